What follows belongs to an exercise in optimizing a design on an open flow for small area, a short achievable clock period and few clock cycles; a production flow would make more cautious choices.
At most, simulation tests tie the RTL to the original design; equivalence was not proved.
The runs stand in the order in which they began. Some may have run side by side, so a run need not build on the results above it, and the first need not be the original design.
Not every run is shown, and edits may drop behaviour that the tests do not exercise.
The RTL of runs 3 and 4 was laid out without a check of its function.
No activity file was given, so power comes from the tool's default toggle rates.

===== config.mk =====
export PLATFORM = sky130hd
export DESIGN_NAME = gas_chamber_switch_controller
export DESIGN_NICKNAME = gas_chamber_switch_controller
export VERILOG_FILES = /design/flow/design.v
export SDC_FILE = /design/flow/constraint.sdc
export NUM_CORES = 4
export LEC_CHECK = 0
export CAP_MARGIN = 20
export CORE_MARGIN = 2
export CORE_UTILIZATION = 40
export SLEW_MARGIN = 20

===== constraint.sdc =====
create_clock -name core_clock -period 8.0 [get_ports {clk_i}]
set_input_delay 1.6000 -clock core_clock [delete_from_list [all_inputs] [get_ports {clk_i}]]
set_output_delay 1.6000 -clock core_clock [all_outputs]
set_load 0.01 [all_outputs]

===== design.v =====
`default_nettype none
package gcs_pkg;
  localparam int unsigned DIV_W = 21;
  localparam int unsigned DEN_W = 5;
  localparam int unsigned CNT_W = 5;
  localparam logic [3:0] ALL_OPEN_CODE = 4'd15;
  localparam logic [3:0] DUAL_OFFSET   = 4'd3;
  localparam logic [15:0] START_MIN    = 16'hFFFF;
  localparam logic [2:0] MODE_NONE     = 3'd0;
  localparam logic [2:0] MODE_PERIODIC = 3'd1;
  localparam logic [2:0] MODE_ADAPTIVE = 3'd2;
  localparam logic [2:0] MODE_ALL_OPEN = 3'd3;
  localparam logic [2:0] MODE_DUAL     = 3'd4;
  localparam logic CMD_READING = 1'b0;
  localparam logic CMD_FORCED  = 1'b1;
  typedef enum logic [2:0] {
    CFG_STRATEGY_MODE   = 3'd0,
    CFG_MONITORED_TYPE  = 3'd1,
    CFG_MIN_ACTIVE_MS   = 3'd2,
    CFG_DECAY_THRESHOLD = 3'd3,
    CFG_MIN_DIFFERENCE  = 3'd4,
    CFG_CHAMBERS_IN_USE = 3'd5,
    CFG_SENSORS_IN_USE  = 3'd6
  } cfg_idx_e;
  typedef enum logic [4:0] {
    S_IDLE,
    S_DETECT,
    S_A_RD,
    S_A_DT,
    S_A_MEAN,
    S_STRAT,
    S_ADAPT,
    S_AD_CUR,
    S_AD_CMP,
    S_AD_PEAK,
    S_SW_INIT,
    S_SW_RD,
    S_SW_DT,
    S_SW_MEAN,
    S_SW_NEXT,
    S_SW_END,
    S_DIV_GO,
    S_DIV_WAIT,
    S_DONE
  } state_e;
  typedef struct packed {
    logic        command;
    logic [2:0]  chamber_index;
    logic [3:0]  sensor_slot;
    logic [15:0] sensor_type;
    logic [15:0] voltage;
    logic        chamber_active;
    logic        last_reading;
    logic [31:0] now_ms;
  } in_item_t;
  typedef struct packed {
    logic [2:0]  active_chamber;
    logic        active_found;
    logic [15:0] monitored_average;
    logic        send_command;
    logic [3:0]  chamber_command;
  } out_item_t;
  typedef struct packed {
    logic             start;
    logic [DIV_W-1:0] dividend;
    logic [DEN_W-1:0] divisor;
  } div_req_t;
  typedef struct packed {
    logic             done;
    logic [DIV_W-1:0] quotient;
  } div_rsp_t;
endpackage
`default_nettype wire
`default_nettype none
module gcs_div (
  input  wire logic              clk_i,
  input  wire logic              rst_ni,
  input  wire gcs_pkg::div_req_t req_i,
  output gcs_pkg::div_rsp_t      rsp_o
);
  localparam int unsigned DW = gcs_pkg::DIV_W;
  localparam int unsigned NW = gcs_pkg::DEN_W;
  logic [DW-1:0] quo_q, quo_d;
  logic [NW-1:0] rem_q, rem_d;
  logic [NW-1:0] den_q, den_d;
  logic [4:0]    cnt_q, cnt_d;
  logic          busy_q, busy_d;
  logic          done_q, done_d;
  logic [NW:0]   shifted;
  logic [NW:0]   trial;
  always_comb begin
    quo_d   = quo_q;
    rem_d   = rem_q;
    den_d   = den_q;
    cnt_d   = cnt_q;
    busy_d  = busy_q;
    done_d  = 1'b0;
    shifted = {rem_q, quo_q[DW-1]};
    trial   = shifted - {1'b0, den_q};
    if (req_i.start) begin
      quo_d  = req_i.dividend;
      rem_d  = '0;
      den_d  = req_i.divisor;
      cnt_d  = 5'(DW);
      busy_d = 1'b1;
    end else if (busy_q) begin
      if (shifted >= {1'b0, den_q}) begin
        rem_d = trial[NW-1:0];
        quo_d = {quo_q[DW-2:0], 1'b1};
      end else begin
        rem_d = shifted[NW-1:0];
        quo_d = {quo_q[DW-2:0], 1'b0};
      end
      cnt_d = cnt_q - 5'd1;
      if (cnt_q == 5'd1) begin
        busy_d = 1'b0;
        done_d = 1'b1;
      end
    end
  end
  always_ff @(posedge clk_i or negedge rst_ni) begin
    if (!rst_ni) begin
      busy_q <= 1'b0;
      done_q <= 1'b0;
      cnt_q  <= '0;
    end else begin
      busy_q <= busy_d;
      done_q <= done_d;
      cnt_q  <= cnt_d;
    end
  end
  always_ff @(posedge clk_i) begin
    quo_q <= quo_d;
    rem_q <= rem_d;
    den_q <= den_d;
  end
  assign rsp_o.done     = done_q;
  assign rsp_o.quotient = quo_q;
endmodule
`default_nettype wire
`default_nettype none
module gcs_ram #(
  parameter int unsigned WIDTH = 32,
  parameter int unsigned DEPTH = 32
) (
  input  wire logic                     clk_i,
  input  wire logic                     we_i,
  input  wire logic [$clog2(DEPTH)-1:0] waddr_i,
  input  wire logic [WIDTH-1:0]         wdata_i,
  input  wire logic [$clog2(DEPTH)-1:0] raddr_i,
  output logic [WIDTH-1:0]              rdata_o
);
  logic [WIDTH-1:0] mem_q [DEPTH];
  always_ff @(posedge clk_i) begin
    if (we_i) begin
      mem_q[waddr_i] <= wdata_i;
    end
    rdata_o <= mem_q[raddr_i];
  end
endmodule
`default_nettype wire
`default_nettype none
module gas_chamber_switch_controller #(
  parameter int unsigned MAX_CHAMBERS = 4,
  parameter int unsigned MAX_SENSORS  = 8,
  parameter int unsigned WINDOW_DEPTH = 10
) (
  input  wire logic        clk_i,
  input  wire logic        rst_ni,
  input  wire logic        cfg_we_i,
  input  wire logic [2:0]  cfg_idx_i,
  input  wire logic [31:0] cfg_data_i,
  input  wire logic        in_valid_i,
  output logic             in_ready_o,
  input  wire logic        in_command_i,
  input  wire logic [2:0]  in_chamber_index_i,
  input  wire logic [3:0]  in_sensor_slot_i,
  input  wire logic [15:0] in_sensor_type_i,
  input  wire logic [15:0] in_voltage_i,
  input  wire logic        in_chamber_active_i,
  input  wire logic        in_last_reading_i,
  input  wire logic [31:0] in_now_ms_i,
  output logic             out_valid_o,
  input  wire logic        out_ready_i,
  output logic [2:0]       out_active_chamber_o,
  output logic             out_active_found_o,
  output logic [15:0]      out_monitored_average_o,
  output logic             out_send_command_o,
  output logic [3:0]       out_chamber_command_o
);
  gcs_pkg::in_item_t  in_data;
  gcs_pkg::out_item_t out_data;
  assign in_data.command        = in_command_i;
  assign in_data.chamber_index  = in_chamber_index_i;
  assign in_data.sensor_slot    = in_sensor_slot_i;
  assign in_data.sensor_type    = in_sensor_type_i;
  assign in_data.voltage        = in_voltage_i;
  assign in_data.chamber_active = in_chamber_active_i;
  assign in_data.last_reading   = in_last_reading_i;
  assign in_data.now_ms         = in_now_ms_i;
  assign out_active_chamber_o    = out_data.active_chamber;
  assign out_active_found_o      = out_data.active_found;
  assign out_monitored_average_o = out_data.monitored_average;
  assign out_send_command_o      = out_data.send_command;
  assign out_chamber_command_o   = out_data.chamber_command;
  localparam int unsigned DEPTH = MAX_CHAMBERS * MAX_SENSORS;
  localparam int unsigned AW    = $clog2(DEPTH);
  localparam int unsigned DW    = gcs_pkg::DIV_W;
  localparam int unsigned CW    = $clog2(WINDOW_DEPTH + 1);
  gcs_pkg::state_e state_q, state_d, ret_q, ret_d;
  logic [2:0]  mode_q, mode_d;
  logic [15:0] mtype_q, mtype_d;
  logic [31:0] min_ms_q, min_ms_d;
  logic [15:0] decay_q, decay_d;
  logic [15:0] mindiff_q, mindiff_d;
  logic [3:0]  nch_cfg_q, nch_cfg_d;
  logic [4:0]  nsn_cfg_q, nsn_cfg_d;
  logic [7:0]  flags_q, flags_d;
  logic [15:0] rwin_q [WINDOW_DEPTH];
  logic [15:0] rwin_d [WINDOW_DEPTH];
  logic [15:0] pwin_q [WINDOW_DEPTH];
  logic [15:0] pwin_d [WINDOW_DEPTH];
  logic [CW-1:0] rcnt_q, rcnt_d, pcnt_q, pcnt_d;
  logic [DW-1:0] rsum_q, rsum_d, psum_q, psum_d;
  logic [15:0] peak_q, peak_d, cur_q, cur_d;
  logic [31:0] last_q, last_d;
  logic        cmd_q, cmd_d;
  logic [31:0] now_q, now_d;
  logic [2:0]  ac_q, ac_d;
  logic        found_q, found_d;
  logic [4:0]  j_q, j_d;
  logic [3:0]  ch_q, ch_d;
  logic [DW-1:0] sum_q, sum_d;
  logic        match_q, match_d;
  logic [15:0] mval_q, mval_d;
  logic [15:0] reading_q, reading_d;
  logic        tia_q, tia_d;
  logic        forced_q, forced_d, dual_q, dual_d, umean_q, umean_d;
  logic [3:0]  best_q, best_d;
  logic [16:0] minv_q, minv_d;
  logic        send_q, send_d;
  logic [3:0]  code_q, code_d;
  logic [DW-1:0] num_q, num_d;
  logic [gcs_pkg::DEN_W-1:0] den_q, den_d;
  gcs_pkg::out_item_t odata_q, odata_d;
  logic        ovalid_q, ovalid_d;
  logic [3:0]  nch;
  logic [4:0]  nsn;
  logic        in_fire, out_fire, out_free, elapsed_gt;
  logic [31:0] rdata;
  logic [15:0] rd_volt, rd_type;
  logic [7:0]  waddr_full, raddr_full;
  logic [2:0]  rd_ch;
  logic        wr_en;
  logic [2:0]  det_ac;
  logic        det_found;
  logic        j_last;
  gcs_pkg::div_req_t div_req;
  gcs_pkg::div_rsp_t div_rsp;
  always_comb begin
    nch = nch_cfg_q;
    if (nch < 4'd2) nch = 4'd2;
    if (nch > 4'(MAX_CHAMBERS)) nch = 4'(MAX_CHAMBERS);
    nsn = nsn_cfg_q;
    if (nsn < 5'd1) nsn = 5'd1;
    if (nsn > 5'(MAX_SENSORS)) nsn = 5'(MAX_SENSORS);
  end
  assign in_fire    = in_valid_i && in_ready_o;
  assign out_fire   = out_valid_o && out_ready_i;
  assign out_free   = !ovalid_q || out_ready_i;
  assign elapsed_gt = (now_q - last_q) > min_ms_q;
  assign j_last     = (j_q + 5'd1) == nsn;
  assign rd_volt    = rdata[15:0];
  assign rd_type    = rdata[31:16];
  always_comb begin
    det_ac    = 3'd0;
    det_found = 1'b0;
    for (int i = 7; i >= 0; i--) begin
      if (flags_q[i] && (4'(i) < nch)) begin
        det_ac    = 3'(i);
        det_found = 1'b1;
      end
    end
  end
  assign wr_en = in_fire && (in_data.command == gcs_pkg::CMD_READING) &&
                 (4'(in_data.chamber_index) < 4'(MAX_CHAMBERS)) &&
                 (5'(in_data.sensor_slot) < 5'(MAX_SENSORS));
  assign waddr_full = 8'(in_data.chamber_index) * 8'(MAX_SENSORS) +
                      8'(in_data.sensor_slot);
  assign rd_ch      = (state_q == gcs_pkg::S_SW_RD) ? ch_q[2:0] : ac_q;
  assign raddr_full = 8'(rd_ch) * 8'(MAX_SENSORS) + 8'(j_q[3:0]);
  gcs_ram #(.WIDTH(32), .DEPTH(DEPTH)) u_store (
    .clk_i   (clk_i),
    .we_i    (wr_en),
    .waddr_i (waddr_full[AW-1:0]),
    .wdata_i ({in_data.sensor_type, in_data.voltage}),
    .raddr_i (raddr_full[AW-1:0]),
    .rdata_o (rdata)
  );
  gcs_div u_div (
    .clk_i  (clk_i),
    .rst_ni (rst_ni),
    .req_i  (div_req),
    .rsp_o  (div_rsp)
  );
  always_comb begin
    state_d = state_q;
    case (state_q)
      gcs_pkg::S_IDLE: begin
        if (in_fire && ((in_data.command == gcs_pkg::CMD_FORCED) ||
                        in_data.last_reading)) begin
          state_d = gcs_pkg::S_DETECT;
        end
      end
      gcs_pkg::S_DETECT: state_d = gcs_pkg::S_A_RD;
      gcs_pkg::S_A_RD:   state_d = gcs_pkg::S_A_DT;
      gcs_pkg::S_A_DT: begin
        if (!j_last) state_d = gcs_pkg::S_A_RD;
        else if (match_q || (mtype_q != 16'd0 && rd_type == mtype_q)) state_d = gcs_pkg::S_STRAT;
        else state_d = gcs_pkg::S_DIV_GO;
      end
      gcs_pkg::S_A_MEAN: state_d = gcs_pkg::S_STRAT;
      gcs_pkg::S_STRAT: begin
        if (cmd_q == gcs_pkg::CMD_FORCED) begin
          state_d = gcs_pkg::S_SW_INIT;
        end else begin
          case (mode_q)
            gcs_pkg::MODE_ADAPTIVE: state_d = gcs_pkg::S_ADAPT;
            gcs_pkg::MODE_DUAL: begin
              state_d = (ac_q == 3'd0) ? gcs_pkg::S_SW_INIT : gcs_pkg::S_ADAPT;
            end
            default: state_d = gcs_pkg::S_DONE;
          endcase
        end
      end
      gcs_pkg::S_ADAPT:  state_d = gcs_pkg::S_DIV_GO;
      gcs_pkg::S_AD_CUR: state_d = gcs_pkg::S_AD_CMP;
      gcs_pkg::S_AD_CMP: begin
        if (cur_q > peak_q) state_d = gcs_pkg::S_DIV_GO;
        else if ((17'(peak_q) > 17'(cur_q) + 17'(decay_q)) && elapsed_gt)
          state_d = gcs_pkg::S_SW_INIT;
        else state_d = gcs_pkg::S_DONE;
      end
      gcs_pkg::S_AD_PEAK: state_d = gcs_pkg::S_DONE;
      gcs_pkg::S_SW_INIT: state_d = gcs_pkg::S_SW_RD;
      gcs_pkg::S_SW_RD:   state_d = gcs_pkg::S_SW_DT;
      gcs_pkg::S_SW_DT: begin
        if (!j_last) state_d = gcs_pkg::S_SW_RD;
        else if (umean_q) state_d = gcs_pkg::S_DIV_GO;
        else state_d = gcs_pkg::S_SW_NEXT;
      end
      gcs_pkg::S_SW_MEAN: state_d = gcs_pkg::S_SW_NEXT;
      gcs_pkg::S_SW_NEXT: begin
        state_d = ((ch_q + 4'd1) < nch) ? gcs_pkg::S_SW_RD : gcs_pkg::S_SW_END;
      end
      gcs_pkg::S_SW_END: state_d = gcs_pkg::S_DONE;
      gcs_pkg::S_DIV_GO: state_d = gcs_pkg::S_DIV_WAIT;
      gcs_pkg::S_DIV_WAIT: begin
        if (div_rsp.done) state_d = ret_q;
      end
      gcs_pkg::S_DONE: begin
        if (out_free) state_d = gcs_pkg::S_IDLE;
      end
      default: state_d = gcs_pkg::S_IDLE;
    endcase
  end
  always_comb begin
    in_ready_o       = (state_q == gcs_pkg::S_IDLE);
    out_valid_o      = ovalid_q;
    out_data       = odata_q;
    div_req.start    = (state_q == gcs_pkg::S_DIV_GO);
    div_req.dividend = num_q;
    div_req.divisor  = den_q;
  end
  always_comb begin
    logic [16:0] mean17;
    logic [3:0]  nxt;
    mean17    = {1'b0, div_rsp.quotient[15:0]};
    nxt       = 4'd0;
    mode_d    = mode_q;
    mtype_d   = mtype_q;
    min_ms_d  = min_ms_q;
    decay_d   = decay_q;
    mindiff_d = mindiff_q;
    nch_cfg_d = nch_cfg_q;
    nsn_cfg_d = nsn_cfg_q;
    flags_d   = flags_q;
    for (int i = 0; i < WINDOW_DEPTH; i++) begin
      rwin_d[i] = rwin_q[i];
      pwin_d[i] = pwin_q[i];
    end
    rcnt_d    = rcnt_q;
    pcnt_d    = pcnt_q;
    rsum_d    = rsum_q;
    psum_d    = psum_q;
    peak_d    = peak_q;
    cur_d     = cur_q;
    last_d    = last_q;
    cmd_d     = cmd_q;
    now_d     = now_q;
    ac_d      = ac_q;
    found_d   = found_q;
    j_d       = j_q;
    ch_d      = ch_q;
    sum_d     = sum_q;
    match_d   = match_q;
    mval_d    = mval_q;
    reading_d = reading_q;
    tia_d     = tia_q;
    forced_d  = forced_q;
    dual_d    = dual_q;
    umean_d   = umean_q;
    best_d    = best_q;
    minv_d    = minv_q;
    send_d    = send_q;
    code_d    = code_q;
    num_d     = num_q;
    den_d     = den_q;
    ret_d     = ret_q;
    odata_d   = odata_q;
    ovalid_d  = ovalid_q && !out_fire;
    if (cfg_we_i) begin
      case (cfg_idx_i)
        gcs_pkg::CFG_STRATEGY_MODE:   mode_d    = cfg_data_i[2:0];
        gcs_pkg::CFG_MONITORED_TYPE:  mtype_d   = cfg_data_i[15:0];
        gcs_pkg::CFG_MIN_ACTIVE_MS:   min_ms_d  = cfg_data_i;
        gcs_pkg::CFG_DECAY_THRESHOLD: decay_d   = cfg_data_i[15:0];
        gcs_pkg::CFG_MIN_DIFFERENCE:  mindiff_d = cfg_data_i[15:0];
        gcs_pkg::CFG_CHAMBERS_IN_USE: nch_cfg_d = cfg_data_i[3:0];
        gcs_pkg::CFG_SENSORS_IN_USE:  nsn_cfg_d = cfg_data_i[4:0];
        default: ;
      endcase
    end
    case (state_q)
      gcs_pkg::S_IDLE: begin
        if (in_fire) begin
          cmd_d = in_data.command;
          now_d = in_data.now_ms;
          if (in_data.command == gcs_pkg::CMD_READING) begin
            flags_d[in_data.chamber_index] = in_data.chamber_active;
          end
        end
      end
      gcs_pkg::S_DETECT: begin
        ac_d    = det_ac;
        found_d = det_found;
        j_d     = 5'd0;
        sum_d   = '0;
        match_d = 1'b0;
        send_d  = 1'b0;
        code_d  = 4'd0;
      end
      gcs_pkg::S_A_DT: begin
        sum_d = sum_q + DW'(rd_volt);
        j_d   = j_q + 5'd1;
        if (!match_q && mtype_q != 16'd0 && rd_type == mtype_q) begin
          match_d = 1'b1;
          mval_d  = rd_volt;
        end
        if (j_last) begin
          if (match_d) begin
            reading_d = match_q ? mval_q : rd_volt;
            tia_d     = 1'b1;
          end else begin
            tia_d = 1'b0;
            num_d = sum_q + DW'(rd_volt);
            den_d = nsn;
            ret_d = gcs_pkg::S_A_MEAN;
          end
        end
      end
      gcs_pkg::S_A_MEAN: reading_d = div_rsp.quotient[15:0];
      gcs_pkg::S_STRAT: begin
        forced_d = 1'b0;
        dual_d   = 1'b0;
        if (cmd_q == gcs_pkg::CMD_FORCED) begin
          forced_d = 1'b1;
        end else begin
          case (mode_q)
            gcs_pkg::MODE_PERIODIC: begin
              if (elapsed_gt) begin
                nxt = 4'(ac_q) + 4'd1;
                if (nxt >= nch) nxt = 4'd0;
                send_d = 1'b1;
                code_d = nxt;
                last_d = now_q;
              end
            end
            gcs_pkg::MODE_ALL_OPEN: begin
              send_d = 1'b1;
              code_d = gcs_pkg::ALL_OPEN_CODE;
            end
            gcs_pkg::MODE_DUAL: begin
              dual_d   = 1'b1;
              forced_d = (ac_q == 3'd0);
            end
            default: ;
          endcase
        end
      end
      gcs_pkg::S_ADAPT: begin
        if (rcnt_q == CW'(WINDOW_DEPTH)) begin
          for (int i = 0; i < WINDOW_DEPTH - 1; i++) rwin_d[i] = rwin_q[i+1];
          rwin_d[WINDOW_DEPTH-1] = reading_q;
          rsum_d = rsum_q - DW'(rwin_q[0]) + DW'(reading_q);
        end else begin
          for (int i = 0; i < WINDOW_DEPTH; i++) begin
            if (rcnt_q == CW'(i)) rwin_d[i] = reading_q;
          end
          rcnt_d = rcnt_q + CW'(1);
          rsum_d = rsum_q + DW'(reading_q);
        end
        num_d = rsum_d;
        den_d = gcs_pkg::DEN_W'(rcnt_d);
        ret_d = gcs_pkg::S_AD_CUR;
      end
      gcs_pkg::S_AD_CUR: cur_d = div_rsp.quotient[15:0];
      gcs_pkg::S_AD_CMP: begin
        if (cur_q > peak_q) begin
          if (pcnt_q == CW'(WINDOW_DEPTH)) begin
            for (int i = 0; i < WINDOW_DEPTH - 1; i++) pwin_d[i] = pwin_q[i+1];
            pwin_d[WINDOW_DEPTH-1] = reading_q;
            psum_d = psum_q - DW'(pwin_q[0]) + DW'(reading_q);
          end else begin
            for (int i = 0; i < WINDOW_DEPTH; i++) begin
              if (pcnt_q == CW'(i)) pwin_d[i] = reading_q;
            end
            pcnt_d = pcnt_q + CW'(1);
            psum_d = psum_q + DW'(reading_q);
          end
          num_d = psum_d;
          den_d = gcs_pkg::DEN_W'(pcnt_d);
          ret_d = gcs_pkg::S_AD_PEAK;
        end
      end
      gcs_pkg::S_AD_PEAK: peak_d = div_rsp.quotient[15:0];
      gcs_pkg::S_SW_INIT: begin
        ch_d    = dual_q ? 4'd1 : 4'd0;
        best_d  = ch_d;
        umean_d = dual_q ? (mtype_q == 16'd0) : ((mtype_q == 16'd0) || !tia_q);
        minv_d  = umean_d ? 17'h10000 : {1'b0, gcs_pkg::START_MIN};
        j_d     = 5'd0;
        sum_d   = '0;
      end
      gcs_pkg::S_SW_DT: begin
        j_d = j_q + 5'd1;
        if (umean_q) begin
          sum_d = sum_q + DW'(rd_volt);
          if (j_last) begin
            num_d = sum_d;
            den_d = nsn;
            ret_d = gcs_pkg::S_SW_MEAN;
          end
        end else if (rd_type == mtype_q && {1'b0, rd_volt} < minv_q) begin
          minv_d = {1'b0, rd_volt};
          best_d = ch_q;
        end
      end
      gcs_pkg::S_SW_MEAN: begin
        if (mean17 < minv_q) begin
          minv_d = mean17;
          best_d = ch_q;
        end
      end
      gcs_pkg::S_SW_NEXT: begin
        ch_d  = ch_q + 4'd1;
        j_d   = 5'd0;
        sum_d = '0;
      end
      gcs_pkg::S_SW_END: begin
        if (forced_q || ((17'(cur_q) > minv_q) &&
                         ((17'(cur_q) - minv_q) > 17'(mindiff_q)))) begin
          send_d = 1'b1;
          code_d = best_q + (dual_q ? gcs_pkg::DUAL_OFFSET : 4'd0);
          last_d = now_q;
          peak_d = 16'd0;
          pcnt_d = '0;
          psum_d = '0;
        end
      end
      gcs_pkg::S_DONE: begin
        if (out_free) begin
          ovalid_d                  = 1'b1;
          odata_d.active_chamber    = ac_q;
          odata_d.active_found      = found_q;
          odata_d.monitored_average = cur_q;
          odata_d.send_command      = send_q;
          odata_d.chamber_command   = send_q ? code_q : 4'd0;
        end
      end
      default: ;
    endcase
  end
  always_ff @(posedge clk_i or negedge rst_ni) begin
    if (!rst_ni) begin
      state_q   <= gcs_pkg::S_IDLE;
      ret_q     <= gcs_pkg::S_IDLE;
      mode_q    <= gcs_pkg::MODE_NONE;
      mtype_q   <= '0;
      min_ms_q  <= '0;
      decay_q   <= '0;
      mindiff_q <= '0;
      nch_cfg_q <= 4'd4;
      nsn_cfg_q <= 5'd8;
      flags_q   <= '0;
      rcnt_q    <= '0;
      pcnt_q    <= '0;
      rsum_q    <= '0;
      psum_q    <= '0;
      peak_q    <= '0;
      cur_q     <= '0;
      last_q    <= '0;
      ovalid_q  <= 1'b0;
    end else begin
      state_q   <= state_d;
      ret_q     <= ret_d;
      mode_q    <= mode_d;
      mtype_q   <= mtype_d;
      min_ms_q  <= min_ms_d;
      decay_q   <= decay_d;
      mindiff_q <= mindiff_d;
      nch_cfg_q <= nch_cfg_d;
      nsn_cfg_q <= nsn_cfg_d;
      flags_q   <= flags_d;
      rcnt_q    <= rcnt_d;
      pcnt_q    <= pcnt_d;
      rsum_q    <= rsum_d;
      psum_q    <= psum_d;
      peak_q    <= peak_d;
      cur_q     <= cur_d;
      last_q    <= last_d;
      ovalid_q  <= ovalid_d;
    end
  end
  always_ff @(posedge clk_i) begin
    for (int i = 0; i < WINDOW_DEPTH; i++) begin
      rwin_q[i] <= rwin_d[i];
      pwin_q[i] <= pwin_d[i];
    end
    cmd_q     <= cmd_d;
    now_q     <= now_d;
    ac_q      <= ac_d;
    found_q   <= found_d;
    j_q       <= j_d;
    ch_q      <= ch_d;
    sum_q     <= sum_d;
    match_q   <= match_d;
    mval_q    <= mval_d;
    reading_q <= reading_d;
    tia_q     <= tia_d;
    forced_q  <= forced_d;
    dual_q    <= dual_d;
    umean_q   <= umean_d;
    best_q    <= best_d;
    minv_q    <= minv_d;
    send_q    <= send_d;
    code_q    <= code_d;
    num_q     <= num_d;
    den_q     <= den_d;
    odata_q   <= odata_d;
  end
endmodule
`default_nettype wire

===== run.sh =====
#!/bin/bash
# synth_recipe.tcl (not shown) runs the flow's synth.tcl, then flattens the netlist and writes it again
# the make line also repeats each setting of config.mk as NAME=value (left out here)
make -C /OpenROAD-flow-scripts/flow DESIGN_CONFIG=/design/flow/config.mk WORK_HOME=/design/flow/orfs CLKGATE_MAP_FILE= SYNTH_SCRIPT=/design/flow/synth_recipe.tcl finish

==> results.json, run 1 <==
{
  "postCtsSetupBuffers": 0,
  "cts_buffers": 187,
  "fin_crit_ns": 6.11,
  "grt_most_used_layer": "met2",
  "r2r_slack_ns": 1.89,
  "yosysWarnings": 7,
  "reg2reg_from": "now_q[0]",
  "grt_pass1_wl_mm": 322,
  "finalCritPeriodShare": 0.764,
  "postRouteAntennaNets": 0,
  "post-route-util": 0.457,
  "rsz0062_at_grt": "no",
  "fillers": 17900,
  "initial_core_util": 0.401,
  "coreArea_mm2": 0.204,
  "vias_per_cell": 5.58,
  "setup_violations": 0,
  "hold_viol_final": 0,
  "synth-seq-cells": 1815,
  "grt_pass1_vias": 48400,
  "cts_hold_buf": 0,
  "fp.dieW_um": 457,
  "required_ns": 8.75,
  "worst_pin_slew_ns": 1.11,
  "layout_common_cells": "edfxtp_1, nand2_1, a21o_1",
  "ys.flop_type": "edfxtp_1",
  "die_area_mm2": 0.209,
  "drv_cap": 0,
  "cts.repair.resized": 0,
  "status": "timing/DRC/antenna clean",
  "dr_total_vias": 49200,
  "slowest_delay_ns": 0.75,
  "wl_per_cell_um": 24.6,
  "routed_wl_mm": 217,
  "grt_overflow_total": 0,
  "cts_sinks": 1815,
  "grtUsageMet1": 0.281,
  "peakVddDrop_uv": 232,
  "hp-class": "register to register",
  "cts.clk_slew.worst_paths_ns": 0.06,
  "fmax_mhz": 164,
  "final_common_cell": "edfxtp_1",
  "antenna_found_initial": 8,
  "fin_worst_skew_ns": 0.0787,
  "nets": 6420,
  "drcViolationCount": 0,
  "grt_use_total": 0.205,
  "clock_latency_ns": 0.85,
  "hp-start": "den_q[3]",
  "ctsHtreeMaxLevel": 4,
  "gp_congestion": 0.862,
  "clock-root-buffer": "clkbuf_16",
  "setup-tns-final_ns": 0,
  "p_leak_nw": 35.2,
  "first_pass_iters": 6,
  "drive_above_1_share": 0.128,
  "synth_area_mm2": 0.0820,
  "critical_path_arrival_ns": 6.86,
  "synth_area_per_cell_um2": 14.2,
  "pwr_density_cell_mw_per_mm2": 328,
  "async_flop_share": 0.125,
  "io_pins": 141,
  "syn_inst": 5767,
  "rows": 166,
  "yosysSeqAreaShare": 0.647,
  "synth_cell_types": 95,
  "path_class": "register to register",
  "final-max-slew-violation-count": 0,
  "drtIter0Drc": 4533,
  "cpMaxStageDelayCell": "o41a_4",
  "grt_max_degree": 193,
  "areaGrowthSynthToFinish_pct": 13.9,
  "crit_chain": "inv_1 > ha_1 > inv_1 > fa_1 > a21oi_1 > o211ai_1 > a31oi_1 > a22oi_1 > a41oi_1 > a21oi_1 > a211o_1 > a21oi_1 > xnor2_1 > ha_1 > nand4_1 > or2_1 > nor4_2 > inv_1 > a31oi_1 > o21ai_1 > o41a_4 > mux2_4",
  "met3_usage": 0.0277,
  "gr-usage-met2": 0.339,
  "cts_tree": "done",
  "port_buffers": 140,
  "crit_fanout": 32,
  "slew_headroom": 0.259,
  "cp-start-kind": "register",
  "synth-edff-count": 1551,
  "crit_path_end_kind": "register",
  "cp-startpoint": "now_q[0]",
  "clockBufferDepth": 3,
  "dp_hpwl_mm": 144,
  "die-height_um": 457
}
==> Yosys cell counts (37+ instances only) <==
| master | n | area share |
|---|---|---|
| a21o_1 | 383 | 0.035 |
| a21oi_1 | 295 | 0.018 |
| buf_1 | 39 | 0.0018 |
| clkbuf_1 | 158 | 0.0072 |
| dfrtp_1 | 225 | 0.069 |
| dfxtp_1 | 37 | 0.0090 |
| edfxtp_1 | 1551 | 0.57 |
| fa_1 | 40 | 0.0098 |
| ha_1 | 302 | 0.046 |
| inv_1 | 302 | 0.014 |
| mux2_2 | 128 | 0.018 |
| mux2i_1 | 216 | 0.026 |
| mux4_2 | 128 | 0.035 |
| nand2_1 | 395 | 0.018 |
| nand2b_1 | 41 | 0.0031 |
| nand3_1 | 52 | 0.0032 |
| nor2_1 | 275 | 0.013 |
| nor3_1 | 51 | 0.0031 |
| o21ai_0 | 272 | 0.017 |
| o221ai_1 | 110 | 0.012 |
| o22ai_1 | 54 | 0.0041 |
| xnor2_1 | 95 | 0.010 |
| xor2_1 | 78 | 0.0083 |
==> through the flow <==
stage / instances / power, mW / area (um^2) / setup slack, ns / hold slack [ns]
detailed placement: 8455 / 22.1 / 87000 / 1.89 / 0.406
finish: 8815 / 30.6 / 93300 / 1.89 / 0.419
global route: 8811 / 32.0 / 93300 / 1.48 / 0.427
global placement: 8440 / 22.0 / 86700 / 1.95 / 0.406
CTS: 8799 / 30.8 / 93100 / 1.83 / 0.420
floorplan: 5769 / 18.2 / 82000 / 2.79 / 0.400
==> where the power goes <==
group          internal (mW)  leakage, nW  switching, mW
sequential              11.1         17.3          0.677
combinational           3.75         15.0           6.43
clock                   4.86         2.96           3.78
==> routing by layer <==
metal  vias to the layer above  part of all wire
met1                     25300              0.44
met5                         -                 0
met2                      1274              0.48
li1                      22400                 -
met4                         0             0.029
met3                       282             0.049
==> sequential cells by signal, indices dropped and copies added, names as in the netlist, 17 cells and up <==
register / count
num_q: 21
last_q: 32
rwin_q: 160
u_div.quo_q: 21
u_store.rdata_o: 32
u_store.mem_q: 1024
minv_q: 17
rsum_q: 21
min_ms_q: 32
sum_q: 21
now_q: 32
psum_q: 21
pwin_q: 160
odata_q: 25
==> layout make-up <==
cell class / instances / area [um^2] / share of cell area
diodes: 8 / 20.0 / 0.000215
clock buffers: 246 / 5160 / 0.0553
clock inverters: 98 / 950 / 0.0102
inverters: 304 / 1140 / 0.0122
multi-input cells: 3417 / 27300 / 0.292
flip-flops and latches: 1815 / 53000 / 0.568
well taps: 2688 / 3360 / 0.0360
repair buffers: 239 / 2420 / 0.0260
==> critical path, delay by kind of cell, from the launching register on <==
kind | cells | cell delay [ns]
buffers and inverters | 3 | 0.22
AO/OA/AOI/OAI | 11 | 3.30
adder cells (fa/ha/maj) | 3 | 0.85
XOR/XNOR | 1 | 0.09
AND/OR/NAND/NOR | 3 | 0.70
multiplexers | 1 | 0.40
flip-flops | 1 | 0.38
==> worst paths after layout <==
| path | cells after the start | endpoint |
|---|---|---|
| max | 22 | last_q[4] |
| min | 0 | u_div.den_q[3] |
| max reg2reg | 22 | last_q[4] |
| min reg2reg | 0 | u_div.den_q[3] |
| max in group asynchronous | 2 | mindiff_q[3] |
| min in group asynchronous | 1 | rsum_q[6] |
==> kinds of logic (layout without fill, tap and decap cells) <==
kind of cell    Yosys count  count (layout)  share of synthesized area
other cells               2              12                  0.0000916
buf+inv                 537             887                     0.0254
flops                  1815            1815                      0.647
xor+xnor                173             173                     0.0185
compound gates         1385            1385                      0.112
mux                     502             502                     0.0846
simple gates           1011            1011                     0.0564
fa+ha+maj               342             342                     0.0559
Testbench counts, summed over its fixed seeds: cycles 81,848.
==> inputs of run 2 (changes only) <==
==> design.v (replaced) <==
`default_nettype none
package gcs_pkg;
  localparam logic [3:0]  ALL_OPEN_CODE = 4'd15;
  localparam logic [3:0]  DUAL_OFFSET   = 4'd3;
  localparam logic [2:0] MODE_NONE     = 3'd0;
  localparam logic [2:0] MODE_PERIODIC = 3'd1;
  localparam logic [2:0] MODE_ADAPTIVE = 3'd2;
  localparam logic [2:0] MODE_ALL_OPEN = 3'd3;
  localparam logic [2:0] MODE_DUAL     = 3'd4;
  localparam logic [2:0] CFG_STRATEGY_MODE   = 3'd0;
  localparam logic [2:0] CFG_MONITORED_TYPE  = 3'd1;
  localparam logic [2:0] CFG_MIN_ACTIVE_MS   = 3'd2;
  localparam logic [2:0] CFG_DECAY_THRESHOLD = 3'd3;
  localparam logic [2:0] CFG_MIN_DIFFERENCE  = 3'd4;
  localparam logic [2:0] CFG_CHAMBERS_IN_USE = 3'd5;
  localparam logic [2:0] CFG_SENSORS_IN_USE  = 3'd6;
endpackage
`default_nettype wire
`default_nettype none
module gcs_div (
  input  wire logic        clk_i,
  input  wire logic        rst_ni,
  input  wire logic        start_i,
  input  wire logic [19:0] dividend_i,
  input  wire logic [3:0]  divisor_i,
  output logic             busy_o,
  output logic             last_o,      
  output logic [15:0]      quotient_o   
);
  logic [3:0]  rem_q, rem_d;
  logic [15:0] quo_q, quo_d;
  logic [3:0]  den_q;
  logic [2:0]  cnt_q;
  logic        busy_q;
  always_comb begin
    logic [4:0] r;
    rem_d = rem_q;
    quo_d = quo_q;
    for (int k = 0; k < 2; k++) begin
      r = {rem_d, quo_d[15]};
      quo_d = {quo_d[14:0], (r >= {1'b0, den_q})};
      rem_d = (r >= {1'b0, den_q}) ? 4'(r - {1'b0, den_q}) : r[3:0];
    end
  end
  always_ff @(posedge clk_i or negedge rst_ni) begin
    if (!rst_ni) begin
      busy_q <= 1'b0;
      cnt_q  <= '0;
    end else if (start_i) begin
      busy_q <= 1'b1;
      cnt_q  <= '0;
    end else if (busy_q) begin
      cnt_q  <= cnt_q + 3'd1;
      if (cnt_q == 3'd7) busy_q <= 1'b0;
    end
  end
  always_ff @(posedge clk_i) begin
    if (start_i) begin
      rem_q <= dividend_i[19:16];
      quo_q <= dividend_i[15:0];
      den_q <= divisor_i;
    end else if (busy_q) begin
      rem_q <= rem_d;
      quo_q <= quo_d;
    end
  end
  assign busy_o     = busy_q;
  assign last_o     = busy_q && (cnt_q == 3'd7);
  assign quotient_o = quo_d;
endmodule
`default_nettype wire
`default_nettype none
module gcs_ram (
  input  wire logic        clk_i,
  input  wire logic        we_i,
  input  wire logic [1:0]  wch_i,
  input  wire logic [2:0]  wslot_i,
  input  wire logic [31:0] wdata_i,
  input  wire logic [2:0]  rslot_i,
  output logic [3:0][31:0] rdata_o
);
  logic [31:0] mem_q [32];
  always_ff @(posedge clk_i) begin
    if (we_i) mem_q[{wch_i, wslot_i}] <= wdata_i;
  end
  always_comb begin
    for (int c = 0; c < 4; c++) rdata_o[c] = mem_q[{2'(c), rslot_i}];
  end
endmodule
`default_nettype wire
`default_nettype none
module gas_chamber_switch_controller (
  input  wire logic        clk_i,
  input  wire logic        rst_ni,
  input  wire logic        cfg_we_i,
  input  wire logic [2:0]  cfg_idx_i,
  input  wire logic [31:0] cfg_data_i,
  input  wire logic        in_valid_i,
  output logic             in_ready_o,
  input  wire logic        in_command_i,
  input  wire logic [2:0]  in_chamber_index_i,
  input  wire logic [3:0]  in_sensor_slot_i,
  input  wire logic [15:0] in_sensor_type_i,
  input  wire logic [15:0] in_voltage_i,
  input  wire logic        in_chamber_active_i,
  input  wire logic        in_last_reading_i,
  input  wire logic [31:0] in_now_ms_i,
  output logic             out_valid_o,
  input  wire logic        out_ready_i,
  output logic [2:0]       out_active_chamber_o,
  output logic             out_active_found_o,
  output logic [15:0]      out_monitored_average_o,
  output logic             out_send_command_o,
  output logic [3:0]       out_chamber_command_o
);
  typedef enum logic [3:0] {
    E_IDLE, E_SCAN, E_MDIV, E_AD1, E_AD2, E_WDIV, E_CMP1, E_CMP2,
    E_SWL, E_SWD1, E_SWD2, E_PER0, E_PER, E_RES
  } est_e;
  logic [2:0]  mode_q;
  logic [15:0] mtype_q;
  logic [31:0] min_ms_q;
  logic [15:0] decay_q;
  logic [15:0] mindiff_q;
  logic [1:0]  ncm1_q;    
  logic [2:0]  nsm1_q;    
  logic        mt0_q;     
  logic [3:0]  ns;
  assign ns = {1'b0, nsm1_q} + 4'd1;
  always_ff @(posedge clk_i or negedge rst_ni) begin
    if (!rst_ni) begin
      mode_q    <= gcs_pkg::MODE_NONE;
      mtype_q   <= '0;
      mt0_q     <= 1'b1;
      min_ms_q  <= '0;
      decay_q   <= '0;
      mindiff_q <= '0;
      ncm1_q    <= 2'd3;
      nsm1_q    <= 3'd7;
    end else if (cfg_we_i) begin
      case (cfg_idx_i)
        gcs_pkg::CFG_STRATEGY_MODE:   mode_q <= cfg_data_i[2:0];
        gcs_pkg::CFG_MONITORED_TYPE: begin
          mtype_q <= cfg_data_i[15:0];
          mt0_q   <= (cfg_data_i[15:0] == 16'd0);
        end
        gcs_pkg::CFG_MIN_ACTIVE_MS:   min_ms_q  <= cfg_data_i;
        gcs_pkg::CFG_DECAY_THRESHOLD: decay_q   <= cfg_data_i[15:0];
        gcs_pkg::CFG_MIN_DIFFERENCE:  mindiff_q <= cfg_data_i[15:0];
        gcs_pkg::CFG_CHAMBERS_IN_USE: begin
          if (cfg_data_i[3:0] < 4'd2)      ncm1_q <= 2'd1;
          else if (cfg_data_i[3:0] > 4'd4) ncm1_q <= 2'd3;
          else                             ncm1_q <= 2'(cfg_data_i[3:0] - 4'd1);
        end
        gcs_pkg::CFG_SENSORS_IN_USE: begin
          if (cfg_data_i[4:0] == 5'd0)     nsm1_q <= 3'd0;
          else if (cfg_data_i[4:0] > 5'd8) nsm1_q <= 3'd7;
          else                             nsm1_q <= 3'(cfg_data_i[4:0] - 5'd1);
        end
        default: ;
      endcase
    end
  end
  logic        rdy_q, irv_q;
  logic        ir_cmd, ir_act, ir_last;
  logic [2:0]  ir_ch;
  logic [3:0]  ir_slot;
  logic [15:0] ir_type, ir_volt;
  logic [31:0] ir_now;
  always_ff @(posedge clk_i) begin
    if (rdy_q) begin
      ir_cmd  <= in_command_i;
      ir_ch   <= in_chamber_index_i;
      ir_slot <= in_sensor_slot_i;
      ir_type <= in_sensor_type_i;
      ir_volt <= in_voltage_i;
      ir_act  <= in_chamber_active_i;
      ir_last <= in_last_reading_i;
      ir_now  <= in_now_ms_i;
    end
  end
  assign in_ready_o = rdy_q;
  est_e        st_q, st_d;
  logic        scan_q, scan_d;      
  logic [2:0]  sj_q, sj_d;
  logic [3:0]  flags_q;
  logic        cmd_q;               
  logic [31:0] now_q;
  logic [1:0]  ac_q;
  logic        found_q;
  logic [31:0] dms_q;               
  logic        el_q;                
  logic [18:0] s_q [4];             
  logic [15:0] m_q [4];             
  logic        fmf_q;
  logic [15:0] fmv_q;
  logic [2:0]  dc_q;                
  logic        tia_q, forced_q, dual_q, umean_q;
  logic [15:0] rd_q;
  logic [19:0] base_q;              
  logic        gtp_q;
  logic [16:0] s17_q;
  logic [1:0]  c_q, best_q;
  logic [16:0] minv_q;
  logic [16:0] dif_q;
  logic        gt_q;
  logic        send_q;
  logic [3:0]  code_q;
  logic [15:0] rwin_q [10];
  logic [15:0] pwin_q [10];
  logic [3:0]  rcnt_q, pcnt_q;
  logic [19:0] rsum_q, psum_q;
  logic [15:0] peak_q, cur_q;
  logic [31:0] last_q;
  logic        ov_q;
  logic [2:0]  o_ac_q;
  logic        o_found_q;
  logic [15:0] o_avg_q;
  logic        o_send_q;
  logic [3:0]  o_code_q;
  assign out_valid_o             = ov_q;
  assign out_active_chamber_o    = o_ac_q;
  assign out_active_found_o      = o_found_q;
  assign out_monitored_average_o = o_avg_q;
  assign out_send_command_o      = o_send_q;
  assign out_chamber_command_o   = o_code_q;
  logic out_free;
  assign out_free = !ov_q || out_ready_i;
  logic        ir_wr, ir_eval, hazard, consume, start;
  logic [3:0][31:0] rdata;
  assign ir_wr   = !ir_cmd && !ir_ch[2] && !ir_slot[3];
  assign ir_eval = ir_cmd || ir_last;
  assign hazard  = ir_wr && scan_q && (ir_slot[2:0] > sj_q) && (ir_slot[2:0] <= nsm1_q);
  assign consume = irv_q && !hazard && !(ir_eval && st_q != E_IDLE);
  assign start   = consume && ir_eval;
  gcs_ram u_store (
    .clk_i   (clk_i),
    .we_i    (consume && ir_wr),
    .wch_i   (ir_ch[1:0]),
    .wslot_i (ir_slot[2:0]),
    .wdata_i ({ir_type, ir_volt}),
    .rslot_i (sj_q),
    .rdata_o (rdata)
  );
  logic [3:0] flags_d;
  logic [1:0] det_ac;
  logic       det_found;
  always_comb begin
    flags_d = flags_q;
    if (consume && !ir_cmd && !ir_ch[2]) flags_d[ir_ch[1:0]] = ir_act;
    det_ac    = 2'd0;
    det_found = 1'b0;
    for (int i = 3; i >= 0; i--) begin
      if (flags_d[i] && (2'(i) <= ncm1_q)) begin
        det_ac    = 2'(i);
        det_found = 1'b1;
      end
    end
  end
  logic        wd_start, wd_busy, wd_last, wd_dest_q, wd_dest;
  logic [19:0] wd_num;
  logic [3:0]  wd_den;
  logic [15:0] wd_quo;
  gcs_div u_wdiv (
    .clk_i      (clk_i),
    .rst_ni     (rst_ni),
    .start_i    (wd_start),
    .dividend_i (wd_num),
    .divisor_i  (wd_den),
    .busy_o     (wd_busy),
    .last_o     (wd_last),
    .quotient_o (wd_quo)
  );
  logic [3:0]  match;
  always_comb begin
    for (int c = 0; c < 4; c++) match[c] = (rdata[c][31:16] == mtype_q);
  end
  logic [15:0] mean_ac;
  logic        tia_now;
  assign mean_ac = s_q[ac_q][15:0];
  assign tia_now = !mt0_q && (fmf_q || match[ac_q]);
  logic        push_r, push_p, do_send;
  logic [19:0] newsum;
  logic [16:0] val_c;
  assign newsum = base_q + 20'(rd_q);
  assign val_c  = umean_q ? {1'b0, s_q[c_q][15:0]} : {1'b0, m_q[c_q]};
  always_comb begin
    st_d     = st_q;
    scan_d   = scan_q;
    sj_d     = sj_q;
    push_r   = 1'b0;
    push_p   = 1'b0;
    do_send  = 1'b0;
    wd_start = 1'b0;
    wd_num   = newsum;
    wd_den   = rcnt_q;
    wd_dest  = 1'b0;
    if (scan_q) begin
      sj_d = sj_q + 3'd1;
      if (sj_q == nsm1_q) scan_d = 1'b0;
    end
    case (st_q)
      E_IDLE: begin
        if (start) begin
          if (ir_cmd || mode_q == gcs_pkg::MODE_ADAPTIVE || mode_q == gcs_pkg::MODE_DUAL) begin
            st_d   = E_SCAN;
            scan_d = 1'b1;
            sj_d   = 3'd0;
          end else if (mode_q == gcs_pkg::MODE_PERIODIC) begin
            st_d = E_PER0;
          end else begin
            st_d = E_RES;
          end
        end
      end
      E_SCAN: begin
        if (sj_q == nsm1_q) st_d = tia_now ? E_AD1 : E_MDIV;   
      end
      E_MDIV: begin
        if (dc_q == 3'd7) st_d = E_AD1;
      end
      E_AD1: begin
        if (cmd_q || (dual_q && ac_q == 2'd0)) begin
          if (!wd_busy) st_d = E_SWL;
        end else if (!wd_busy) begin
          st_d = E_AD2;
        end
      end
      E_AD2: begin
        push_r   = 1'b1;
        wd_start = 1'b1;
        wd_num   = newsum;
        wd_den   = (rcnt_q == 4'd10) ? 4'd10 : rcnt_q + 4'd1;
        wd_dest  = 1'b0;
        st_d     = E_WDIV;
      end
      E_WDIV: begin
        if (wd_last) st_d = E_CMP1;
      end
      E_CMP1: st_d = E_CMP2;
      E_CMP2: begin
        if (gtp_q) begin
          push_p   = 1'b1;
          wd_start = 1'b1;
          wd_num   = newsum;
          wd_den   = (pcnt_q == 4'd10) ? 4'd10 : pcnt_q + 4'd1;
          wd_dest  = 1'b1;
          st_d     = E_RES;
        end else if ((17'(peak_q) > s17_q) && el_q) begin
          st_d = E_SWL;
        end else begin
          st_d = E_RES;
        end
      end
      E_SWL: begin
        if (c_q == ncm1_q) st_d = E_SWD1;
      end
      E_SWD1: st_d = E_SWD2;
      E_SWD2: begin
        do_send = forced_q || (gt_q && (dif_q > 17'(mindiff_q)));
        st_d    = E_RES;
      end
      E_PER0: st_d = E_PER;
      E_PER:  st_d = E_RES;
      E_RES: begin
        if (out_free) st_d = E_IDLE;
      end
      default: st_d = E_IDLE;
    endcase
  end
  logic        irv_n, cmd_n, last_n, wr_n, haz_n, evb_n;
  logic [3:0]  slot_n;
  logic [2:0]  ch_n;
  always_comb begin
    irv_n  = rdy_q ? in_valid_i : (irv_q && !consume);
    cmd_n  = rdy_q ? in_command_i : ir_cmd;
    last_n = rdy_q ? in_last_reading_i : ir_last;
    slot_n = rdy_q ? in_sensor_slot_i : ir_slot;
    ch_n   = rdy_q ? in_chamber_index_i : ir_ch;
    wr_n   = !cmd_n && !ch_n[2] && !slot_n[3];
    haz_n  = wr_n && scan_d && (slot_n[2:0] > sj_d) && (slot_n[2:0] <= nsm1_q);
    evb_n  = (cmd_n || last_n) && (st_d != E_IDLE);
  end
  always_ff @(posedge clk_i or negedge rst_ni) begin
    if (!rst_ni) begin
      rdy_q   <= 1'b0;
      irv_q   <= 1'b0;
      st_q    <= E_IDLE;
      scan_q  <= 1'b0;
      sj_q    <= '0;
      flags_q <= '0;
      rcnt_q  <= '0;
      pcnt_q  <= '0;
      rsum_q  <= '0;
      psum_q  <= '0;
      peak_q  <= '0;
      cur_q   <= '0;
      last_q  <= '0;
      ov_q    <= 1'b0;
      wd_dest_q <= 1'b0;
    end else begin
      rdy_q   <= !irv_n || !(haz_n || evb_n);
      irv_q   <= irv_n;
      st_q    <= st_d;
      scan_q  <= scan_d;
      sj_q    <= sj_d;
      flags_q <= flags_d;
      if (wd_start) wd_dest_q <= wd_dest;
      if (wd_last) begin
        if (wd_dest_q) peak_q <= wd_quo;
        else           cur_q  <= wd_quo;
      end
      if (push_r) begin
        rsum_q <= newsum;
        if (rcnt_q != 4'd10) rcnt_q <= rcnt_q + 4'd1;
      end
      if (push_p) begin
        psum_q <= newsum;
        if (pcnt_q != 4'd10) pcnt_q <= pcnt_q + 4'd1;
      end
      if (do_send) begin
        last_q <= now_q;
        peak_q <= '0;
        pcnt_q <= '0;
        psum_q <= '0;
      end
      if (st_q == E_PER && el_q) last_q <= now_q;
      if (ov_q && out_ready_i) ov_q <= 1'b0;
      if (st_q == E_RES && out_free) ov_q <= 1'b1;
    end
  end
  always_ff @(posedge clk_i) begin
    if (push_r) begin
      rwin_q[0] <= rd_q;
      for (int i = 1; i < 10; i++) rwin_q[i] <= rwin_q[i-1];
    end
    if (push_p) begin
      pwin_q[0] <= rd_q;
      for (int i = 1; i < 10; i++) pwin_q[i] <= pwin_q[i-1];
    end
  end
  always_ff @(posedge clk_i) begin
    dms_q <= start ? ir_now - last_q : now_q - last_q;
    el_q  <= dms_q > min_ms_q;
    if (start) begin
      cmd_q    <= ir_cmd;
      now_q    <= ir_now;
      ac_q     <= det_ac;
      found_q  <= det_found;
      fmf_q    <= 1'b0;
      send_q   <= 1'b0;
      code_q   <= 4'd0;
      dual_q   <= !ir_cmd && (mode_q == gcs_pkg::MODE_DUAL);
      forced_q <= ir_cmd;
      dc_q     <= '0;
      for (int c = 0; c < 4; c++) begin
        s_q[c] <= '0;
        m_q[c] <= 16'hFFFF;
      end
      if (!ir_cmd && mode_q == gcs_pkg::MODE_ALL_OPEN) begin
        send_q <= 1'b1;
        code_q <= gcs_pkg::ALL_OPEN_CODE;
      end
    end
    if (scan_q) begin
      for (int c = 0; c < 4; c++) begin
        s_q[c] <= s_q[c] + 19'(rdata[c][15:0]);
        if (match[c] && rdata[c][15:0] < m_q[c]) m_q[c] <= rdata[c][15:0];
      end
      if (!fmf_q && match[ac_q]) begin
        fmf_q <= 1'b1;
        fmv_q <= rdata[ac_q][15:0];
      end
    end
    if (st_q == E_MDIV) begin
      dc_q <= dc_q + 3'd1;
      for (int c = 0; c < 4; c++) begin
        logic [2:0]  a;
        logic [15:0] q;
        logic [3:0]  r;
        a = s_q[c][18:16];
        q = s_q[c][15:0];
        for (int k = 0; k < 2; k++) begin
          r = {a, q[15]};
          q = {q[14:0], (r >= ns)};
          a = (r >= ns) ? 3'(r - ns) : r[2:0];
        end
        s_q[c] <= {a, q};
      end
    end
    if (st_q == E_SCAN && sj_q == nsm1_q) tia_q <= tia_now;
    if (st_q == E_AD1) begin
      rd_q   <= tia_q ? fmv_q : mean_ac;
      base_q <= rsum_q - ((rcnt_q == 4'd10) ? 20'(rwin_q[9]) : 20'd0);
      forced_q <= cmd_q || (dual_q && ac_q == 2'd0);
      umean_q  <= mt0_q || (!dual_q && !tia_q);
      c_q      <= dual_q ? 2'd1 : 2'd0;
      best_q   <= dual_q ? 2'd1 : 2'd0;
      minv_q   <= (mt0_q || (!dual_q && !tia_q)) ? 17'h1FFFF : 17'h0FFFF;
    end
    if (st_q == E_CMP1) begin
      gtp_q  <= cur_q > peak_q;
      s17_q  <= 17'(cur_q) + 17'(decay_q);
      base_q <= psum_q - ((pcnt_q == 4'd10) ? 20'(pwin_q[9]) : 20'd0);
    end
    if (st_q == E_SWL) begin
      c_q <= c_q + 2'd1;
      if (val_c < minv_q) begin
        minv_q <= val_c;
        best_q <= c_q;
      end
    end
    if (st_q == E_SWD1) begin
      gt_q  <= 17'(cur_q) > minv_q;
      dif_q <= 17'(cur_q) - minv_q;
    end
    if (do_send) begin
      send_q <= 1'b1;
      code_q <= {2'b00, best_q} + (dual_q ? gcs_pkg::DUAL_OFFSET : 4'd0);
    end
    if (st_q == E_PER && el_q) begin
      send_q <= 1'b1;
      code_q <= (ac_q == ncm1_q) ? 4'd0 : {2'b00, ac_q} + 4'd1;
    end
  end
  always_ff @(posedge clk_i) begin
    if (st_q == E_RES && out_free) begin
      o_ac_q    <= {1'b0, ac_q};
      o_found_q <= found_q;
      o_avg_q   <= cur_q;
      o_send_q  <= send_q;
      o_code_q  <= send_q ? code_q : 4'd0;
    end
  end
endmodule
`default_nettype wire
==> run 2 against run 1 <==
  * Final cell count grew 8.0%
  * First-iteration DRC count grew 7.2%
  * Die area is 8.9% higher
  * Hold slack worse by 0.076 ns
  * Sequential share of layout area up 0.65 points
  * Global-route usage grew 0.23 points
  * Critical path depth unchanged
  * Cell area grew 8.7%
  * Clock power is 14% higher
  * Area after synthesis grew 9.0%
  * Setup slack improved by 0.22 ns
  * Largest power group unchanged
==> results.json, run 2 <==
{
  "status": "timing/DRC/antenna clean",
  "multiInputGateArea_mm2": 0.0290,
  "cp-start-kind": "register",
  "clock-root-buffer": "clkbuf_16",
  "routed_wl_mm": 240,
  "crit_path_end_kind": "register",
  "critical_path_arrival_ns": 6.63,
  "grt_most_used_layer": "met2",
  "synth_cell_types": 88,
  "synth-seq-cells": 2018,
  "die-height_um": 477,
  "dp_slack_ns": 2.17,
  "layout_common_cells": "edfxtp_1, nand2_1, ha_1",
  "drcViolationCount": 0,
  "fin_worst_skew_ns": 0.0842,
  "met3_usage": 0.0297,
  "synth_top_area_cell": "edfxtp_1",
  "hp-class": "register to register",
  "wl_per_cell_um": 25.2,
  "grt_pass1_vias": 51300,
  "path_class": "register to register",
  "gp_congestion": 0.888,
  "timing.final.ws_setup_ns": 2.11,
  "areaGrowthSynthToFinish_pct": 13.5,
  "design_area_mm2": 0.101,
  "antenna_found_initial": 10,
  "crit_fanout": 27,
  "vias_per_cell": 5.48,
  "p_leak_nw": 37.4,
  "cts_tree": "done",
  "ys.flop_type": "edfxtp_1",
  "grt_pass1_wl_mm": 349,
  "rows": 173,
  "die_area_mm2": 0.227,
  "syn_inst": 6140,
  "cts_hold_buf": 0,
  "dp_hpwl_mm": 156,
  "drtIter0Drc": 4859,
  "cpMaxStageDelayCell": "dfrtp_4",
  "postCtsSetupBuffers": 0,
  "fillers": 19600,
  "finalPower_mw": 39.7,
  "cts_sinks": 2018,
  "dr_total_vias": 52200,
  "worst_pin_slew_ns": 1.27,
  "crit_chain": "inv_2 > ha_1 > nand3_1 > nand2_1 > a21oi_1 > a21oi_1 > o21ai_4 > clkinv_2 > mux2i_1 > ha_1 > inv_1 > fa_1 > a21o_1 > a21oi_1 > o211ai_1 > a31oi_1 > o21ai_0 > a21o_1 > a21o_1 > a21o_1 > a21oi_1 > xnor2_1",
  "synth-edff-count": 1672,
  "peakVddDrop_uv": 246,
  "clock_latency_ns": 0.89,
  "pwr_density_cell_mw_per_mm2": 391,
  "largest_reg_flops": 1024,
  "cts.repair.resized": 0,
  "final-seq-area_mm2": 0.0583,
  "post-route-util": 0.457,
  "grtUsageMet1": 0.279,
  "fin_crit_ns": 5.89,
  "gr-usage-met2": 0.343,
  "slew_headroom": 0.153,
  "slowest_delay_ns": 0.65,
  "io_pins": 141,
  "clockBufferDepth": 3,
  "async_flop_share": 0.110,
  "reg.largest.list": "u_store.mem_q: 1024 flops, pwin_q: 160 flops, rwin_q: 160 flops",
  "postRouteAntennaNets": 0,
  "synth_area_mm2": 0.0894,
  "cts.clk_slew.worst_paths_ns": 0.06,
  "first_pass_iters": 6,
  "required_ns": 8.74,
  "fmax_mhz": 170,
  "synth_area_leaders": "edfxtp_1, dfrtp_1, ha_1",
  "yosysSeqAreaShare": 0.652,
  "setup-tns-final_ns": 0,
  "fp.dieW_um": 477,
  "grt_max_degree": 127,
  "initial_core_util": 0.402,
  "grt_use_total": 0.208,
  "coreArea_mm2": 0.222,
  "regMostFlops": "u_store.mem_q",
  "final_common_cell": "edfxtp_1",
  "nets": 6908,
  "synth_common_cells": "edfxtp_1, nand2_1, ha_1",
  "port_buffers": 139,
  "hold_viol_final": 0,
  "yosysWarnings": 7,
  "drv_cap": 0,
  "finalCritPeriodShare": 0.736,
  "yosysTopAreaCellShare": 0.562,
  "place_area_mm2": 0.0943,
  "grt_overflow_total": 0,
  "setup_violations": 0,
  "drive_above_1_share": 0.141,
  "ctsHtreeMaxLevel": 4,
  "final-max-slew-violation-count": 0,
  "yosysMostFrequentCell": "edfxtp_1",
  "cts_buffers": 211,
  "synth_area_per_cell_um2": 14.6,
  "rsz0062_at_grt": "no"
}
## run 2: cell count changes in the layout (fill, tap and decap cells not counted), sizes merged, moves of 84 or more
cell,delta
edfxtp,+121
dfxtp,+88
ha,+109
nand2,+375
nor2,-88
a21oi,-98
o221ai,-109
mux4,+97
a21o,-289
mux2i,-84
## run 2: power breakdown
| part | leakage, nW | internal (mW) | switching [mW] |
|---|---|---|---|
| clock network | 3.38 | 5.60 | 4.26 |
| logic | 14.9 | 5.93 | 8.76 |
| registers | 19.1 | 13.6 | 1.55 |
## run 2: final cells by class
| type | count | share of cell area |
|---|---|---|
| Inverter | 307 | 0.0115 |
| Clock inverter | 132 | 0.0148 |
| Clock buffer | 257 | 0.0541 |
| Multi-Input combinational cell | 3580 | 0.286 |
| Tap cell | 2975 | 0.0367 |
| Sequential cell | 2018 | 0.574 |
| Antenna cell | 4 | 0.0000987 |
| Timing Repair Buffer | 244 | 0.0228 |
## run 2: final timing paths
check / from / end / slack, ns / cells past startpoint
max: sj_q[2] / dms_q[16] / 2.11 / 22
min: rwin_q[3][8] / rwin_q[4][8] / 0.34 / 0
max reg2reg: sj_q[2] / dms_q[16] / 2.11 / 22
min reg2reg: rwin_q[3][8] / rwin_q[4][8] / 0.34 / 0
max in group asynchronous: rst_ni / rdy_q / 5.94 / 2
min in group asynchronous: rst_ni / psum_q[18] / 0.73 / 1
## run 2: layer usage
layer,up-vias,part of all wire
li1,23500,-
met4,2,0.036
met2,1543,0.48
met1,26700,0.43
met3,370,0.054
met5,-,0.000054
## run 2: worst max-delay path, delay by kind of cell (launching register included)
| kind | cells | cell delay [ns] |
|---|---|---|
| flops | 1 | 0.65 |
| simple gates | 2 | 0.16 |
| mux | 1 | 0.30 |
| xor+xnor | 1 | 0.14 |
| fa+ha+maj | 3 | 1.00 |
| buf+inv | 3 | 1.01 |
| compound gates | 12 | 2.45 |
## run 2: cell families (layout without fill, tap and decap cells)
| family | after synthesis | after routing | synth area share |
|---|---|---|---|
| adder cells (fa/ha/maj) | 432 | 432 | 0.0623 |
| AND/OR/NAND/NOR | 1355 | 1355 | 0.0675 |
| flip-flops | 2018 | 2018 | 0.652 |
| XOR/XNOR | 254 | 254 | 0.0249 |
| AO/OA/AOI/OAI | 964 | 964 | 0.0686 |
| multiplexers | 574 | 574 | 0.0994 |
| other | 1 | 5 | 0.0000420 |
| buffers and inverters | 542 | 940 | 0.0254 |
## run 2: stage by stage
stage               hold slack, ns  instances
floorplan                    0.400       6140
global placement             0.400       9116
detailed placement           0.405       9117
CTS                          0.335       9506
global route                 0.348       9516
finish                       0.342       9517
Testbench counts for the RTL of run 2, summed over its fixed seeds: cycles 23,745.
==> inputs of run 3 (changes only) <==
--- a/design.v
+++ b/design.v
@@ -30,16 +30,28 @@
   logic [3:0]  rem_q, rem_d;
   logic [15:0] quo_q, quo_d;
   logic [3:0]  den_q;
+  logic [4:0]  den3_q;
   logic [2:0]  cnt_q;
   logic        busy_q;
   always_comb begin
-    logic [4:0] r;
-    rem_d = rem_q;
-    quo_d = quo_q;
-    for (int k = 0; k < 2; k++) begin
-      r = {rem_d, quo_d[15]};
-      quo_d = {quo_d[14:0], (r >= {1'b0, den_q})};
-      rem_d = (r >= {1'b0, den_q}) ? 4'(r - {1'b0, den_q}) : r[3:0];
+    logic [5:0] r;
+    logic [6:0] t1, t2, t3;
+    r  = {rem_q, quo_q[15:14]};
+    t1 = {1'b0, r} - {3'b0, den_q};
+    t2 = {1'b0, r} - {2'b0, den_q, 1'b0};
+    t3 = {1'b0, r} - {2'b0, den3_q};
+    if (!t3[6]) begin
+      rem_d = t3[3:0];
+      quo_d = {quo_q[13:0], 2'd3};
+    end else if (!t2[6]) begin
+      rem_d = t2[3:0];
+      quo_d = {quo_q[13:0], 2'd2};
+    end else if (!t1[6]) begin
+      rem_d = t1[3:0];
+      quo_d = {quo_q[13:0], 2'd1};
+    end else begin
+      rem_d = r[3:0];
+      quo_d = {quo_q[13:0], 2'd0};
     end
   end
   always_ff @(posedge clk_i or negedge rst_ni) begin
@@ -56,9 +68,10 @@
   end
   always_ff @(posedge clk_i) begin
     if (start_i) begin
-      rem_q <= dividend_i[19:16];
-      quo_q <= dividend_i[15:0];
-      den_q <= divisor_i;
+      rem_q  <= dividend_i[19:16];
+      quo_q  <= dividend_i[15:0];
+      den_q  <= divisor_i;
+      den3_q <= 5'(divisor_i) + {divisor_i, 1'b0};
     end else if (busy_q) begin
       rem_q <= rem_d;
       quo_q <= quo_d;
@@ -126,7 +139,9 @@
   logic [2:0]  nsm1_q;    
   logic        mt0_q;     
   logic [3:0]  ns;
-  assign ns = {1'b0, nsm1_q} + 4'd1;
+  logic [4:0]  ns3;
+  assign ns  = {1'b0, nsm1_q} + 4'd1;
+  assign ns3 = 5'(ns) + {ns, 1'b0};
   always_ff @(posedge clk_i or negedge rst_ni) begin
     if (!rst_ni) begin
       mode_q    <= gcs_pkg::MODE_NONE;
@@ -226,12 +241,11 @@
   assign out_chamber_command_o   = o_code_q;
   logic out_free;
   assign out_free = !ov_q || out_ready_i;
-  logic        ir_wr, ir_eval, hazard, consume, start;
+  logic        ir_wr, ir_eval, consume, start, cons_q;
   logic [3:0][31:0] rdata;
   assign ir_wr   = !ir_cmd && !ir_ch[2] && !ir_slot[3];
   assign ir_eval = ir_cmd || ir_last;
-  assign hazard  = ir_wr && scan_q && (ir_slot[2:0] > sj_q) && (ir_slot[2:0] <= nsm1_q);
-  assign consume = irv_q && !hazard && !(ir_eval && st_q != E_IDLE);
+  assign consume = irv_q && cons_q;
   assign start   = consume && ir_eval;
   gcs_ram u_store (
     .clk_i   (clk_i),
@@ -272,13 +286,29 @@
     .quotient_o (wd_quo)
   );
   logic [3:0]  match;
+  logic [3:0]  sm_q;                
+  logic [15:0] sv_q [4];
+  logic        s2_q, s2last_q;
   always_comb begin
     for (int c = 0; c < 4; c++) match[c] = (rdata[c][31:16] == mtype_q);
   end
+  always_ff @(posedge clk_i or negedge rst_ni) begin
+    if (!rst_ni) begin
+      s2_q     <= 1'b0;
+      s2last_q <= 1'b0;
+    end else begin
+      s2_q     <= scan_q;
+      s2last_q <= scan_q && (sj_q == nsm1_q);
+    end
+  end
+  always_ff @(posedge clk_i) begin
+    sm_q <= match;
+    for (int c = 0; c < 4; c++) sv_q[c] <= rdata[c][15:0];
+  end
   logic [15:0] mean_ac;
   logic        tia_now;
   assign mean_ac = s_q[ac_q][15:0];
-  assign tia_now = !mt0_q && (fmf_q || match[ac_q]);
+  assign tia_now = !mt0_q && (fmf_q || sm_q[ac_q]);
   logic        push_r, push_p, do_send;
   logic [19:0] newsum;
   logic [16:0] val_c;
@@ -314,7 +344,7 @@
         end
       end
       E_SCAN: begin
-        if (sj_q == nsm1_q) st_d = tia_now ? E_AD1 : E_MDIV;   
+        if (s2last_q) st_d = tia_now ? E_AD1 : E_MDIV;   
       end
       E_MDIV: begin
         if (dc_q == 3'd7) st_d = E_AD1;
@@ -384,6 +414,7 @@
   always_ff @(posedge clk_i or negedge rst_ni) begin
     if (!rst_ni) begin
       rdy_q   <= 1'b0;
+      cons_q  <= 1'b0;
       irv_q   <= 1'b0;
       st_q    <= E_IDLE;
       scan_q  <= 1'b0;
@@ -400,6 +431,7 @@
       wd_dest_q <= 1'b0;
     end else begin
       rdy_q   <= !irv_n || !(haz_n || evb_n);
+      cons_q  <= !(haz_n || evb_n);
       irv_q   <= irv_n;
       st_q    <= st_d;
       scan_q  <= scan_d;
@@ -440,7 +472,7 @@
     end
   end
   always_ff @(posedge clk_i) begin
-    dms_q <= start ? ir_now - last_q : now_q - last_q;
+    dms_q <= (st_q == E_IDLE) ? ir_now - last_q : now_q - last_q;
     el_q  <= dms_q > min_ms_q;
     if (start) begin
       cmd_q    <= ir_cmd;
@@ -462,33 +494,32 @@
         code_q <= gcs_pkg::ALL_OPEN_CODE;
       end
     end
-    if (scan_q) begin
+    if (s2_q) begin
       for (int c = 0; c < 4; c++) begin
-        s_q[c] <= s_q[c] + 19'(rdata[c][15:0]);
-        if (match[c] && rdata[c][15:0] < m_q[c]) m_q[c] <= rdata[c][15:0];
+        s_q[c] <= s_q[c] + 19'(sv_q[c]);
+        if (sm_q[c] && sv_q[c] < m_q[c]) m_q[c] <= sv_q[c];
       end
-      if (!fmf_q && match[ac_q]) begin
+      if (!fmf_q && sm_q[ac_q]) begin
         fmf_q <= 1'b1;
-        fmv_q <= rdata[ac_q][15:0];
+        fmv_q <= sv_q[ac_q];
       end
     end
     if (st_q == E_MDIV) begin
       dc_q <= dc_q + 3'd1;
       for (int c = 0; c < 4; c++) begin
-        logic [2:0]  a;
-        logic [15:0] q;
-        logic [3:0]  r;
-        a = s_q[c][18:16];
-        q = s_q[c][15:0];
-        for (int k = 0; k < 2; k++) begin
-          r = {a, q[15]};
-          q = {q[14:0], (r >= ns)};
-          a = (r >= ns) ? 3'(r - ns) : r[2:0];
-        end
-        s_q[c] <= {a, q};
+        logic [4:0] r;
+        logic [5:0] t1, t2, t3;
+        r  = s_q[c][18:14];
+        t1 = {1'b0, r} - {2'b0, ns};
+        t2 = {1'b0, r} - {1'b0, ns, 1'b0};
+        t3 = {1'b0, r} - {1'b0, ns3};
+        if (!t3[5])      s_q[c] <= {t3[2:0], s_q[c][13:0], 2'd3};
+        else if (!t2[5]) s_q[c] <= {t2[2:0], s_q[c][13:0], 2'd2};
+        else if (!t1[5]) s_q[c] <= {t1[2:0], s_q[c][13:0], 2'd1};
+        else             s_q[c] <= {r[2:0], s_q[c][13:0], 2'd0};
       end
     end
-    if (st_q == E_SCAN && sj_q == nsm1_q) tia_q <= tia_now;
+    if (st_q == E_SCAN && s2last_q) tia_q <= tia_now;
     if (st_q == E_AD1) begin
       rd_q   <= tia_q ? fmv_q : mean_ac;
       base_q <= rsum_q - ((rcnt_q == 4'd10) ? 20'(rwin_q[9]) : 20'd0);
==> run 3 against run 2 <==
  * Critical path depth down 9
  * Sequential cell count grew 75
  * Critical path type unchanged
  * Hold slack improved by 0.038 ns
  * Count of clock-buffer cells in the layout rose by 18
  * Total power rose by 1.5%
  * Largest power group unchanged
  * Area after synthesis rose by 1.9%
  * Clock skew shrank 0.026 ns
  * Via count decreased by 0.37%
  * Sequential power is 5% higher
  * Final cell count is 0.43% lower
  * First-iteration DRC count is 2.1% lower
  * Die area is 1.9% higher
==> results.json, run 3 <==
{
  "async_flop_share": 0.107,
  "dp_hpwl_mm": 156,
  "regMostFlops": "u_store.mem_q",
  "fp.dieW_um": 481,
  "slew_headroom": 0.259,
  "layout_common_cells": "edfxtp_1, nand2_1, ha_1",
  "grt_pass1_wl_mm": 345,
  "synth_top_area_cell": "edfxtp_1",
  "setup_violations": 0,
  "cts.repair.resized": 0,
  "postCtsSetupBuffers": 0,
  "worstHoldEndpoint": "rwin_q[3][13]",
  "path_class": "register to register",
  "drcViolationCount": 0,
  "setup-tns-final_ns": 0,
  "fmax_mhz": 217,
  "fin_crit_ns": 4.61,
  "status": "timing/DRC/antenna clean",
  "postRouteAntennaNets": 0,
  "grt_max_degree": 168,
  "routed_wl_mm": 235,
  "cts_tree": "done",
  "critical_path_arrival_ns": 5.39,
  "die-height_um": 481,
  "cts.clk_slew.worst_paths_ns": 0.06,
  "r2r_slack_ns": 3.39,
  "areaGrowthSynthToFinish_pct": 14.3,
  "cts_sinks": 2093,
  "whs_path_depth": 0,
  "cp-start-kind": "register",
  "cts_hold_buf": 0,
  "clock-root-buffer": "clkbuf_16",
  "finalCritPeriodShare": 0.576,
  "clock_latency_ns": 0.88,
  "p_leak_nw": 38.1,
  "hp-start": "rwin_q[2][13]",
  "coreArea_mm2": 0.227,
  "grt_pass1_vias": 51700,
  "fin_worst_skew_ns": 0.0579,
  "final-max-slew-violation-count": 0,
  "reg2reg_depth": 13,
  "drive_above_1_share": 0.152,
  "rsz0062_at_grt": "no",
  "grt_overflow_total": 0,
  "largest_reg_flops": 1024,
  "fillers": 19800,
  "met3_usage": 0.0296,
  "final_common_cell": "edfxtp_1",
  "pwr_density_cell_mw_per_mm2": 387,
  "synth-seq-cells": 2093,
  "yosysWarnings": 8,
  "synth_common_cells": "edfxtp_1, nand2_1, ha_1",
  "crit_fanout": 34,
  "io_pins": 141,
  "synth_area_mm2": 0.0911,
  "drtIter0Drc": 4756,
  "rows": 175,
  "reg2reg_from": "st_q[2]",
  "gp_congestion": 0.917,
  "grt_most_used_layer": "met2",
  "first_pass_iters": 9,
  "synth-edff-count": 1676,
  "cts_buffers": 211,
  "drv_cap": 0,
  "hp-class": "register to register",
  "gr-usage-met2": 0.327,
  "syn_inst": 6032,
  "hold_viol_final": 0,
  "clockBufferDepth": 3,
  "vias_per_cell": 5.49,
  "wl_per_cell_um": 24.8,
  "dr_total_vias": 52000,
  "synth_cell_types": 84,
  "yosysTopAreaCellShare": 0.553,
  "initial_core_util": 0.401,
  "cp-startpoint": "st_q[2]",
  "grt_use_total": 0.201,
  "ys.flop_type": "edfxtp_1",
  "peakVddDrop_uv": 247,
  "finalHoldWorstSlack_ns": 0.381,
  "synth_area_per_cell_um2": 15.1,
  "grtUsageMet1": 0.280,
  "ctsHtreeMaxLevel": 4,
  "required_ns": 8.78,
  "crit_path_end_kind": "register",
  "synth_area_leaders": "edfxtp_1, mux4_2, dfrtp_1",
  "yosysMostFrequentCell": "edfxtp_1",
  "antenna_found_initial": 16,
  "yosysSeqAreaShare": 0.657,
  "nets": 6841,
  "port_buffers": 139,
  "worst_pin_slew_ns": 1.11,
  "die_area_mm2": 0.232,
  "r2r-end": "dms_q[29]",
  "reg.largest.list": "u_store.mem_q: 1024 flops, pwin_q: 160 flops, rwin_q: 160 flops"
}
## run 3: cell types whose count changed in the layout (fill, tap and decap cells not counted), moves of 32 or more
cell and delta:
mux4_2 +53, a21oi_1 +33, dfxtp_1 +68, xor2_1 +33, a22oi_1 -32, inv_1 +65, o22ai_1 -46, a222oi_1 +46
xnor2_1 -45, nand2_1 -304, o21ai_1 +37
## run 3: routing by layer
layer | wire (um) | part of all wire | up-vias
met1 | 102000 | 0.44 | 26600
li1 | - | - | 23500
met3 | 13400 | 0.057 | 329
met5 | 45 | 0.00019 | -
met2 | 112000 | 0.48 | 1552
met4 | 7100 | 0.030 | 6
## run 3: critical path, stage by stage (launching register included)
cell and delay, ns:
dfrtp_1 0.55, nor4_4 0.34, buf_4 0.50, mux2_2 0.43, ha_1 0.27, nor2b_1 0.14, o31ai_1 0.37, a21oi_1 0.23
a2111oi_0 0.85, o31ai_1 0.18, nand2_1 0.14, a21oi_1 0.13, nor4_1 0.21, a211o_1 0.14
## run 3: cells by family after synthesis
logic type,Yosys count,share of synthesized area
other cells,1,0.0000412
mux,598,0.106
fa+ha+maj,454,0.0646
compound gates,1037,0.0737
buf+inv,588,0.0248
flops,2093,0.657
xor+xnor,243,0.0234
simple gates,1018,0.0509
## run 3: how the worst max path moves through the flow
stage,end,slack (ns),depth (start not counted)
floorplan,u_wdiv.den3_q[3],1.11,12
global placement,s_q[2][16],3.45,11
detailed placement,s_q[2][16],3.39,11
CTS,s_q[2][16],3.36,11
global route,s_q[1][16],2.91,13
finish,dms_q[29],3.39,13
## run 3: final cells by class
type | count | area (um^2) | share of cell area
Sequential cell | 2093 | 59800 | 0.575
Multi-Input combinational cell | 3351 | 29300 | 0.282
Clock buffer | 275 | 5830 | 0.0560
Tap cell | 3009 | 3760 | 0.0362
Timing Repair Buffer | 245 | 2390 | 0.0230
Clock inverter | 127 | 1550 | 0.0148
Inverter | 371 | 1400 | 0.0135
Antenna cell | 5 | 12.5 | 0.000120
## run 3: power breakdown
group          switching [mW]  internal [mW]
Combinational            7.93           6.06
Sequential               2.04           13.9
Clock                    4.36           5.99
Total                    14.3           26.0
## run 3: stage by stage
| step | instance area [um^2] | util | power (mW) | setup WS (ns) | std cells |
|---|---|---|---|---|---|
| 6_report | 104000 | 0.459 | 40.3 | 3.39 | 9476 |
| 5_1_grt | 104000 | 0.459 | 42.7 | 2.91 | 9473 |
| 4_1_cts | 104000 | 0.458 | 40.5 | 3.36 | 9453 |
| 3_5_place_dp | 96400 | 0.425 | 30.0 | 3.39 | 9051 |
| 3_3_place_gp | 96400 | 0.425 | 29.9 | 3.45 | 9051 |
| 2_1_floorplan | 91100 | - | 25.4 | 1.11 | 6032 |
==> inputs of run 4 (changes only) <==
--- a/design.v
+++ b/design.v
@@ -28,30 +28,34 @@
   output logic [15:0]      quotient_o   
 );
   logic [3:0]  rem_q, rem_d;
-  logic [15:0] quo_q, quo_d;
+  logic [17:0] quo_q, quo_d;
   logic [3:0]  den_q;
   logic [4:0]  den3_q;
+  logic [5:0]  den5_q;
+  logic [6:0]  den7_q;
   logic [2:0]  cnt_q;
   logic        busy_q;
   always_comb begin
-    logic [5:0] r;
-    logic [6:0] t1, t2, t3;
-    r  = {rem_q, quo_q[15:14]};
-    t1 = {1'b0, r} - {3'b0, den_q};
-    t2 = {1'b0, r} - {2'b0, den_q, 1'b0};
-    t3 = {1'b0, r} - {2'b0, den3_q};
-    if (!t3[6]) begin
-      rem_d = t3[3:0];
-      quo_d = {quo_q[13:0], 2'd3};
-    end else if (!t2[6]) begin
-      rem_d = t2[3:0];
-      quo_d = {quo_q[13:0], 2'd2};
-    end else if (!t1[6]) begin
-      rem_d = t1[3:0];
-      quo_d = {quo_q[13:0], 2'd1};
-    end else begin
-      rem_d = r[3:0];
-      quo_d = {quo_q[13:0], 2'd0};
+    logic [6:0] r;
+    logic [7:0] t [8];
+    logic [6:0] m [8];
+    r    = {rem_q, quo_q[17:15]};
+    m[0] = '0;
+    m[1] = 7'(den_q);
+    m[2] = 7'({den_q, 1'b0});
+    m[3] = 7'(den3_q);
+    m[4] = 7'({den_q, 2'b0});
+    m[5] = 7'(den5_q);
+    m[6] = 7'({den3_q, 1'b0});
+    m[7] = den7_q;
+    rem_d = r[3:0];
+    quo_d = {quo_q[14:0], 3'd0};
+    for (int k = 1; k < 8; k++) begin
+      t[k] = {1'b0, r} - {1'b0, m[k]};
+      if (!t[k][7]) begin
+        rem_d = t[k][3:0];
+        quo_d = {quo_q[14:0], 3'(k)};
+      end
     end
   end
   always_ff @(posedge clk_i or negedge rst_ni) begin
@@ -63,23 +67,25 @@
       cnt_q  <= '0;
     end else if (busy_q) begin
       cnt_q  <= cnt_q + 3'd1;
-      if (cnt_q == 3'd7) busy_q <= 1'b0;
+      if (cnt_q == 3'd5) busy_q <= 1'b0;
     end
   end
   always_ff @(posedge clk_i) begin
     if (start_i) begin
-      rem_q  <= dividend_i[19:16];
-      quo_q  <= dividend_i[15:0];
+      rem_q  <= {2'b00, dividend_i[19:18]};
+      quo_q  <= dividend_i[17:0];
       den_q  <= divisor_i;
       den3_q <= 5'(divisor_i) + {divisor_i, 1'b0};
+      den5_q <= 6'(divisor_i) + {divisor_i, 2'b0};
+      den7_q <= {divisor_i, 3'b0} - 7'(divisor_i);
     end else if (busy_q) begin
       rem_q <= rem_d;
       quo_q <= quo_d;
     end
   end
   assign busy_o     = busy_q;
-  assign last_o     = busy_q && (cnt_q == 3'd7);
-  assign quotient_o = quo_d;
+  assign last_o     = busy_q && (cnt_q == 3'd5);
+  assign quotient_o = quo_d[15:0];
 endmodule
 `default_nettype wire
 `default_nettype none
@@ -126,9 +132,9 @@
   output logic             out_send_command_o,
   output logic [3:0]       out_chamber_command_o
 );
-  typedef enum logic [3:0] {
-    E_IDLE, E_SCAN, E_MDIV, E_AD1, E_AD2, E_WDIV, E_CMP1, E_CMP2,
-    E_SWL, E_SWD1, E_SWD2, E_PER0, E_PER, E_RES
+  typedef enum logic [4:0] {
+    E_IDLE, E_SCAN, E_FOLD, E_MDIV, E_AD1, E_WDIV, E_CMP1, E_CMP2,
+    E_SWW, E_PER0, E_PER1, E_PER
   } est_e;
   logic [2:0]  mode_q;
   logic [15:0] mtype_q;
@@ -176,7 +182,7 @@
       endcase
     end
   end
-  logic        rdy_q, irv_q;
+  logic        rdy_q, irv_q, cons_q;
   logic        ir_cmd, ir_act, ir_last;
   logic [2:0]  ir_ch;
   logic [3:0]  ir_slot;
@@ -205,17 +211,22 @@
   logic        found_q;
   logic [31:0] dms_q;               
   logic        el_q;                
-  logic [18:0] s_q [4];             
+  logic [15:0] slo_q [4];           
+  logic [2:0]  shi_q [4];           
+  logic [3:0]  cy_q;                
   logic [15:0] m_q [4];             
   logic        fmf_q;
   logic [15:0] fmv_q;
   logic [2:0]  dc_q;                
-  logic        tia_q, forced_q, dual_q, umean_q;
+  logic        tia_q, dual_q, umean_q;
   logic [15:0] rd_q;
-  logic [19:0] base_q;              
+  logic [19:0] rbase_q, pbase_q;    
   logic        gtp_q;
   logic [16:0] s17_q;
-  logic [1:0]  c_q, best_q;
+  logic [1:0]  c_q, best_q, vc_q;
+  logic [15:0] vq_q;
+  logic        vv_q, swr_q;          
+  logic        cache_q;             
   logic [16:0] minv_q;
   logic [16:0] dif_q;
   logic        gt_q;
@@ -227,21 +238,14 @@
   logic [19:0] rsum_q, psum_q;
   logic [15:0] peak_q, cur_q;
   logic [31:0] last_q;
-  logic        ov_q;
-  logic [2:0]  o_ac_q;
-  logic        o_found_q;
-  logic [15:0] o_avg_q;
-  logic        o_send_q;
-  logic [3:0]  o_code_q;
+  logic        ov_q, ov_d, fin;
   assign out_valid_o             = ov_q;
-  assign out_active_chamber_o    = o_ac_q;
-  assign out_active_found_o      = o_found_q;
-  assign out_monitored_average_o = o_avg_q;
-  assign out_send_command_o      = o_send_q;
-  assign out_chamber_command_o   = o_code_q;
-  logic out_free;
-  assign out_free = !ov_q || out_ready_i;
-  logic        ir_wr, ir_eval, consume, start, cons_q;
+  assign out_active_chamber_o    = {1'b0, ac_q};
+  assign out_active_found_o      = found_q;
+  assign out_monitored_average_o = cur_q;
+  assign out_send_command_o      = send_q;
+  assign out_chamber_command_o   = code_q;
+  logic        ir_wr, ir_eval, consume, start;
   logic [3:0][31:0] rdata;
   assign ir_wr   = !ir_cmd && !ir_ch[2] && !ir_slot[3];
   assign ir_eval = ir_cmd || ir_last;
@@ -285,13 +289,9 @@
     .last_o     (wd_last),
     .quotient_o (wd_quo)
   );
-  logic [3:0]  match;
   logic [3:0]  sm_q;                
   logic [15:0] sv_q [4];
   logic        s2_q, s2last_q;
-  always_comb begin
-    for (int c = 0; c < 4; c++) match[c] = (rdata[c][31:16] == mtype_q);
-  end
   always_ff @(posedge clk_i or negedge rst_ni) begin
     if (!rst_ni) begin
       s2_q     <= 1'b0;
@@ -302,18 +302,19 @@
     end
   end
   always_ff @(posedge clk_i) begin
-    sm_q <= match;
-    for (int c = 0; c < 4; c++) sv_q[c] <= rdata[c][15:0];
+    for (int c = 0; c < 4; c++) begin
+      sm_q[c] <= (rdata[c][31:16] == mtype_q);
+      sv_q[c] <= rdata[c][15:0];
+    end
   end
-  logic [15:0] mean_ac;
   logic        tia_now;
-  assign mean_ac = s_q[ac_q][15:0];
   assign tia_now = !mt0_q && (fmf_q || sm_q[ac_q]);
   logic        push_r, push_p, do_send;
-  logic [19:0] newsum;
-  logic [16:0] val_c;
-  assign newsum = base_q + 20'(rd_q);
-  assign val_c  = umean_q ? {1'b0, s_q[c_q][15:0]} : {1'b0, m_q[c_q]};
+  logic [19:0] newsum_r, newsum_p;
+  logic [15:0] rd_c;
+  assign rd_c     = tia_q ? fmv_q : slo_q[ac_q];
+  assign newsum_r = rbase_q + 20'(rd_c);
+  assign newsum_p = pbase_q + 20'(rd_q);
   always_comb begin
     st_d     = st_q;
     scan_d   = scan_q;
@@ -321,9 +322,10 @@
     push_r   = 1'b0;
     push_p   = 1'b0;
     do_send  = 1'b0;
+    fin      = 1'b0;
     wd_start = 1'b0;
-    wd_num   = newsum;
-    wd_den   = rcnt_q;
+    wd_num   = newsum_p;
+    wd_den   = (rcnt_q == 4'd10) ? 4'd10 : rcnt_q + 4'd1;
     wd_dest  = 1'b0;
     if (scan_q) begin
       sj_d = sj_q + 3'd1;
@@ -332,69 +334,66 @@
     case (st_q)
       E_IDLE: begin
         if (start) begin
-          if (ir_cmd || mode_q == gcs_pkg::MODE_ADAPTIVE || mode_q == gcs_pkg::MODE_DUAL) begin
+          if (ir_cmd && cache_q) begin
+            st_d   = E_AD1;
+          end else if (ir_cmd || mode_q == gcs_pkg::MODE_ADAPTIVE || mode_q == gcs_pkg::MODE_DUAL) begin
             st_d   = E_SCAN;
             scan_d = 1'b1;
             sj_d   = 3'd0;
           end else if (mode_q == gcs_pkg::MODE_PERIODIC) begin
             st_d = E_PER0;
           end else begin
-            st_d = E_RES;
+            begin st_d = E_IDLE; fin = 1'b1; end
           end
         end
       end
       E_SCAN: begin
-        if (s2last_q) st_d = tia_now ? E_AD1 : E_MDIV;   
+        if (s2last_q) st_d = tia_now ? E_AD1 : E_FOLD;
       end
+      E_FOLD: st_d = E_MDIV;
       E_MDIV: begin
         if (dc_q == 3'd7) st_d = E_AD1;
       end
       E_AD1: begin
-        if (cmd_q || (dual_q && ac_q == 2'd0)) begin
-          if (!wd_busy) st_d = E_SWL;
-        end else if (!wd_busy) begin
-          st_d = E_AD2;
+        if (!wd_busy) begin
+          if (cmd_q || (dual_q && ac_q == 2'd0)) begin
+            st_d = E_SWW;
+          end else begin
+            push_r   = 1'b1;
+            wd_start = 1'b1;
+            wd_num   = newsum_r;
+            wd_dest  = 1'b0;
+            st_d     = E_WDIV;
+          end
         end
       end
-      E_AD2: begin
-        push_r   = 1'b1;
-        wd_start = 1'b1;
-        wd_num   = newsum;
-        wd_den   = (rcnt_q == 4'd10) ? 4'd10 : rcnt_q + 4'd1;
-        wd_dest  = 1'b0;
-        st_d     = E_WDIV;
-      end
       E_WDIV: begin
         if (wd_last) st_d = E_CMP1;
       end
-      E_CMP1: st_d = E_CMP2;
+      E_CMP1: begin
+        if (!swr_q && !vv_q) st_d = E_CMP2;
+      end
       E_CMP2: begin
         if (gtp_q) begin
           push_p   = 1'b1;
           wd_start = 1'b1;
-          wd_num   = newsum;
           wd_den   = (pcnt_q == 4'd10) ? 4'd10 : pcnt_q + 4'd1;
           wd_dest  = 1'b1;
-          st_d     = E_RES;
-        end else if ((17'(peak_q) > s17_q) && el_q) begin
-          st_d = E_SWL;
+          begin st_d = E_IDLE; fin = 1'b1; end
         end else begin
-          st_d = E_RES;
+          do_send = (17'(peak_q) > s17_q) && el_q && gt_q && (dif_q > 17'(mindiff_q));
+          begin st_d = E_IDLE; fin = 1'b1; end
         end
       end
-      E_SWL: begin
-        if (c_q == ncm1_q) st_d = E_SWD1;
-      end
-      E_SWD1: st_d = E_SWD2;
-      E_SWD2: begin
-        do_send = forced_q || (gt_q && (dif_q > 17'(mindiff_q)));
-        st_d    = E_RES;
-      end
-      E_PER0: st_d = E_PER;
-      E_PER:  st_d = E_RES;
-      E_RES: begin
-        if (out_free) st_d = E_IDLE;
+      E_SWW: begin
+        if (!swr_q && !vv_q) begin
+          do_send = 1'b1;
+          begin st_d = E_IDLE; fin = 1'b1; end
+        end
       end
+      E_PER0: st_d = E_PER1;
+      E_PER1: st_d = E_PER;
+      E_PER:  begin st_d = E_IDLE; fin = 1'b1; end
       default: st_d = E_IDLE;
     endcase
   end
@@ -402,6 +401,7 @@
   logic [3:0]  slot_n;
   logic [2:0]  ch_n;
   always_comb begin
+    ov_d   = (ov_q && !out_ready_i) || fin;
     irv_n  = rdy_q ? in_valid_i : (irv_q && !consume);
     cmd_n  = rdy_q ? in_command_i : ir_cmd;
     last_n = rdy_q ? in_last_reading_i : ir_last;
@@ -409,27 +409,33 @@
     ch_n   = rdy_q ? in_chamber_index_i : ir_ch;
     wr_n   = !cmd_n && !ch_n[2] && !slot_n[3];
     haz_n  = wr_n && scan_d && (slot_n[2:0] > sj_d) && (slot_n[2:0] <= nsm1_q);
-    evb_n  = (cmd_n || last_n) && (st_d != E_IDLE);
+    evb_n  = (cmd_n || last_n) && ((st_d != E_IDLE) || ov_d);
   end
   always_ff @(posedge clk_i or negedge rst_ni) begin
     if (!rst_ni) begin
-      rdy_q   <= 1'b0;
-      cons_q  <= 1'b0;
-      irv_q   <= 1'b0;
-      st_q    <= E_IDLE;
-      scan_q  <= 1'b0;
-      sj_q    <= '0;
-      flags_q <= '0;
-      rcnt_q  <= '0;
-      pcnt_q  <= '0;
-      rsum_q  <= '0;
-      psum_q  <= '0;
-      peak_q  <= '0;
-      cur_q   <= '0;
-      last_q  <= '0;
-      ov_q    <= 1'b0;
+      rdy_q     <= 1'b0;
+      cons_q    <= 1'b0;
+      irv_q     <= 1'b0;
+      st_q      <= E_IDLE;
+      scan_q    <= 1'b0;
+      sj_q      <= '0;
+      flags_q   <= '0;
+      rcnt_q    <= '0;
+      pcnt_q    <= '0;
+      rsum_q    <= '0;
+      psum_q    <= '0;
+      peak_q    <= '0;
+      cur_q     <= '0;
+      last_q    <= '0;
+      ov_q      <= 1'b0;
       wd_dest_q <= 1'b0;
+      swr_q     <= 1'b0;
+      cache_q   <= 1'b0;
     end else begin
+      if (st_q == E_AD1 && st_d != E_AD1) swr_q <= 1'b1;
+      else if (c_q == ncm1_q)             swr_q <= 1'b0;
+      if (start && st_d == E_SCAN)                   cache_q <= 1'b1;
+      else if ((consume && !ir_cmd) || cfg_we_i)     cache_q <= 1'b0;
       rdy_q   <= !irv_n || !(haz_n || evb_n);
       cons_q  <= !(haz_n || evb_n);
       irv_q   <= irv_n;
@@ -437,17 +443,18 @@
       scan_q  <= scan_d;
       sj_q    <= sj_d;
       flags_q <= flags_d;
+      ov_q    <= ov_d;
       if (wd_start) wd_dest_q <= wd_dest;
       if (wd_last) begin
         if (wd_dest_q) peak_q <= wd_quo;
         else           cur_q  <= wd_quo;
       end
       if (push_r) begin
-        rsum_q <= newsum;
+        rsum_q <= newsum_r;
         if (rcnt_q != 4'd10) rcnt_q <= rcnt_q + 4'd1;
       end
       if (push_p) begin
-        psum_q <= newsum;
+        psum_q <= newsum_p;
         if (pcnt_q != 4'd10) pcnt_q <= pcnt_q + 4'd1;
       end
       if (do_send) begin
@@ -457,22 +464,22 @@
         psum_q <= '0;
       end
       if (st_q == E_PER && el_q) last_q <= now_q;
-      if (ov_q && out_ready_i) ov_q <= 1'b0;
-      if (st_q == E_RES && out_free) ov_q <= 1'b1;
     end
   end
   always_ff @(posedge clk_i) begin
     if (push_r) begin
-      rwin_q[0] <= rd_q;
+      rwin_q[0] <= rd_c;
       for (int i = 1; i < 10; i++) rwin_q[i] <= rwin_q[i-1];
     end
     if (push_p) begin
       pwin_q[0] <= rd_q;
       for (int i = 1; i < 10; i++) pwin_q[i] <= pwin_q[i-1];
     end
+    rbase_q <= rsum_q - ((rcnt_q == 4'd10) ? 20'(rwin_q[9]) : 20'd0);
+    pbase_q <= psum_q - ((pcnt_q == 4'd10) ? 20'(pwin_q[9]) : 20'd0);
   end
   always_ff @(posedge clk_i) begin
-    dms_q <= (st_q == E_IDLE) ? ir_now - last_q : now_q - last_q;
+    dms_q <= now_q - last_q;
     el_q  <= dms_q > min_ms_q;
     if (start) begin
       cmd_q    <= ir_cmd;
@@ -483,23 +490,30 @@
       send_q   <= 1'b0;
       code_q   <= 4'd0;
       dual_q   <= !ir_cmd && (mode_q == gcs_pkg::MODE_DUAL);
-      forced_q <= ir_cmd;
-      dc_q     <= '0;
-      for (int c = 0; c < 4; c++) begin
-        s_q[c] <= '0;
-        m_q[c] <= 16'hFFFF;
-      end
       if (!ir_cmd && mode_q == gcs_pkg::MODE_ALL_OPEN) begin
         send_q <= 1'b1;
         code_q <= gcs_pkg::ALL_OPEN_CODE;
       end
     end
-    if (s2_q) begin
+    if (start && st_d == E_SCAN) begin
+      dc_q <= '0;
+      cy_q <= '0;
+      for (int c = 0; c < 4; c++) begin
+        slo_q[c] <= '0;
+        shi_q[c] <= '0;
+        m_q[c]   <= 16'hFFFF;
+      end
+    end
+    if (s2_q || st_q == E_FOLD) begin
       for (int c = 0; c < 4; c++) begin
-        s_q[c] <= s_q[c] + 19'(sv_q[c]);
-        if (sm_q[c] && sv_q[c] < m_q[c]) m_q[c] <= sv_q[c];
+        logic [16:0] t;
+        t = 17'(slo_q[c]) + 17'(s2_q ? sv_q[c] : 16'd0);
+        slo_q[c] <= t[15:0];
+        cy_q[c]  <= t[16];
+        shi_q[c] <= shi_q[c] + 3'(cy_q[c]);
+        if (s2_q && sm_q[c] && sv_q[c] < m_q[c]) m_q[c] <= sv_q[c];
       end
-      if (!fmf_q && sm_q[ac_q]) begin
+      if (s2_q && !fmf_q && sm_q[ac_q]) begin
         fmf_q <= 1'b1;
         fmv_q <= sv_q[ac_q];
       end
@@ -509,39 +523,44 @@
       for (int c = 0; c < 4; c++) begin
         logic [4:0] r;
         logic [5:0] t1, t2, t3;
-        r  = s_q[c][18:14];
+        r  = {shi_q[c], slo_q[c][15:14]};
         t1 = {1'b0, r} - {2'b0, ns};
         t2 = {1'b0, r} - {1'b0, ns, 1'b0};
         t3 = {1'b0, r} - {1'b0, ns3};
-        if (!t3[5])      s_q[c] <= {t3[2:0], s_q[c][13:0], 2'd3};
-        else if (!t2[5]) s_q[c] <= {t2[2:0], s_q[c][13:0], 2'd2};
-        else if (!t1[5]) s_q[c] <= {t1[2:0], s_q[c][13:0], 2'd1};
-        else             s_q[c] <= {r[2:0], s_q[c][13:0], 2'd0};
+        if (!t3[5]) begin
+          shi_q[c] <= t3[2:0];
+          slo_q[c] <= {slo_q[c][13:0], 2'd3};
+        end else if (!t2[5]) begin
+          shi_q[c] <= t2[2:0];
+          slo_q[c] <= {slo_q[c][13:0], 2'd2};
+        end else if (!t1[5]) begin
+          shi_q[c] <= t1[2:0];
+          slo_q[c] <= {slo_q[c][13:0], 2'd1};
+        end else begin
+          shi_q[c] <= r[2:0];
+          slo_q[c] <= {slo_q[c][13:0], 2'd0};
+        end
       end
     end
     if (st_q == E_SCAN && s2last_q) tia_q <= tia_now;
-    if (st_q == E_AD1) begin
-      rd_q   <= tia_q ? fmv_q : mean_ac;
-      base_q <= rsum_q - ((rcnt_q == 4'd10) ? 20'(rwin_q[9]) : 20'd0);
-      forced_q <= cmd_q || (dual_q && ac_q == 2'd0);
+    if (st_q == E_AD1 && st_d != E_AD1) begin
+      rd_q     <= rd_c;
       umean_q  <= mt0_q || (!dual_q && !tia_q);
       c_q      <= dual_q ? 2'd1 : 2'd0;
       best_q   <= dual_q ? 2'd1 : 2'd0;
       minv_q   <= (mt0_q || (!dual_q && !tia_q)) ? 17'h1FFFF : 17'h0FFFF;
     end
-    if (st_q == E_CMP1) begin
-      gtp_q  <= cur_q > peak_q;
-      s17_q  <= 17'(cur_q) + 17'(decay_q);
-      base_q <= psum_q - ((pcnt_q == 4'd10) ? 20'(pwin_q[9]) : 20'd0);
-    end
-    if (st_q == E_SWL) begin
-      c_q <= c_q + 2'd1;
-      if (val_c < minv_q) begin
-        minv_q <= val_c;
-        best_q <= c_q;
-      end
+    vv_q <= swr_q;
+    vc_q <= c_q;
+    vq_q <= umean_q ? slo_q[c_q] : m_q[c_q];
+    if (swr_q) c_q <= c_q + 2'd1;
+    if (vv_q && {1'b0, vq_q} < minv_q) begin
+      minv_q <= {1'b0, vq_q};
+      best_q <= vc_q;
     end
-    if (st_q == E_SWD1) begin
+    if (st_q == E_CMP1) begin
+      gtp_q <= cur_q > peak_q;
+      s17_q <= 17'(cur_q) + 17'(decay_q);
       gt_q  <= 17'(cur_q) > minv_q;
       dif_q <= 17'(cur_q) - minv_q;
     end
@@ -554,14 +573,5 @@
       code_q <= (ac_q == ncm1_q) ? 4'd0 : {2'b00, ac_q} + 4'd1;
     end
   end
-  always_ff @(posedge clk_i) begin
-    if (st_q == E_RES && out_free) begin
-      o_ac_q    <= {1'b0, ac_q};
-      o_found_q <= found_q;
-      o_avg_q   <= cur_q;
-      o_send_q  <= send_q;
-      o_code_q  <= send_q ? code_q : 4'd0;
-    end
-  end
 endmodule
 `default_nettype wire
--- a/config.mk
+++ b/config.mk
@@ -8,4 +8,5 @@
 export CAP_MARGIN = 20
 export CORE_MARGIN = 2
 export CORE_UTILIZATION = 40
+export SETUP_SLACK_MARGIN = 4.4
 export SLEW_MARGIN = 20
==> run 4 against run 3 <==
  * Clock power increased by 7%
  * Largest power group unchanged
  * Setup slack improved by 0.63 ns
  * Highest routed layer unchanged
  * Critical path depth increased by 3
  * Final cell count increased by 3.9%
==> results.json, run 4 <==
{
  "cp-endpoint": "u_wdiv.quo_q[17]",
  "hold_viol_final": 0,
  "reg2reg_depth": 16,
  "grt_max_degree": 144,
  "yosysSeqAreaShare": 0.647,
  "synth-seq-cells": 2125,
  "vias_per_cell": 5.53,
  "synth_common_cells": "edfxtp_1, ha_1, inv_1",
  "yosysMostFrequentCell": "edfxtp_1",
  "clockBufferDepth": 3,
  "clock-root-buffer": "clkbuf_16",
  "yosysTopAreaCellShare": 0.535,
  "ctsHtreeMaxLevel": 4,
  "clock_latency_ns": 0.92,
  "first_pass_iters": 9,
  "critical_path_arrival_ns": 4.64,
  "dp_hpwl_mm": 159,
  "finalCritPeriodShare": 0.497,
  "status": "timing/DRC/antenna clean",
  "io_pins": 141,
  "syn_inst": 6279,
  "rsz0062_at_grt": "yes",
  "rows": 177,
  "crit_fanout": 11,
  "fin_crit_ns": 3.98,
  "place_area_mm2": 0.0987,
  "layout_common_cells": "edfxtp_1, ha_1, inv_1",
  "cts_sinks": 2125,
  "die-height_um": 487,
  "required_ns": 8.66,
  "cts_tree": "done",
  "reg2reg_from": "ac_q[0]",
  "cp-start-kind": "register",
  "synth_cell_types": 78,
  "hp-start": "ir_now[17]",
  "largest_reg_flops": 1024,
  "coreArea_mm2": 0.232,
  "final_common_cell": "edfxtp_1",
  "setup-tns-final_ns": 0,
  "cts_hold_buf": 0,
  "grt_pass1_wl_mm": 364,
  "design_area_mm2": 0.108,
  "cts_buffers": 223,
  "dr_total_vias": 54500,
  "p_leak_nw": 40.3,
  "antenna_found_initial": 11,
  "initial_core_util": 0.401,
  "drcViolationCount": 0,
  "nets": 7216,
  "reg.largest.list": "u_store.mem_q: 1024 flops, pwin_q: 160 flops, rwin_q: 160 flops",
  "fmax_mhz": 251,
  "hp-class": "register to register",
  "areaGrowthSynthToFinish_pct": 16.2,
  "yosysWarnings": 11,
  "slew_headroom": 0.228,
  "wl_per_cell_um": 25.5,
  "grt_overflow_total": 0,
  "gp_congestion": 0.930,
  "worst_pin_slew_ns": 1.16,
  "synth_top_area_cell": "edfxtp_1",
  "peakVddDrop_uv": 266,
  "drtIter0Drc": 5560,
  "port_buffers": 139,
  "async_flop_share": 0.107,
  "synth-edff-count": 1662,
  "regMostFlops": "u_store.mem_q",
  "r2r-end": "u_wdiv.quo_q[17]",
  "synth_area_mm2": 0.0933,
  "crit_path_end_kind": "register",
  "pwr_density_cell_mw_per_mm2": 353,
  "routed_wl_mm": 251,
  "die_area_mm2": 0.237,
  "grt_use_total": 0.209,
  "cts.clk_slew.worst_paths_ns": 0.06,
  "ys.flop_type": "edfxtp_1",
  "setup_violations": 0,
  "grt_pass1_vias": 54200,
  "fp.dieW_um": 487,
  "r2r_slack_ns": 4.02,
  "cp-startpoint": "ac_q[0]",
  "synth_area_per_cell_um2": 14.9,
  "drive_above_1_share": 0.173,
  "path_class": "register to register",
  "fin_worst_skew_ns": 0.119,
  "final-max-slew-violation-count": 0,
  "postRouteAntennaNets": 0,
  "synth_area_leaders": "edfxtp_1, mux4_2, ha_1",
  "drv_cap": 0
}
run 4: cells by family after synthesis:
kind of cell | Yosys count | share of synthesized area
AOI/OAI and AO/OA | 980 | 0.0700
xor gates and xnor gates | 280 | 0.0263
adders and majority gates | 501 | 0.0696
buffers and inverters | 674 | 0.0279
DFF | 2125 | 0.647
muxes | 586 | 0.102
other | 1 | 0.0000402
and+or+nand+nor | 1132 | 0.0578
run 4: timing repair:
action | 4_1_cts | 5_1_grt
gates resized for setup | 122 | 52
cloned | 8 | 1
setup endpoints to repair | 504 | 200
setup buffers | 56 | 32
pin swaps | 33 | 26
run 4: how the worst min path moves through the flow:
stage | cells after the start | to | slack (ns)
2_1_floorplan | 0 | now_q[0] | 0.40
3_3_place_gp | 0 | rwin_q[5][14] | 0.40
3_5_place_dp | 0 | pwin_q[1][12] | 0.40
4_1_cts | 0 | rwin_q[2][15] | 0.36
5_1_grt | 0 | now_q[17] | 0.38
6_report | 0 | now_q[17] | 0.36
run 4: metal layers:
| layer | GRT usage | share of wire | vias to the layer above |
|---|---|---|---|
| li1 | - | - | 24300 |
| met4 | 0.0823 | 0.041 | 4 |
| met1 | 0.279 | 0.42 | 28100 |
| met2 | 0.345 | 0.48 | 1677 |
| met3 | 0.0282 | 0.056 | 377 |
| met5 | 0 | 0.00094 | - |
run 4: power by group:
| group | leakage, nW | internal, mW | switching [mW] |
|---|---|---|---|
| registers | 20.0 | 13.7 | 1.82 |
| logic | 16.4 | 5.31 | 6.40 |
| clock network | 3.84 | 6.44 | 4.55 |
| total | 40.3 | 25.5 | 12.8 |
run 4: final cells by class:
cell class | count | area, um^2
fillers | 19900 | 124000
flip-flops and latches | 2125 | 60400
multi-input cells | 3483 | 31300
clock buffers | 288 | 6060
well taps | 3043 | 3810
repair buffers | 313 | 3180
clock inverters | 136 | 1870
inverters | 452 | 1750
repair inverters | 3 | 18.8
diodes | 4 | 10.0
run 4: critical path: stages (launching register included):
cell	delay, ns
edfxtp_1	0.48
buf_4	0.19
ha_4	0.19
buf_12	0.16
a222oi_1	0.32
a211oi_1	0.14
a21o_1	0.22
ha_4	0.29
inv_1	0.07
or4_4	0.55
a31oi_4	0.29
o21bai_4	0.10
buf_4	0.15
a211oi_2	0.20
xnor2_1	0.14
nand2_1	0.11
o2bb2ai_1	0.15
run 4: metrics by stage:
stage | worst slack (ns) | cells | util | total power [mW] | hold slack [ns]
after floorplan | 4.26 | 6280 | - | 22.9 | 0.400
after global placement | 2.16 | 9313 | 0.425 | 26.3 | 0.401
after detailed placement | 2.13 | 9313 | 0.425 | 26.6 | 0.405
after CTS | 4.15 | 9801 | 0.464 | 38.2 | 0.363
after global routing | 3.88 | 9845 | 0.467 | 40.1 | 0.376
final | 4.02 | 9847 | 0.467 | 38.2 | 0.355
==> inputs of run 5 (changes only) <==
--- a/design.v
+++ b/design.v
@@ -200,7 +200,7 @@
       ir_now  <= in_now_ms_i;
     end
   end
-  assign in_ready_o = rdy_q;
+  assign in_ready_o = rdo_q;
   est_e        st_q, st_d;
   logic        scan_q, scan_d;      
   logic [2:0]  sj_q, sj_d;
@@ -219,7 +219,10 @@
   logic [15:0] fmv_q;
   logic [2:0]  dc_q;                
   logic        tia_q, dual_q, umean_q;
-  logic [15:0] rd_q;
+  logic [15:0] rd_q;                
+  logic        fmp_q, ad1w_q;       
+  logic [1:0]  oac_q;               
+  logic        rdo_q;               
   logic [19:0] rbase_q, pbase_q;    
   logic        gtp_q;
   logic [16:0] s17_q;
@@ -240,7 +243,7 @@
   logic [31:0] last_q;
   logic        ov_q, ov_d, fin;
   assign out_valid_o             = ov_q;
-  assign out_active_chamber_o    = {1'b0, ac_q};
+  assign out_active_chamber_o    = {1'b0, oac_q};
   assign out_active_found_o      = found_q;
   assign out_monitored_average_o = cur_q;
   assign out_send_command_o      = send_q;
@@ -291,13 +294,24 @@
   );
   logic [3:0]  sm_q;                
   logic [15:0] sv_q [4];
-  logic        s2_q, s2last_q;
+  logic        s2_q, s2f_q, s2last_q;
+  logic        fold_q, mdiv_q, push_r_q, push_p_q;
   always_ff @(posedge clk_i or negedge rst_ni) begin
     if (!rst_ni) begin
       s2_q     <= 1'b0;
+      s2f_q    <= 1'b0;
+      fold_q   <= 1'b0;
+      mdiv_q   <= 1'b0;
+      push_r_q <= 1'b0;
+      push_p_q <= 1'b0;
       s2last_q <= 1'b0;
     end else begin
       s2_q     <= scan_q;
+      s2f_q    <= scan_q && (sj_q == 3'd0);
+      fold_q   <= (st_d == E_FOLD);
+      mdiv_q   <= (st_d == E_MDIV);
+      push_r_q <= push_r;
+      push_p_q <= push_p;
       s2last_q <= scan_q && (sj_q == nsm1_q);
     end
   end
@@ -311,9 +325,9 @@
   assign tia_now = !mt0_q && (fmf_q || sm_q[ac_q]);
   logic        push_r, push_p, do_send;
   logic [19:0] newsum_r, newsum_p;
-  logic [15:0] rd_c;
-  assign rd_c     = tia_q ? fmv_q : slo_q[ac_q];
-  assign newsum_r = rbase_q + 20'(rd_c);
+  logic        rd_ok;
+  assign newsum_r = rbase_q + 20'(rd_q);
+  assign rd_ok    = tia_q ? fmp_q : ad1w_q;
   assign newsum_p = pbase_q + 20'(rd_q);
   always_comb begin
     st_d     = st_q;
@@ -355,7 +369,7 @@
         if (dc_q == 3'd7) st_d = E_AD1;
       end
       E_AD1: begin
-        if (!wd_busy) begin
+        if (!wd_busy && (rd_ok || cmd_q || (dual_q && ac_q == 2'd0))) begin
           if (cmd_q || (dual_q && ac_q == 2'd0)) begin
             st_d = E_SWW;
           end else begin
@@ -414,6 +428,7 @@
   always_ff @(posedge clk_i or negedge rst_ni) begin
     if (!rst_ni) begin
       rdy_q     <= 1'b0;
+      rdo_q     <= 1'b0;
       cons_q    <= 1'b0;
       irv_q     <= 1'b0;
       st_q      <= E_IDLE;
@@ -437,6 +452,7 @@
       if (start && st_d == E_SCAN)                   cache_q <= 1'b1;
       else if ((consume && !ir_cmd) || cfg_we_i)     cache_q <= 1'b0;
       rdy_q   <= !irv_n || !(haz_n || evb_n);
+      rdo_q   <= !irv_n || !(haz_n || evb_n);
       cons_q  <= !(haz_n || evb_n);
       irv_q   <= irv_n;
       st_q    <= st_d;
@@ -449,11 +465,11 @@
         if (wd_dest_q) peak_q <= wd_quo;
         else           cur_q  <= wd_quo;
       end
-      if (push_r) begin
+      if (push_r_q) begin
         rsum_q <= newsum_r;
         if (rcnt_q != 4'd10) rcnt_q <= rcnt_q + 4'd1;
       end
-      if (push_p) begin
+      if (push_p_q) begin
         psum_q <= newsum_p;
         if (pcnt_q != 4'd10) pcnt_q <= pcnt_q + 4'd1;
       end
@@ -467,11 +483,11 @@
     end
   end
   always_ff @(posedge clk_i) begin
-    if (push_r) begin
-      rwin_q[0] <= rd_c;
+    if (push_r_q) begin
+      rwin_q[0] <= rd_q;
       for (int i = 1; i < 10; i++) rwin_q[i] <= rwin_q[i-1];
     end
-    if (push_p) begin
+    if (push_p_q) begin
       pwin_q[0] <= rd_q;
       for (int i = 1; i < 10; i++) pwin_q[i] <= pwin_q[i-1];
     end
@@ -480,11 +496,15 @@
   end
   always_ff @(posedge clk_i) begin
     dms_q <= now_q - last_q;
+    rd_q   <= (!mt0_q && fmf_q) ? fmv_q : slo_q[ac_q];
+    fmp_q  <= fmf_q;
+    ad1w_q <= (st_q == E_AD1);
     el_q  <= dms_q > min_ms_q;
     if (start) begin
       cmd_q    <= ir_cmd;
       now_q    <= ir_now;
       ac_q     <= det_ac;
+      oac_q    <= det_ac;
       found_q  <= det_found;
       fmf_q    <= 1'b0;
       send_q   <= 1'b0;
@@ -495,16 +515,14 @@
         code_q <= gcs_pkg::ALL_OPEN_CODE;
       end
     end
-    if (start && st_d == E_SCAN) begin
-      dc_q <= '0;
-      cy_q <= '0;
+    if (s2f_q) begin
       for (int c = 0; c < 4; c++) begin
-        slo_q[c] <= '0;
+        slo_q[c] <= sv_q[c];
+        cy_q[c]  <= 1'b0;
         shi_q[c] <= '0;
-        m_q[c]   <= 16'hFFFF;
+        m_q[c]   <= sm_q[c] ? sv_q[c] : 16'hFFFF;
       end
-    end
-    if (s2_q || st_q == E_FOLD) begin
+    end else if (s2_q || fold_q) begin
       for (int c = 0; c < 4; c++) begin
         logic [16:0] t;
         t = 17'(slo_q[c]) + 17'(s2_q ? sv_q[c] : 16'd0);
@@ -513,12 +531,15 @@
         shi_q[c] <= shi_q[c] + 3'(cy_q[c]);
         if (s2_q && sm_q[c] && sv_q[c] < m_q[c]) m_q[c] <= sv_q[c];
       end
-      if (s2_q && !fmf_q && sm_q[ac_q]) begin
+    end
+    if (s2_q) begin
+      if (!fmf_q && sm_q[ac_q]) begin
         fmf_q <= 1'b1;
         fmv_q <= sv_q[ac_q];
       end
     end
-    if (st_q == E_MDIV) begin
+    if (fold_q) dc_q <= '0;
+    if (mdiv_q) begin
       dc_q <= dc_q + 3'd1;
       for (int c = 0; c < 4; c++) begin
         logic [4:0] r;
@@ -544,7 +565,6 @@
     end
     if (st_q == E_SCAN && s2last_q) tia_q <= tia_now;
     if (st_q == E_AD1 && st_d != E_AD1) begin
-      rd_q     <= rd_c;
       umean_q  <= mt0_q || (!dual_q && !tia_q);
       c_q      <= dual_q ? 2'd1 : 2'd0;
       best_q   <= dual_q ? 2'd1 : 2'd0;
--- a/config.mk
+++ b/config.mk
@@ -8,5 +8,5 @@
 export CAP_MARGIN = 20
 export CORE_MARGIN = 2
 export CORE_UTILIZATION = 40
-export SETUP_SLACK_MARGIN = 4.4
+export SETUP_SLACK_MARGIN = 4.5
 export SLEW_MARGIN = 20
==> run 5 against run 4 <==
  * Still clean on timing, DRC and antenna
  * Area after synthesis rose by 0.91%
  * Critical path depth fell by 7
  * Routed wire length fell by 8.5%
  * First-iteration DRC count fell by 19%
  * Non-clock buffer count fell by 40
  * Combinational power fell by 9%
  * Critical endpoint is now u_wdiv.rem_q[1]
==> results.json, run 5 <==
{
  "grt_pass1_vias": 53300,
  "r2r_slack_ns": 4.50,
  "synth_area_mm2": 0.0941,
  "dr_total_vias": 53500,
  "synth_area_leaders": "edfxtp_1, mux4_2, ha_1",
  "final_common_cell": "edfxtp_1",
  "cts_tree": "done",
  "antenna_found_initial": 17,
  "rows": 178,
  "ys.flop_type": "edfxtp_1",
  "postRouteAntennaNets": 0,
  "yosysMostFrequentCell": "edfxtp_1",
  "fp.dieW_um": 489,
  "die_area_mm2": 0.239,
  "synth-edff-count": 1706,
  "syn_inst": 6266,
  "required_ns": 8.57,
  "fmax_mhz": 286,
  "first_pass_iters": 9,
  "synth-seq-cells": 2132,
  "synth_area_per_cell_um2": 15.0,
  "worst_pin_slew_ns": 1.08,
  "grt_pass1_wl_mm": 341,
  "drv_cap": 0,
  "slowest_delay_ns": 0.90,
  "crit_buf_inv": 2,
  "crit_path_end_kind": "register",
  "fin_crit_ns": 3.50,
  "final-max-slew-violation-count": 0,
  "critical_path_arrival_ns": 4.07,
  "dp_hpwl_mm": 151,
  "grt_max_degree": 158,
  "ctsHtreeMaxLevel": 4,
  "coreArea_mm2": 0.235,
  "slew_headroom": 0.280,
  "die-height_um": 489,
  "path_class": "register to register",
  "layout_common_cells": "edfxtp_1, ha_1, inv_1",
  "crit_chain": "nor2_1 > nand3_1 > or4_1 > inv_2 > nor2_4 > clkinv_4 > o32a_1 > o41a_1 > o211ai_1",
  "drtIter0Drc": 4494,
  "async_flop_share": 0.109,
  "clock-root-buffer": "clkbuf_16",
  "rsz0062_at_grt": "yes",
  "cts_buffers": 206,
  "finalCritPeriodShare": 0.438,
  "cts_sinks": 2132,
  "p_leak_nw": 39.5,
  "wl_per_cell_um": 23.3,
  "hp-class": "register to register",
  "peakVddDrop_uv": 300,
  "synth_cell_types": 90,
  "vias_per_cell": 5.42,
  "crit_family": "simple AND/OR/NAND/NOR gates",
  "grt_use_total": 0.190,
  "finalHoldWorstSlack_ns": 0.409,
  "gp_congestion": 0.865,
  "largest_reg_flops": 1024,
  "synth_top_area_cell": "edfxtp_1",
  "yosysTopAreaCellShare": 0.544,
  "cts_hold_buf": 0,
  "yosysWarnings": 11,
  "drcViolationCount": 0,
  "hold_viol_final": 0,
  "setup-tns-final_ns": 0,
  "initial_core_util": 0.401,
  "crit_fanout": 25,
  "cp-start-kind": "register",
  "port_buffers": 139,
  "cpMaxStageDelayCell": "or4_1",
  "cts.clk_slew.worst_paths_ns": 0.07,
  "clock_latency_ns": 0.88,
  "setup_violations": 0,
  "clockBufferDepth": 3,
  "reg.largest.list": "u_store.mem_q: 1024 flops, pwin_q: 160 flops, rwin_q: 160 flops",
  "io_pins": 141,
  "grt_overflow_total": 0,
  "yosysSeqAreaShare": 0.647,
  "drive_above_1_share": 0.163,
  "synth_common_cells": "edfxtp_1, ha_1, inv_1",
  "fin_worst_skew_ns": 0.0692,
  "pwr_density_cell_mw_per_mm2": 337,
  "routed_wl_mm": 230,
  "areaGrowthSynthToFinish_pct": 14.4,
  "status": "timing/DRC/antenna clean",
  "regMostFlops": "u_store.mem_q",
  "nets": 7144
}
run 5: changes by cell type after synthesis, moves of 27 or more:
cell / before / now
mux2_1: 0 / 27
edfxtp_1: 1662 / 1706
mux2_2: 156 / 193
a21oi_1: 188 / 232
o21a_1: 85 / 52
inv_1: 452 / 398
nand2_1: 359 / 328
nand2b_1: 56 / 100
dfxtp_1: 236 / 194
mux2i_1: 157 / 116
nor2_1: 289 / 260
run 5: final cells by class:
type,instances,area (um^2)
Clock inverter,89,1160
Antenna cell,11,27.5
Inverter,402,1520
Timing Repair Buffer,273,2640
Multi-Input combinational cell,3513,31500
Sequential cell,2132,61000
Tap cell,3150,3940
Clock buffer,302,5870
Fill cell,20300,127000
run 5: kinds of logic (layout without fill, tap and decap cells):
| group | after synthesis | after routing | synth area share |
|---|---|---|---|
| DFF | 2132 | 2132 | 0.647 |
| muxes | 609 | 609 | 0.104 |
| xor gates and xnor gates | 289 | 289 | 0.0269 |
| adders and majority gates | 502 | 502 | 0.0691 |
| other | 1 | 13 | 0.0000398 |
| buffers and inverters | 623 | 1066 | 0.0253 |
| and+or+nand+nor | 1149 | 1150 | 0.0602 |
| AOI/OAI and AO/OA | 961 | 961 | 0.0671 |
run 5: path summary, 6_finish.rpt:
kind | start | endpoint | cells past startpoint
max | st_q[3] | u_wdiv.rem_q[1] | 9
max in group asynchronous | rst_ni | s2_q | 2
min in group asynchronous | rst_ni | rcnt_q[0] | 1
min | pwin_q[4][10] | pwin_q[5][10] | 0
min reg2reg | pwin_q[4][10] | pwin_q[5][10] | 0
max reg2reg | st_q[3] | u_wdiv.rem_q[1] | 9
run 5: power by group:
group          total (mW)  internal, mW  switching [mW]
Combinational        10.7          4.97            5.77
Sequential           15.6          13.8            1.83
Clock                9.93          5.65            4.28
run 5: timing repair:
item	in CTS	in global routing
gates cloned	2	0
pin swaps	4	11
setup buffers	27	23
resized for setup	72	57
setup endpoints to repair	350	110
run 5: per-layer routing:
layer,global-route usage,up-vias,routed length [um]
met5,0,-,13
met4,0.0650,2,7170
met3,0.0262,343,12300
met2,0.309,1473,109000
met1,0.262,27400,101000
li1,-,24300,-
run 5: per-stage QoR:
stage | cell area (um^2) | util | total power [mW] | setup WS, ns | cells
final | 108000 | 0.459 | 36.3 | 4.50 | 9872
after global routing | 108000 | 0.459 | 38.2 | 4.29 | 9872
after CTS | 107000 | 0.456 | 36.3 | 4.32 | 9824
after detailed placement | 99500 | 0.424 | 26.2 | 3.32 | 9404
after global placement | 99500 | 0.424 | 26.0 | 3.50 | 9404
after floorplan | 94200 | - | 22.6 | 4.53 | 6267
run 5: worst register-to-register path, delay by kind of cell, from the launching register on:
family | cells | cell delay (ns)
and+or+nand+nor | 4 | 1.65
DFF | 1 | 0.54
AOI/OAI and AO/OA | 3 | 0.42
buffers and inverters | 2 | 0.61
Testbench counts for the RTL of run 5, summed over its fixed seeds: cycles 23,192.
==> inputs of run 6 (changes only) <==
--- a/config.mk
+++ b/config.mk
@@ -8,5 +8,5 @@
 export CAP_MARGIN = 20
 export CORE_MARGIN = 2
 export CORE_UTILIZATION = 40
-export SETUP_SLACK_MARGIN = 4.5
+export SETUP_SLACK_MARGIN = 4.8
 export SLEW_MARGIN = 20
==> run 6 against run 5 <==
  * Largest cell class unchanged
  * Clock skew down 0.011 ns
  * Via count up 1.9%
  * Critical path depth up 8
  * Still clean on timing, DRC and antenna
  * Setup slack better by 0.15 ns
  * Register-to-register slack better by 0.15 ns
  * Cell area up 2.1%
  * Final cell count up 1.3%
  * Total power up 3.9%
  * Count of clock-buffer cells in the layout up 8
  * Largest power group unchanged
==> results.json, run 6 <==
{
  "worst_pin_slew_ns": 1.14,
  "required_ns": 8.58,
  "reg.largest.list": "u_store.mem_q: 1024 flops, pwin_q: 160 flops, rwin_q: 160 flops",
  "async_flop_share": 0.109,
  "hold_viol_final": 0,
  "io_pins": 141,
  "synth_common_cells": "edfxtp_1, ha_1, inv_1",
  "r2r-end": "shi_q[0][1]",
  "areaGrowthSynthToFinish_pct": 16.8,
  "crit_family": "compound AO/OA/AOI/OAI gates",
  "yosysWarnings": 11,
  "fmax_mhz": 298,
  "drtIter0Drc": 5520,
  "clock_latency_ns": 0.88,
  "port_buffers": 139,
  "gp_congestion": 0.877,
  "crit_buf_inv": 6,
  "synth_cell_types": 90,
  "wl_per_cell_um": 23.7,
  "status": "timing/DRC/antenna clean",
  "timing.final.ws_setup_ns": 4.65,
  "yosysSeqAreaShare": 0.647,
  "dp.cells": 9417,
  "rsz0062_at_grt": "yes",
  "coreArea_mm2": 0.235,
  "nets": 7267,
  "drcViolationCount": 0,
  "crit_path_end_kind": "register",
  "synth_area_per_cell_um2": 15.0,
  "grt_use_total": 0.195,
  "crit_chain": "buf_6 > inv_8 > ha_4 > buf_6 > xnor2_4 > buf_4 > buf_4 > ha_4 > a21o_1 > a21oi_2 > nor2b_4 > o21ai_1 > nand2b_1 > buf_4 > nand2_1 > o21ai_2 > a22o_1",
  "final-max-slew-violation-count": 0,
  "reg2reg_from": "nsm1_q[0]",
  "setup-tns-final_ns": 0,
  "crit_fanout": 5,
  "postRouteAntennaNets": 0,
  "regMostFlops": "u_store.mem_q",
  "synth_area_leaders": "edfxtp_1, mux4_2, ha_1",
  "yosysMostFrequentCell": "edfxtp_1",
  "peakVddDrop_uv": 212,
  "cp.depth": 17,
  "ys.flop_type": "edfxtp_1",
  "rows": 178,
  "critical_path_arrival_ns": 3.93,
  "final_common_cell": "edfxtp_1",
  "largest_reg_flops": 1024,
  "die_area_mm2": 0.239,
  "die-height_um": 489,
  "yosysTopAreaCellShare": 0.544,
  "place_area_mm2": 0.0996,
  "setup_violations": 0,
  "grt_pass1_wl_mm": 350,
  "routed_wl_mm": 237,
  "pwr_density_cell_mw_per_mm2": 343,
  "vias_per_cell": 5.45,
  "cp-startpoint": "nsm1_q[0]",
  "finalHoldWorstSlack_ns": 0.398,
  "layout_common_cells": "edfxtp_1, ha_1, inv_1",
  "cts_sinks": 2132,
  "whs_path_depth": 0,
  "fin_cells": 9998,
  "hp-class": "register to register",
  "synth-seq-cells": 2132,
  "drive_above_1_share": 0.204,
  "grt_overflow_total": 0,
  "fin_crit_ns": 3.35,
  "cpMaxStageDelayCell": "dfstp_4",
  "clock-root-buffer": "clkbuf_16",
  "cts.clk_slew.worst_paths_ns": 0.06,
  "cpMostUsedCell": "buf_4",
  "dp_hpwl_mm": 150,
  "initial_core_util": 0.401,
  "ctsHtreeMaxLevel": 4,
  "syn_inst": 6266,
  "design_area_mm2": 0.110,
  "slew_headroom": 0.240,
  "grt_pass1_vias": 54200,
  "cts_tree": "done",
  "p_leak_nw": 40.5,
  "path_class": "register to register",
  "synth_top_area_cell": "edfxtp_1",
  "cp-start-kind": "register",
  "dp_slack_ns": 3.37,
  "dr_total_vias": 54500,
  "first_pass_iters": 10,
  "synth-edff-count": 1706,
  "fin_worst_skew_ns": 0.0582,
  "cts_buffers": 210,
  "grt_max_degree": 118,
  "finalCritPeriodShare": 0.419,
  "cp-endpoint": "shi_q[0][1]",
  "clockBufferDepth": 3,
  "synth_area_mm2": 0.0941,
  "post-route-util": 0.469,
  "fp.dieW_um": 489,
  "r2r_slack_ns": 4.65,
  "reg2reg_depth": 17,
  "drv_cap": 0,
  "finalPower_mw": 37.7,
  "slowest_delay_ns": 0.66,
  "antenna_found_initial": 11
}
==> run 6: cell counts after synthesis <==
No cell type changed its count.
==> run 6: worst min path at each step <==
stage,start,endpoint,slack [ns]
3_3_place_gp,pwin_q[5][6],pwin_q[6][6],0.40
3_5_place_dp,pwin_q[0][14],pwin_q[1][14],0.40
6_report,rwin_q[8][10],rwin_q[9][10],0.40
2_1_floorplan,fmf_q,fmp_q,0.37
5_1_grt,rwin_q[1][9],rwin_q[2][9],0.40
4_1_cts,rwin_q[1][9],rwin_q[2][9],0.39
==> run 6: routing by layer <==
| metal | vias to the layer above | global-route usage | part of all wire |
|---|---|---|---|
| li1 | 24500 | - | - |
| met5 | - | 0 | 0 |
| met2 | 1656 | 0.315 | 0.47 |
| met1 | 28000 | 0.276 | 0.44 |
| met3 | 352 | 0.0261 | 0.056 |
| met4 | 0 | 0.0597 | 0.029 |
==> run 6: logic make-up (layout without fill, tap and decap cells) <==
logic type | Yosys count | after routing | share of synthesized area
flip-flops | 2132 | 2132 | 0.647
adder cells (fa/ha/maj) | 502 | 502 | 0.0691
AO/OA/AOI/OAI | 961 | 961 | 0.0671
multiplexers | 609 | 609 | 0.104
other | 1 | 11 | 0.0000398
AND/OR/NAND/NOR | 1149 | 1151 | 0.0602
buffers and inverters | 623 | 1193 | 0.0253
XOR/XNOR | 289 | 289 | 0.0269
==> run 6: power by group <==
group,total (mW),internal [mW],switching (mW)
Combinational,12.0,5.63,6.38
Sequential,15.5,13.8,1.71
Clock,10.2,5.87,4.32
Total,37.7,25.3,12.4
==> run 6: final cells by class <==
type	instances	area, um^2
Tap cell	3150	3940
Fill cell	20200	125000
Clock buffer	310	6170
Timing Repair Buffer	391	3830
Inverter	402	1530
Sequential cell	2132	61000
Clock inverter	90	1070
Antenna cell	9	22.5
Multi-Input combinational cell	3514	32400
==> run 6: what timing repair did <==
item | 4_1_cts | 5_1_grt
setup buffers | 93 | 50
resized for setup | 282 | 159
hold buffers | 0 | 0
setup endpoints to repair | 827 | 284
gates cloned | 5 | 3
pin swaps | 62 | 98
==> inputs of run 7 (changes only) <==
--- a/design.v
+++ b/design.v
@@ -146,8 +146,10 @@
   logic        mt0_q;     
   logic [3:0]  ns;
   logic [4:0]  ns3;
-  assign ns  = {1'b0, nsm1_q} + 4'd1;
-  assign ns3 = 5'(ns) + {ns, 1'b0};
+  always_ff @(posedge clk_i) begin
+    ns  <= {1'b0, nsm1_q} + 4'd1;
+    ns3 <= 5'({1'b0, nsm1_q} + 4'd1) + {({1'b0, nsm1_q} + 4'd1), 1'b0};
+  end
   always_ff @(posedge clk_i or negedge rst_ni) begin
     if (!rst_ni) begin
       mode_q    <= gcs_pkg::MODE_NONE;
==> run 7 against run 6 <==
  * Still clean
  * Register-to-register slack better by 0.10 ns
  * Die area up 0.18%
  * Final cell count about the same
  * Sequential share of layout area up 0.32 points
  * Count of clock-buffer cells in the layout down 23
  * Utilization down 0.20 points
  * Clock skew up 0.010 ns
  * Critical endpoint is now out_chamber_command_o[2]
==> results.json, run 7 <==
{
  "grt_max_degree": 90,
  "synth_cell_types": 96,
  "fmax_mhz": 299,
  "grt_pass1_wl_mm": 350,
  "postRouteAntennaNets": 0,
  "crit_buf_inv": 1,
  "cts_tree": "done",
  "grt_use_total": 0.196,
  "cp-start-kind": "register",
  "synth_area_leaders": "edfxtp_1, mux4_2, ha_1",
  "synth-seq-cells": 2140,
  "yosysMostFrequentCell": "edfxtp_1",
  "crit_family": "flip-flops",
  "synth_area_per_cell_um2": 15.0,
  "gr-usage-met2": 0.321,
  "cp.depth": 1,
  "cpMaxStageDelayCell": "edfxtp_1",
  "ctsHtreeMaxLevel": 4,
  "areaGrowthSynthToFinish_pct": 16.2,
  "setup_violations": 0,
  "port_buffers": 139,
  "clock-root-buffer": "clkbuf_16",
  "rsz0062_at_grt": "yes",
  "p_leak_nw": 40.3,
  "post-route-util": 0.467,
  "grtUsageMet1": 0.268,
  "crit_fanout": 3,
  "worst_pin_slew_ns": 1.13,
  "first_pass_iters": 10,
  "vias_per_cell": 5.41,
  "coreArea_mm2": 0.235,
  "largest_reg_flops": 1024,
  "dp_hpwl_mm": 151,
  "cts_buffers": 211,
  "dp_slack_ns": 3.82,
  "synth-edff-count": 1706,
  "io_pins": 141,
  "ys.flop_type": "edfxtp_1",
  "grt_most_used_layer": "met2",
  "reg.largest.list": "u_store.mem_q: 1024 flops, pwin_q: 160 flops, rwin_q: 160 flops",
  "path_class": "register to primary output",
  "synth_common_cells": "edfxtp_1, ha_1, inv_1",
  "status": "timing/DRC/antenna clean",
  "cts_sinks": 2140,
  "die_area_mm2": 0.240,
  "finalCritPeriodShare": 0.418,
  "layout_common_cells": "edfxtp_1, ha_1, inv_1",
  "peakVddDrop_uv": 217,
  "cts.clk_slew.worst_paths_ns": 0.06,
  "synth_compound_area_frac": 0.0716,
  "whs_path_depth": 0,
  "rows": 178,
  "die-height_um": 490,
  "async_flop_share": 0.108,
  "grt_pass1_vias": 54100,
  "drive_above_1_share": 0.192,
  "place_area_mm2": 0.0997,
  "met3_usage": 0.0255,
  "antenna_found_initial": 11,
  "yosysTopAreaCellShare": 0.543,
  "final-max-slew-violation-count": 0,
  "cts_hold_buf": 0,
  "final_common_cell": "edfxtp_1",
  "slowest_delay_ns": 0.68,
  "synth_area_mm2": 0.0943,
  "clock_latency_ns": 0.87,
  "slew_headroom": 0.246,
  "fin_crit_ns": 3.35,
  "synth_top_area_cell": "edfxtp_1",
  "drv_cap": 0,
  "fin_worst_skew_ns": 0.0682,
  "required_ns": 6.40,
  "fp.dieW_um": 490,
  "setup-tns-final_ns": 0,
  "grt_overflow_total": 0,
  "crit_path_end_kind": "primary output",
  "synth_mux_area_frac": 0.101,
  "gp_congestion": 0.898,
  "initial_core_util": 0.402,
  "pwr_density_cell_mw_per_mm2": 332,
  "yosysSeqAreaShare": 0.648,
  "hold_viol_final": 0,
  "reg2reg_depth": 12,
  "syn_inst": 6280,
  "critical_path_arrival_ns": 1.75,
  "synth_comb_area_leader": "multiplexers",
  "yosysWarnings": 11,
  "regMostFlops": "u_store.mem_q",
  "nets": 7258,
  "crit_chain": "buf_2",
  "routed_wl_mm": 237,
  "design_area_mm2": 0.110,
  "wl_per_cell_um": 23.8,
  "dr_total_vias": 54100,
  "synth-simple-area-share": 0.0588,
  "drtIter0Drc": 5345,
  "synth-xor-area-share": 0.0255,
  "drcViolationCount": 0,
  "timing.final.ws_setup_ns": 4.65,
  "clockBufferDepth": 3,
  "finalPower_mw": 36.4,
  "hp-class": "register to register",
  "synth_adder_area_share": 0.0689
}
run 7: kinds of logic (layout without fill, tap and decap cells):
logic type      after synthesis  after routing
compound gates             1007           1007
mux                         575            575
fa+ha+maj                   501            501
xor+xnor                    275            275
buf+inv                     640           1186
flops                      2140           2140
simple gates               1141           1142
other cells                   1             14
run 7: area by class of cell:
cell class              count  area (um^2)
well taps                3150         3940
repair inverters            1         6.26
repair buffers            370         3670
inverters                 417         1600
diodes                     12         30.0
clock buffers             287         5810
fillers                 20300       125000
multi-input cells        3502        32000
flip-flops and latches   2140        61200
clock inverters           111         1440
run 7: per-layer routing:
layer / vias up / part of all wire
met5: - / 0.000055
met4: 2 / 0.038
met3: 381 / 0.052
met2: 1459 / 0.48
met1: 27800 / 0.43
li1: 24500 / -
run 7: worst paths after layout:
kind | from | endpoint | slack, ns
worst max-delay path | code_q[2] | out_chamber_command_o[2] | 4.65
worst max register to register | s2_q | slo_q[0][15] | 4.75
worst min-delay path | rwin_q[1][7] | rwin_q[2][7] | 0.39
worst min register to register | rwin_q[1][7] | rwin_q[2][7] | 0.39
max in group asynchronous | rst_ni | sj_q[1] | 5.74
min in group asynchronous | rst_ni | psum_q[15] | 0.73
run 7: metrics by stage:
| stage | hold slack, ns | instances |
|---|---|---|
| detailed placement | 0.405 | 9440 |
| finish | 0.390 | 9990 |
| floorplan | 0.373 | 6281 |
| global placement | 0.400 | 9438 |
| global route | 0.400 | 9986 |
| CTS | 0.390 | 9907 |
run 7: what timing repair did:
item	in CTS	in global routing
cloned	8	1
setup endpoints to repair	487	259
setup buffers	61	52
pin swaps	39	94
gates resized for setup	241	132
run 7: power by group:
part,total [mW],internal (mW),switching (mW)
combinational,10.7,5.05,5.68
sequential,15.4,13.7,1.69
clock,10.2,5.85,4.37
total,36.4,24.6,11.7
Testbench counts for the RTL of run 7, summed over its fixed seeds: cycles 23,192.
==> inputs of run 8 (changes only) <==
--- a/config.mk
+++ b/config.mk
@@ -10,3 +10,4 @@
 export CORE_UTILIZATION = 40
 export SETUP_SLACK_MARGIN = 4.8
 export SLEW_MARGIN = 20
+export TNS_END_PERCENT = 10
==> run 8 against run 7 <==
  * Utilization shrank 0.67 points
  * Synthesized cell count is the same
  * Count of clock-buffer cells in the layout grew 3
  * Maximum frequency shrank 2.9%
  * Global-route usage grew 0.15 points
  * Sequential cell count is the same
  * Critical path depth is the same
  * Final cell count shrank 0.83%
  * Clock power is essentially flat
  * Combinational power shrank 7%
  * First-iteration DRC count shrank 6.2%
  * Sequential share of layout area grew 0.79 points
==> results.json, run 8 <==
{
  "status": "timing/DRC/antenna clean",
  "met2_length_mm": 115,
  "initial_core_util": 0.402,
  "vias_per_cell": 5.44,
  "yosysTopAreaCellShare": 0.543,
  "fp.dieW_um": 490,
  "ys.flop_type": "edfxtp_1",
  "rows": 178,
  "crit_path_end_kind": "primary output",
  "dr_total_vias": 53900,
  "slew_headroom": 0.232,
  "cts_hold_buf": 0,
  "drv_cap": 0,
  "ctsHtreeMaxLevel": 4,
  "grt_use_total": 0.198,
  "port_buffers": 139,
  "clock-root-buffer": "clkbuf_16",
  "critical_path_arrival_ns": 1.85,
  "synth_top_area_cell": "edfxtp_1",
  "crit_fanout": 2,
  "drcViolationCount": 0,
  "yosysSeqAreaShare": 0.648,
  "hp-class": "register to register",
  "gp_congestion": 0.896,
  "antenna_found_initial": 11,
  "yosysMostFrequentCell": "edfxtp_1",
  "final-max-slew-violation-count": 0,
  "largest_reg_flops": 1024,
  "crit_chain": "clkdlybuf4s50_1",
  "wl_per_cell_um": 24.2,
  "drive_above_1_share": 0.168,
  "synth_common_cells": "edfxtp_1, ha_1, inv_1",
  "clockBufferDepth": 3,
  "cts_tree": "done",
  "synth_area_per_cell_um2": 15.0,
  "grt_overflow_total": 0,
  "path_class": "register to primary output",
  "drtIter0Drc": 5016,
  "regMostFlops": "u_store.mem_q",
  "top_layer_used": "met5",
  "fin_worst_skew_ns": 0.0590,
  "cts.clk_slew.worst_paths_ns": 0.06,
  "cts_buffers": 210,
  "die_area_mm2": 0.240,
  "synth_cell_types": 96,
  "p_leak_nw": 39.7,
  "grt_pass1_vias": 53800,
  "clock_latency_ns": 0.87,
  "worst_pin_slew_ns": 1.15,
  "final_common_cell": "edfxtp_1",
  "cp-startpoint": "ov_q",
  "setup-tns-final_ns": 0,
  "rsz0062_at_grt": "yes",
  "yosysWarnings": 11,
  "route.met3.wl_mm": 12.3,
  "peakVddDrop_uv": 286,
  "finalCritPeriodShare": 0.431,
  "nets": 7172,
  "synth-edff-count": 1706,
  "grt_pass1_wl_mm": 352,
  "reg.largest.list": "u_store.mem_q: 1024 flops, pwin_q: 160 flops, rwin_q: 160 flops",
  "crit_family": "buffers and inverters",
  "first_pass_iters": 12,
  "pwr_density_cell_mw_per_mm2": 329,
  "fin_crit_ns": 3.45,
  "cts_sinks": 2140,
  "required_ns": 6.40,
  "routed_wl_mm": 240,
  "setup_violations": 0,
  "die-height_um": 490,
  "crit_buf_inv": 1,
  "synth_area_leaders": "edfxtp_1, mux4_2, ha_1",
  "coreArea_mm2": 0.235,
  "fmax_mhz": 290,
  "design_area_mm2": 0.108,
  "areaGrowthSynthToFinish_pct": 14.6,
  "place_area_mm2": 0.0996,
  "cpMaxStageDelayCell": "clkdlybuf4s50_1",
  "dp_hpwl_mm": 152,
  "hold_viol_final": 0,
  "postRouteAntennaNets": 0,
  "synth-seq-cells": 2140,
  "syn_inst": 6280,
  "synth_area_mm2": 0.0943,
  "hp-start": "pwin_q[7][2]",
  "layout_common_cells": "edfxtp_1, ha_1, inv_1",
  "reg2reg_from": "rd_q[3]",
  "async_flop_share": 0.108,
  "slowest_delay_ns": 0.55,
  "cp-start-kind": "register",
  "io_pins": 141,
  "grt_max_degree": 146,
  "wl_met1_mm": 104
}
## run 8: metal layers
metal  global-route usage  vias to the layer above
li1                     -                    24300
met1                0.268                    27700
met2                0.324                     1506
met3               0.0279                      406
met4               0.0717                        4
met5                    0                        -
## run 8: cells by family (layout without fill, tap and decap cells)
logic type                 count (synthesis)  in the layout  synth area share
AOI/OAI and AO/OA                       1007           1007            0.0716
xor gates and xnor gates                 275            275            0.0255
adders and majority gates                501            501            0.0689
buffers and inverters                    640           1103            0.0267
DFF                                     2140           2140             0.648
muxes                                    575            575             0.101
other                                      1             14         0.0000398
and+or+nand+nor                         1141           1142            0.0588
## run 8: through the flow
stage | hold slack [ns] | power [mW] | util | worst slack [ns] | instances
after floorplan | 0.373 | 22.1 | - | 4.44 | 6281
after global placement | 0.400 | 25.3 | 0.425 | 4.09 | 9427
after detailed placement | 0.405 | 25.5 | 0.425 | 4.06 | 9427
after CTS | 0.387 | 35.7 | 0.456 | 4.43 | 9848
after global routing | 0.403 | 37.4 | 0.460 | 4.50 | 9902
final | 0.387 | 35.6 | 0.460 | 4.55 | 9907
## run 8: layout make-up
type / count / area [um^2]
diodes: 12 / 30.0
clock buffers: 290 / 5840
clock inverters: 110 / 1360
fillers: 20400 / 127000
inverters: 417 / 1580
multi-input cells: 3502 / 31400
flip-flops and latches: 2140 / 61100
well taps: 3150 / 3940
repair buffers: 286 / 2760
## run 8: final timing paths
path,to,slack (ns),depth (start not counted)
worst max-delay path,out_valid_o,4.55,1
worst min-delay path,pwin_q[8][2],0.39,0
worst max register to register,u_wdiv.quo_q[15],4.68,10
worst min register to register,pwin_q[8][2],0.39,0
max in group asynchronous,s2f_q,5.81,2
min in group asynchronous,rcnt_q[2],0.74,1
## run 8: timing repair
item	4_1_cts	5_1_grt
cloned	2	4
gates resized for setup	111	112
setup endpoints to repair	469	670
hold endpoints to repair	0	0
setup buffers	19	37
pin swaps	4	38
## run 8: where the power goes
part	internal (mW)	switching [mW]
registers	13.7	1.72
clock network	5.77	4.37
logic	4.62	5.37
==> inputs of run 9 (changes only) <==
--- a/design.v
+++ b/design.v
@@ -203,6 +203,7 @@
     end
   end
   assign in_ready_o = rdo_q;
+  always_ff @(posedge clk_i) rdy_q <= rst_ni && (!irv_n || !(haz_n || evb_n));
   est_e        st_q, st_d;
   logic        scan_q, scan_d;      
   logic [2:0]  sj_q, sj_d;
@@ -226,6 +227,7 @@
   logic [1:0]  oac_q;               
   logic        rdo_q;               
   logic [19:0] rbase_q, pbase_q;    
+  logic        rfull_q, pfull_q;    
   logic        gtp_q;
   logic [16:0] s17_q;
   logic [1:0]  c_q, best_q, vc_q;
@@ -429,7 +431,6 @@
   end
   always_ff @(posedge clk_i or negedge rst_ni) begin
     if (!rst_ni) begin
-      rdy_q     <= 1'b0;
       rdo_q     <= 1'b0;
       cons_q    <= 1'b0;
       irv_q     <= 1'b0;
@@ -453,7 +454,6 @@
       else if (c_q == ncm1_q)             swr_q <= 1'b0;
       if (start && st_d == E_SCAN)                   cache_q <= 1'b1;
       else if ((consume && !ir_cmd) || cfg_we_i)     cache_q <= 1'b0;
-      rdy_q   <= !irv_n || !(haz_n || evb_n);
       rdo_q   <= !irv_n || !(haz_n || evb_n);
       cons_q  <= !(haz_n || evb_n);
       irv_q   <= irv_n;
@@ -493,8 +493,33 @@
       pwin_q[0] <= rd_q;
       for (int i = 1; i < 10; i++) pwin_q[i] <= pwin_q[i-1];
     end
-    rbase_q <= rsum_q - ((rcnt_q == 4'd10) ? 20'(rwin_q[9]) : 20'd0);
-    pbase_q <= psum_q - ((pcnt_q == 4'd10) ? 20'(pwin_q[9]) : 20'd0);
+    rfull_q <= (rcnt_q == 4'd10);
+    pfull_q <= (pcnt_q == 4'd10);
+    rbase_q <= rsum_q - (rfull_q ? 20'(rwin_q[9]) : 20'd0);
+    pbase_q <= psum_q - (pfull_q ? 20'(pwin_q[9]) : 20'd0);
+  end
+  always_ff @(posedge clk_i or negedge rst_ni) begin
+    if (!rst_ni) begin
+      oac_q   <= '0;
+      found_q <= 1'b0;
+      send_q  <= 1'b0;
+      code_q  <= 4'd0;
+    end else begin
+      if (start) begin
+        oac_q   <= det_ac;
+        found_q <= det_found;
+        send_q  <= !ir_cmd && (mode_q == gcs_pkg::MODE_ALL_OPEN);
+        code_q  <= (!ir_cmd && (mode_q == gcs_pkg::MODE_ALL_OPEN)) ? gcs_pkg::ALL_OPEN_CODE : 4'd0;
+      end
+      if (do_send) begin
+        send_q <= 1'b1;
+        code_q <= {2'b00, best_q} + (dual_q ? gcs_pkg::DUAL_OFFSET : 4'd0);
+      end
+      if (st_q == E_PER && el_q) begin
+        send_q <= 1'b1;
+        code_q <= (ac_q == ncm1_q) ? 4'd0 : {2'b00, ac_q} + 4'd1;
+      end
+    end
   end
   always_ff @(posedge clk_i) begin
     dms_q <= now_q - last_q;
@@ -506,16 +531,8 @@
       cmd_q    <= ir_cmd;
       now_q    <= ir_now;
       ac_q     <= det_ac;
-      oac_q    <= det_ac;
-      found_q  <= det_found;
       fmf_q    <= 1'b0;
-      send_q   <= 1'b0;
-      code_q   <= 4'd0;
       dual_q   <= !ir_cmd && (mode_q == gcs_pkg::MODE_DUAL);
-      if (!ir_cmd && mode_q == gcs_pkg::MODE_ALL_OPEN) begin
-        send_q <= 1'b1;
-        code_q <= gcs_pkg::ALL_OPEN_CODE;
-      end
     end
     if (s2f_q) begin
       for (int c = 0; c < 4; c++) begin
@@ -527,9 +544,13 @@
     end else if (s2_q || fold_q) begin
       for (int c = 0; c < 4; c++) begin
         logic [16:0] t;
-        t = 17'(slo_q[c]) + 17'(s2_q ? sv_q[c] : 16'd0);
-        slo_q[c] <= t[15:0];
-        cy_q[c]  <= t[16];
+        t = 17'(slo_q[c]) + 17'(sv_q[c]);
+        if (s2_q) begin
+          slo_q[c] <= t[15:0];
+          cy_q[c]  <= t[16];
+        end else begin
+          cy_q[c]  <= 1'b0;
+        end
         shi_q[c] <= shi_q[c] + 3'(cy_q[c]);
         if (s2_q && sm_q[c] && sv_q[c] < m_q[c]) m_q[c] <= sv_q[c];
       end
@@ -586,14 +607,6 @@
       gt_q  <= 17'(cur_q) > minv_q;
       dif_q <= 17'(cur_q) - minv_q;
     end
-    if (do_send) begin
-      send_q <= 1'b1;
-      code_q <= {2'b00, best_q} + (dual_q ? gcs_pkg::DUAL_OFFSET : 4'd0);
-    end
-    if (st_q == E_PER && el_q) begin
-      send_q <= 1'b1;
-      code_q <= (ac_q == ncm1_q) ? 4'd0 : {2'b00, ac_q} + 4'd1;
-    end
   end
 endmodule
 `default_nettype wire
--- a/config.mk
+++ b/config.mk
@@ -8,6 +8,7 @@
 export CAP_MARGIN = 20
 export CORE_MARGIN = 2
 export CORE_UTILIZATION = 40
+export CTS_CLUSTER_DIAMETER = 60
+export CTS_CLUSTER_SIZE = 24
 export SETUP_SLACK_MARGIN = 4.8
 export SLEW_MARGIN = 20
-export TNS_END_PERCENT = 10
==> run 9 against run 8 <==
  * Combinational power about the same
  * Area after synthesis decreased by 0.28%
  * Global-route usage decreased by 0.40 points
  * Routed wire length decreased by 2.6%
  * Highest routed layer unchanged
  * Final cell count decreased by 1.5%
  * Critical endpoint is now s17_q[15]
  * Clock skew decreased by 0.013 ns
  * Critical path depth increased by 11
  * Clock power decreased by 14%
  * Hold slack improved by 0.0092 ns
  * First-iteration DRC count decreased by 0.36%
  * Register-to-register slack improved by 0.13 ns
  * Still clean
  * Critical path type is now register to register
==> results.json, run 9 <==
{
  "status": "timing/DRC/antenna clean",
  "grtUsageMet1": 0.258,
  "layout_common_cells": "edfxtp_1, ha_1, inv_1",
  "largest_reg_flops": 1024,
  "grt_most_used_layer": "met2",
  "p_leak_nw": 38.7,
  "syn_inst": 6262,
  "grt_max_degree": 162,
  "met3_usage": 0.0260,
  "slowest_delay_ns": 0.44,
  "synth_area_per_cell_um2": 15.0,
  "dp_hpwl_mm": 155,
  "drtIter0Drc": 4998,
  "initial_core_util": 0.403,
  "synth_area_mm2": 0.0940,
  "routed_wl_mm": 234,
  "cp.depth": 12,
  "postRouteAntennaNets": 0,
  "synth_common_cells": "edfxtp_1, ha_1, inv_1",
  "design_area_mm2": 0.106,
  "yosysTopAreaCellShare": 0.543,
  "die_area_mm2": 0.239,
  "cpMaxStageDelayCell": "or4_4",
  "slew_headroom": 0.257,
  "coreArea_mm2": 0.233,
  "peakVddDrop_uv": 261,
  "clockBufferDepth": 3,
  "drcViolationCount": 0,
  "grt_pass1_wl_mm": 345,
  "crit_path_end_kind": "register",
  "setup_violations": 0,
  "r2r_slack_ns": 4.81,
  "worst_pin_slew_ns": 1.11,
  "setup-tns-final_ns": 0,
  "synth-edff-count": 1701,
  "gp_congestion": 0.861,
  "final_common_cell": "edfxtp_1",
  "required_ns": 8.58,
  "fmax_mhz": 314,
  "synth_area_leaders": "edfxtp_1, mux4_2, ha_1",
  "reg.largest.list": "u_store.mem_q: 1024 flops, pwin_q: 160 flops, rwin_q: 160 flops",
  "vias_per_cell": 5.41,
  "cp-endpoint": "s17_q[15]",
  "first_pass_iters": 9,
  "crit_chain": "buf_4 > ha_1 > a21o_1 > a21oi_2 > o211a_4 > o311ai_4 > or4_4 > a31oi_4 > nor2b_1 > o21a_1 > o41a_1 > xor2_1",
  "final-max-slew-violation-count": 0,
  "reg2reg_depth": 12,
  "fp.dieW_um": 489,
  "place_area_mm2": 0.0993,
  "synth_cell_types": 106,
  "port_buffers": 139,
  "drv_cap": 0,
  "fin_crit_ns": 3.19,
  "synth-seq-cells": 2145,
  "rows": 177,
  "cts.clk_slew.worst_paths_ns": 0.09,
  "crit_fanout": 5,
  "cts_hold_buf": 0,
  "crit_buf_inv": 1,
  "grt_overflow_total": 0,
  "wl_per_cell_um": 23.9,
  "critical_path_arrival_ns": 3.76,
  "antenna_found_initial": 11,
  "yosysSeqAreaShare": 0.651,
  "clock_latency_ns": 0.85,
  "grt_pass1_vias": 53100,
  "io_pins": 141,
  "regMostFlops": "u_store.mem_q",
  "die-height_um": 489,
  "rsz0062_at_grt": "yes",
  "clock-root-buffer": "clkbuf_16",
  "cts_tree": "done",
  "ys.flop_type": "edfxtp_1",
  "async_flop_share": 0.112,
  "synth_top_area_cell": "edfxtp_1",
  "drive_above_1_share": 0.169,
  "cp-startpoint": "cur_q[1]",
  "dr_total_vias": 52800,
  "areaGrowthSynthToFinish_pct": 13.1,
  "ctsHtreeMaxLevel": 4,
  "hp-class": "register to register",
  "gr-usage-met2": 0.323,
  "r2r-end": "s17_q[15]",
  "grt_use_total": 0.194,
  "finalCritPeriodShare": 0.398,
  "yosysWarnings": 11,
  "cts_buffers": 159,
  "crit_family": "compound AO/OA/AOI/OAI gates",
  "finalPower_mw": 33.5,
  "nets": 7103,
  "path_class": "register to register",
  "cts_sinks": 2145,
  "cp-start-kind": "register",
  "fin_worst_skew_ns": 0.0463,
  "reg2reg_from": "cur_q[1]",
  "yosysMostFrequentCell": "edfxtp_1",
  "hold_viol_final": 0,
  "pwr_density_cell_mw_per_mm2": 315
}
run 9: cell types whose count changed in the layout (fill, tap and decap cells not counted), sizes merged, moves of 19 or more:
| cell | before | now |
|---|---|---|
| and2 | 76 | 12 |
| xor2 | 140 | 159 |
| o21ai | 251 | 293 |
| clkbuf | 293 | 180 |
| nor2 | 272 | 248 |
| a21oi | 224 | 249 |
| o211ai | 32 | 12 |
| inv | 417 | 488 |
| o21a | 93 | 48 |
| nand2 | 355 | 383 |
| clkinv | 77 | 42 |
run 9: cell type report:
type / count / area, um^2
timing repair buffer: 287 / 2860
clock buffer: 176 / 4140
fill: 20200 / 127000
timing repair inverter: 1 / 6.26
tap: 3132 / 3920
inverter: 423 / 1610
clock inverter: 118 / 1560
antenna: 6 / 15.0
multi-input combinational: 3470 / 31000
sequential: 2145 / 61300
run 9: cell families after synthesis:
logic type                 count (synthesis)  share of synthesized area
buffers and inverters                    648                     0.0266
adders and majority gates                502                     0.0692
AOI/OAI and AO/OA                       1007                     0.0707
muxes                                    575                     0.0999
and+or+nand+nor                         1104                     0.0568
xor gates and xnor gates                 280                     0.0261
other                                      1                  0.0000399
DFF                                     2145                      0.651
run 9: timing repair:
| item | 4_1_cts | 5_1_grt |
|---|---|---|
| endpoints found under the setup margin | 161 | 219 |
| pin swaps | 8 | 30 |
| cloned | 2 | 1 |
| resized for setup | 145 | 88 |
| setup buffers | 26 | 27 |
run 9: worst min-delay path by stage:
stage / startpoint / end / slack, ns / cells after the start
after floorplan: fmf_q / fmp_q / 0.37 / 0
after global placement: fmf_q / fmp_q / 0.39 / 0
after detailed placement: fmf_q / fmp_q / 0.39 / 0
after CTS: ir_now[7] / now_q[7] / 0.39 / 0
after global routing: ir_now[7] / now_q[7] / 0.39 / 0
final: ir_now[7] / now_q[7] / 0.40 / 0
run 9: where the power goes:
part,internal (mW),total [mW],switching (mW)
registers,13.3,14.8,1.43
clock network,4.16,8.71,4.56
logic,4.73,10.1,5.34
run 9: metrics by stage:
stage / hold slack [ns] / std cells / utilization / setup slack [ns]
floorplan: 0.373 / 6263 / - / 4.81
global placement: 0.387 / 9380 / 0.426 / 3.93
detailed placement: 0.392 / 9380 / 0.426 / 4.02
CTS: 0.391 / 9702 / 0.452 / 4.80
global route: 0.389 / 9757 / 0.456 / 4.70
finish: 0.396 / 9758 / 0.456 / 4.81
run 9: routing by layer:
layer,wire [um],part of all wire
met1,99500,0.43
met2,114000,0.49
met3,11700,0.050
met4,8810,0.038
met5,27,0.00012
Testbench counts for the RTL of run 9, summed over its fixed seeds: cycles 23,192.
==> inputs of run 10 (changes only) <==
--- a/config.mk
+++ b/config.mk
@@ -8,7 +8,5 @@
 export CAP_MARGIN = 20
 export CORE_MARGIN = 2
 export CORE_UTILIZATION = 40
-export CTS_CLUSTER_DIAMETER = 60
-export CTS_CLUSTER_SIZE = 24
 export SETUP_SLACK_MARGIN = 4.8
 export SLEW_MARGIN = 20
==> run 10 against run 9 <==
  * First-iteration DRC count decreased by 2.1%
  * Final cell count increased by 1.4%
  * Clock skew increased by 0.051 ns
  * Sequential cell count unchanged
  * Sequential share of layout area decreased by 1.1 points
  * Still clean on timing, DRC and antenna
  * Setup slack improved by 0.023 ns
  * Utilization increased by 0.92 points
  * Via count increased by 1.2%
  * Critical path type is now register to primary output
  * Cell area increased by 2.0%
  * Combinational power about the same
  * Routed wire length increased by 1.2%
  * Count of clock-buffer cells in the layout increased by 137
==> results.json, run 10 <==
{
  "status": "timing/DRC/antenna clean",
  "drv_cap": 0,
  "final_common_cell": "edfxtp_1",
  "synth_area_mm2": 0.0940,
  "path_class": "register to primary output",
  "setup-tns-final_ns": 0,
  "place_area_mm2": 0.0993,
  "syn_inst": 6262,
  "postRouteAntennaNets": 0,
  "layout_common_cells": "edfxtp_1, ha_1, inv_1",
  "setup_violations": 0,
  "yosysMostFrequentCell": "edfxtp_1",
  "required_ns": 6.40,
  "p_leak_nw": 39.8,
  "peakVddDrop_uv": 214,
  "cts_hold_buf": 0,
  "critical_path_arrival_ns": 1.56,
  "grt_use_total": 0.195,
  "die-height_um": 489,
  "synth_area_per_cell_um2": 15.0,
  "ys.flop_type": "edfxtp_1",
  "nets": 7169,
  "cts.clk_slew.worst_paths_ns": 0.06,
  "wl_per_cell_um": 23.9,
  "hp-class": "register to register",
  "grt_max_degree": 162,
  "synth_top_area_cell": "edfxtp_1",
  "io_pins": 141,
  "yosysWarnings": 11,
  "crit_chain": "buf_4 > buf_2",
  "yosysTopAreaCellShare": 0.543,
  "synth_common_cells": "edfxtp_1, ha_1, inv_1",
  "clock-root-buffer": "clkbuf_16",
  "ctsHtreeMaxLevel": 4,
  "gp_congestion": 0.861,
  "worst_pin_slew_ns": 1.16,
  "synth_area_leaders": "edfxtp_1, mux4_2, ha_1",
  "finalHoldWorstSlack_ns": 0.361,
  "grt_overflow_total": 0,
  "grt_pass1_wl_mm": 348,
  "crit_fanout": 2,
  "initial_core_util": 0.403,
  "final-max-slew-violation-count": 0,
  "drcViolationCount": 0,
  "cp-start-kind": "register",
  "fmax_mhz": 316,
  "dr_total_vias": 53400,
  "dp_hpwl_mm": 155,
  "largest_reg_flops": 1024,
  "crit_buf_inv": 2,
  "async_flop_share": 0.112,
  "routed_wl_mm": 236,
  "fin_cells": 9890,
  "multiInputGateArea_mm2": 0.0310,
  "drtIter0Drc": 4892,
  "vias_per_cell": 5.40,
  "dp.cells": 9380,
  "clock_latency_ns": 0.92,
  "finalPower_mw": 35.7,
  "design_area_mm2": 0.109,
  "cts_sinks": 2145,
  "die_area_mm2": 0.239,
  "fp.dieW_um": 489,
  "hold_viol_final": 0,
  "final-seq-area_mm2": 0.0613,
  "synth-edff-count": 1701,
  "first_pass_iters": 10,
  "antenna_found_initial": 14,
  "grt_pass1_vias": 53800,
  "fin_crit_ns": 3.16,
  "synth-seq-cells": 2145,
  "pwr_density_cell_mw_per_mm2": 329,
  "synth_cell_types": 106,
  "coreArea_mm2": 0.233,
  "rsz0062_at_grt": "yes",
  "regMostFlops": "u_store.mem_q",
  "rows": 177,
  "drive_above_1_share": 0.176,
  "yosysSeqAreaShare": 0.651,
  "areaGrowthSynthToFinish_pct": 15.4,
  "crit_family": "flip-flops",
  "slew_headroom": 0.219,
  "cts_tree": "done",
  "cts_buffers": 223,
  "clockBufferDepth": 3,
  "port_buffers": 139,
  "crit_path_end_kind": "primary output",
  "fillers": 20100,
  "cpMaxStageDelayCell": "dfrtp_2",
  "slowest_delay_ns": 0.40,
  "finalCritPeriodShare": 0.395,
  "reg.largest.list": "u_store.mem_q: 1024 flops, pwin_q: 160 flops, rwin_q: 160 flops",
  "fin_worst_skew_ns": 0.0978
}
[run 10: changes by cell type in the layout (fill, tap and decap cells not counted), sizes merged]
| cell | change |
|---|---|
| clkinv | +35 |
| diode | +1 |
| inv | -61 |
| clkbuf | +136 |
| buf | +13 |
| clkdlybuf4s15 | -10 |
| clkinvlp | -5 |
| bufinv | +23 |
[run 10: per-layer routing]
layer / track usage / up-vias / share of wire
li1: - / 24200 / -
met5: 0 / - / 0.00010
met4: 0.0713 / 4 / 0.036
met2: 0.326 / 1525 / 0.49
met3: 0.0282 / 363 / 0.055
met1: 0.259 / 27300 / 0.42
[run 10: logic make-up (layout without fill, tap and decap cells)]
group                    Yosys count  in the layout  share of synthesized area
adder cells (fa/ha/maj)          502            502                     0.0692
AO/OA/AOI/OAI                   1007           1007                     0.0707
AND/OR/NAND/NOR                 1104           1104                     0.0568
other                              1              9                  0.0000399
XOR/XNOR                         280            280                     0.0261
buffers and inverters            648           1136                     0.0266
flip-flops                      2145           2145                      0.651
multiplexers                     575            575                     0.0999
[run 10: cell type report]
class | instances | share of cell area
well taps | 3132 | 0.0361
clock inverters | 110 | 0.0141
repair inverters | 1 | 0.0000576
clock buffers | 313 | 0.0582
inverters | 423 | 0.0148
flip-flops and latches | 2145 | 0.564
multi-input cells | 3470 | 0.286
diodes | 7 | 0.000161
repair buffers | 289 | 0.0267
[run 10: what timing repair did]
item	4_1_cts	5_1_grt
setup endpoints to repair	178	232
gates cloned	2	2
setup buffers	27	27
pin swaps	8	31
resized for setup	172	79
hold endpoints to repair	0	0
[run 10: worst paths after layout]
path / from / endpoint / slack [ns] / depth (start not counted)
min in group asynchronous: rst_ni / last_q[11] / 0.68 / 1
max in group asynchronous: rst_ni / mdiv_q / 5.93 / 2
setup / recovery: cur_q[1] / out_monitored_average_o[1] / 4.84 / 2
setup reg to reg: m_q[0][1] / m_q[0][7] / 4.85 / 11
hold / removal: pwin_q[0][9] / pwin_q[1][9] / 0.36 / 0
hold reg to reg: pwin_q[0][9] / pwin_q[1][9] / 0.36 / 0
[run 10: stage by stage]
step                setup WS (ns)   util
floorplan                    4.81      -
global placement             3.93  0.426
detailed placement           4.02  0.426
CTS                          4.77  0.461
global route                 4.75  0.465
finish                       4.84  0.465
[run 10: report_power, final]
group	internal, mW	leakage, nW	total [mW]	switching [mW]
logic	4.74	15.8	10.1	5.37
registers	13.3	20.2	14.8	1.42
clock network	6.36	3.80	10.9	4.50
==> inputs of run 11 (changes only) <==
--- a/config.mk
+++ b/config.mk
@@ -8,5 +8,7 @@
 export CAP_MARGIN = 20
 export CORE_MARGIN = 2
 export CORE_UTILIZATION = 40
-export SETUP_SLACK_MARGIN = 4.8
+export CTS_CLUSTER_DIAMETER = 60
+export CTS_CLUSTER_SIZE = 24
+export SETUP_SLACK_MARGIN = 4.95
 export SLEW_MARGIN = 20
==> run 11 against run 10 <==
  * Global-route usage shrank 0.13 points
  * Count of clock-buffer cells in the layout decreased by 149
  * Cell area down 1.6%
  * Critical path depth grew 8
  * Sequential power barely moved
  * Area after synthesis is the same
  * Combinational power is essentially flat
  * First-iteration DRC count is 4.5% higher
  * Non-clock buffer count rose by 17
  * Sequential share of layout area grew 0.92 points
  * Critical endpoint is now rdy_q
==> results.json, run 11 <==
{
  "ys.flop_type": "edfxtp_1",
  "final-seq-area_mm2": 0.0613,
  "final_common_cell": "edfxtp_1",
  "crit_path_end_kind": "register",
  "clock_latency_ns": 0.84,
  "yosysSeqAreaShare": 0.651,
  "fin_worst_skew_ns": 0.0570,
  "dr_total_vias": 53000,
  "p_leak_nw": 38.8,
  "syn_inst": 6262,
  "synth_top_area_cell": "edfxtp_1",
  "cp-start-kind": "primary input",
  "multiInputGateArea_mm2": 0.0315,
  "p_seq_frac": 0.443,
  "dp.cells": 9381,
  "cts_buffers": 151,
  "peakVddDrop_uv": 242,
  "synth_area_per_cell_um2": 15.0,
  "path_class": "primary input to register",
  "coreArea_mm2": 0.233,
  "synth_common_cells": "edfxtp_1, ha_1, inv_1",
  "cts_hold_buf": 0,
  "post-route-util": 0.458,
  "hp-class": "register to register",
  "synth_area_mm2": 0.0940,
  "hold_viol_final": 0,
  "slew_headroom": 0.288,
  "gp_congestion": 0.892,
  "setup-tns-final_ns": 0,
  "synth-seq-cells": 2145,
  "wl_per_cell_um": 24.0,
  "dp_slack_ns": 3.95,
  "antenna_found_initial": 10,
  "final-max-slew-violation-count": 0,
  "clockBufferDepth": 3,
  "place_area_mm2": 0.0993,
  "drv_cap": 0,
  "fillers": 20200,
  "drtIter0Drc": 5114,
  "routed_wl_mm": 235,
  "io_pins": 141,
  "die_area_mm2": 0.239,
  "p_sw_mw": 11.2,
  "critical_path_arrival_ns": 3.87,
  "status": "timing/DRC/antenna clean",
  "finalHoldWorstSlack_ns": 0.393,
  "drive_above_1_share": 0.181,
  "rsz0062_at_grt": "yes",
  "areaGrowthSynthToFinish_pct": 13.6,
  "yosysWarnings": 11,
  "reg.largest.list": "u_store.mem_q: 1024 flops, pwin_q: 160 flops, rwin_q: 160 flops",
  "fp.dieW_um": 489,
  "p_comb_frac": 0.302,
  "first_pass_iters": 7,
  "grt_overflow_total": 0,
  "async_flop_share": 0.112,
  "setup_violations": 0,
  "rows": 177,
  "fmax_mhz": 316,
  "nets": 7114,
  "largest_reg_flops": 1024,
  "synth_area_leaders": "edfxtp_1, mux4_2, ha_1",
  "postRouteAntennaNets": 0,
  "clock-root-buffer": "clkbuf_16",
  "grt_pass1_wl_mm": 345,
  "crit_fanout": 3,
  "vias_per_cell": 5.43,
  "layout_common_cells": "edfxtp_1, ha_1, inv_1",
  "worst_pin_slew_ns": 1.07,
  "switching_share": 0.336,
  "cts.clk_slew.worst_paths_ns": 0.09,
  "drcViolationCount": 0,
  "fin_cells": 9757,
  "grt_max_degree": 110,
  "timing.final.ws_setup_ns": 4.84,
  "synth-edff-count": 1701,
  "yosysTopAreaCellShare": 0.543,
  "pwr_density_cell_mw_per_mm2": 314,
  "finalPower_mw": 33.5,
  "grt_use_total": 0.194,
  "yosysMostFrequentCell": "edfxtp_1",
  "grt_pass1_vias": 52900,
  "cts_sinks": 2145,
  "port_buffers": 139,
  "required_ns": 8.70,
  "ctsHtreeMaxLevel": 4,
  "initial_core_util": 0.403,
  "clkPwrFrac": 0.255,
  "finalCritPeriodShare": 0.395,
  "dp_hpwl_mm": 155,
  "design_area_mm2": 0.107,
  "synth_cell_types": 106,
  "fin_crit_ns": 3.16,
  "die-height_um": 489,
  "cts_tree": "done",
  "internal-power_mw": 22.3,
  "regMostFlops": "u_store.mem_q"
}
==> run 11: layout make-up <==
| type | instances | area share |
|---|---|---|
| inverter | 423 | 0.0154 |
| tap | 3132 | 0.0367 |
| clock inverter | 113 | 0.0148 |
| timing repair inverter | 1 | 0.0000820 |
| antenna | 3 | 0.0000703 |
| clock buffer | 164 | 0.0363 |
| sequential | 2145 | 0.574 |
| timing repair buffer | 306 | 0.0281 |
| multi-input combinational | 3470 | 0.295 |
==> run 11: layer usage <==
layer / vias up / part of all wire / track usage / wire length [um]
met5: - / 0 / 0 / 0
met4: 0 / 0.030 / 0.0555 / 6930
met3: 300 / 0.049 / 0.0231 / 11400
met2: 1328 / 0.50 / 0.334 / 118000
met1: 27300 / 0.42 / 0.258 / 98700
li1: 24100 / - / - / -
==> run 11: cell families (layout without fill, tap and decap cells) <==
family,count (synthesis),in the layout,share of synthesized area
DFF,2145,2145,0.651
and+or+nand+nor,1104,1104,0.0568
AOI/OAI and AO/OA,1007,1007,0.0707
buffers and inverters,648,1007,0.0266
muxes,575,575,0.0999
adders and majority gates,502,502,0.0692
xor gates and xnor gates,280,280,0.0261
other,1,5,0.0000399
==> run 11: final timing paths <==
check	end	start	cells past startpoint	slack (ns)
min in group asynchronous	pcnt_q[3]	rst_ni	1	0.78
max reg2reg	dms_q[31]	now_q[1]	12	4.95
min	now_q[9]	ir_now[9]	0	0.39
min reg2reg	now_q[9]	ir_now[9]	0	0.39
max in group asynchronous	min_ms_q[30]	rst_ni	2	5.84
max	rdy_q	in_sensor_slot_i[1]	10	4.84
==> run 11: timing repair <==
action / in CTS / in global routing
setup endpoints to repair: 510 / 327
endpoints found under the hold margin: 0 / 0
setup buffers: 46 / 29
pin swaps: 37 / 52
gates resized for setup: 273 / 132
cloned: 3 / 1
==> run 11: power groups by stage <==
| stage | sequential (mW) | combinational, mW | clock (mW) |
|---|---|---|---|
| detailed placement | 15.2 | 9.61 | 0 |
| CTS | 14.9 | 9.88 | 8.74 |
| finish | 14.8 | 10.1 | 8.54 |
| floorplan | 14.1 | 7.51 | 0 |
| global route | 14.9 | 11.2 | 9.14 |
| global placement | 15.1 | 9.42 | 0 |
==> run 11: critical path, stage by stage <==
cell	delay (ns)
clkdlybuf4s50_1	0.53
mux2_4	0.38
ha_4	0.23
nor2b_1	0.13
o21a_1	0.17
o21ai_1	0.12
o2111a_1	0.21
a22oi_1	0.10
or2_1	0.24
and2_1	0.15
==> inputs of run 12 (changes only) <==
--- a/config.mk
+++ b/config.mk
@@ -8,7 +8,7 @@
 export CAP_MARGIN = 20
 export CORE_MARGIN = 2
 export CORE_UTILIZATION = 40
-export CTS_CLUSTER_DIAMETER = 60
-export CTS_CLUSTER_SIZE = 24
-export SETUP_SLACK_MARGIN = 4.95
+export CTS_CLUSTER_DIAMETER = 70
+export CTS_CLUSTER_SIZE = 30
+export SETUP_SLACK_MARGIN = 4.8
 export SLEW_MARGIN = 20
==> run 12 against run 11 <==
  * Clock skew grew 0.0025 ns
  * Utilization shrank 0.46 points
  * Synthesized cell count is the same
  * Final cell count shrank 0.46%
  * Total power shrank 2.0%
==> results.json, run 12 <==
{
  "postRouteAntennaNets": 0,
  "grt_pass1_vias": 52700,
  "status": "timing/DRC/antenna clean",
  "cp-startpoint": "cur_q[1]",
  "fp.dieW_um": 489,
  "fin_worst_skew_ns": 0.0595,
  "synth-xor-area-share": 0.0261,
  "dr_total_vias": 52800,
  "yosysMostFrequentCell": "edfxtp_1",
  "ctsHtreeMaxLevel": 4,
  "final_common_cell": "edfxtp_1",
  "cts_tree": "done",
  "critical_path_arrival_ns": 1.60,
  "synth-simple-area-share": 0.0568,
  "die_area_mm2": 0.239,
  "syn_inst": 6262,
  "synth_area_mm2": 0.0940,
  "synth_area_leaders": "edfxtp_1, mux4_2, ha_1",
  "r2r-end": "u_wdiv.rem_q[1]",
  "initial_core_util": 0.403,
  "drtIter0Drc": 5229,
  "clock-root-buffer": "clkbuf_16",
  "largest_reg_flops": 1024,
  "die-height_um": 489,
  "clockBufferDepth": 3,
  "synth-seq-cells": 2145,
  "drcViolationCount": 0,
  "dp_hpwl_mm": 155,
  "place_area_mm2": 0.0993,
  "drive_above_1_share": 0.164,
  "routed_wl_mm": 233,
  "cts_buffers": 132,
  "required_ns": 6.40,
  "setup_violations": 0,
  "cts_hold_buf": 0,
  "fin_crit_ns": 3.20,
  "design_area_mm2": 0.106,
  "clock_latency_ns": 0.84,
  "peakVddDrop_uv": 215,
  "synth-edff-count": 1701,
  "p_leak_nw": 38.4,
  "cts.clk_slew.worst_paths_ns": 0.09,
  "rsz0062_at_grt": "yes",
  "setup-tns-final_ns": 0,
  "synth_area_per_cell_um2": 15.0,
  "yosysTopAreaCellShare": 0.543,
  "synth_cell_types": 106,
  "drv_cap": 0,
  "grt_overflow_total": 0,
  "synth_common_cells": "edfxtp_1, ha_1, inv_1",
  "fmax_mhz": 313,
  "areaGrowthSynthToFinish_pct": 12.5,
  "worst_pin_slew_ns": 1.14,
  "synth_comb_area_leader": "multiplexers",
  "port_buffers": 139,
  "reg2reg_depth": 11,
  "synth_compound_area_frac": 0.0707,
  "layout_common_cells": "edfxtp_1, ha_1, inv_1",
  "final-max-slew-violation-count": 0,
  "synth_top_area_cell": "edfxtp_1",
  "io_pins": 141,
  "hold_viol_final": 0,
  "slew_headroom": 0.233,
  "regMostFlops": "u_store.mem_q",
  "yosysSeqAreaShare": 0.651,
  "reg.largest.list": "u_store.mem_q: 1024 flops, pwin_q: 160 flops, rwin_q: 160 flops",
  "yosysWarnings": 11,
  "async_flop_share": 0.112,
  "ys.flop_type": "edfxtp_1",
  "cts_sinks": 2145,
  "path_class": "register to primary output",
  "nets": 7078,
  "rows": 177,
  "post-route-util": 0.454,
  "vias_per_cell": 5.43,
  "r2r_slack_ns": 4.87,
  "grt_use_total": 0.193,
  "gp_congestion": 0.861,
  "antenna_found_initial": 13,
  "reg2reg_from": "rd_q[1]",
  "grt_pass1_wl_mm": 343,
  "cp-endpoint": "out_monitored_average_o[1]",
  "crit_path_end_kind": "primary output",
  "first_pass_iters": 11,
  "finalCritPeriodShare": 0.400,
  "cp-start-kind": "register",
  "coreArea_mm2": 0.233,
  "grt_max_degree": 162,
  "wl_per_cell_um": 24.0,
  "pwr_density_cell_mw_per_mm2": 310,
  "crit_fanout": 2,
  "hp-class": "register to register",
  "finalPower_mw": 32.8,
  "synth_adder_area_share": 0.0692,
  "synth_mux_area_frac": 0.0999
}
run 12: cell counts after synthesis:
Identical to the previous run, type by type.
run 12: layer usage:
| layer | wire length (um) | GRT usage | vias to the layer above |
|---|---|---|---|
| met2 | 113000 | 0.321 | 1327 |
| met1 | 100000 | 0.259 | 27100 |
| li1 | - | - | 24000 |
| met5 | 27 | 0 | - |
| met4 | 8550 | 0.0705 | 4 |
| met3 | 11100 | 0.0245 | 327 |
run 12: where the power goes:
group | switching (mW) | internal (mW) | leakage, nW
Combinational | 5.35 | 4.74 | 15.8
Clock | 4.29 | 3.72 | 2.38
Sequential | 1.42 | 13.3 | 20.2
run 12: timing repair:
| item | 4_1_cts | 5_1_grt |
|---|---|---|
| pin swaps | 10 | 35 |
| setup buffers | 26 | 28 |
| resized for setup | 126 | 95 |
| setup endpoints to repair | 156 | 204 |
| cloned | 2 | 1 |
run 12: area by class of cell:
cell class / instances / area (um^2)
multi-input cells: 3470 / 31100
diodes: 7 / 17.5
clock buffers: 148 / 3480
flip-flops and latches: 2145 / 61300
fillers: 20300 / 127000
inverters: 423 / 1610
clock inverters: 97 / 1470
repair buffers: 289 / 2920
repair inverters: 1 / 6.26
well taps: 3132 / 3920
run 12: worst min-delay path by stage:
stage / startpoint / endpoint / slack (ns) / depth (start not counted)
2_1_floorplan: fmf_q / fmp_q / 0.37 / 0
3_3_place_gp: fmf_q / fmp_q / 0.39 / 0
3_5_place_dp: fmf_q / fmp_q / 0.39 / 0
4_1_cts: fmf_q / fmp_q / 0.40 / 0
5_1_grt: rwin_q[5][10] / rwin_q[6][10] / 0.41 / 0
6_report: fmf_q / fmp_q / 0.41 / 0
run 12: logic make-up (layout without fill, tap and decap cells):
logic type	after synthesis	after routing
xor+xnor	280	280
simple gates	1104	1104
other cells	1	9
buf+inv	648	958
compound gates	1007	1007
flops	2145	2145
fa+ha+maj	502	502
mux	575	575
run 12: stage by stage:
| step | hold WS [ns] | setup WS [ns] | cells |
|---|---|---|---|
| after floorplan | 0.373 | 4.81 | 6263 |
| after global placement | 0.387 | 3.93 | 9380 |
| after detailed placement | 0.392 | 4.02 | 9380 |
| after CTS | 0.404 | 4.77 | 9653 |
| after global routing | 0.413 | 4.74 | 9710 |
| final | 0.407 | 4.80 | 9712 |
run 12: critical path: stages, from the launching register on:
cell and delay (ns):
dfrtp_2 0.43, buf_12 0.14, clkdlybuf4s15_2 0.22
==> inputs of run 13 (changes only) <==
--- a/design.v
+++ b/design.v
@@ -226,8 +226,8 @@
   logic        fmp_q, ad1w_q;       
   logic [1:0]  oac_q;               
   logic        rdo_q;               
-  logic [19:0] rbase_q, pbase_q;    
   logic        rfull_q, pfull_q;    
+  logic        fixr1_q, fixr2_q, fixp1_q, fixp2_q;
   logic        gtp_q;
   logic [16:0] s17_q;
   logic [1:0]  c_q, best_q, vc_q;
@@ -308,6 +308,10 @@
       mdiv_q   <= 1'b0;
       push_r_q <= 1'b0;
       push_p_q <= 1'b0;
+      fixr1_q  <= 1'b0;
+      fixr2_q  <= 1'b0;
+      fixp1_q  <= 1'b0;
+      fixp2_q  <= 1'b0;
       s2last_q <= 1'b0;
     end else begin
       s2_q     <= scan_q;
@@ -316,6 +320,10 @@
       mdiv_q   <= (st_d == E_MDIV);
       push_r_q <= push_r;
       push_p_q <= push_p;
+      fixr1_q  <= push_r_q;
+      fixr2_q  <= fixr1_q;
+      fixp1_q  <= push_p_q;
+      fixp2_q  <= fixp1_q;
       s2last_q <= scan_q && (sj_q == nsm1_q);
     end
   end
@@ -330,9 +338,9 @@
   logic        push_r, push_p, do_send;
   logic [19:0] newsum_r, newsum_p;
   logic        rd_ok;
-  assign newsum_r = rbase_q + 20'(rd_q);
+  assign newsum_r = rsum_q + 20'(rd_q);
   assign rd_ok    = tia_q ? fmp_q : ad1w_q;
-  assign newsum_p = pbase_q + 20'(rd_q);
+  assign newsum_p = psum_q + 20'(rd_q);
   always_comb begin
     st_d     = st_q;
     scan_d   = scan_q;
@@ -467,6 +475,8 @@
         if (wd_dest_q) peak_q <= wd_quo;
         else           cur_q  <= wd_quo;
       end
+      if (fixr2_q) rsum_q <= rsum_q - (rfull_q ? 20'(rwin_q[9]) : 20'd0);
+      if (fixp2_q) psum_q <= psum_q - (pfull_q ? 20'(pwin_q[9]) : 20'd0);
       if (push_r_q) begin
         rsum_q <= newsum_r;
         if (rcnt_q != 4'd10) rcnt_q <= rcnt_q + 4'd1;
@@ -495,8 +505,6 @@
     end
     rfull_q <= (rcnt_q == 4'd10);
     pfull_q <= (pcnt_q == 4'd10);
-    rbase_q <= rsum_q - (rfull_q ? 20'(rwin_q[9]) : 20'd0);
-    pbase_q <= psum_q - (pfull_q ? 20'(pwin_q[9]) : 20'd0);
   end
   always_ff @(posedge clk_i or negedge rst_ni) begin
     if (!rst_ni) begin
==> run 13 against run 12 <==
  * Final cell count shrank 0.64%
  * Sequential power about the same
  * Critical endpoint is now dms_q[30]
  * Critical path type is now register to register
  * Hold slack lost 0.051 ns
==> results.json, run 13 <==
{
  "synth_top_area_cell": "edfxtp_1",
  "rows": 177,
  "synth_area_mm2": 0.0935,
  "fillers": 20400,
  "cts_buffers": 132,
  "grt_overflow_total": 0,
  "yosysTopAreaCellShare": 0.546,
  "pwr_density_cell_mw_per_mm2": 310,
  "grt_most_used_layer": "met2",
  "vias_per_cell": 5.52,
  "grt_pass1_vias": 53200,
  "synth_cell_types": 100,
  "drtIter0Drc": 5084,
  "path_class": "register to register",
  "crit_buf_inv": 0,
  "port_buffers": 139,
  "drcViolationCount": 0,
  "hp-start": "fixp1_q",
  "cts.clk_slew.worst_paths_ns": 0.09,
  "drv_cap": 0,
  "clockBufferDepth": 3,
  "reg.largest.list": "u_store.mem_q: 1024 flops, pwin_q: 160 flops, rwin_q: 160 flops",
  "cp-startpoint": "now_q[11]",
  "status": "timing/DRC/antenna clean",
  "drive_above_1_share": 0.147,
  "dr_total_vias": 53300,
  "clock_latency_ns": 0.85,
  "hold_viol_final": 0,
  "rsz0062_at_grt": "yes",
  "gp_congestion": 0.878,
  "cts_hold_buf": 0,
  "die-height_um": 488,
  "crit_family": "compound AO/OA/AOI/OAI gates",
  "p_sw_mw": 11.1,
  "io_pins": 141,
  "crit_path_end_kind": "register",
  "peakVddDrop_uv": 265,
  "cts_tree": "done",
  "dp_hpwl_mm": 160,
  "finalCritPeriodShare": 0.391,
  "whs_path_depth": 0,
  "largest_reg_flops": 1024,
  "synth_area_per_cell_um2": 14.8,
  "post-route-util": 0.452,
  "cts_sinks": 2109,
  "regMostFlops": "u_store.mem_q",
  "die_area_mm2": 0.238,
  "r2r-end": "dms_q[30]",
  "cpMaxStageDelayCell": "or4_1",
  "fmax_mhz": 320,
  "layout_common_cells": "edfxtp_1, ha_1, nand2_1",
  "first_pass_iters": 7,
  "setup-tns-final_ns": 0,
  "switching_share": 0.341,
  "nets": 7109,
  "grt_max_degree": 94,
  "grtUsageMet1": 0.260,
  "yosysWarnings": 11,
  "p_leak_nw": 38.0,
  "crit_chain": "ha_1 > a21o_1 > a21o_1 > a21oi_1 > o21ai_0 > o21ai_4 > o31ai_4 > a221oi_2 > nor3b_1 > or4_1",
  "synth_area_leaders": "edfxtp_1, mux4_2, dfrtp_1",
  "clkPwrFrac": 0.242,
  "ys.flop_type": "edfxtp_1",
  "grt_pass1_wl_mm": 346,
  "areaGrowthSynthToFinish_pct": 12.4,
  "critical_path_arrival_ns": 3.82,
  "fp.dieW_um": 488,
  "hp-class": "register to register",
  "finalPower_mw": 32.6,
  "yosysMostFrequentCell": "edfxtp_1",
  "initial_core_util": 0.402,
  "routed_wl_mm": 235,
  "crit_fanout": 6,
  "grt_use_total": 0.195,
  "syn_inst": 6308,
  "cpMostUsedCell": "a21o_1",
  "required_ns": 8.70,
  "ctsHtreeMaxLevel": 4,
  "final-max-slew-violation-count": 0,
  "slew_headroom": 0.236,
  "reg2reg_depth": 10,
  "synth-seq-cells": 2109,
  "gr-usage-met2": 0.333,
  "synth_common_cells": "edfxtp_1, ha_1, nand2_1",
  "slowest_delay_ns": 0.49,
  "worstHoldEndpoint": "fixp2_q",
  "cp-start-kind": "register",
  "worst_pin_slew_ns": 1.15,
  "antenna_found_initial": 9,
  "coreArea_mm2": 0.233,
  "p_comb_frac": 0.308,
  "r2r_slack_ns": 4.87,
  "wl_per_cell_um": 24.3,
  "clock-root-buffer": "clkbuf_16",
  "synth-edff-count": 1701,
  "fin_worst_skew_ns": 0.0476,
  "p_seq_frac": 0.450,
  "reg2reg_from": "now_q[11]",
  "yosysSeqAreaShare": 0.647,
  "postRouteAntennaNets": 0,
  "internal-power_mw": 21.5,
  "met3_usage": 0.0255,
  "async_flop_share": 0.116,
  "final_common_cell": "edfxtp_1",
  "setup_violations": 0,
  "fin_crit_ns": 3.13
}
-- run 13: final cells by class --
type,count,area [um^2],area share
antenna,3,7.51,0.0000714
clock buffer,149,3490,0.0332
clock inverter,95,1450,0.0138
inverter,401,1510,0.0144
multi-input combinational,3566,31200,0.297
sequential,2109,60500,0.576
tap,3043,3810,0.0362
timing repair buffer,283,3080,0.0293
timing repair inverter,1,7.51,0.0000714
-- run 13: metal layers --
layer / vias up / share of wire
li1: 24200 / -
met3: 279 / 0.048
met2: 1312 / 0.50
met4: 0 / 0.029
met5: - / 0
met1: 27400 / 0.42
-- run 13: what timing repair did --
action,4_1_cts,5_1_grt
gates cloned,3,0
pin swaps,3,17
endpoints found under the setup margin,115,99
setup buffers,22,11
resized for setup,112,74
-- run 13: worst max path at each step --
stage,endpoint,slack (ns),cells past startpoint
floorplan,rdy_q,4.80,9
global route,psum_q[12],4.75,12
global placement,rdy_q,3.75,10
CTS,u_wdiv.den7_q[6],4.78,14
finish,dms_q[30],4.87,10
detailed placement,rdy_q,3.85,10
-- run 13: power by group through the flow --
stage                     logic [mW]  clock network (mW)  registers [mW]
after floorplan                 7.51                   0            14.0
after global placement          9.58                   0            14.9
after detailed placement        9.77                   0            14.9
after CTS                       9.92                8.07            14.7
after global routing            11.1                8.45            14.7
final                           10.0                7.88            14.7
-- run 13: kinds of logic after synthesis --
logic type / share of synthesized area
flops: 0.647
fa+ha+maj: 0.0694
simple gates: 0.0589
compound gates: 0.0797
other cells: 0.0000401
xor+xnor: 0.0259
buf+inv: 0.0263
mux: 0.0929
-- run 13: metrics by stage --
stage	instance area, um^2	hold slack [ns]	worst slack (ns)	cells
finish	105000	0.355	4.87	9650
global route	105000	0.369	4.75	9649
global placement	98600	0.332	3.75	9327
detailed placement	99100	0.336	3.85	9348
floorplan	93500	0.331	4.80	6309
CTS	104000	0.358	4.78	9617
Testbench counts for the RTL of run 13, summed over its fixed seeds: cycles 23,192.
==> inputs of run 14 (changes only) <==
--- a/config.mk
+++ b/config.mk
@@ -8,7 +8,7 @@
 export CAP_MARGIN = 20
 export CORE_MARGIN = 2
 export CORE_UTILIZATION = 40
-export CTS_CLUSTER_DIAMETER = 70
-export CTS_CLUSTER_SIZE = 30
+export CTS_CLUSTER_DIAMETER = 75
+export CTS_CLUSTER_SIZE = 33
 export SETUP_SLACK_MARGIN = 4.8
 export SLEW_MARGIN = 20
==> run 14 against run 13 <==
  * Still clean
  * Global-route usage decreased by 0.11 points
  * Via count decreased by 0.13%
  * Sequential cell count did not move
  * Total power shrank 2.0%
  * Register-to-register slack about the same
  * Cell area is 0.61% lower
  * Routed wire length decreased by 0.46%
  * Non-clock buffer count is 1 lower
  * First-iteration DRC count rose by 3.9%
  * Die area unchanged
==> results.json, run 14 <==
{
  "hp-class": "register to register",
  "dr_total_vias": 53200,
  "drv_cap": 0,
  "drcViolationCount": 0,
  "clockBufferDepth": 3,
  "dp_slack_ns": 3.85,
  "cts_buffers": 111,
  "synth_area_leaders": "edfxtp_1, mux4_2, dfrtp_1",
  "nets": 7087,
  "layout_common_cells": "edfxtp_1, ha_1, nand2_1",
  "fmax_mhz": 319,
  "fp.dieW_um": 488,
  "yosysTopAreaCellShare": 0.546,
  "coreArea_mm2": 0.233,
  "crit_family": "simple AND/OR/NAND/NOR gates",
  "areaGrowthSynthToFinish_pct": 11.7,
  "cts.clk_slew.worst_paths_ns": 0.10,
  "synth-edff-count": 1701,
  "grt_max_degree": 94,
  "finalCritPeriodShare": 0.392,
  "cpMaxStageDelayCell": "or4_1",
  "async_flop_share": 0.116,
  "synth_cell_types": 100,
  "crit_chain": "inv_1 > ha_1 > fa_2 > nor2b_4 > o2111ai_2 > nand3_2 > and3_4 > o21ai_4 > o31ai_4 > a221oi_2 > nor3b_1 > or4_1",
  "syn_inst": 6308,
  "p_leak_nw": 37.7,
  "crit_path_end_kind": "register",
  "clock_latency_ns": 0.82,
  "regMostFlops": "u_store.mem_q",
  "drive_above_1_share": 0.142,
  "grt_use_total": 0.194,
  "die-height_um": 488,
  "die_area_mm2": 0.238,
  "io_pins": 141,
  "crit_buf_inv": 1,
  "port_buffers": 139,
  "synth_area_per_cell_um2": 14.8,
  "synth_top_area_cell": "edfxtp_1",
  "fillers": 20400,
  "dp_hpwl_mm": 160,
  "grt_pass1_vias": 53000,
  "rsz0062_at_grt": "no",
  "antenna_found_initial": 8,
  "setup-tns-final_ns": 0,
  "ctsHtreeMaxLevel": 3,
  "reg.largest.list": "u_store.mem_q: 1024 flops, pwin_q: 160 flops, rwin_q: 160 flops",
  "synth_common_cells": "edfxtp_1, ha_1, nand2_1",
  "synth_area_mm2": 0.0935,
  "timing.final.ws_setup_ns": 4.86,
  "slew_headroom": 0.236,
  "hold_viol_final": 0,
  "ys.flop_type": "edfxtp_1",
  "post-route-util": 0.449,
  "cts_tree": "done",
  "peakVddDrop_uv": 217,
  "grt_pass1_wl_mm": 345,
  "yosysMostFrequentCell": "edfxtp_1",
  "vias_per_cell": 5.53,
  "largest_reg_flops": 1024,
  "path_class": "register to register",
  "final-seq-area_mm2": 0.0606,
  "fin_crit_ns": 3.14,
  "initial_core_util": 0.402,
  "wl_per_cell_um": 24.3,
  "final-max-slew-violation-count": 0,
  "slowest_delay_ns": 0.50,
  "drtIter0Drc": 5284,
  "multiInputGateArea_mm2": 0.0312,
  "gp_congestion": 0.878,
  "first_pass_iters": 7,
  "synth-seq-cells": 2109,
  "routed_wl_mm": 233,
  "pwr_density_cell_mw_per_mm2": 306,
  "status": "timing/DRC/antenna clean",
  "setup_violations": 0,
  "worst_pin_slew_ns": 1.15,
  "place_area_mm2": 0.0991,
  "crit_fanout": 3,
  "rows": 177,
  "cp-start-kind": "register",
  "design_area_mm2": 0.104,
  "critical_path_arrival_ns": 3.81,
  "postRouteAntennaNets": 0,
  "final_common_cell": "edfxtp_1",
  "cts_sinks": 2109,
  "yosysSeqAreaShare": 0.647,
  "required_ns": 8.67,
  "finalHoldWorstSlack_ns": 0.356,
  "yosysWarnings": 11,
  "clock-root-buffer": "clkbuf_16",
  "grt_overflow_total": 0,
  "fin_worst_skew_ns": 0.0535
}
## run 14: layer usage
metal / vias up / global-route usage / wire (um)
met5: - / 0 / 0
met3: 243 / 0.0224 / 11400
met1: 27500 / 0.259 / 98800
met4: 0 / 0.0517 / 6340
li1: 24200 / - / -
met2: 1304 / 0.335 / 117000
## run 14: layout make-up
class	count	share of cell area
well taps	3043	0.0364
diodes	2	0.0000479
repair inverters	1	0.0000719
repair buffers	282	0.0292
flip-flops and latches	2109	0.580
clock buffers	128	0.0281
multi-input cells	3566	0.298
inverters	401	0.0145
clock inverters	84	0.0136
## run 14: per-stage QoR
step           std cells  total power [mW]
2_1_floorplan       6309              21.5
4_1_cts             9585              32.1
6_report            9616              31.9
3_5_place_dp        9348              24.7
3_3_place_gp        9327              24.5
5_1_grt             9614              33.6
## run 14: path summary, 6_finish.rpt
| path | startpoint | endpoint | slack [ns] | cells after the start |
|---|---|---|---|---|
| worst max-delay path | now_q[0] | dms_q[30] | 4.86 | 12 |
| worst min-delay path | fixp1_q | fixp2_q | 0.36 | 0 |
| worst max register to register | now_q[0] | dms_q[30] | 4.86 | 12 |
| worst min register to register | fixp1_q | fixp2_q | 0.36 | 0 |
| max in group asynchronous | rst_ni | push_p_q | 5.90 | 2 |
| min in group asynchronous | rst_ni | rcnt_q[0] | 0.82 | 1 |
## run 14: power by group
| group | total (mW) | switching (mW) | internal, mW | leakage, nW |
|---|---|---|---|---|
| Combinational | 10.0 | 5.33 | 4.68 | 15.8 |
| Sequential | 14.7 | 1.51 | 13.2 | 19.9 |
| Clock | 7.25 | 4.19 | 3.06 | 2.06 |
| Total | 31.9 | 11.0 | 20.9 | 37.7 |
## run 14: worst register-to-register path: stages (launching register included)
cell and delay [ns]:
edfxtp_1 0.41, inv_1 0.08, ha_1 0.19, fa_2 0.26, nor2b_4 0.06, o2111ai_2 0.22, nand3_2 0.21, and3_4 0.22
o21ai_4 0.32, o31ai_4 0.13, a221oi_2 0.31, nor3b_1 0.08, or4_1 0.50
## run 14: cell families after synthesis
family / Yosys count / synth area share
flops: 2109 / 0.647
simple gates: 1152 / 0.0589
compound gates: 1124 / 0.0797
buf+inv: 634 / 0.0263
mux: 510 / 0.0929
fa+ha+maj: 501 / 0.0694
xor+xnor: 277 / 0.0259
other cells: 1 / 0.0000401
## run 14: repair_timing
item,in CTS,in global routing
pin swaps,2,12
hold buffers,0,0
resized for setup,101,76
setup buffers,22,11
gates cloned,3,0
setup endpoints to repair,127,113
hold endpoints to repair,0,0

[port drivers added, routing unchanged]
Ports are ideal in the flow. The routed layouts listed here were re-timed in OpenROAD.
Step 1 assumes that a clkbuf_16 drives the clock port and a buf_2 every other input.
Step 2 also shifts input and output timing later by t, the mid clock arrival at the registers, as if the neighbouring blocks saw the same clock.
a / b / c = ideal ports / drivers / drivers and shift; a / b = the first two.
| run | t, ns | setup slack, ns | latest minus earliest clock arrival (ns) | worst register clock-pin slew, ns | pins driven straight from the clock port |
|---|---|---|---|---|---|
| run 1 | 0.905 | 1.887 / 1.887 / 1.887 | 0.093 / 0.093 | 0.07 / 0.07 | 1 |
| run 2 | 0.941 | 2.111 / 2.111 / 2.111 | 0.098 / 0.098 | 0.07 / 0.07 | 1 |
| run 3 | 0.933 | 3.389 / 3.389 / 3.389 | 0.064 / 0.064 | 0.07 / 0.07 | 1 |
| run 4 | 0.960 | 4.021 / 4.021 / 3.917 | 0.138 / 0.138 | 0.07 / 0.07 | 1 |
| run 5 | 0.938 | 4.500 / 4.473 / 4.128 | 0.077 / 0.077 | 0.07 / 0.07 | 1 |
| run 6 | 0.941 | 4.648 / 4.648 / 4.107 | 0.061 / 0.061 | 0.07 / 0.07 | 1 |
| run 7 | 0.927 | 4.654 / 4.563 / 4.204 | 0.072 / 0.072 | 0.07 / 0.07 | 1 |
| run 8 | 0.942 | 4.553 / 4.459 / 4.142 | 0.077 / 0.076 | 0.07 / 0.07 | 1 |
| run 9 | 0.910 | 4.814 / 4.776 / 4.000 | 0.055 / 0.055 | 0.10 / 0.10 | 1 |
| run 10 | 0.962 | 4.837 / 4.751 / 4.014 | 0.102 / 0.101 | 0.07 / 0.07 | 1 |
| run 11 | 0.897 | 4.837 / 4.858 / 3.994 | 0.069 / 0.069 | 0.10 / 0.10 | 1 |
| run 12 | 0.890 | 4.802 / 4.717 / 4.006 | 0.068 / 0.068 | 0.11 / 0.11 | 1 |
| run 13 | 0.911 | 4.874 / 4.788 / 4.168 | 0.053 / 0.053 | 0.11 / 0.11 | 1 |
| run 14 | 0.877 | 4.863 / 4.792 / 4.055 | 0.063 / 0.063 | 0.12 / 0.12 | 1 |
After both steps setup and hold are still met in every run listed. The setup slack of run 11, which loses most, moves by +0.021 ns with the drivers and by -0.843 ns with both steps.
